What follows belongs to an exercise in optimizing a design on an open flow for small area, a short achievable clock period and few clock cycles per item; a production flow would make more cautious choices. At most, simulation tests tie the RTL to the original design; equivalence was not proved. Order is by start time. A run may have started before the one above it ended, and the first run may already hold edits. Some runs may be left out. An edit can pass the tests and still lose a function that they never use. The RTL of runs 3 and 4 was laid out without a check of its function. Power figures rest on the tool's default switching activity, not on a simulated workload.

File: flow/run.sh
#!/bin/bash
# synth_recipe.tcl (not shown) runs the flow's synth.tcl, then flattens the netlist and writes it again
# the make line also repeats each setting of config.mk as NAME=value (left out here)
make -C /OpenROAD-flow-scripts/flow DESIGN_CONFIG=/design/flow/config.mk WORK_HOME=/design/flow/orfs CLKGATE_MAP_FILE= SYNTH_SCRIPT=/design/flow/synth_recipe.tcl finish
File: flow/design.v
package pcl_pkg;
   localparam int CAPACITY = 64;
   localparam int ADDR_W   = $clog2(CAPACITY);
   localparam int LEN_W    = $clog2(CAPACITY + 1);
   localparam logic [1:0] KIND_ADD    = 2'd0;
   localparam logic [1:0] KIND_DELETE = 2'd1;
   localparam logic [1:0] KIND_GET    = 2'd2;
   localparam logic [1:0] KIND_LIST   = 2'd3;
   localparam logic [2:0] ST_VALUE   = 3'd0;
   localparam logic [2:0] ST_INVALID = 3'd1;
   localparam logic [2:0] ST_FULL    = 3'd2;
   localparam logic [2:0] ST_ELEMENT = 3'd3;
   localparam logic [2:0] ST_EMPTY   = 3'd4;
   typedef enum logic [2:0] {
      S_IDLE,
      S_RESP,
      S_GET,
      S_LIST,
      S_SHIFT
   } state_type;
   typedef struct packed {
      logic              wr_en;
      logic [ADDR_W-1:0] wr_addr;
      logic [7:0]        wr_data;
      logic              rd_en;
      logic [ADDR_W-1:0] rd_addr;
   } mem_req_type;
endpackage
module pcl_store (
   input  logic                clock,
   input  pcl_pkg::mem_req_type mem_req,
   output logic [7:0]          rd_data
);
   logic [7:0] mem_ff [pcl_pkg::CAPACITY];
   logic [7:0] rd_data_ff;
   always_ff @(posedge clock) begin
      if (mem_req.wr_en) begin
         mem_ff[mem_req.wr_addr] <= mem_req.wr_data;
      end
      if (mem_req.rd_en) begin
         rd_data_ff <= mem_ff[mem_req.rd_addr];
      end
   end
   assign rd_data = rd_data_ff;
endmodule
module positional_char_list (
   input  logic       clock,
   input  logic       reset,
   input  logic       req_valid,
   output logic       req_ready,
   input  logic [1:0] req_kind,
   input  logic [6:0] req_position,
   input  logic [7:0] req_new_item,
   output logic       rsp_valid,
   input  logic       rsp_ready,
   output logic [2:0] rsp_status,
   output logic [7:0] rsp_value,
   output logic       rsp_last
);
   localparam int AW = pcl_pkg::ADDR_W;
   localparam int LW = pcl_pkg::LEN_W;
   pcl_pkg::state_type   state_ff, state_in;
   logic [LW-1:0]        len_ff, len_in;
   logic [LW-1:0]        cnt_ff, cnt_in;
   logic [LW-1:0]        idx_ff, idx_in;
   logic [AW-1:0]        rd_ff, rd_in;
   logic [AW-1:0]        wr_addr_ff, wr_addr_in;
   logic                 wr_pend_ff, wr_pend_in;
   logic                 op_add_ff, op_add_in;
   logic [AW-1:0]        pos_addr_ff, pos_addr_in;
   logic [7:0]           item_ff, item_in;
   logic [2:0]           resp_status_ff, resp_status_in;
   logic                 rsp_valid_ff, rsp_valid_in;
   logic [2:0]           rsp_status_ff, rsp_status_in;
   logic [7:0]           rsp_value_ff, rsp_value_in;
   logic                 rsp_last_ff, rsp_last_in;
   pcl_pkg::mem_req_type mem_req;
   logic [7:0]           rd_data;
   logic                 out_free;
   logic                 rsp_load;
   logic [7:0]           pos8, len8;
   logic [6:0]           pos_m1;
   logic [LW-1:0]        len_m1;
   logic [LW-1:0]        idx_next;
   logic                 add_bad, acc_bad, is_full;
   pcl_store u_store (
      .clock   (clock),
      .mem_req (mem_req),
      .rd_data (rd_data)
   );
   assign req_ready  = (state_ff == pcl_pkg::S_IDLE);
   assign out_free   = !rsp_valid_ff || rsp_ready;
   assign pos8       = {1'b0, req_position};
   assign len8       = 8'(len_ff);
   assign pos_m1     = req_position - 7'd1;
   assign len_m1     = len_ff - LW'(1);
   assign idx_next   = idx_ff + LW'(1);
   assign add_bad    = (req_position == 7'd0) || (pos8 > (len8 + 8'd1));
   assign acc_bad    = (req_position == 7'd0) || (pos8 > len8);
   assign is_full    = (len_ff == LW'(pcl_pkg::CAPACITY));
   always_comb begin
      state_in       = state_ff;
      len_in         = len_ff;
      cnt_in         = cnt_ff;
      idx_in         = idx_ff;
      rd_in          = rd_ff;
      wr_addr_in     = wr_addr_ff;
      wr_pend_in     = wr_pend_ff;
      op_add_in      = op_add_ff;
      pos_addr_in    = pos_addr_ff;
      item_in        = item_ff;
      resp_status_in = resp_status_ff;
      mem_req        = '0;
      rsp_load       = 1'b0;
      rsp_status_in  = rsp_status_ff;
      rsp_value_in   = rsp_value_ff;
      rsp_last_in    = rsp_last_ff;
      case (state_ff)
         pcl_pkg::S_IDLE: begin
            if (req_valid) begin
               op_add_in   = (req_kind == pcl_pkg::KIND_ADD);
               pos_addr_in = pos_m1[AW-1:0];
               item_in     = req_new_item;
               wr_pend_in  = 1'b0;
               case (req_kind)
                  pcl_pkg::KIND_ADD: begin
                     if (add_bad) begin
                        resp_status_in = pcl_pkg::ST_INVALID;
                        state_in       = pcl_pkg::S_RESP;
                     end else if (is_full) begin
                        resp_status_in = pcl_pkg::ST_FULL;
                        state_in       = pcl_pkg::S_RESP;
                     end else begin
                        cnt_in   = LW'(len8 - pos8 + 8'd1);
                        rd_in    = len_m1[AW-1:0];
                        state_in = pcl_pkg::S_SHIFT;
                     end
                  end
                  pcl_pkg::KIND_DELETE: begin
                     if (acc_bad) begin
                        resp_status_in = pcl_pkg::ST_INVALID;
                        state_in       = pcl_pkg::S_RESP;
                     end else begin
                        cnt_in   = LW'(len8 - pos8);
                        rd_in    = req_position[AW-1:0];
                        state_in = pcl_pkg::S_SHIFT;
                     end
                  end
                  pcl_pkg::KIND_GET: begin
                     if (acc_bad) begin
                        resp_status_in = pcl_pkg::ST_INVALID;
                        state_in       = pcl_pkg::S_RESP;
                     end else begin
                        mem_req.rd_en   = 1'b1;
                        mem_req.rd_addr = pos_m1[AW-1:0];
                        state_in        = pcl_pkg::S_GET;
                     end
                  end
                  pcl_pkg::KIND_LIST: begin
                     if (len_ff == '0) begin
                        resp_status_in = pcl_pkg::ST_EMPTY;
                        state_in       = pcl_pkg::S_RESP;
                     end else begin
                        mem_req.rd_en   = 1'b1;
                        mem_req.rd_addr = '0;
                        idx_in          = '0;
                        state_in        = pcl_pkg::S_LIST;
                     end
                  end
                  default: begin
                     state_in = pcl_pkg::S_IDLE;
                  end
               endcase
            end
         end
         pcl_pkg::S_RESP: begin
            if (out_free) begin
               rsp_load      = 1'b1;
               rsp_status_in = resp_status_ff;
               rsp_value_in  = 8'd0;
               rsp_last_in   = 1'b1;
               state_in      = pcl_pkg::S_IDLE;
            end
         end
         pcl_pkg::S_GET: begin
            if (out_free) begin
               rsp_load      = 1'b1;
               rsp_status_in = pcl_pkg::ST_VALUE;
               rsp_value_in  = rd_data;
               rsp_last_in   = 1'b1;
               state_in      = pcl_pkg::S_IDLE;
            end
         end
         pcl_pkg::S_LIST: begin
            if (out_free) begin
               rsp_load      = 1'b1;
               rsp_status_in = pcl_pkg::ST_ELEMENT;
               rsp_value_in  = rd_data;
               rsp_last_in   = (idx_next == len_ff);
               if (idx_next == len_ff) begin
                  state_in = pcl_pkg::S_IDLE;
               end else begin
                  mem_req.rd_en   = 1'b1;
                  mem_req.rd_addr = idx_next[AW-1:0];
                  idx_in          = idx_next;
               end
            end
         end
         pcl_pkg::S_SHIFT: begin
            if (wr_pend_ff) begin
               mem_req.wr_en   = 1'b1;
               mem_req.wr_addr = wr_addr_ff;
               mem_req.wr_data = rd_data;
            end
            if (cnt_ff != '0) begin
               mem_req.rd_en   = 1'b1;
               mem_req.rd_addr = rd_ff;
               wr_pend_in      = 1'b1;
               wr_addr_in      = op_add_ff ? (rd_ff + AW'(1)) : (rd_ff - AW'(1));
               rd_in           = op_add_ff ? (rd_ff - AW'(1)) : (rd_ff + AW'(1));
               cnt_in          = cnt_ff - LW'(1);
            end else if (!wr_pend_ff) begin
               if (op_add_ff) begin
                  mem_req.wr_en   = 1'b1;
                  mem_req.wr_addr = pos_addr_ff;
                  mem_req.wr_data = item_ff;
                  len_in          = len_ff + LW'(1);
               end else begin
                  len_in = len_ff - LW'(1);
               end
               state_in = pcl_pkg::S_IDLE;
            end else begin
               wr_pend_in = 1'b0;
            end
         end
         default: begin
            state_in = pcl_pkg::S_IDLE;
         end
      endcase
      if (rsp_load) begin
         rsp_valid_in = 1'b1;
      end else if (rsp_ready) begin
         rsp_valid_in = 1'b0;
      end else begin
         rsp_valid_in = rsp_valid_ff;
      end
   end
   always_ff @(posedge clock) begin
      if (reset) begin
         state_ff     <= pcl_pkg::S_IDLE;
         len_ff       <= '0;
         wr_pend_ff   <= 1'b0;
         rsp_valid_ff <= 1'b0;
      end else begin
         state_ff     <= state_in;
         len_ff       <= len_in;
         wr_pend_ff   <= wr_pend_in;
         rsp_valid_ff <= rsp_valid_in;
      end
   end
   always_ff @(posedge clock) begin
      cnt_ff         <= cnt_in;
      idx_ff         <= idx_in;
      rd_ff          <= rd_in;
      wr_addr_ff     <= wr_addr_in;
      op_add_ff      <= op_add_in;
      pos_addr_ff    <= pos_addr_in;
      item_ff        <= item_in;
      resp_status_ff <= resp_status_in;
      rsp_status_ff  <= rsp_status_in;
      rsp_value_ff   <= rsp_value_in;
      rsp_last_ff    <= rsp_last_in;
   end
   assign rsp_valid  = rsp_valid_ff;
   assign rsp_status = rsp_status_ff;
   assign rsp_value  = rsp_value_ff;
   assign rsp_last   = rsp_last_ff;
endmodule
File: flow/config.mk
export PLATFORM = sky130hd
export DESIGN_NAME = positional_char_list
export DESIGN_NICKNAME = positional_char_list
export VERILOG_FILES = /design/flow/design.v
export SDC_FILE = /design/flow/constraint.sdc
export NUM_CORES = 4
export LEC_CHECK = 0
export CAP_MARGIN = 20
export CORE_MARGIN = 2
export CORE_UTILIZATION = 40
export SLEW_MARGIN = 20
File: flow/constraint.sdc
create_clock -name core_clock -period 6.0 [get_ports {clock}]
set_input_delay 1.2000 -clock core_clock [delete_from_list [all_inputs] [get_ports {clock}]]
set_output_delay 1.2000 -clock core_clock [all_outputs]
set_load 0.01 [all_outputs]
==> results of run 1 <==
critical path, delay by kind of cell:
| kind | cells | cell delay, ps |
|---|---|---|
| and+or+nand+nor | 4 | 1680 |
| AOI/OAI and AO/OA | 5 | 1380 |
| buffers and inverters | 3 | 940 |
| adders and majority gates | 1 | 310 |
per-layer routing:
metal / up-vias / share of wire / track usage
met5: - / 0 / 0
met1: 8350 / 0.43 / 0.2850
li1: 7489 / - / -
met2: 671 / 0.46 / 0.3268
met4: 0 / 0.035 / 0.07418
met3: 121 / 0.074 / 0.03942
through the flow:
step / total power, uW / cells / cell area, sq um
after floorplan: 4754 / 1892 / 25900
after global placement: 4850 / 2706 / 27260
after detailed placement: 4853 / 2706 / 27260
after CTS: 8416 / 2816 / 29110
after global routing: 8586 / 2816 / 29110
final: 8360 / 2816 / 29110
state kept, by name, summed over array words and instances (netlist names), 3 cells and up:
name,flops
len_ff,7
state_ff,3
resp_status_ff,3
wr_addr_ff,6
rd_ff,6
idx_ff,7
u_store.mem_ff,512
item_ff,8
rsp_status_ff,3
pos_addr_ff,6
rsp_value_ff,8
u_store.rd_data_ff,8
cnt_ff,7
cells by family (layout without fill, tap and decap cells):
kind of cell,after synthesis,after routing,synth area share
adders and majority gates,29,29,0.01430
xor gates and xnor gates,53,53,0.01846
buffers and inverters,159,228,0.02720
DFF,588,588,0.6772
AOI/OAI and AO/OA,471,471,0.1376
muxes,24,24,0.01000
and+or+nand+nor,568,568,0.1153
worst max path at each step:
stage | end | depth (start not counted) | slack, ps
floorplan | u_store.rd_data_ff[0]$_DFFE_PP_ | 10 | 1950
global placement | u_store.rd_data_ff[0]$_DFFE_PP_ | 13 | 270
detailed placement | u_store.rd_data_ff[0]$_DFFE_PP_ | 13 | 260
CTS | u_store.rd_data_ff[0]$_DFFE_PP_ | 13 | 980
global route | u_store.rd_data_ff[0]$_DFFE_PP_ | 13 | 810
finish | u_store.rd_data_ff[7]$_DFFE_PP_ | 13 | 940
where the power goes:
part	leakage (uW)	internal [uW]	total [uW]	switching, uW
registers	0.00437	4480	4510	24.8
clock network	0.000904	2030	3590	1560
logic	0.00300	106	264	157
total	0.00828	6610	8360	1750
synth_stat cells (28+ instances only):
| cell | count |
|---|---|
| edfxtp_1 | 576 |
| and3_1 | 166 |
| a211oi_1 | 135 |
| nor2_1 | 122 |
| nand2_1 | 121 |
| clkbuf_1 | 75 |
| o21ai_0 | 73 |
| nand3_1 | 49 |
| a21oi_1 | 48 |
| xnor2_1 | 34 |
| buf_2 | 32 |
| inv_1 | 30 |
| ha_1 | 28 |
cell type report:
type | count | area (sq um) | area share
tap | 855 | 1070 | 0.03674
clock inverter | 35 | 315.3 | 0.01083
multi-input combinational | 1145 | 7726 | 0.2654
timing repair buffer | 87 | 813.3 | 0.02793
clock buffer | 75 | 1536 | 0.05277
inverter | 31 | 116.4 | 0.003997
sequential | 588 | 17540 | 0.6023
==> flow_summary.toml, run 1 <==
[synth]
ys_ff_latch = 588
yosys_warnings = 2
dominantRegCellSynth = "edfxtp_1"
syn_nets = 1942
yosysTopAreaCell = "edfxtp_1"
synth_top_area_frac = 0.6679
ys_seq_area_frac = 0.6772
synth_area_leaders = "edfxtp_1 67%, and3_1 4.0%, a211oi_1 3.9%"
synth-edff-count = 576
synth_area_per_cell_sq_um = 13.69
synth-async-reset-ratio = 0
synthesis.area_sq_um = 25900
synth_cells = 1892
synth.distinct_cells = 87

[pwr]
power-per-cell-area_nw_per_um2 = 287.1
ir_drop_mv = 0.2805
leakage_uw = 0.008283

[timing]
rsz0062_at_grt = "no"
max_freq_mhz = 197.7
fin_ws_ps = 942.9
finalCritPeriodShare = 0.8428
max-slew-margin-rel = 0.3546
slew_viol_final = 0
whs_ps = 547.9
fin_setup_tns_ps = 0
layout_min_cycle_time_ps = 5057
setup_violations = 0
hold_violations = 0
worstMarginPinSlew_ps = 960.7
fin_skew_ps = 29.08

[worst_setup_path]
criticalPathCategory = "primary input to flop"
cp-start-kind = "primary input"
crit_start = "req_position[1]"
reg2reg_depth = 14
crit_slowest_cell = "nor2_4"
max_stage_delay_ps = 650
crit_arrival_ps = 5520
reg2reg_to = "u_store.rd_data_ff[7]$_DFFE_PP_"
path_cells = "clkdlybuf4s50_1, inv_1, ha_1, nor2b_1, o31a_1, o211a_4, a32o_2, nor2_4, buf_4, a2111oi_0, nor4_1, o21ai_1, nor4b_2"
crit_required_ps = 6460
worstPathMaxFanout = 23
r2r_start = "cnt_ff[0]$_DFFE_PP_"
endpoint_kind = "flop"
reg2reg_slack_ps = 1170

[detailed_routing]
dr.first_iter.drc_count = 1777
antenna_left = 0
detail_route.wl_per_cell_um = 24.84
wl_mm = 69.96
vias = 16630
dr.pass1.iters = 6
drc = 0
via_per_inst = 5.906

[global_routing]
antenna_found_initial = 0
grt_pass1_wl_mm = 104.4
gr-total-overflow = 0
grt_pass1_vias = 16380
track_usage = 0.2066
grt_max_degree = 167

[worst_hold_path]
min-delay-start = "state_ff[0]$_SDFFE_PP0P_"
whs_path_depth = 2
holdPathEnd = "state_ff[0]$_SDFFE_PP0P_"
worstHoldPathType = "flop to flop"

[clock_network]
clk_latency_ps = 650
cts_root_buffer = "clkbuf_16"
ctsHoldBuffers = 0
clock_sinks = 588
cts_buffers = 59
cts-htree-levels = 2
cts_tree = "done"
clockBufferDepth = 3
post_cts_buffers = 0
cts_resized = 0
clkTransAtPathRegs_ps = 60

[final_layout]
postLayoutCoreUtil = 0.4533
drive_above_1_share = 0.1005
syn_to_final_growth_pct = 12.43
fillers = 5690
nNetsFinal = 1962
layout_commonest_cell = "edfxtp_1"
diodes = 0
final_cell_mix = "576 x edfxtp_1, 166 x and3_1, 135 x a211oi_1"

[die]
initial_utilization = 0.4032
io_pins = 35
core_area_sq_um = 64230
rows = 93
die_w_um = 258.4
die_area_sq_um = 66790
chipHeight_um = 258.4

[place]
io_buffers = 34
dp_hpwl_mm = 44.35
routabilityCongestion = 0.8872
pre_cts_ws_ps = 261.9

[flow_run]
cap_violations = 0

[status]
status = "no timing/DRC/antenna violations"
Testbench counts, summed over its fixed seeds: cycles 58,335, items 4,808.
==> run 2, diff against run 1 <==
==> flow/design.v (replaced) <==
package pcl_pkg;
   localparam int CAPACITY = 64;
   localparam int ADDR_W   = $clog2(CAPACITY);
   localparam int LEN_W    = $clog2(CAPACITY + 1);
   localparam logic [1:0] KIND_ADD    = 2'd0;
   localparam logic [1:0] KIND_DELETE = 2'd1;
   localparam logic [1:0] KIND_GET    = 2'd2;
   localparam logic [1:0] KIND_LIST   = 2'd3;
   localparam logic [2:0] ST_VALUE   = 3'd0;
   localparam logic [2:0] ST_INVALID = 3'd1;
   localparam logic [2:0] ST_FULL    = 3'd2;
   localparam logic [2:0] ST_ELEMENT = 3'd3;
   localparam logic [2:0] ST_EMPTY   = 3'd4;
endpackage
module pcl_store (
   input  logic       clock,
   input  logic       ins_en,
   input  logic       del_en,
   input  logic [6:0] pos,
   input  logic [7:0] item,
   output logic [7:0] rd_data
);
   localparam int N = pcl_pkg::CAPACITY;
   logic [7:0] item_ff [N];
   logic [7:0] by_pos  [N];
   logic [N-1:0] ge;
   always_comb begin
      for (int i = 0; i < N; i++) begin
         ge[i] = (pos <= 7'(i + 1));
      end
   end
   always_ff @(posedge clock) begin
      for (int i = 0; i < N; i++) begin
         if (ins_en && ge[i]) begin
            if (i == 0) begin
               item_ff[i] <= item;
            end else if (ge[i-1]) begin
               item_ff[i] <= item_ff[i-1];
            end else begin
               item_ff[i] <= item;
            end
         end else if (del_en && ge[i]) begin
            if (i < N - 1) begin
               item_ff[i] <= item_ff[i+1];
            end
         end
      end
   end
   always_comb begin
      for (int j = 0; j < N; j++) begin
         by_pos[j] = item_ff[(j + N - 1) % N];
      end
   end
   assign rd_data = by_pos[pos[5:0]];
endmodule
module positional_char_list (
   input  logic       clock,
   input  logic       reset,
   input  logic       req_valid,
   output logic       req_ready,
   input  logic [1:0] req_kind,
   input  logic [6:0] req_position,
   input  logic [7:0] req_new_item,
   output logic       rsp_valid,
   input  logic       rsp_ready,
   output logic [2:0] rsp_status,
   output logic [7:0] rsp_value,
   output logic       rsp_last
);
   localparam int LW = pcl_pkg::LEN_W;
   logic          r_valid_ff;
   logic [1:0]    r_kind_ff;
   logic [6:0]    r_pos_ff;
   logic [7:0]    r_item_ff;
   logic [LW-1:0] len_ff;
   logic          o0_valid_ff, o1_valid_ff;
   logic [2:0]    o0_status_ff, o1_status_ff;
   logic [7:0]    o0_value_ff, o1_value_ff;
   logic          o0_last_ff, o1_last_ff;
   logic [7:0]    rd_data;
   logic          is_add, is_del, is_get, is_list;
   logic          pos_zero, pos_gt_len, pos_gt_len1, is_full, is_empty;
   logic          ins_en, del_en;
   logic          beat, can_push, push, list_more, done;
   logic [2:0]    b_status;
   logic [7:0]    b_value;
   logic          b_last;
   logic          o0_load;
   assign is_add  = r_valid_ff && (r_kind_ff == pcl_pkg::KIND_ADD);
   assign is_del  = r_valid_ff && (r_kind_ff == pcl_pkg::KIND_DELETE);
   assign is_get  = r_valid_ff && (r_kind_ff == pcl_pkg::KIND_GET);
   assign is_list = r_valid_ff && (r_kind_ff == pcl_pkg::KIND_LIST);
   assign pos_zero    = (r_pos_ff == 7'd0);
   assign pos_gt_len  = (r_pos_ff > len_ff);
   assign pos_gt_len1 = (r_pos_ff > (len_ff + 7'd1));
   assign is_full     = (len_ff == LW'(pcl_pkg::CAPACITY));
   assign is_empty    = (len_ff == '0);
   assign ins_en = is_add && !pos_zero && !pos_gt_len1 && !is_full;
   assign del_en = is_del && !pos_zero && !pos_gt_len;
   pcl_store u_store (
      .clock   (clock),
      .ins_en  (ins_en),
      .del_en  (del_en),
      .pos     (r_pos_ff),
      .item    (r_item_ff),
      .rd_data (rd_data)
   );
   always_comb begin
      beat     = 1'b1;
      b_status = pcl_pkg::ST_INVALID;
      b_value  = 8'd0;
      b_last   = 1'b1;
      if (is_add) begin
         beat     = !ins_en;
         b_status = (pos_zero || pos_gt_len1) ? pcl_pkg::ST_INVALID : pcl_pkg::ST_FULL;
      end else if (is_del) begin
         beat     = !del_en;
      end else if (is_get) begin
         if (!(pos_zero || pos_gt_len)) begin
            b_status = pcl_pkg::ST_VALUE;
            b_value  = rd_data;
         end
      end else if (is_list) begin
         if (is_empty) begin
            b_status = pcl_pkg::ST_EMPTY;
         end else begin
            b_status = pcl_pkg::ST_ELEMENT;
            b_value  = rd_data;
            b_last   = (r_pos_ff == len_ff);
         end
      end else begin
         beat     = 1'b0;
      end
   end
   assign can_push  = !o1_valid_ff;
   assign push      = beat && can_push;
   assign list_more = is_list && !b_last;
   assign done      = !beat || (can_push && !list_more);
   assign req_ready = !r_valid_ff || done;
   always_ff @(posedge clock) begin
      if (reset) begin
         r_valid_ff <= 1'b0;
         len_ff     <= '0;
      end else begin
         if (req_ready) begin
            r_valid_ff <= req_valid;
         end
         if (ins_en) begin
            len_ff <= len_ff + LW'(1);
         end else if (del_en) begin
            len_ff <= len_ff - LW'(1);
         end
      end
   end
   always_ff @(posedge clock) begin
      if (req_ready) begin
         r_kind_ff <= req_kind;
         r_pos_ff  <= (req_kind == pcl_pkg::KIND_LIST) ? 7'd1 : req_position;
         r_item_ff <= req_new_item;
      end else if (push) begin
         r_pos_ff  <= r_pos_ff + 7'd1;
      end
   end
   assign o0_load = !o0_valid_ff || rsp_ready;
   always_ff @(posedge clock) begin
      if (reset) begin
         o0_valid_ff <= 1'b0;
         o1_valid_ff <= 1'b0;
      end else begin
         if (o0_load) begin
            o0_valid_ff <= o1_valid_ff || push;
            o1_valid_ff <= 1'b0;
         end else if (push) begin
            o1_valid_ff <= 1'b1;
         end
      end
   end
   always_ff @(posedge clock) begin
      if (o0_load) begin
         if (o1_valid_ff) begin
            o0_status_ff <= o1_status_ff;
            o0_value_ff  <= o1_value_ff;
            o0_last_ff   <= o1_last_ff;
         end else begin
            o0_status_ff <= b_status;
            o0_value_ff  <= b_value;
            o0_last_ff   <= b_last;
         end
      end
      if (!o1_valid_ff) begin
         o1_status_ff <= b_status;
         o1_value_ff  <= b_value;
         o1_last_ff   <= b_last;
      end
   end
   assign rsp_valid  = o0_valid_ff;
   assign rsp_status = o0_status_ff;
   assign rsp_value  = o0_value_ff;
   assign rsp_last   = o0_last_ff;
endmodule
==> run 2 against run 1 <==
Flip-flop and latch count is 25 lower. Still clean. Hold slack worse by 86 ps. Synthesized area is 32% higher. Critical path depth is 3 lower. Sequential share of layout area is 17 points lower.
==> flow_summary.toml, run 2 <==
[status]
status = "no timing/DRC/antenna violations"

[timing]
whs_ps = 462.1
hold_violations = 0
layout_min_cycle_time_ps = 5725
worstMarginPinSlew_ps = 1181
max-slew-margin-rel = 0.2103
fin_setup_tns_ps = 0
slew_viol_final = 0
fin_skew_ps = 32.34
finalCritPeriodShare = 0.9541
rsz0062_at_grt = "no"
setup_violations = 0
max_freq_mhz = 174.7

[detailed_routing]
drc = 0
dr.pass1.iters = 8
vias = 30970
via_per_inst = 6.834
dr.first_iter.drc_count = 5130
detail_route.wl_per_cell_um = 42.19
antenna_left = 0
wl_mm = 191.2

[worst_setup_path]
cp_common_cell = "inv_1"
path_cells = "inv_1, ha_2, nor3b_1, a21boi_1, nor2b_1, a221oi_1, o21a_1, buf_4, inv_1, clkdlybuf4s50_1"
reg2reg_slack_ps = 1100
reg2reg_depth = 10
endpoint_kind = "output pin"
crit_slowest_cell = "nor3b_1"
max_stage_delay_ps = 590
crit_required_ps = 4800
criticalPathCategory = "flop to output pin"
reg2reg_to = "o0_value_ff[3]$_DFFE_PP_"
cp-start-kind = "flop"
worstPathMaxFanout = 18
crit_arrival_ps = 4520
r2r_start = "r_pos_ff[1]$_DFFE_PP_"

[pwr]
ir_drop_mv = 0.2007
power-per-cell-area_nw_per_um2 = 267.8
leakage_uw = 0.01437
power_uw = 10290

[synth]
synth-async-reset-ratio = 0
ys_ff_latch = 563
synthesis.area_sq_um = 34280
synth_cells = 3339
ys_seq_area_frac = 0.4867
syn_nets = 3380
synth_area_per_cell_sq_um = 10.27
synth_area_leaders = "edfxtp_1 47%, mux2i_1 14%, a21oi_1 7.3%"
synth_top_area_frac = 0.4739
dominantRegCellSynth = "edfxtp_1"
yosys_warnings = 4
synth-edff-count = 541
synth.most_common_cell = "nor2_1"
synth_common_cells = "580 x nor2_1, 541 x edfxtp_1, 502 x a21oi_1, 478 x mux2i_1, 119 x clkbuf_1"
yosysTopAreaCell = "edfxtp_1"
synth.distinct_cells = 77

[worst_hold_path]
min-delay-start = "o1_value_ff[6]$_DFF_P_"
holdPathEnd = "o1_value_ff[6]$_DFF_P_"
worstHoldPathType = "flop to flop"
whs_path_depth = 2

[final_layout]
largest_register_ffs = 512
multi_input_area_sq_um = 16360
postLayoutCellArea_sq_um = 38430
fillers = 8171
final_cell_mix = "574 x nor2_1, 541 x edfxtp_1, 500 x a21oi_1"
nNetsFinal = 3364
seqCellArea_sq_um = 16690
top_register = "u_store.item_ff"
syn_to_final_growth_pct = 12.10
drive_above_1_share = 0.1190
layout_commonest_cell = "nor2_1"

[global_routing]
grt_pass1_wl_mm = 254.6
grt_max_degree = 64
track_usage = 0.4225
grt_pass1_vias = 28030
antenna_found_initial = 26
gr-total-overflow = 0

[die]
die_w_um = 296.8
core_area_sq_um = 85010
initial_utilization = 0.4033
die_area_sq_um = 88060
rows = 107
io_pins = 35
chipHeight_um = 296.8

[clock_network]
clk_latency_ps = 640
post_cts_buffers = 0
cts-htree-levels = 3
clock_sinks = 563
clockBufferDepth = 3
clkTransAtPathRegs_ps = 60
cts_resized = 0
cts_tree = "done"
cts_root_buffer = "clkbuf_16"
ctsHoldBuffers = 0
cts_buffers = 67

[place]
routabilityCongestion = 1.114
io_buffers = 34
dp_hpwl_mm = 146.7
place_area_sq_um = 36090

[flow_run]
cap_violations = 0
==> run 2: cell count changes after synthesis, sizes merged, moves of 47 or more <==
cell / delta
a31oi: +47
a21oi: +456
clkbuf: +58
a211oi: -136
mux2i: +469
and3: -82
a22oi: +97
nor2: +462
buf: +92
==> run 2: cells by family (layout without fill, tap and decap cells) <==
family | after synthesis | after routing | synth area share
and+or+nand+nor | 1059 | 1059 | 0.1562
xor gates and xnor gates | 12 | 12 | 0.003066
adders and majority gates | 20 | 20 | 0.007299
muxes | 511 | 511 | 0.1504
AOI/OAI and AO/OA | 871 | 871 | 0.1551
other | 0 | 10 | 0
DFF | 563 | 563 | 0.4867
buffers and inverters | 303 | 341 | 0.04128
==> run 2: stage by stage <==
step	std cells	worst slack [ps]	utilization
global placement	4397	911.4	0.4241
global route	4521	92.28	0.4518
floorplan	3339	2004	-
CTS	4521	129.3	0.4513
detailed placement	4398	830.0	0.4245
finish	4531	275.5	0.4521
==> run 2: worst max path at each step <==
stage	slack [ps]	from	end
global route	90	r_pos_ff[1]$_DFFE_PP_	req_ready
CTS	130	r_pos_ff[0]$_DFFE_PP_	req_ready
global placement	910	r_pos_ff[0]$_DFFE_PP_	req_ready
finish	280	r_pos_ff[0]$_DFFE_PP_	req_ready
floorplan	2000	r_pos_ff[0]$_DFFE_PP_	req_ready
detailed placement	830	r_pos_ff[0]$_DFFE_PP_	req_ready
==> run 2: power breakdown <==
part	internal (uW)	switching (uW)	total, uW
clock	2530	1820	4340
sequential	4350	121	4470
combinational	482	993	1470
total	7360	2930	10300
==> run 2: area by class of cell <==
type | instances | share of cell area
flip-flops and latches | 563 | 0.4342
well taps | 1144 | 0.03725
clock buffers | 90 | 0.04776
repair buffers | 193 | 0.04057
inverters | 25 | 0.002442
multi-input cells | 2473 | 0.4256
diodes | 10 | 0.0006511
clock inverters | 33 | 0.01156
==> run 2: per-layer routing <==
layer,wire length (um),GRT usage
met1,73730,0.5580
met2,80060,0.6114
met3,23190,0.1230
met4,14020,0.2539
met5,172,0
==> run 2: worst max-delay path, delay by kind of cell (launching register included) <==
kind | cells | cell delay (ps)
and+or+nand+nor | 2 | 770
adders and majority gates | 1 | 460
buffers and inverters | 4 | 1260
AOI/OAI and AO/OA | 3 | 830
DFF | 1 | 570
Testbench counts for the RTL of run 2, summed over its fixed seeds: cycles 12,369, items 4,808.
==> run 3, diff against run 2 <==
==> flow/design.v (replaced) <==
package pcl_pkg;
   localparam int CAPACITY = 64;
   localparam int ADDR_W   = $clog2(CAPACITY);
   localparam int LEN_W    = $clog2(CAPACITY + 1);
   localparam logic [1:0] KIND_ADD    = 2'd0;
   localparam logic [1:0] KIND_DELETE = 2'd1;
   localparam logic [1:0] KIND_GET    = 2'd2;
   localparam logic [1:0] KIND_LIST   = 2'd3;
   localparam logic [2:0] ST_VALUE   = 3'd0;
   localparam logic [2:0] ST_INVALID = 3'd1;
   localparam logic [2:0] ST_FULL    = 3'd2;
   localparam logic [2:0] ST_ELEMENT = 3'd3;
   localparam logic [2:0] ST_EMPTY   = 3'd4;
endpackage
module pcl_store (
   input  logic       clock,
   input  logic       ins_en,
   input  logic       del_en,
   input  logic [7:0] hi_ge,
   input  logic [7:0] lo_ge,
   input  logic [7:0] item,
   output logic [7:0] rd_data
);
   localparam int N = pcl_pkg::CAPACITY;
   logic [7:0]   item_ff [N];
   logic [7:0]   item_in [N];
   logic [7:0]   hi_eq, hi_gt, lo_eq, lo_gt;
   logic [N-1:0] ge, gt, eq;
   logic [N-1:0] s_hold, s_below, s_above, s_new;
   always_comb begin
      for (int j = 0; j < 8; j++) begin
         hi_gt[j] = (j == 0) ? 1'b0 : hi_ge[j-1];
         lo_gt[j] = (j == 0) ? 1'b0 : lo_ge[j-1];
         hi_eq[j] = hi_ge[j] && !hi_gt[j];
         lo_eq[j] = lo_ge[j] && !lo_gt[j];
      end
      for (int i = 0; i < N; i++) begin
         eq[i] = hi_eq[i/8] && lo_eq[i%8];
         gt[i] = hi_gt[i/8] || (hi_eq[i/8] && lo_gt[i%8]);
         ge[i] = hi_gt[i/8] || (hi_eq[i/8] && lo_ge[i%8]);
      end
      for (int i = 0; i < N; i++) begin
         s_new[i]   = ins_en && eq[i];
         s_below[i] = (i == 0) ? 1'b0 : (ins_en && gt[i]);
         s_above[i] = (i == N - 1) ? 1'b0 : (del_en && ge[i]);
         s_hold[i]  = !(ge[i] && (ins_en || (del_en && i != N - 1)));
      end
      for (int i = 0; i < N; i++) begin
         item_in[i] = ({8{s_hold[i]}} & item_ff[i])
                    | ({8{s_new[i]}}  & item)
                    | ({8{s_below[i]}} & item_ff[(i + N - 1) % N])
                    | ({8{s_above[i]}} & item_ff[(i + 1) % N]);
      end
   end
   always_ff @(posedge clock) begin
      for (int i = 0; i < N; i++) begin
         item_ff[i] <= item_in[i];
      end
   end
   always_comb begin
      rd_data = '0;
      for (int i = 0; i < N; i++) begin
         rd_data = rd_data | ({8{eq[i]}} & item_ff[i]);
      end
   end
endmodule
module positional_char_list (
   input  logic       clock,
   input  logic       reset,
   input  logic       req_valid,
   output logic       req_ready,
   input  logic [1:0] req_kind,
   input  logic [6:0] req_position,
   input  logic [7:0] req_new_item,
   output logic       rsp_valid,
   input  logic       rsp_ready,
   output logic [2:0] rsp_status,
   output logic [7:0] rsp_value,
   output logic       rsp_last
);
   localparam int LW = pcl_pkg::LEN_W;
   logic          ready_ff, ready_i_ff, ready_in;
   logic [LW-1:0] len_ff, len_eff, len_eff_m1;
   logic [6:0]    pos_m1;
   logic          p_lt_len, p_le_len, pm1_le_len, pm2_le_len;
   logic          r_ins_ff, r_del_ff, r_get_ff, r_list_ff, r_err_ff;
   logic [2:0]    r_status_ff;
   logic [7:0]    r_hi_ff, r_lo_ff;
   logic [7:0]    r_item_ff;
   logic          r_last_ff;
   logic          o0_valid_ff, o0_busy_ff, o1_valid_ff;
   logic [2:0]    o0_status_ff, o1_status_ff;
   logic [7:0]    o0_value_ff, o1_value_ff;
   logic          o0_last_ff, o1_last_ff;
   logic          take, is_list_kind;
   logic [5:0]    k;
   logic          pos_zero, add_ok, acc_ok, len_full, len_zero, len_one;
   logic          a_ins, a_del, a_get, a_list, a_err;
   logic [2:0]    a_status;
   logic [7:0]    rd_data;
   logic          beat, can_push, push, done;
   logic [2:0]    b_status;
   logic          b_last, b_data;
   logic          o0_load, o1_valid_in, o0_valid_in;
   logic          sel_b, sel_bd, sel_o1, sel_o0;
   logic          last_next;
   assign take         = ready_i_ff && req_valid;
   assign is_list_kind = (req_kind == pcl_pkg::KIND_LIST);
   assign pos_zero     = (req_position == 7'd0);
   always_comb begin
      if (r_ins_ff) begin
         len_eff    = len_ff + LW'(1);
         len_eff_m1 = len_ff;
      end else if (r_del_ff) begin
         len_eff    = len_ff - LW'(1);
         len_eff_m1 = len_ff - LW'(2);
      end else begin
         len_eff    = len_ff;
         len_eff_m1 = len_ff - LW'(1);
      end
   end
   assign len_full     = (len_eff == LW'(pcl_pkg::CAPACITY));
   assign len_zero     = (len_eff == '0);
   assign len_one      = (len_eff == LW'(1));
   assign pos_m1       = req_position - 7'd1;
   assign p_lt_len     = (req_position < len_ff);
   assign p_le_len     = (req_position <= len_ff);
   assign pm1_le_len   = (req_position <= len_ff + 7'd1);
   assign pm2_le_len   = (req_position <= len_ff + 7'd2);
   always_comb begin
      if (r_ins_ff) begin
         acc_ok = !pos_zero && pm1_le_len;
         add_ok = !pos_zero && pm2_le_len;
      end else if (r_del_ff) begin
         acc_ok = !pos_zero && p_lt_len;
         add_ok = !pos_zero && p_le_len;
      end else begin
         acc_ok = !pos_zero && p_le_len;
         add_ok = !pos_zero && pm1_le_len;
      end
   end
   assign k            = is_list_kind ? 6'd0 : pos_m1[5:0];
   always_comb begin
      a_ins    = 1'b0;
      a_del    = 1'b0;
      a_get    = 1'b0;
      a_list   = 1'b0;
      a_err    = 1'b0;
      a_status = pcl_pkg::ST_INVALID;
      case (req_kind)
         pcl_pkg::KIND_ADD: begin
            if (!add_ok) begin
               a_err = 1'b1;
            end else if (len_full) begin
               a_err    = 1'b1;
               a_status = pcl_pkg::ST_FULL;
            end else begin
               a_ins = 1'b1;
            end
         end
         pcl_pkg::KIND_DELETE: begin
            a_del = acc_ok;
            a_err = !acc_ok;
         end
         pcl_pkg::KIND_GET: begin
            a_get = acc_ok;
            a_err = !acc_ok;
         end
         default: begin
            a_list   = !len_zero;
            a_err    = len_zero;
            a_status = pcl_pkg::ST_EMPTY;
         end
      endcase
   end
   pcl_store u_store (
      .clock   (clock),
      .ins_en  (r_ins_ff),
      .del_en  (r_del_ff),
      .hi_ge   (r_hi_ff),
      .lo_ge   (r_lo_ff),
      .item    (r_item_ff),
      .rd_data (rd_data)
   );
   assign beat      = r_get_ff || r_list_ff || r_err_ff;
   assign can_push  = !o1_valid_ff;
   assign push      = beat && can_push;
   assign done      = can_push && (!r_list_ff || r_last_ff);
   assign b_data    = r_get_ff || r_list_ff;
   assign b_last    = !r_list_ff || r_last_ff;
   assign last_next = (r_item_ff == 8'd1);
   always_comb begin
      b_status = r_status_ff;
      if (r_get_ff) begin
         b_status = pcl_pkg::ST_VALUE;
      end else if (r_list_ff) begin
         b_status = pcl_pkg::ST_ELEMENT;
      end
   end
   assign o0_load     = !o0_busy_ff || rsp_ready;
   assign o1_valid_in = !o0_load && (o1_valid_ff || push);
   assign o0_valid_in = !o0_load || o1_valid_ff || push;
   assign sel_o1      = o0_load && o1_valid_ff;
   assign sel_b       = o0_load && !o1_valid_ff;
   assign sel_bd      = sel_b && b_data;
   assign sel_o0      = !o0_load;
   always_comb begin
      if (ready_i_ff) begin
         ready_in = !(take && a_list && !len_one) && !o1_valid_in;
      end else if (done) begin
         ready_in = 1'b1;
      end else begin
         ready_in = !o1_valid_in && r_list_ff && push && last_next;
      end
   end
   always_ff @(posedge clock) begin
      if (reset) begin
         ready_ff    <= 1'b1;
         ready_i_ff  <= 1'b1;
         len_ff      <= '0;
         r_ins_ff    <= 1'b0;
         r_del_ff    <= 1'b0;
         r_get_ff    <= 1'b0;
         r_list_ff   <= 1'b0;
         r_err_ff    <= 1'b0;
         o0_valid_ff <= 1'b0;
         o0_busy_ff  <= 1'b0;
         o1_valid_ff <= 1'b0;
      end else begin
         ready_ff    <= ready_in;
         ready_i_ff  <= ready_in;
         o0_valid_ff <= o0_valid_in;
         o0_busy_ff  <= o0_valid_in;
         o1_valid_ff <= o1_valid_in;
         len_ff      <= len_eff;
         if (ready_i_ff) begin
            r_ins_ff  <= take && a_ins;
            r_del_ff  <= take && a_del;
            r_get_ff  <= take && a_get;
            r_list_ff <= take && a_list;
            r_err_ff  <= take && a_err;
         end else begin
            r_ins_ff  <= 1'b0;
            r_del_ff  <= 1'b0;
            if (done) begin
               r_get_ff  <= 1'b0;
               r_list_ff <= 1'b0;
               r_err_ff  <= 1'b0;
            end
         end
      end
   end
   always_ff @(posedge clock) begin
      if (ready_i_ff) begin
         r_status_ff <= a_status;
         for (int j = 0; j < 8; j++) begin
            r_hi_ff[j] <= (3'(j) >= k[5:3]);
            r_lo_ff[j] <= (3'(j) >= k[2:0]);
         end
         r_item_ff   <= is_list_kind ? 8'(len_eff_m1) : req_new_item;
         r_last_ff   <= len_one;
      end else if (push) begin
         r_lo_ff     <= r_lo_ff[6] ? {r_lo_ff[6:0], 1'b0} : 8'hff;
         if (!r_lo_ff[6]) begin
            r_hi_ff  <= {r_hi_ff[6:0], 1'b0};
         end
         r_item_ff   <= r_item_ff - 8'd1;
         r_last_ff   <= last_next;
      end
   end
   always_ff @(posedge clock) begin
      o0_status_ff <= ({3{sel_o1}} & o1_status_ff) | ({3{sel_b}} & b_status)
                    | ({3{sel_o0}} & o0_status_ff);
      o0_value_ff  <= ({8{sel_o1}} & o1_value_ff) | ({8{sel_bd}} & rd_data)
                    | ({8{sel_o0}} & o0_value_ff);
      o0_last_ff   <= (sel_o1 && o1_last_ff) || (sel_b && b_last)
                    || (sel_o0 && o0_last_ff);
      if (!o1_valid_ff) begin
         o1_status_ff <= b_status;
         o1_value_ff  <= b_data ? rd_data : 8'd0;
         o1_last_ff   <= b_last;
      end
   end
   assign req_ready  = ready_ff;
   assign rsp_valid  = o0_valid_ff;
   assign rsp_status = o0_status_ff;
   assign rsp_value  = o0_value_ff;
   assign rsp_last   = o0_last_ff;
endmodule
==> run 3 against run 2 <==
Worst setup slack gained 1700 ps. Non-clock buffer count down 77. Final area is 14% lower. Core utilization down 0.071 points. First-iteration DRC count rose by 52%. Clock power fell by 1%.
==> flow_summary.toml, run 3 <==
[status]
status = "no timing/DRC/antenna violations"

[final_layout]
layout_commonest_cell = "nand2_1"
postLayoutCellArea_sq_um = 32870
largest_register_ffs = 512
top_register = "u_store.item_ff"
instances_no_fill = 4325
nNetsFinal = 3359
drive_above_1_share = 0.07536
syn_to_final_growth_pct = 11.87
final_cell_mix = "923 x nand2_1, 537 x dfxtp_1, 440 x a222oi_1"

[global_routing]
track_usage = 0.4428
grt_pass1_wl_mm = 235.7
grt_pass1_vias = 28500
antenna_found_initial = 19
grt_max_degree = 66
gr-total-overflow = 0

[clock_network]
cts_resized = 0
cts_tree = "done"
clkTransAtPathRegs_ps = 60
cts_root_buffer = "clkbuf_16"
cts_buffers = 68
ctsHoldBuffers = 0
cts-htree-levels = 3
clockBufferDepth = 3
clk_latency_ps = 630
post_cts_buffers = 0
clock_sinks = 578

[timing]
max-slew-margin-rel = 0.1797
layout_min_cycle_time_ps = 4028
fin_skew_ps = 28.98
finalCritPeriodShare = 0.6713
rsz0062_at_grt = "no"
slew_viol_final = 0
max_freq_mhz = 248.3
setup_violations = 0
worstMarginPinSlew_ps = 1230
fin_ws_ps = 1972
hold_violations = 0
whs_ps = 456.0
fin_setup_tns_ps = 0

[place]
dp_hpwl_mm = 129.4
place_area_sq_um = 30580
pre_cts_ws_ps = 2188
routabilityCongestion = 1.128
place_inst = 4192
io_buffers = 34

[worst_hold_path]
worstHoldPathType = "flop to flop"
min-delay-start = "o0_status_ff[2]$_DFF_P_"

[detailed_routing]
dr.first_iter.drc_count = 7789
vias = 32130
wl_mm = 173.1
via_per_inst = 7.428
drc = 0
antenna_left = 0
dr.pass1.iters = 15
detail_route.wl_per_cell_um = 40.02

[die]
initial_utilization = 0.4035
chipHeight_um = 275.0
core_area_sq_um = 72830
die_area_sq_um = 75650
rows = 99
io_pins = 35
die_w_um = 275.0

[synth]
yosysTopAreaCell = "dfxtp_1"
synth_area_leaders = "dfxtp_1 37%, a222oi_1 15%, nand2_1 12%"
ys_seq_area_frac = 0.4071
ys_ff_latch = 578
synthesis.area_sq_um = 29390
yosys_warnings = 4
synth_common_cells = "923 x nand2_1, 539 x dfxtp_1, 440 x a222oi_1, 205 x clkbuf_1, 202 x a22oi_1"
synth_cells = 3445
synth_area_per_cell_sq_um = 8.530
synth.distinct_cells = 70
synth-async-reset-ratio = 0
syn_nets = 3500
synth-edff-count = 39
synth.most_common_cell = "nand2_1"
dominantRegCellSynth = "dfxtp_1"
synth_top_area_frac = 0.3672

[worst_setup_path]
crit_required_ps = 6360
worstPathMaxFanout = 27
criticalPathCategory = "flop to flop"
crit_start = "r_lo_ff[6]$_DFFE_PP_"
reg2reg_slack_ps = 1970
cp-start-kind = "flop"
reg2reg_depth = 7
crit_arrival_ps = 4390
endpoint_kind = "flop"
crit_path_end = "o1_value_ff[6]$_SDFFCE_PN0N_"
reg2reg_to = "o1_value_ff[6]$_SDFFCE_PN0N_"
r2r_start = "r_lo_ff[6]$_DFFE_PP_"

[pwr]
power-per-cell-area_nw_per_um2 = 340.4
ir_drop_mv = 0.2940
leakage_uw = 0.01363

[flow_run]
cap_violations = 0
==> run 3: layer usage <==
metal,wire length [um],vias up,global-route usage,share of wire
met5,115,-,0.008145,0.00066
met4,12950,18,0.2684,0.075
met3,22330,582,0.1197,0.13
met2,71300,2699,0.6487,0.41
met1,66370,15640,0.5786,0.38
li1,-,13180,-,-
==> run 3: through the flow <==
step,power [uW],utilization
final,11190,0.4514
after global placement,6826,0.4197
after global routing,11340,0.4512
after detailed placement,6823,0.4198
after CTS,11030,0.4509
after floorplan,5583,-
==> run 3: logic make-up after synthesis <==
group	after synthesis	synth area share
AND/OR/NAND/NOR	1404	0.2155
AO/OA/AOI/OAI	1029	0.3003
flip-flops	578	0.4071
buffers and inverters	358	0.04960
adder cells (fa/ha/maj)	34	0.01448
XOR/XNOR	30	0.008941
multiplexers	12	0.004088
==> run 3: final cells by class <==
cell class,instances,area [sq um]
fill,7199,39960
multi-input combinational,2509,16350
sequential,578,11960
clock buffer,103,2046
tap,959,1200
timing repair buffer,116,953.4
clock inverter,20,220.2
inverter,31,116.4
antenna,9,22.52
==> run 3: critical path, stage by stage (launching register included) <==
cell	delay, ps
edfxtp_1	980
buf_4	550
nor3b_2	240
a22o_1	240
a221oi_1	590
nand4_1	240
or4_1	700
and2_1	220
==> run 3: report_power, final <==
group	total, uW	switching (uW)	internal, uW
Sequential	5410	1100	4310
Clock	4280	1780	2490
Combinational	1510	1020	483
==> run 3: worst min path at each step <==
stage	cells past startpoint	slack, ps	end
2_1_floorplan	2	430	u_store.item_ff[0][0]$_DFF_P_
3_3_place_gp	2	440	o0_status_ff[1]$_DFF_P_
3_5_place_dp	2	450	o0_status_ff[2]$_DFF_P_
4_1_cts	2	460	o0_status_ff[2]$_DFF_P_
5_1_grt	2	480	o0_status_ff[2]$_DFF_P_
6_report	2	460	o0_status_ff[2]$_DFF_P_
==> run 4, diff against run 3 <==
--- a/flow/config.mk
+++ b/flow/config.mk
@@ -9,3 +9,4 @@
 export CORE_MARGIN = 2
 export CORE_UTILIZATION = 40
+export SETUP_SLACK_MARGIN = 3.3
 export SLEW_MARGIN = 20
==> run 4 against run 3 <==
Total power grew 1.4%. Sequential share of layout area shrank 2.4 points. Die area is the same.
==> flow_summary.toml, run 4 <==
[detailed_routing]
antenna_left = 0
dr.first_iter.drc_count = 8168
detail_route.wl_per_cell_um = 39.78
drc = 0
wl_mm = 178.2
dr.pass1.iters = 13
via_per_inst = 7.380
vias = 33050

[worst_setup_path]
max_stage_delay_ps = 600
reg2reg_to = "o1_value_ff[6]$_SDFFCE_PN0N_"
path_buf_inv = 2
crit_slowest_cell = "or4_4"
crit_required_ps = 6370
crit_family = "simple AND/OR/NAND/NOR gates"
r2r_start = "r_lo_ff[1]$_DFFE_PP_"
cp-start-kind = "flop"
path_cells = "buf_12, nor4bb_4, buf_6, a222oi_1, and4_1, nand4_1, or4_4, and2_1"
crit_arrival_ps = 3340
reg2reg_depth = 8
reg2reg_slack_ps = 3030
endpoint_kind = "flop"
worstPathMaxFanout = 4
criticalPathCategory = "flop to flop"

[final_layout]
largest_register_ffs = 512
postLayoutCoreUtil = 0.4837
final_cell_mix = "922 x nand2_1, 529 x dfxtp_1, 440 x a222oi_1"
layout_commonest_cell = "nand2_1"
postLayoutCellArea_sq_um = 35230
drive_above_1_share = 0.1526
nNetsFinal = 3509
multi_input_area_sq_um = 17160
top_register = "u_store.item_ff"
seqCellArea_sq_um = 11980
syn_to_final_growth_pct = 19.88
fillers = 6940

[synth]
synth.most_common_cell = "nand2_1"
dominantRegCellSynth = "dfxtp_1"
synth-async-reset-ratio = 0
syn_nets = 3500
synthesis.area_sq_um = 29390
ys_seq_area_frac = 0.4071
synth-edff-count = 39
yosys_warnings = 4
yosysTopAreaCell = "dfxtp_1"
synth.distinct_cells = 70
synth_area_per_cell_sq_um = 8.530
synth_top_area_frac = 0.3672
synth_cells = 3445
synth_area_leaders = "dfxtp_1 37%, a222oi_1 15%, nand2_1 12%"
synth_common_cells = "923 x nand2_1, 539 x dfxtp_1, 440 x a222oi_1, 205 x clkbuf_1, 202 x a22oi_1"
ys_ff_latch = 578

[place]
place_area_sq_um = 30660
dp_hpwl_mm = 130.9
routabilityCongestion = 1.133
io_buffers = 34

[die]
die_w_um = 275.0
rows = 99
initial_utilization = 0.4035
core_area_sq_um = 72830
die_area_sq_um = 75650
chipHeight_um = 275.0
io_pins = 35

[global_routing]
grt_pass1_vias = 29490
track_usage = 0.4547
grt_pass1_wl_mm = 241.1
grt_max_degree = 66
antenna_found_initial = 22
gr-total-overflow = 0

[timing]
slew_viol_final = 0
worstMarginPinSlew_ps = 1183
layout_min_cycle_time_ps = 2974
setup_violations = 0
fin_setup_tns_ps = 0
hold_violations = 0
fin_skew_ps = 31.41
max-slew-margin-rel = 0.2113
whs_ps = 451.5
max_freq_mhz = 336.3
finalCritPeriodShare = 0.4956
rsz0062_at_grt = "yes"

[worst_hold_path]
min-delay-start = "o0_status_ff[1]$_DFF_P_"
whs_path_depth = 2
worstHoldPathType = "flop to flop"
holdPathEnd = "o0_status_ff[1]$_DFF_P_"

[pwr]
power-per-cell-area_nw_per_um2 = 322.2
ir_drop_mv = 0.2716
leakage_uw = 0.01497

[clock_network]
cts-htree-levels = 3
clockBufferDepth = 3
clkTransAtPathRegs_ps = 60
cts_root_buffer = "clkbuf_16"
clock_sinks = 578
cts_tree = "done"
ctsHoldBuffers = 0
clk_latency_ps = 640
cts_buffers = 66

[flow_run]
cap_violations = 0

[status]
status = "no timing/DRC/antenna violations"
run 4: area by class of cell:
class / instances / area share
Clock buffer: 90 / 0.05349
Inverter: 31 / 0.003481
Timing Repair Buffer: 268 / 0.07334
Sequential cell: 578 / 0.3402
Clock inverter: 29 / 0.007352
Tap cell: 959 / 0.03406
Multi-Input combinational cell: 2509 / 0.4870
Antenna cell: 15 / 0.001066
run 4: worst max-delay path by stage:
stage / start / end / slack [ps] / cells after the start
2_1_floorplan: req_position[4] / r_err_ff$_SDFFE_PP0P_ / 3300 / 8
3_3_place_gp: r_hi_ff[3]$_DFFE_PP_ / o0_value_ff[2]$_DFF_P_ / 2270 / 9
3_5_place_dp: r_hi_ff[3]$_DFFE_PP_ / o0_value_ff[2]$_DFF_P_ / 2320 / 9
4_1_cts: r_lo_ff[6]$_DFFE_PP_ / o1_value_ff[6]$_SDFFCE_PN0N_ / 3170 / 9
5_1_grt: r_hi_ff[0]$_SDFFCE_PN0P_ / o1_value_ff[6]$_SDFFCE_PN0N_ / 3160 / 8
6_report: r_lo_ff[1]$_DFFE_PP_ / o1_value_ff[6]$_SDFFCE_PN0N_ / 3030 / 8
run 4: metal layers:
metal  GRT usage  up-vias  routed length, um
met5           0        -                 68
met4      0.3223       12              15520
met3      0.1271      709              22920
met2      0.6506     2813              71890
met1      0.5876    16050              67780
li1            -    13470                  -
run 4: kinds of logic (layout without fill, tap and decap cells):
kind of cell	Yosys count	after routing	share of synthesized area
XOR/XNOR	30	30	0.008941
multiplexers	12	12	0.004088
adder cells (fa/ha/maj)	34	34	0.01448
AND/OR/NAND/NOR	1404	1404	0.2155
AO/OA/AOI/OAI	1029	1029	0.3003
flip-flops	578	578	0.4071
other	0	15	0
buffers and inverters	358	418	0.04960
run 4: what timing repair did:
action                     4_1_cts  5_1_grt
resized for setup              168       86
pin swaps                       51       44
setup buffers                  109       30
setup endpoints to repair      111       79
gates cloned                     5        1
run 4: tightest hold or removal path: stages, from the launching register on:
cell and delay [ps]:
dfxtp_1 320, nand2_1 40, o21ai_0 50
run 4: report_power, final:
group | internal, uW | switching, uW | total, uW
Combinational | 696 | 1120 | 1820
Clock | 2310 | 1780 | 4090
Sequential | 4310 | 1130 | 5440
run 4: through the flow:
step                worst slack [ps]  instances  total power (uW)
global route                    3156       4465             11490
finish                          3026       4479             11350
detailed placement              2323       4200              6840
CTS                             3169       4433             11100
floorplan                       3303       3445              5584
global placement                2269       4200              6845
==> run 5, diff against run 4 <==
--- a/flow/design.v
+++ b/flow/design.v
@@ -14,29 +14,20 @@
 endpackage
 module pcl_store (
-   input  logic       clock,
-   input  logic       ins_en,
-   input  logic       del_en,
-   input  logic [7:0] hi_ge,
-   input  logic [7:0] lo_ge,
-   input  logic [7:0] item,
-   output logic [7:0] rd_data
+   input  logic        clock,
+   input  logic        ins_en,
+   input  logic        del_en,
+   input  logic [63:0] ge,
+   input  logic [7:0]  item,
+   output logic [7:0]  rd_data
 );
    localparam int N = pcl_pkg::CAPACITY;
    logic [7:0]   item_ff [N];
    logic [7:0]   item_in [N];
-   logic [7:0]   hi_eq, hi_gt, lo_eq, lo_gt;
-   logic [N-1:0] ge, gt, eq;
+   logic [N-1:0] gt, eq;
    logic [N-1:0] s_hold, s_below, s_above, s_new;
    always_comb begin
-      for (int j = 0; j < 8; j++) begin
-         hi_gt[j] = (j == 0) ? 1'b0 : hi_ge[j-1];
-         lo_gt[j] = (j == 0) ? 1'b0 : lo_ge[j-1];
-         hi_eq[j] = hi_ge[j] && !hi_gt[j];
-         lo_eq[j] = lo_ge[j] && !lo_gt[j];
-      end
-      for (int i = 0; i < N; i++) begin
-         eq[i] = hi_eq[i/8] && lo_eq[i%8];
-         gt[i] = hi_gt[i/8] || (hi_eq[i/8] && lo_gt[i%8]);
-         ge[i] = hi_gt[i/8] || (hi_eq[i/8] && lo_ge[i%8]);
+      for (int i = 0; i < N; i++) begin
+         gt[i] = (i == 0) ? 1'b0 : ge[i-1];
+         eq[i] = ge[i] && !gt[i];
       end
       for (int i = 0; i < N; i++) begin
@@ -86,5 +77,5 @@
    logic          r_ins_ff, r_del_ff, r_get_ff, r_list_ff, r_err_ff;
    logic [2:0]    r_status_ff;
-   logic [7:0]    r_hi_ff, r_lo_ff;
+   logic [63:0]   r_ge_ff;
    logic [7:0]    r_item_ff;
    logic          r_last_ff;
@@ -178,6 +169,5 @@
       .ins_en  (r_ins_ff),
       .del_en  (r_del_ff),
-      .hi_ge   (r_hi_ff),
-      .lo_ge   (r_lo_ff),
+      .ge      (r_ge_ff),
       .item    (r_item_ff),
       .rd_data (rd_data)
@@ -254,15 +244,11 @@
       if (ready_i_ff) begin
          r_status_ff <= a_status;
-         for (int j = 0; j < 8; j++) begin
-            r_hi_ff[j] <= (3'(j) >= k[5:3]);
-            r_lo_ff[j] <= (3'(j) >= k[2:0]);
+         for (int i = 0; i < 64; i++) begin
+            r_ge_ff[i] <= is_list_kind || (req_position <= 7'(i + 1));
          end
          r_item_ff   <= is_list_kind ? 8'(len_eff_m1) : req_new_item;
          r_last_ff   <= len_one;
       end else if (push) begin
-         r_lo_ff     <= r_lo_ff[6] ? {r_lo_ff[6:0], 1'b0} : 8'hff;
-         if (!r_lo_ff[6]) begin
-            r_hi_ff  <= {r_hi_ff[6:0], 1'b0};
-         end
+         r_ge_ff     <= {r_ge_ff[62:0], 1'b0};
          r_item_ff   <= r_item_ff - 8'd1;
          r_last_ff   <= last_next;
@@ -276,9 +262,9 @@
       o0_last_ff   <= (sel_o1 && o1_last_ff) || (sel_b && b_last)
                     || (sel_o0 && o0_last_ff);
-      if (!o1_valid_ff) begin
-         o1_status_ff <= b_status;
-         o1_value_ff  <= b_data ? rd_data : 8'd0;
-         o1_last_ff   <= b_last;
-      end
+      o1_status_ff <= ({3{!o1_valid_ff}} & b_status)
+                    | ({3{o1_valid_ff}} & o1_status_ff);
+      o1_value_ff  <= ({8{!o1_valid_ff && b_data}} & rd_data)
+                    | ({8{o1_valid_ff}} & o1_value_ff);
+      o1_last_ff   <= (!o1_valid_ff && b_last) || (o1_valid_ff && o1_last_ff);
    end
    assign req_ready  = ready_ff;
--- a/flow/config.mk
+++ b/flow/config.mk
@@ -9,4 +9,5 @@
 export CORE_MARGIN = 2
 export CORE_UTILIZATION = 40
-export SETUP_SLACK_MARGIN = 3.3
+export PLACE_DENSITY = 0.5
+export SETUP_SLACK_MARGIN = 3.5
 export SLEW_MARGIN = 20
==> run 5 against run 4 <==
Die area grew 8.5%. Via count is 5.4% higher. Hold slack got worse by 4.6 ps. Highest routed layer unchanged.
==> flow_summary.toml, run 5 <==
[pwr]
clock_power_share = 0.269
power-per-cell-area_nw_per_um2 = 434.4
ir_drop_mv = 0.2721
leakage_uw = 0.01572
p_int_uw = 9494
pwr-share-seq = 0.503
combPwrFrac = 0.228
switching_power_uw = 7306
switching_share = 0.4349

[worst_setup_path]
reg2reg_depth = 8
criticalPathCategory = "flop to flop"
crit_arrival_ps = 3700
crit_required_ps = 6520
reg2reg_to = "o0_value_ff[6]$_DFF_P_"
reg2reg_slack_ps = 2820
endpoint_kind = "flop"
cp-start-kind = "flop"
r2r_start = "r_ge_ff[23]$_DFFE_PP_"
worstPathMaxFanout = 4

[place]
pre_cts_ws_ps = 1803
routabilityCongestion = 1.154
place_area_sq_um = 32900
dp_hpwl_mm = 144.4
io_buffers = 34

[timing]
slew_viol_final = 0
max-slew-margin-rel = 0.3458
finalCritPeriodShare = 0.5305
max_freq_mhz = 314.2
hold_violations = 0
fin_ws_ps = 2817
worstMarginPinSlew_ps = 973.8
rsz0062_at_grt = "yes"
fin_skew_ps = 42.37
setup_violations = 0
fin_setup_tns_ps = 0
layout_min_cycle_time_ps = 3183

[global_routing]
grt_max_degree = 78
grt_pass1_wl_mm = 261.4
track_usage = 0.4541
antenna_found_initial = 28
gr-total-overflow = 0
grt_pass1_vias = 31570

[clock_network]
cts-htree-levels = 3
clkTransAtPathRegs_ps = 60
clk_latency_ps = 660
cts_root_buffer = "clkbuf_16"
clock_sinks = 627
cts_buffers = 74
cts_tree = "done"
clockBufferDepth = 3
ctsHoldBuffers = 0

[synth]
synth_area_per_cell_sq_um = 8.689
synth_cells = 3675
syn_nets = 3728
ys_seq_area_frac = 0.4182
dominantRegCellSynth = "dfxtp_1"
synth_area_leaders = "dfxtp_1 34%, a22oi_1 20%, nand2_1 8.0%"
ys_ff_latch = 627
synth_common_cells = "831 x a22oi_1, 684 x nand2_1, 547 x dfxtp_1, 309 x clkbuf_1, 161 x nor2_1"
synth.most_common_cell = "a22oi_1"
synth.distinct_cells = 76
synth-edff-count = 80
yosys_warnings = 4
synthesis.area_sq_um = 31930
yosysTopAreaCell = "dfxtp_1"
synth_top_area_frac = 0.3429
synth-async-reset-ratio = 0

[final_layout]
drive_above_1_share = 0.1781
fillers = 7441
nNetsFinal = 3746
top_regs = "u_store.item_ff (512), r_ge_ff (64)"
postLayoutCellArea_sq_um = 38670
multi_input_area_sq_um = 18670
largest_register_ffs = 512
final_cell_mix = "817 x a22oi_1, 684 x nand2_1, 537 x dfxtp_1"
seqCellArea_sq_um = 13380
top_register = "u_store.item_ff"
syn_to_final_growth_pct = 21.12
layout_commonest_cell = "a22oi_1"

[die]
chipHeight_um = 286.5
initial_utilization = 0.4042
io_pins = 35
core_area_sq_um = 79000
die_w_um = 286.5
rows = 103
die_area_sq_um = 82110

[detailed_routing]
drc = 0
via_per_inst = 7.245
detail_route.wl_per_cell_um = 40.12
wl_mm = 193.0
dr.pass1.iters = 14
vias = 34850
dr.first_iter.drc_count = 6574
antenna_left = 0

[status]
status = "no timing/DRC/antenna violations"

[worst_hold_path]
whs_path_depth = 2
holdPathEnd = "o1_value_ff[4]$_DFF_P_"
worstHoldPathType = "flop to flop"
min-delay-start = "o1_value_ff[4]$_DFF_P_"

[flow_run]
cap_violations = 0
[run 5: worst max path at each step]
stage	start	end	cells past startpoint	slack (ps)
after floorplan	req_position[0]	r_err_ff$_SDFFE_PP0P_	9	3220
after global routing	r_ge_ff[54]$_DFFE_PP_	o0_value_ff[6]$_DFF_P_	9	2950
final	r_ge_ff[23]$_DFFE_PP_	o0_value_ff[6]$_DFF_P_	8	2820
after global placement	req_position[3]	r_status_ff[0]$_DFFE_PP_	9	1710
after detailed placement	req_position[3]	r_status_ff[0]$_DFFE_PP_	9	1800
after CTS	r_ge_ff[0]$_SDFFCE_PN0P_	o0_value_ff[1]$_DFF_P_	8	3130
[run 5: kinds of logic after synthesis]
| kind of cell | count (synthesis) | synth area share |
|---|---|---|
| AOI/OAI and AO/OA | 1345 | 0.3278 |
| and+or+nand+nor | 1254 | 0.1820 |
| adders and majority gates | 32 | 0.01254 |
| muxes | 11 | 0.003997 |
| DFF | 627 | 0.4182 |
| xor gates and xnor gates | 25 | 0.006857 |
| buffers and inverters | 381 | 0.04863 |
[run 5: per-stage QoR]
step / hold slack [ps] / utilization / power (uW) / std cells
detailed placement: 446.0 / 0.4164 / 11150 / 4484
global route: 470.9 / 0.4893 / 16900 / 4801
finish: 446.9 / 0.4896 / 16800 / 4810
CTS: 461.6 / 0.4752 / 16070 / 4742
global placement: 441.0 / 0.4164 / 11160 / 4484
floorplan: 421.6 / - / 8207 / 3675
[run 5: power groups by stage]
| stage | logic, uW | registers (uW) | clock network, uW |
|---|---|---|---|
| 4_1_cts | 3470 | 8080 | 4520 |
| 3_3_place_gp | 2970 | 8190 | 0 |
| 2_1_floorplan | 1900 | 6310 | 0 |
| 3_5_place_dp | 2980 | 8170 | 0 |
| 5_1_grt | 3970 | 8230 | 4700 |
| 6_report | 3840 | 8450 | 4520 |
[run 5: final cells by class]
class                      count  share of cell area
clock buffer                 111             0.05568
clock inverter                23            0.006147
inverter                      24            0.002750
multi-input combinational   2668              0.4828
tap                         1050             0.03397
sequential                   627              0.3460
antenna                        9           0.0005823
timing repair buffer         298             0.07211
[run 5: repair_timing]
| item | 4_1_cts | 5_1_grt |
|---|---|---|
| resized for setup | 305 | 138 |
| pin swaps | 53 | 50 |
| setup buffers | 119 | 59 |
| setup endpoints to repair | 428 | 292 |
| gates cloned | 5 | 0 |
[run 5: per-layer routing]
layer  routed length, um  vias up  track usage
met1               72150    17020       0.5678
li1                    -    14150            -
met3               27300      688       0.1812
met5                 118        -            0
met2               78620     2975       0.6459
met4               14800       18       0.2912
[run 5: critical path, stage by stage, from the launching register on]
cell and delay (ps):
edfxtp_1 490, buf_4 210, nand3b_1 70, o21ai_1 320
a221oi_2 430, nand4_1 210, nor4_4 860, o31ai_2 180
mux2_4 290
Testbench counts for the RTL of run 5, summed over its fixed seeds: cycles 12,369, items 4,808.
==> run 6, diff against run 5 <==
--- a/flow/design.v
+++ b/flow/design.v
@@ -49,10 +49,46 @@
       end
    end
-   always_comb begin
-      rd_data = '0;
-      for (int i = 0; i < N; i++) begin
-         rd_data = rd_data | ({8{eq[i]}} & item_ff[i]);
-      end
-   end
+   logic [7:0] grp [8];
+   for (genvar j = 0; j < 8; j++) begin : g_rd
+      pcl_sel8 u_sel (
+         .sel (eq[8*j +: 8]),
+         .d0  (item_ff[8*j]),
+         .d1  (item_ff[8*j+1]),
+         .d2  (item_ff[8*j+2]),
+         .d3  (item_ff[8*j+3]),
+         .d4  (item_ff[8*j+4]),
+         .d5  (item_ff[8*j+5]),
+         .d6  (item_ff[8*j+6]),
+         .d7  (item_ff[8*j+7]),
+         .q   (grp[j])
+      );
+   end
+   pcl_or8 u_or (
+      .d0 (grp[0]),
+      .d1 (grp[1]),
+      .d2 (grp[2]),
+      .d3 (grp[3]),
+      .d4 (grp[4]),
+      .d5 (grp[5]),
+      .d6 (grp[6]),
+      .d7 (grp[7]),
+      .q  (rd_data)
+   );
+endmodule
+module pcl_sel8 (
+   input  logic [7:0] sel,
+   input  logic [7:0] d0, d1, d2, d3, d4, d5, d6, d7,
+   output logic [7:0] q
+);
+   assign q = ({8{sel[0]}} & d0) | ({8{sel[1]}} & d1)
+            | ({8{sel[2]}} & d2) | ({8{sel[3]}} & d3)
+            | ({8{sel[4]}} & d4) | ({8{sel[5]}} & d5)
+            | ({8{sel[6]}} & d6) | ({8{sel[7]}} & d7);
+endmodule
+module pcl_or8 (
+   input  logic [7:0] d0, d1, d2, d3, d4, d5, d6, d7,
+   output logic [7:0] q
+);
+   assign q = d0 | d1 | d2 | d3 | d4 | d5 | d6 | d7;
 endmodule
 module positional_char_list (
@@ -72,5 +108,6 @@
    localparam int LW = pcl_pkg::LEN_W;
    logic          ready_ff, ready_i_ff, ready_in;
-   logic [LW-1:0] len_ff, len_eff, len_eff_m1;
+   logic [LW-1:0] len_ff, len_p1_ff, len_p2_ff, len_m1_ff;
+   logic [LW-1:0] len_eff, len_eff_m1;
    logic [6:0]    pos_m1;
    logic          p_lt_len, p_le_len, pm1_le_len, pm2_le_len;
@@ -101,14 +138,12 @@
    always_comb begin
       if (r_ins_ff) begin
-         len_eff    = len_ff + LW'(1);
-         len_eff_m1 = len_ff;
+         len_eff = len_p1_ff;
       end else if (r_del_ff) begin
-         len_eff    = len_ff - LW'(1);
-         len_eff_m1 = len_ff - LW'(2);
+         len_eff = len_m1_ff;
       end else begin
-         len_eff    = len_ff;
-         len_eff_m1 = len_ff - LW'(1);
-      end
-   end
+         len_eff = len_ff;
+      end
+   end
+   assign len_eff_m1   = len_eff - LW'(1);
    assign len_full     = (len_eff == LW'(pcl_pkg::CAPACITY));
    assign len_zero     = (len_eff == '0);
@@ -117,6 +152,6 @@
    assign p_lt_len     = (req_position < len_ff);
    assign p_le_len     = (req_position <= len_ff);
-   assign pm1_le_len   = (req_position <= len_ff + 7'd1);
-   assign pm2_le_len   = (req_position <= len_ff + 7'd2);
+   assign pm1_le_len   = (req_position <= len_p1_ff);
+   assign pm2_le_len   = (req_position <= len_p2_ff);
    always_comb begin
       if (r_ins_ff) begin
@@ -209,4 +244,7 @@
          ready_i_ff  <= 1'b1;
          len_ff      <= '0;
+         len_p1_ff   <= LW'(1);
+         len_p2_ff   <= LW'(2);
+         len_m1_ff   <= '1;
          r_ins_ff    <= 1'b0;
          r_del_ff    <= 1'b0;
@@ -224,4 +262,7 @@
          o1_valid_ff <= o1_valid_in;
          len_ff      <= len_eff;
+         len_p1_ff   <= len_eff + LW'(1);
+         len_p2_ff   <= len_eff + LW'(2);
+         len_m1_ff   <= len_eff_m1;
          if (ready_i_ff) begin
             r_ins_ff  <= take && a_ins;
--- a/flow/config.mk
+++ b/flow/config.mk
@@ -9,5 +9,5 @@
 export CORE_MARGIN = 2
 export CORE_UTILIZATION = 40
-export PLACE_DENSITY = 0.5
-export SETUP_SLACK_MARGIN = 3.5
+export SETUP_SLACK_MARGIN = 3.7
 export SLEW_MARGIN = 20
+export SYNTH_HIERARCHICAL = 1
==> run 6 against run 5 <==
Still clean on timing, DRC and antenna. Core utilization down 3.0 points. Die area up 2.7%. Sequential power down 17%. Global-route usage down 19 points. Cell count down 11%. Clock power about the same. Clock skew down 18 ps.
==> flow_summary.toml, run 6 <==
[status]
status = "no timing/DRC/antenna violations"

[synth]
synthesis.area_sq_um = 32810
synth-async-reset-ratio = 0
synth.most_common_cell = "dfxtp_1"
yosys_warnings = 13
synth_cells = 3244
syn_nets = 3298
ys_ff_latch = 646
synth_area_per_cell_sq_um = 10.11
synth-edff-count = 80
yosysTopAreaCell = "dfxtp_1"
dominantRegCellSynth = "dfxtp_1"
synth_area_leaders = "dfxtp_1 35%, a221o_1 15%, a22o_1 14%"
synth_common_cells = "566 x dfxtp_1, 521 x a22o_1, 488 x a221o_1, 232 x a22oi_1, 141 x nand2_1"
ys_seq_area_frac = 0.4185
synth.distinct_cells = 68
synth_top_area_frac = 0.3453

[worst_setup_path]
cp-start-kind = "flop"
r2r_start = "r_ge_ff[53]$_DFFE_PP_"
crit_arrival_ps = 3130
crit_family = "simple AND/OR/NAND/NOR gates"
path_cells = "nor2b_4, buf_4, a22oi_2, nand4_1, nor4_4, nand2_2, nand2_2, o21ai_2, mux2_4"
endpoint_kind = "flop"
reg2reg_slack_ps = 3370
cp.depth = 9
crit_start = "r_ge_ff[53]$_DFFE_PP_"
max_stage_delay_ps = 560
reg2reg_depth = 9
path_buf_inv = 1
reg2reg_to = "o0_value_ff[6]$_DFF_P_"
crit_slowest_cell = "edfxtp_1"
crit_path_end = "o0_value_ff[6]$_DFF_P_"
crit_required_ps = 6500
criticalPathCategory = "flop to flop"
worstPathMaxFanout = 7
cp_common_cell = "nand2_2"

[clock_network]
cts_buffers = 73
cts_root_buffer = "clkbuf_16"
cts-htree-levels = 3
cts_tree = "done"
clockBufferDepth = 3
clk_latency_ps = 620
clkTransAtPathRegs_ps = 60
clock_sinks = 646

[flow_run]
cap_violations = 0

[pwr]
ir_drop_mv = 0.2269
power-per-cell-area_nw_per_um2 = 388.1
leakage_uw = 0.01388

[detailed_routing]
dr.first_iter.drc_count = 3930
dr.pass1.iters = 8
detail_route.wl_per_cell_um = 27.62
drc = 0
antenna_left = 0
wl_mm = 117.9
via_per_inst = 7.071
vias = 30180

[final_layout]
syn_to_final_growth_pct = 14.17
final_cell_mix = "548 x dfxtp_1, 521 x a22o_1, 488 x a221o_1"
fillers = 7427
layout_commonest_cell = "dfxtp_1"
nNetsFinal = 3200
drive_above_1_share = 0.1674
largest_register_ffs = 512
seqCellArea_sq_um = 13760
top_regs = "u_store.item_ff (512), r_ge_ff (64)"
top_register = "u_store.item_ff"
multi_input_area_sq_um = 18070

[place]
routabilityCongestion = 0.9109
dp_hpwl_mm = 76.78
io_buffers = 34
pre_cts_ws_ps = 1884

[timing]
slew_viol_final = 0
hold_violations = 0
fin_skew_ps = 24.86
max-slew-margin-rel = 0.4079
fin_setup_tns_ps = 0
max_freq_mhz = 380.2
fin_ws_ps = 3370
layout_min_cycle_time_ps = 2630
worstMarginPinSlew_ps = 888.2
finalCritPeriodShare = 0.4384
rsz0062_at_grt = "yes"
setup_violations = 0

[global_routing]
grt_pass1_vias = 29150
grt_pass1_wl_mm = 178.0
gr-total-overflow = 0
grt_max_degree = 88
track_usage = 0.2646
antenna_found_initial = 2

[die]
core_area_sq_um = 81580
die_area_sq_um = 84340
die_w_um = 290.4
chipHeight_um = 290.4
rows = 105
io_pins = 35
initial_utilization = 0.4022

[worst_hold_path]
worstHoldPathType = "flop to flop"
-- run 6: cell count changes after synthesis, moves of 50 or more --
cell and delta:
a22oi_1 -599, nand2_1 -543, a221o_1 +488, a22o_1 +439, clkbuf_1 -174, a222oi_1 -102, a221oi_1 -87, buf_2 +77
buf_1 +68, nor2_1 -50
-- run 6: cell families (layout without fill, tap and decap cells) --
| logic type | Yosys count | count (layout) | synth area share |
|---|---|---|---|
| AOI/OAI and AO/OA | 1442 | 1442 | 0.3838 |
| and+or+nand+nor | 672 | 674 | 0.1086 |
| DFF | 646 | 646 | 0.4185 |
| buffers and inverters | 408 | 358 | 0.06219 |
| adders and majority gates | 33 | 33 | 0.01258 |
| muxes | 23 | 23 | 0.008923 |
| xor gates and xnor gates | 20 | 20 | 0.005338 |
| other | 0 | 2 | 0 |
-- run 6: how the worst min path moves through the flow --
stage / slack [ps] / startpoint / cells after the start / end
after global routing: 480 / o1_value_ff[6]$_DFF_P_ / 2 / o1_value_ff[6]$_DFF_P_
after global placement: 460 / o1_value_ff[1]$_DFF_P_ / 2 / o1_value_ff[1]$_DFF_P_
after detailed placement: 460 / o1_value_ff[7]$_DFF_P_ / 2 / o1_value_ff[7]$_DFF_P_
after CTS: 460 / o1_value_ff[6]$_DFF_P_ / 2 / o1_value_ff[6]$_DFF_P_
final: 460 / o1_value_ff[6]$_DFF_P_ / 2 / o1_value_ff[6]$_DFF_P_
after floorplan: 430 / o1_value_ff[0]$_DFF_P_ / 2 / o1_value_ff[0]$_DFF_P_
-- run 6: where the power goes --
part | internal (uW) | switching [uW] | total, uW
Combinational | 1470 | 1580 | 3050
Clock | 2620 | 1870 | 4500
Sequential | 5440 | 1550 | 6990
-- run 6: metrics by stage --
step	cells	hold slack, ps	power, uW	instance area (sq um)	utilization
final	4268	463.6	14540	37460	0.4592
after floorplan	3244	429.3	8138	33010	-
after detailed placement	3996	457.3	9452	32890	0.4031
after CTS	4218	456.9	14300	36710	0.4500
after global routing	4266	482.6	14950	37460	0.4591
after global placement	3996	455.4	9398	32890	0.4031
-- run 6: area by class of cell --
class / instances / area share
multi-input cells: 2192 / 0.4824
flip-flops and latches: 646 / 0.3673
clock buffers: 101 / 0.05728
repair buffers: 197 / 0.04743
well taps: 1070 / 0.03574
clock inverters: 24 / 0.005878
inverters: 36 / 0.003808
diodes: 2 / 0.0001336
-- run 6: worst register-to-register path, cell delays in order (launching register included) --
cell,delay (ps)
edfxtp_1,560
nor2b_4,240
buf_4,140
a22oi_2,140
nand4_1,320
nor4_4,500
nand2_2,190
nand2_2,120
o21ai_2,60
mux2_4,270
-- run 6: what timing repair did --
| action | CTS | global route |
|---|---|---|
| setup buffers | 92 | 48 |
| hold buffers | 0 | 0 |
| resized for setup | 270 | 83 |
| endpoints found under the setup margin | 696 | 172 |
| cloned | 5 | 0 |
| pin swaps | 61 | 46 |
-- run 6: layer usage --
layer,GRT usage,share of wire,routed length [um]
met3,0.04879,0.083,9725
met2,0.4355,0.47,55550
met1,0.3413,0.40,47720
met4,0.1102,0.041,4867
met5,0,0,0
-- run 6: modules after synthesis, one instance, submodules excluded --
| module | area [sq um] | copies in the design | cells | flip-flops and latches |
|---|---|---|---|---|
| pcl_or8 | 130.1 | 1 | 24 | 0 |
| pcl_sel8 | 379.1 | 8 | 48 | 0 |
| pcl_store | 22810 | 1 | 2127 | 512 |
| positional_char_list | 6837 | 1 | 709 | 134 |
Testbench counts for the RTL of run 6, summed over its fixed seeds: cycles 12,369, items 4,808.
==> run 7, diff against run 6 <==
--- a/flow/design.v
+++ b/flow/design.v
@@ -176,12 +176,9 @@
       case (req_kind)
          pcl_pkg::KIND_ADD: begin
-            if (!add_ok) begin
-               a_err = 1'b1;
-            end else if (len_full) begin
-               a_err    = 1'b1;
+            if (len_full && !pos_zero && req_position <= 7'd65) begin
                a_status = pcl_pkg::ST_FULL;
-            end else begin
-               a_ins = 1'b1;
             end
+            a_ins = add_ok && !len_full;
+            a_err = !a_ins;
          end
          pcl_pkg::KIND_DELETE: begin
--- a/flow/config.mk
+++ b/flow/config.mk
@@ -9,4 +9,6 @@
 export CORE_MARGIN = 2
 export CORE_UTILIZATION = 40
+export CTS_CLUSTER_DIAMETER = 80
+export CTS_CLUSTER_SIZE = 25
 export SETUP_SLACK_MARGIN = 3.7
 export SLEW_MARGIN = 20
==> run 7 against run 6 <==
Highest routed layer is now met5. Core utilization is 1.0 points lower. Worst setup slack better by 110 ps. Die area is 0.41% higher. Clock-buffer cell count is 60 lower. Critical path depth is 1 lower. Final area is 1.9% lower. Cell count is 0.28% lower. Synthesized area is 0.42% higher. Flip-flop and latch count stayed put. Largest power group unchanged. Global-route usage is 0.60 points lower. Maximum frequency is 4.4% higher. Largest cell class unchanged. Via count is 2.2% lower.
==> flow_summary.toml, run 7 <==
[timing]
fin_skew_ps = 28.50
slew_viol_final = 0
max_freq_mhz = 396.8
whs_ps = 470.3
layout_min_cycle_time_ps = 2520
worstMarginPinSlew_ps = 1038
rsz0062_at_grt = "yes"
max-slew-margin-rel = 0.3080
hold_violations = 0
setup_violations = 0
finalCritPeriodShare = 0.4200
fin_setup_tns_ps = 0

[final_layout]
drive_above_1_share = 0.1695
top_register = "u_store.item_ff"
largest_register_ffs = 512
final_cell_mix = "549 x dfxtp_1, 521 x a22o_1, 488 x a221o_1"
syn_to_final_growth_pct = 11.56
layout_commonest_cell = "dfxtp_1"
top_regs = "u_store.item_ff (512), r_ge_ff (64)"
instances_no_fill = 4256
diodes = 0
postLayoutCoreUtil = 0.4491
nNetsFinal = 3216

[worst_setup_path]
worstPathMaxFanout = 8
crit_arrival_ps = 3020
reg2reg_to = "o0_value_ff[7]$_DFF_P_"
crit_required_ps = 6500
cp-start-kind = "flop"
r2r_start = "r_ge_ff[8]$_DFFE_PP_"
reg2reg_depth = 8
endpoint_kind = "flop"
reg2reg_slack_ps = 3480
criticalPathCategory = "flop to flop"

[place]
io_buffers = 34
dp_hpwl_mm = 77.13
routabilityCongestion = 0.9466
place_inst = 3984

[synth]
synth_compound_area_frac = 0.3852
synth_comb_area_leader = "compound AO/OA/AOI/OAI gates"
synth.distinct_cells = 69
synth_top_area_frac = 0.3439
synth-simple-area-share = 0.1062
dominantRegCellSynth = "dfxtp_1"
yosys_warnings = 13
synth_xor_xnor_area_share = 0.005316
synth_area_leaders = "dfxtp_1 34%, a221o_1 15%, a22o_1 14%"
yosysTopAreaCell = "dfxtp_1"
syn_nets = 3291
synth_area_per_cell_sq_um = 10.18
ys_seq_area_frac = 0.4168
ys_ff_latch = 646
synth.most_common_cell = "dfxtp_1"
synth-async-reset-ratio = 0
synth-edff-count = 80
synth_common_cells = "566 x dfxtp_1, 521 x a22o_1, 488 x a221o_1, 233 x a22oi_1, 140 x clkbuf_1"
synthMuxAreaShare = 0.009493
synthAdderAreaFrac = 0.01291
synth_cells = 3236
synthesis.area_sq_um = 32950

[clock_network]
clockBufferDepth = 3
cts_tree = "done"
clock_sinks = 646
cts_root_buffer = "clkbuf_16"
clk_latency_ps = 610
cts_buffers = 35
cts-htree-levels = 2
clkTransAtPathRegs_ps = 110

[worst_hold_path]
whs_path_depth = 2
min-delay-start = "o1_value_ff[3]$_DFF_P_"
worstHoldPathType = "flop to flop"
holdPathEnd = "o1_value_ff[3]$_DFF_P_"

[flow_run]
cap_violations = 0

[die]
die_w_um = 291.0
core_area_sq_um = 81850
initial_utilization = 0.4026
die_area_sq_um = 84690
rows = 105
io_pins = 35
chipHeight_um = 291.0

[detailed_routing]
wl_mm = 115.9
drc = 0
dr.pass1.iters = 6
vias = 29510
via_per_inst = 6.934
detail_route.wl_per_cell_um = 27.22
antenna_left = 0
dr.first_iter.drc_count = 4207

[pwr]
power-per-cell-area_nw_per_um2 = 357.5
leakage_uw = 0.01362
ir_drop_mv = 0.2703

[global_routing]
track_usage = 0.2587
antenna_found_initial = 3
grt_pass1_wl_mm = 174.2
grt_max_degree = 100
gr-total-overflow = 0
grt_pass1_vias = 27690

[status]
status = "no timing/DRC/antenna violations"
[run 7: cell type report]
class	count	area (sq um)
fill	7602	45090
clock buffer	41	918.4
sequential	646	13770
multi-input combinational	2176	18100
inverter	38	155.1
tap	1070	1339
clock inverter	21	182.7
timing repair buffer	264	2287
[run 7: critical path, stage by stage (launching register included)]
cell and delay (ps):
edfxtp_1 550, nor2b_4 230, a22oi_2 220, nand4_1 270, nor4_4 500, nand2_1 170, nand2_1 110, o21ai_2 80
mux2_4 270
[run 7: cell families (layout without fill, tap and decap cells)]
family,count (synthesis),after routing
xor+xnor,20,20
mux,24,24
buf+inv,415,364
flops,646,646
simple gates,645,646
fa+ha+maj,34,34
compound gates,1452,1452
[run 7: how the worst max path moves through the flow]
stage | startpoint | endpoint | slack, ps | cells past startpoint
after floorplan | req_position[5] | r_get_ff$_SDFFE_PP0P_ | 3430 | 8
after global placement | req_position[4] | r_err_ff$_SDFFE_PP0P_ | 2140 | 8
after detailed placement | req_kind[0] | r_ge_ff[28]$_DFFE_PP_ | 2090 | 7
after CTS | r_ge_ff[62]$_DFFE_PP_ | o0_value_ff[5]$_DFF_P_ | 3570 | 8
after global routing | r_ge_ff[35]$_DFFE_PP_ | o0_value_ff[1]$_DFF_P_ | 3460 | 8
final | r_ge_ff[8]$_DFFE_PP_ | o0_value_ff[7]$_DFF_P_ | 3480 | 8
[run 7: layer usage]
layer / vias up / part of all wire / track usage
met5: - / 0.00011 / 0
met4: 2 / 0.041 / 0.09756
met3: 306 / 0.086 / 0.04940
met2: 1686 / 0.44 / 0.4022
met1: 14560 / 0.43 / 0.3552
li1: 12960 / - / -
[run 7: power breakdown]
part / switching (uW) / leakage (uW) / internal, uW / total (uW)
Combinational: 1630 / 0.00756 / 1610 / 3240
Clock: 1600 / 0.000553 / 1190 / 2790
Sequential: 1630 / 0.00551 / 5480 / 7110
Total: 4860 / 0.0136 / 8280 / 13100
[run 7: timing repair]
action / 4_1_cts / 5_1_grt
hold endpoints to repair: 0 / 0
setup buffers: 140 / 67
hold buffers: 0 / 0
pin swaps: 70 / 66
cloned: 2 / 1
endpoints found under the setup margin: 696 / 354
gates resized for setup: 259 / 107
[run 7: Yosys stat by module (local to each module, per instance)]
module	cells inside	times used	flip-flops and latches	area, sq um
pcl_or8	24	1	0	130.1
pcl_sel8	48	8	0	379.1
positional_char_list	701	1	134	6974
pcl_store	2127	1	512	22810
[run 7: per-stage QoR]
stage	cell area [sq um]	setup slack (ps)	power [uW]
2_1_floorplan	33100	3425	8332
3_3_place_gp	32920	2138	9596
3_5_place_dp	32920	2094	9664
4_1_cts	35820	3571	12820
5_1_grt	36760	3461	13560
6_report	36760	3480	13140
Testbench counts for the RTL of run 7, summed over its fixed seeds: cycles 12,369, items 4,808.
==> run 8, diff against run 7 <==
--- a/flow/design.v
+++ b/flow/design.v
@@ -110,5 +110,4 @@
    logic [LW-1:0] len_ff, len_p1_ff, len_p2_ff, len_m1_ff;
    logic [LW-1:0] len_eff, len_eff_m1;
-   logic [6:0]    pos_m1;
    logic          p_lt_len, p_le_len, pm1_le_len, pm2_le_len;
    logic          r_ins_ff, r_del_ff, r_get_ff, r_list_ff, r_err_ff;
@@ -117,10 +116,15 @@
    logic [7:0]    r_item_ff;
    logic          r_last_ff;
+   logic          s_valid_ff;
+   logic [1:0]    s_kind_ff;
+   logic [6:0]    s_pos_ff;
+   logic [7:0]    s_item_ff;
    logic          o0_valid_ff, o0_busy_ff, o1_valid_ff;
    logic [2:0]    o0_status_ff, o1_status_ff;
    logic [7:0]    o0_value_ff, o1_value_ff;
    logic          o0_last_ff, o1_last_ff;
-   logic          take, is_list_kind;
-   logic [5:0]    k;
+   logic          r_free, r_busy, move, s_valid_in;
+   logic          n_beat, n_list, n_last, n_free;
+   logic          is_list_kind;
    logic          pos_zero, add_ok, acc_ok, len_full, len_zero, len_one;
    logic          a_ins, a_del, a_get, a_list, a_err;
@@ -133,7 +137,6 @@
    logic          sel_b, sel_bd, sel_o1, sel_o0;
    logic          last_next;
-   assign take         = ready_i_ff && req_valid;
-   assign is_list_kind = (req_kind == pcl_pkg::KIND_LIST);
-   assign pos_zero     = (req_position == 7'd0);
+   assign is_list_kind = (s_kind_ff == pcl_pkg::KIND_LIST);
+   assign pos_zero     = (s_pos_ff == 7'd0);
    always_comb begin
       if (r_ins_ff) begin
@@ -149,9 +152,8 @@
    assign len_zero     = (len_eff == '0);
    assign len_one      = (len_eff == LW'(1));
-   assign pos_m1       = req_position - 7'd1;
-   assign p_lt_len     = (req_position < len_ff);
-   assign p_le_len     = (req_position <= len_ff);
-   assign pm1_le_len   = (req_position <= len_p1_ff);
-   assign pm2_le_len   = (req_position <= len_p2_ff);
+   assign p_lt_len     = (s_pos_ff < len_ff);
+   assign p_le_len     = (s_pos_ff <= len_ff);
+   assign pm1_le_len   = (s_pos_ff <= len_p1_ff);
+   assign pm2_le_len   = (s_pos_ff <= len_p2_ff);
    always_comb begin
       if (r_ins_ff) begin
@@ -166,5 +168,4 @@
       end
    end
-   assign k            = is_list_kind ? 6'd0 : pos_m1[5:0];
    always_comb begin
       a_ins    = 1'b0;
@@ -174,7 +175,7 @@
       a_err    = 1'b0;
       a_status = pcl_pkg::ST_INVALID;
-      case (req_kind)
+      case (s_kind_ff)
          pcl_pkg::KIND_ADD: begin
-            if (len_full && !pos_zero && req_position <= 7'd65) begin
+            if (len_full && !pos_zero && s_pos_ff <= 7'd65) begin
                a_status = pcl_pkg::ST_FULL;
             end
@@ -209,4 +210,7 @@
    assign push      = beat && can_push;
    assign done      = can_push && (!r_list_ff || r_last_ff);
+   assign r_busy    = beat;
+   assign r_free    = !r_busy || done;
+   assign move      = s_valid_ff && r_free;
    assign b_data    = r_get_ff || r_list_ff;
    assign b_last    = !r_list_ff || r_last_ff;
@@ -228,12 +232,17 @@
    assign sel_o0      = !o0_load;
    always_comb begin
-      if (ready_i_ff) begin
-         ready_in = !(take && a_list && !len_one) && !o1_valid_in;
-      end else if (done) begin
-         ready_in = 1'b1;
+      if (r_free) begin
+         n_beat = s_valid_ff && (a_get || a_list || a_err);
+         n_list = s_valid_ff && a_list;
+         n_last = len_one;
       end else begin
-         ready_in = !o1_valid_in && r_list_ff && push && last_next;
+         n_beat = 1'b1;
+         n_list = r_list_ff;
+         n_last = push ? last_next : r_last_ff;
       end
    end
+   assign n_free     = !n_beat || (!o1_valid_in && (!n_list || n_last));
+   assign s_valid_in = ready_i_ff ? req_valid : (s_valid_ff && !r_free);
+   assign ready_in   = !s_valid_in || n_free;
    always_ff @(posedge clock) begin
       if (reset) begin
@@ -249,4 +258,5 @@
          r_list_ff   <= 1'b0;
          r_err_ff    <= 1'b0;
+         s_valid_ff  <= 1'b0;
          o0_valid_ff <= 1'b0;
          o0_busy_ff  <= 1'b0;
@@ -262,18 +272,11 @@
          len_p2_ff   <= len_eff + LW'(2);
          len_m1_ff   <= len_eff_m1;
-         if (ready_i_ff) begin
-            r_ins_ff  <= take && a_ins;
-            r_del_ff  <= take && a_del;
-            r_get_ff  <= take && a_get;
-            r_list_ff <= take && a_list;
-            r_err_ff  <= take && a_err;
-         end else begin
-            r_ins_ff  <= 1'b0;
-            r_del_ff  <= 1'b0;
-            if (done) begin
-               r_get_ff  <= 1'b0;
-               r_list_ff <= 1'b0;
-               r_err_ff  <= 1'b0;
-            end
+         s_valid_ff  <= s_valid_in;
+         if (r_free) begin
+            r_ins_ff  <= move && a_ins;
+            r_del_ff  <= move && a_del;
+            r_get_ff  <= move && a_get;
+            r_list_ff <= move && a_list;
+            r_err_ff  <= move && a_err;
          end
       end
@@ -281,9 +284,16 @@
    always_ff @(posedge clock) begin
       if (ready_i_ff) begin
+         s_kind_ff   <= req_kind;
+         s_pos_ff    <= req_position;
+         s_item_ff   <= req_new_item;
+      end
+   end
+   always_ff @(posedge clock) begin
+      if (r_free) begin
          r_status_ff <= a_status;
          for (int i = 0; i < 64; i++) begin
-            r_ge_ff[i] <= is_list_kind || (req_position <= 7'(i + 1));
+            r_ge_ff[i] <= is_list_kind || (s_pos_ff <= 7'(i + 1));
          end
-         r_item_ff   <= is_list_kind ? 8'(len_eff_m1) : req_new_item;
+         r_item_ff   <= is_list_kind ? 8'(len_eff_m1) : s_item_ff;
          r_last_ff   <= len_one;
       end else if (push) begin
==> run 8 against run 7 <==
Still clean on timing, DRC and antenna. Global-route usage decreased by 1.0 points. Clock skew grew 15 ps. First-iteration DRC count is 3.7% lower. Sequential share of layout area rose by 0.62 points. Final area is 2.1% higher. Critical path type unchanged.
==> flow_summary.toml, run 8 <==
[die]
die_area_sq_um = 86040
io_pins = 35
initial_utilization = 0.4020
chipHeight_um = 293.3
core_area_sq_um = 83290
die_w_um = 293.3
rows = 106

[place]
io_buffers = 34
routabilityCongestion = 0.8965
pre_cts_ws_ps = 2534
dp_hpwl_mm = 75.70

[final_layout]
layout_commonest_cell = "dfxtp_1"
top_register = "u_store.item_ff"
seqCellArea_sq_um = 14300
fillers = 7749
top_regs = "u_store.item_ff (512), r_ge_ff (64)"
diodes = 0
nNetsFinal = 3288
multi_input_area_sq_um = 18240
largest_register_ffs = 512
drive_above_1_share = 0.1789
final_cell_mix = "549 x dfxtp_1, 520 x a22o_1, 489 x a221o_1"
syn_to_final_growth_pct = 12.09

[synth]
ys_ff_latch = 664
yosysTopAreaCell = "dfxtp_1"
synthesis.area_sq_um = 33480
synth-async-reset-ratio = 0
ys_seq_area_frac = 0.4257
synth-edff-count = 96
synth_area_per_cell_sq_um = 10.12
syn_nets = 3365
yosys_warnings = 13
synth_area_leaders = "dfxtp_1 34%, a221o_1 15%, a22o_1 14%"
synth_common_cells = "568 x dfxtp_1, 520 x a22o_1, 489 x a221o_1, 232 x a22oi_1, 181 x nand2_1"
synth_top_area_frac = 0.3396
synth.distinct_cells = 63
synth.most_common_cell = "dfxtp_1"
dominantRegCellSynth = "dfxtp_1"
synth_cells = 3310

[timing]
fin_ws_ps = 3481
max_freq_mhz = 397.0
fin_setup_tns_ps = 0
max-slew-margin-rel = 0.2368
layout_min_cycle_time_ps = 2519
setup_violations = 0
hold_violations = 0
worstMarginPinSlew_ps = 1145
rsz0062_at_grt = "yes"
fin_skew_ps = 43.67
slew_viol_final = 0
finalCritPeriodShare = 0.4198

[worst_setup_path]
path_cells = "or3_4, or4_4, or2_4, o211a_4, o21a_1, a31oi_2, o2111ai_1"
crit_slowest_cell = "or4_4"
endpoint_kind = "flop"
criticalPathCategory = "flop to flop"
crit_arrival_ps = 3010
cp-start-kind = "flop"
crit_required_ps = 6490
max_stage_delay_ps = 550
worstPathMaxFanout = 4

[clock_network]
cts_tree = "done"
cts-htree-levels = 2
clk_latency_ps = 610
cts_buffers = 36
cts_root_buffer = "clkbuf_16"
clock_sinks = 664
clockBufferDepth = 3
ctsHoldBuffers = 0
clkTransAtPathRegs_ps = 100

[detailed_routing]
antenna_left = 0
detail_route.wl_per_cell_um = 26.18
wl_mm = 113.6
dr.first_iter.drc_count = 4053
drc = 0
dr.pass1.iters = 7
via_per_inst = 6.820
vias = 29590

[pwr]
switching_power_uw = 3418
clock_power_share = 0.277
ir_drop_mv = 0.2708
power-per-cell-area_nw_per_um2 = 283.9
leakage_uw = 0.01388
power_uw = 10650
combPwrFrac = 0.180
switching_share = 0.3208
pwr-share-seq = 0.543
p_int_uw = 7236

[global_routing]
grt_max_degree = 70
grt_pass1_wl_mm = 171.0
track_usage = 0.2484
gr-total-overflow = 0
grt_pass1_vias = 27830
antenna_found_initial = 0

[worst_hold_path]
worstHoldPathType = "flop to flop"

[status]
status = "no timing/DRC/antenna violations"

[flow_run]
cap_violations = 0
[run 8: cell count changes in the layout (fill, tap and decap cells not counted), moves of 16 or more]
cell      before  now
o21ai_0       18   61
edfxtp_1      80   96
nand2_1      124  177
nor2b_1       88   36
o22a_1        30    3
nor2b_2       19   68
[run 8: layer usage]
layer,GRT usage,wire (um),up-vias
li1,-,-,13170
met5,0,0,-
met2,0.3953,51290,1501
met3,0.03283,9172,230
met1,0.3482,49410,14680
met4,0.07964,3710,0
[run 8: modules after synthesis (local to each module, per instance)]
module,cells inside,flops+latches,area (sq um),times used
pcl_or8,24,0,130.1,1
pcl_sel8,48,0,379.1,8
pcl_store,2127,512,22810,1
positional_char_list,775,152,7506,1
[run 8: worst max-delay path: cells and delay by family (launching register included)]
family           cells  cell delay, ps
flip-flops           1             510
AND/OR/NAND/NOR      3            1240
AO/OA/AOI/OAI        4             680
[run 8: stage by stage]
| stage | hold slack [ps] | area (sq um) | std cells | util |
|---|---|---|---|---|
| floorplan | 429.3 | 33520 | 3310 | - |
| global placement | 459.9 | 33440 | 4068 | 0.4015 |
| detailed placement | 470.3 | 33440 | 4068 | 0.4015 |
| CTS | 489.6 | 36380 | 4275 | 0.4368 |
| global route | 484.4 | 37530 | 4338 | 0.4506 |
| finish | 469.5 | 37530 | 4338 | 0.4506 |
[run 8: path summary, 6_finish.rpt]
path	cells after the start	slack [ps]	end	start
worst max-delay path	7	3480	ready_i_ff$_SDFF_PP1_	s_pos_ff[3]$_DFFE_PP_
worst min-delay path	2	470	o1_value_ff[1]$_DFF_P_	o1_value_ff[1]$_DFF_P_
worst max register to register	7	3480	ready_i_ff$_SDFF_PP1_	s_pos_ff[3]$_DFFE_PP_
worst min register to register	2	470	o1_value_ff[1]$_DFF_P_	o1_value_ff[1]$_DFF_P_
[run 8: what timing repair did]
action                                  4_1_cts  5_1_grt
resized for setup                           216      167
endpoints found under the setup margin      658      379
gates cloned                                  1        2
pin swaps                                    53       67
setup buffers                               143       61
[run 8: power groups by stage]
stage	registers (uW)	clock network, uW	logic (uW)
6_report	5790	2960	1910
5_1_grt	5830	3150	2000
4_1_cts	5730	2990	1740
3_5_place_dp	5870	0	1450
3_3_place_gp	5860	0	1420
2_1_floorplan	5560	0	1060
[run 8: final cells by class]
class	instances	share of cell area
multi-input combinational	2226	0.4860
sequential	664	0.3810
timing repair buffer	263	0.06057
tap	1080	0.03600
clock buffer	45	0.02600
clock inverter	18	0.005801
inverter	42	0.004701
[run 8: cells by family (layout without fill, tap and decap cells)]
family          after synthesis  after routing  share of synthesized area
flops                       664            664                     0.4257
xor+xnor                     20             20                   0.005232
compound gates             1464           1464                     0.3778
buf+inv                     421            368                    0.06248
simple gates                684            685                     0.1084
mux                          23             23                   0.007698
fa+ha+maj                    34             34                    0.01271
Testbench counts for the RTL of run 8, summed over its fixed seeds: cycles 12,377, items 4,808.
==> run 9, diff against run 8 <==
--- a/flow/design.v
+++ b/flow/design.v
@@ -49,5 +49,5 @@
       end
    end
-   logic [7:0] grp [8];
+   logic [7:0] grp_n [8];
    for (genvar j = 0; j < 8; j++) begin : g_rd
       pcl_sel8 u_sel (
@@ -61,16 +61,16 @@
          .d6  (item_ff[8*j+6]),
          .d7  (item_ff[8*j+7]),
-         .q   (grp[j])
+         .q_n (grp_n[j])
       );
    end
-   pcl_or8 u_or (
-      .d0 (grp[0]),
-      .d1 (grp[1]),
-      .d2 (grp[2]),
-      .d3 (grp[3]),
-      .d4 (grp[4]),
-      .d5 (grp[5]),
-      .d6 (grp[6]),
-      .d7 (grp[7]),
+   pcl_nand8 u_or (
+      .d0 (grp_n[0]),
+      .d1 (grp_n[1]),
+      .d2 (grp_n[2]),
+      .d3 (grp_n[3]),
+      .d4 (grp_n[4]),
+      .d5 (grp_n[5]),
+      .d6 (grp_n[6]),
+      .d7 (grp_n[7]),
       .q  (rd_data)
    );
@@ -79,16 +79,16 @@
    input  logic [7:0] sel,
    input  logic [7:0] d0, d1, d2, d3, d4, d5, d6, d7,
-   output logic [7:0] q
+   output logic [7:0] q_n
 );
-   assign q = ({8{sel[0]}} & d0) | ({8{sel[1]}} & d1)
+   assign q_n = ~(({8{sel[0]}} & d0) | ({8{sel[1]}} & d1)
             | ({8{sel[2]}} & d2) | ({8{sel[3]}} & d3)
             | ({8{sel[4]}} & d4) | ({8{sel[5]}} & d5)
-            | ({8{sel[6]}} & d6) | ({8{sel[7]}} & d7);
+            | ({8{sel[6]}} & d6) | ({8{sel[7]}} & d7));
 endmodule
-module pcl_or8 (
+module pcl_nand8 (
    input  logic [7:0] d0, d1, d2, d3, d4, d5, d6, d7,
    output logic [7:0] q
 );
-   assign q = d0 | d1 | d2 | d3 | d4 | d5 | d6 | d7;
+   assign q = ~(d0 & d1 & d2 & d3 & d4 & d5 & d6 & d7);
 endmodule
 module positional_char_list (
@@ -127,4 +127,6 @@
    logic          n_beat, n_list, n_last, n_free;
    logic          is_list_kind;
+   logic          s_ld, r_ld, r_st, r_hd;
+   logic [63:0]   ge_new;
    logic          pos_zero, add_ok, acc_ok, len_full, len_zero, len_one;
    logic          a_ins, a_del, a_get, a_list, a_err;
@@ -233,7 +235,7 @@
    always_comb begin
       if (r_free) begin
-         n_beat = s_valid_ff && (a_get || a_list || a_err);
-         n_list = s_valid_ff && a_list;
-         n_last = len_one;
+         n_beat = s_valid_ff;
+         n_list = s_valid_ff && is_list_kind;
+         n_last = len_one || len_zero;
       end else begin
          n_beat = 1'b1;
@@ -282,24 +284,27 @@
       end
    end
+   assign s_ld = ready_i_ff;
+   assign r_ld = r_free;
+   assign r_st = !r_free && push;
+   assign r_hd = !r_free && !push;
+   always_comb begin
+      for (int i = 0; i < 64; i++) begin
+         ge_new[i] = is_list_kind || (s_pos_ff <= 7'(i + 1));
+      end
+   end
    always_ff @(posedge clock) begin
-      if (ready_i_ff) begin
+      if (s_ld) begin
          s_kind_ff   <= req_kind;
          s_pos_ff    <= req_position;
          s_item_ff   <= req_new_item;
       end
-   end
-   always_ff @(posedge clock) begin
-      if (r_free) begin
+      if (r_ld) begin
          r_status_ff <= a_status;
-         for (int i = 0; i < 64; i++) begin
-            r_ge_ff[i] <= is_list_kind || (s_pos_ff <= 7'(i + 1));
-         end
-         r_item_ff   <= is_list_kind ? 8'(len_eff_m1) : s_item_ff;
-         r_last_ff   <= len_one;
-      end else if (push) begin
-         r_ge_ff     <= {r_ge_ff[62:0], 1'b0};
-         r_item_ff   <= r_item_ff - 8'd1;
-         r_last_ff   <= last_next;
       end
+      r_ge_ff     <= ({64{r_ld}} & ge_new) | ({64{r_st}} & {r_ge_ff[62:0], 1'b0})
+                   | ({64{r_hd}} & r_ge_ff);
+      r_item_ff   <= ({8{r_ld}} & (is_list_kind ? 8'(len_eff_m1) : s_item_ff))
+                   | ({8{r_st}} & (r_item_ff - 8'd1)) | ({8{r_hd}} & r_item_ff);
+      r_last_ff   <= (r_ld && len_one) || (r_st && last_next) || (r_hd && r_last_ff);
    end
    always_ff @(posedge clock) begin
@@ -310,9 +315,10 @@
       o0_last_ff   <= (sel_o1 && o1_last_ff) || (sel_b && b_last)
                     || (sel_o0 && o0_last_ff);
-      o1_status_ff <= ({3{!o1_valid_ff}} & b_status)
-                    | ({3{o1_valid_ff}} & o1_status_ff);
+      if (!o1_valid_ff) begin
+         o1_status_ff <= b_status;
+         o1_last_ff   <= b_last;
+      end
       o1_value_ff  <= ({8{!o1_valid_ff && b_data}} & rd_data)
                     | ({8{o1_valid_ff}} & o1_value_ff);
-      o1_last_ff   <= (!o1_valid_ff && b_last) || (o1_valid_ff && o1_last_ff);
    end
    assign req_ready  = ready_ff;
==> run 9 against run 8 <==
Sequential share of layout area fell by 0.44 points. Register-to-register slack improved by 140 ps. Total power rose by 1.3%. Highest routed layer is now met5.
==> flow_summary.toml, run 9 <==
[final_layout]
drive_above_1_share = 0.1626
postLayoutCoreUtil = 0.4384
diodes = 0
instances_no_fill = 4235
final_cell_mix = "552 x dfxtp_1, 521 x a22o_1, 507 x a221o_1"
postLayoutCellArea_sq_um = 36460
top_regs = "u_store.item_ff (512), r_ge_ff (64)"
syn_to_final_growth_pct = 9.038
layout_commonest_cell = "dfxtp_1"
nNetsFinal = 3189
top_register = "u_store.item_ff"
largest_register_ffs = 512

[worst_setup_path]
max_stage_delay_ps = 400
reg2reg_to = "o0_value_ff[2]$_DFF_P_"
crit_slowest_cell = "dfxtp_2"
crit_required_ps = 6500
reg2reg_slack_ps = 3620
endpoint_kind = "flop"
path_buf_inv = 0
criticalPathCategory = "flop to flop"
worstPathMaxFanout = 8
r2r_start = "r_ge_ff[4]$_DFF_P_"
crit_family = "simple AND/OR/NAND/NOR gates"
crit_arrival_ps = 2880
cp-start-kind = "flop"
path_cells = "nor2b_2, a22oi_1, and4_4, nand4_1, or2_1, nand2_1, o21ai_1, mux2_2"
reg2reg_depth = 8

[pwr]
p_int_uw = 7171
combPwrFrac = 0.173
clock_power_share = 0.266
switching_power_uw = 3620
switching_share = 0.3355
power-per-cell-area_nw_per_um2 = 296.0
pwr-share-seq = 0.560
ir_drop_mv = 0.2238
leakage_uw = 0.01300

[timing]
max_freq_mhz = 420.0
max-slew-margin-rel = 0.2444
rsz0062_at_grt = "yes"
hold_violations = 0
fin_skew_ps = 56.28
setup_violations = 0
finalCritPeriodShare = 0.3968
slew_viol_final = 0
fin_setup_tns_ps = 0
layout_min_cycle_time_ps = 2381
worstMarginPinSlew_ps = 1133

[synth]
yosys_warnings = 13
synthesis.area_sq_um = 33430
synth.most_common_cell = "dfxtp_1"
synth_top_area_frac = 0.3832
synth_common_cells = "640 x dfxtp_1, 521 x a22o_1, 507 x a221o_1, 271 x a22oi_1, 148 x clkbuf_1"
synth_area_per_cell_sq_um = 9.947
synth_area_leaders = "dfxtp_1 38%, a221o_1 15%, a22o_1 14%"
syn_nets = 3415
yosysTopAreaCell = "dfxtp_1"
ys_ff_latch = 664
synth.distinct_cells = 72
synth-edff-count = 24
ys_seq_area_frac = 0.4048
dominantRegCellSynth = "dfxtp_1"
synth-async-reset-ratio = 0
synth_cells = 3361

[worst_hold_path]
worstHoldPathType = "flop to flop"
min-delay-start = "o1_value_ff[0]$_DFF_P_"
whs_path_depth = 2
holdPathEnd = "o1_value_ff[0]$_DFF_P_"

[global_routing]
track_usage = 0.2666
antenna_found_initial = 2
grt_pass1_vias = 29320
gr-total-overflow = 0
grt_pass1_wl_mm = 182.3
grt_max_degree = 70

[clock_network]
clock_sinks = 664
clockBufferDepth = 3
cts_root_buffer = "clkbuf_16"
cts-htree-levels = 2
clkTransAtPathRegs_ps = 110
clk_latency_ps = 620
cts_buffers = 37
cts_tree = "done"
ctsHoldBuffers = 0

[die]
die_w_um = 293.1
core_area_sq_um = 83160
rows = 106
io_pins = 35
chipHeight_um = 293.1
die_area_sq_um = 85910
initial_utilization = 0.4020

[place]
dp_hpwl_mm = 80.17
routabilityCongestion = 0.9295
io_buffers = 34
place_area_sq_um = 33400
place_inst = 4107

[status]
status = "no timing/DRC/antenna violations"

[flow_run]
cap_violations = 0

[detailed_routing]
drc = 0
vias = 30570
dr.first_iter.drc_count = 3881
wl_mm = 120.9
via_per_inst = 7.218
detail_route.wl_per_cell_um = 28.55
dr.pass1.iters = 7
antenna_left = 0
## run 9: changes by cell type after synthesis, moves of 10 or more
cell      delta
a221o_1     +18
nand2_1     -42
o221ai_1    +13
edfxtp_1    -72
a22oi_1     +39
nor4_1      -17
dfxtp_1     +72
a31oi_1     -10
o21ai_0     -23
and4_1      +64
nand4_1     -44
## run 9: area by class of cell
class / instances / area [sq um]
fill: 7725 / 46700
multi-input combinational: 2265 / 18820
sequential: 664 / 13730
tap: 1080 / 1351
timing repair buffer: 127 / 1256
clock buffer: 44 / 983.4
clock inverter: 15 / 172.7
inverter: 40 / 150.1
## run 9: repair_timing
item                                    CTS  global route
resized for setup                       339           134
setup buffers                            36            28
pin swaps                                32            34
hold endpoints to repair                  0             0
endpoints found under the setup margin  624            90
gates cloned                              1             3
## run 9: modules after synthesis, one instance, submodules excluded
module	cells inside	times used
pcl_sel8	48	8
pcl_store	2127	1
pcl_nand8	24	1
positional_char_list	826	1
## run 9: how the worst max path moves through the flow
stage / from / end / slack (ps) / depth (start not counted)
after floorplan: r_ins_ff$_SDFFE_PP0N_ / r_status_ff[0]$_DFFE_PN_ / 3780 / 9
after global placement: r_del_ff$_SDFFE_PP0N_ / r_status_ff[0]$_DFFE_PN_ / 2480 / 6
after detailed placement: r_del_ff$_SDFFE_PP0N_ / r_status_ff[0]$_DFFE_PN_ / 2450 / 6
after CTS: r_del_ff$_SDFFE_PP0N_ / r_status_ff[0]$_DFFE_PN_ / 3570 / 8
after global routing: s_kind_ff[0]$_DFFE_PP_ / r_ge_ff[58]$_DFF_P_ / 3600 / 6
final: r_ge_ff[4]$_DFF_P_ / o0_value_ff[2]$_DFF_P_ / 3620 / 8
## run 9: metal layers
metal,track usage,share of wire,wire [um]
met5,0,0.00012,15
met2,0.4185,0.44,53700
met1,0.3598,0.42,50810
met3,0.04818,0.092,11150
met4,0.1123,0.043,5259
## run 9: cells by family (layout without fill, tap and decap cells)
kind of cell    Yosys count  count (layout)  synth area share
compound gates         1517            1517            0.3925
simple gates            671             672            0.1140
flops                   664             664            0.4048
buf+inv                 433             226           0.06276
fa+ha+maj                33              33           0.01235
mux                      27              27          0.009505
xor+xnor                 16              16          0.004191
## run 9: tightest hold or removal path: stages, from the launching register on
cell	delay [ps]
dfxtp_1	310
nand2_1	50
o21ai_1	70
## run 9: power groups by stage
stage	combinational (uW)	sequential, uW	clock, uW
2_1_floorplan	1190	5600	0
3_3_place_gp	1570	6040	0
3_5_place_dp	1610	6040	0
4_1_cts	1740	5970	2930
5_1_grt	1950	6090	3090
6_report	1870	6050	2870
## run 9: per-stage QoR
| step | hold slack (ps) | total power (uW) | setup WS (ps) |
|---|---|---|---|
| after floorplan | 429.3 | 6787 | 3779 |
| after global placement | 467.0 | 7610 | 2482 |
| after detailed placement | 475.4 | 7655 | 2451 |
| after CTS | 497.0 | 10640 | 3573 |
| after global routing | 516.2 | 11120 | 3603 |
| final | 475.1 | 10790 | 3619 |
Testbench counts for the RTL of run 9, summed over its fixed seeds: cycles 12,377, items 4,808.
==> run 10, diff against run 9 <==
--- a/flow/design.v
+++ b/flow/design.v
@@ -116,16 +116,10 @@
    logic [7:0]    r_item_ff;
    logic          r_last_ff;
-   logic          s_valid_ff;
-   logic [1:0]    s_kind_ff;
-   logic [6:0]    s_pos_ff;
-   logic [7:0]    s_item_ff;
    logic          o0_valid_ff, o0_busy_ff, o1_valid_ff;
    logic [2:0]    o0_status_ff, o1_status_ff;
    logic [7:0]    o0_value_ff, o1_value_ff;
    logic          o0_last_ff, o1_last_ff;
-   logic          r_free, r_busy, move, s_valid_in;
-   logic          n_beat, n_list, n_last, n_free;
-   logic          is_list_kind;
-   logic          s_ld, r_ld, r_st, r_hd;
+   logic          take, is_list_kind;
+   logic          r_ld, r_st, r_hd;
    logic [63:0]   ge_new;
    logic          pos_zero, add_ok, acc_ok, len_full, len_zero, len_one;
@@ -139,6 +133,7 @@
    logic          sel_b, sel_bd, sel_o1, sel_o0;
    logic          last_next;
-   assign is_list_kind = (s_kind_ff == pcl_pkg::KIND_LIST);
-   assign pos_zero     = (s_pos_ff == 7'd0);
+   assign take         = ready_i_ff && req_valid;
+   assign is_list_kind = (req_kind == pcl_pkg::KIND_LIST);
+   assign pos_zero     = (req_position == 7'd0);
    always_comb begin
       if (r_ins_ff) begin
@@ -154,8 +149,8 @@
    assign len_zero     = (len_eff == '0);
    assign len_one      = (len_eff == LW'(1));
-   assign p_lt_len     = (s_pos_ff < len_ff);
-   assign p_le_len     = (s_pos_ff <= len_ff);
-   assign pm1_le_len   = (s_pos_ff <= len_p1_ff);
-   assign pm2_le_len   = (s_pos_ff <= len_p2_ff);
+   assign p_lt_len     = (req_position < len_ff);
+   assign p_le_len     = (req_position <= len_ff);
+   assign pm1_le_len   = (req_position <= len_p1_ff);
+   assign pm2_le_len   = (req_position <= len_p2_ff);
    always_comb begin
       if (r_ins_ff) begin
@@ -177,7 +172,7 @@
       a_err    = 1'b0;
       a_status = pcl_pkg::ST_INVALID;
-      case (s_kind_ff)
+      case (req_kind)
          pcl_pkg::KIND_ADD: begin
-            if (len_full && !pos_zero && s_pos_ff <= 7'd65) begin
+            if (len_full && !pos_zero && req_position <= 7'd65) begin
                a_status = pcl_pkg::ST_FULL;
             end
@@ -212,7 +207,4 @@
    assign push      = beat && can_push;
    assign done      = can_push && (!r_list_ff || r_last_ff);
-   assign r_busy    = beat;
-   assign r_free    = !r_busy || done;
-   assign move      = s_valid_ff && r_free;
    assign b_data    = r_get_ff || r_list_ff;
    assign b_last    = !r_list_ff || r_last_ff;
@@ -234,17 +226,12 @@
    assign sel_o0      = !o0_load;
    always_comb begin
-      if (r_free) begin
-         n_beat = s_valid_ff;
-         n_list = s_valid_ff && is_list_kind;
-         n_last = len_one || len_zero;
+      if (ready_i_ff) begin
+         ready_in = !(take && a_list && !len_one) && !o1_valid_in;
+      end else if (done) begin
+         ready_in = 1'b1;
       end else begin
-         n_beat = 1'b1;
-         n_list = r_list_ff;
-         n_last = push ? last_next : r_last_ff;
+         ready_in = !o1_valid_in && r_list_ff && push && last_next;
       end
    end
-   assign n_free     = !n_beat || (!o1_valid_in && (!n_list || n_last));
-   assign s_valid_in = ready_i_ff ? req_valid : (s_valid_ff && !r_free);
-   assign ready_in   = !s_valid_in || n_free;
    always_ff @(posedge clock) begin
       if (reset) begin
@@ -260,5 +247,4 @@
          r_list_ff   <= 1'b0;
          r_err_ff    <= 1'b0;
-         s_valid_ff  <= 1'b0;
          o0_valid_ff <= 1'b0;
          o0_busy_ff  <= 1'b0;
@@ -274,29 +260,30 @@
          len_p2_ff   <= len_eff + LW'(2);
          len_m1_ff   <= len_eff_m1;
-         s_valid_ff  <= s_valid_in;
-         if (r_free) begin
-            r_ins_ff  <= move && a_ins;
-            r_del_ff  <= move && a_del;
-            r_get_ff  <= move && a_get;
-            r_list_ff <= move && a_list;
-            r_err_ff  <= move && a_err;
+         if (ready_i_ff) begin
+            r_ins_ff  <= take && a_ins;
+            r_del_ff  <= take && a_del;
+            r_get_ff  <= take && a_get;
+            r_list_ff <= take && a_list;
+            r_err_ff  <= take && a_err;
+         end else begin
+            r_ins_ff  <= 1'b0;
+            r_del_ff  <= 1'b0;
+            if (done) begin
+               r_get_ff  <= 1'b0;
+               r_list_ff <= 1'b0;
+               r_err_ff  <= 1'b0;
+            end
          end
       end
    end
-   assign s_ld = ready_i_ff;
-   assign r_ld = r_free;
-   assign r_st = !r_free && push;
-   assign r_hd = !r_free && !push;
+   assign r_ld = ready_i_ff;
+   assign r_st = !ready_i_ff && push;
+   assign r_hd = !ready_i_ff && !push;
    always_comb begin
       for (int i = 0; i < 64; i++) begin
-         ge_new[i] = is_list_kind || (s_pos_ff <= 7'(i + 1));
+         ge_new[i] = is_list_kind || (req_position <= 7'(i + 1));
       end
    end
    always_ff @(posedge clock) begin
-      if (s_ld) begin
-         s_kind_ff   <= req_kind;
-         s_pos_ff    <= req_position;
-         s_item_ff   <= req_new_item;
-      end
       if (r_ld) begin
          r_status_ff <= a_status;
@@ -304,5 +291,5 @@
       r_ge_ff     <= ({64{r_ld}} & ge_new) | ({64{r_st}} & {r_ge_ff[62:0], 1'b0})
                    | ({64{r_hd}} & r_ge_ff);
-      r_item_ff   <= ({8{r_ld}} & (is_list_kind ? 8'(len_eff_m1) : s_item_ff))
+      r_item_ff   <= ({8{r_ld}} & (is_list_kind ? 8'(len_eff_m1) : req_new_item))
                    | ({8{r_st}} & (r_item_ff - 8'd1)) | ({8{r_hd}} & r_item_ff);
       r_last_ff   <= (r_ld && len_one) || (r_st && last_next) || (r_hd && r_last_ff);
==> run 10 against run 9 <==
Non-clock buffer count is 24 lower. Wire length is 3.9% lower. First-iteration DRC count up 8.9%. Global-route usage is 0.77 points lower. Via count fell by 1.6%. Hold slack gained 8.6 ps. Clock skew increased by 1.5 ps. Cell count rose by 0.17%. Die area shrank 1.5%. Combinational power grew 47%. Largest power group unchanged.
==> flow_summary.toml, run 10 <==
[flow_run]
cap_violations = 0

[worst_setup_path]
criticalPathCategory = "flop to flop"
cp-start-kind = "flop"
reg2reg_to = "o0_value_ff[5]$_DFF_P_"
endpoint_kind = "flop"
crit_arrival_ps = 2840
reg2reg_depth = 8
crit_required_ps = 6520
reg2reg_slack_ps = 3680
worstPathMaxFanout = 8
r2r_start = "r_ge_ff[10]$_DFF_P_"

[worst_hold_path]
worstHoldPathType = "flop to flop"
min-delay-start = "o1_value_ff[2]$_DFF_P_"
holdPathEnd = "o1_value_ff[2]$_DFF_P_"
whs_path_depth = 2

[synth]
synthMuxAreaShare = 0.01383
synth-async-reset-ratio = 0
ys_seq_area_frac = 0.3949
syn_nets = 3437
synthAdderAreaFrac = 0.01254
synth_common_cells = "639 x dfxtp_1, 521 x a22o_1, 488 x a221o_1, 240 x a22oi_1, 226 x nand2_1"
synth_xor_xnor_area_share = 0.005814
synth.distinct_cells = 68
synthesis.area_sq_um = 32930
synth_compound_area_frac = 0.3879
ys_ff_latch = 646
dominantRegCellSynth = "dfxtp_1"
synth_cells = 3383
yosysTopAreaCell = "dfxtp_1"
yosys_warnings = 13
synth-simple-area-share = 0.1219
synth_area_leaders = "dfxtp_1 39%, a221o_1 15%, a22o_1 14%"
synth_area_per_cell_sq_um = 9.734
synth.most_common_cell = "dfxtp_1"
synth_top_area_frac = 0.3885
synth-edff-count = 7
synth_comb_area_leader = "compound AO/OA/AOI/OAI gates"

[pwr]
power_uw = 12850
leakage_uw = 0.01320
ir_drop_mv = 0.2207
power-per-cell-area_nw_per_um2 = 355.2

[final_layout]
syn_to_final_growth_pct = 9.879
nNetsFinal = 3197
drive_above_1_share = 0.1596
fillers = 7623
top_regs = "u_store.item_ff (512), r_ge_ff (64)"
top_register = "u_store.item_ff"
final_cell_mix = "551 x dfxtp_1, 521 x a22o_1, 488 x a221o_1"
layout_commonest_cell = "dfxtp_1"
postLayoutCoreUtil = 0.4421
largest_register_ffs = 512

[place]
routabilityCongestion = 0.9208
pre_cts_ws_ps = 2000
io_buffers = 34
dp_hpwl_mm = 78.30

[timing]
fin_skew_ps = 57.76
max-slew-margin-rel = 0.2143
hold_violations = 0
fin_ws_ps = 3680
layout_min_cycle_time_ps = 2320
rsz0062_at_grt = "yes"
worstMarginPinSlew_ps = 1179
finalCritPeriodShare = 0.3866
fin_setup_tns_ps = 0
max_freq_mhz = 431.1
setup_violations = 0
slew_viol_final = 0

[clock_network]
cts_root_buffer = "clkbuf_16"
clk_latency_ps = 630
clock_sinks = 646
cts_buffers = 40
clockBufferDepth = 3
cts_tree = "done"
clkTransAtPathRegs_ps = 90
cts-htree-levels = 2

[detailed_routing]
drc = 0
via_per_inst = 7.089
wl_mm = 116.2
vias = 30070
dr.first_iter.drc_count = 4225
detail_route.wl_per_cell_um = 27.39
antenna_left = 0
dr.pass1.iters = 7

[global_routing]
track_usage = 0.2590
grt_max_degree = 69
gr-total-overflow = 0
antenna_found_initial = 2
grt_pass1_vias = 28880
grt_pass1_wl_mm = 176.8

[die]
rows = 105
chipHeight_um = 290.9
die_area_sq_um = 84630
io_pins = 35
initial_utilization = 0.4023
die_w_um = 290.9
core_area_sq_um = 81850

[status]
status = "no timing/DRC/antenna violations"
## run 10: worst max-delay path by stage
stage	startpoint	end
2_1_floorplan	req_position[3]	r_ins_ff$_SDFF_PP0_
3_3_place_gp	req_position[6]	r_ins_ff$_SDFF_PP0_
3_5_place_dp	req_position[6]	r_err_ff$_SDFFE_PP0P_
4_1_cts	rsp_ready	ready_i_ff$_SDFF_PP1_
5_1_grt	r_ins_ff$_SDFF_PP0_	r_status_ff[0]$_DFFE_PP_
6_report	r_ge_ff[10]$_DFF_P_	o0_value_ff[5]$_DFF_P_
## run 10: repair_timing
| action | CTS | global route |
|---|---|---|
| hold buffers | 0 | 0 |
| endpoints found under the setup margin | 611 | 143 |
| gates resized for setup | 380 | 131 |
| gates cloned | 5 | 3 |
| pin swaps | 35 | 42 |
| setup buffers | 25 | 18 |
## run 10: worst max-delay path, stage by stage, from the launching register on
cell and delay (ps):
dfxtp_4 400, nor2b_2 230, a22oi_2 230, and4_1 290, nand4_1 240, or2_1 340, nand2_1 80, o21ai_0 90
mux2_2 300
## run 10: cell families after synthesis
logic type,Yosys count
AOI/OAI and AO/OA,1477
and+or+nand+nor,737
DFF,646
buffers and inverters,430
muxes,39
adders and majority gates,33
xor gates and xnor gates,21
## run 10: area by class of cell
type,count,area (sq um),area share
antenna,1,2.502,0.00006916
clock buffer,43,1044,0.02884
clock inverter,27,376.6,0.01041
inverter,41,163.9,0.004530
multi-input combinational,2311,18950,0.5238
sequential,646,13220,0.3654
tap,1070,1339,0.03700
timing repair buffer,103,1082,0.02991
## run 10: routing by layer
metal	part of all wire	global-route usage	up-vias	wire, um
met2	0.45	0.4089	1678	52790
met3	0.083	0.04115	310	9683
li1	-	-	13100	-
met5	0.000069	0	-	8
met1	0.42	0.3535	14990	49270
met4	0.038	0.1022	2	4443
## run 10: modules after synthesis (local to each module, per instance)
| module | copies in the design | cell area, sq um | cells inside |
|---|---|---|---|
| pcl_store | 1 | 22810 | 2127 |
| positional_char_list | 1 | 6863 | 848 |
| pcl_sel8 | 8 | 387.9 | 48 |
| pcl_nand8 | 1 | 150.1 | 24 |
## run 10: stage by stage
step           std cells  instance area [sq um]  hold WS (ps)
4_1_cts             4220                  35520         477.3
3_5_place_dp        4120                  33010         453.4
6_report            4242                  36180         483.7
2_1_floorplan       3383                  33080         429.3
3_3_place_gp        4119                  32980         460.4
5_1_grt             4241                  36180         509.9
## run 10: power breakdown
group / leakage [uW] / total (uW) / internal (uW) / switching [uW]
logic: 0.00716 / 2740 / 1400 / 1340
clock network: 0.000689 / 3240 / 1480 / 1750
registers: 0.00535 / 6870 / 5300 / 1580
total: 0.0132 / 12900 / 8180 / 4670
Testbench counts for the RTL of run 10, summed over its fixed seeds: cycles 12,369, items 4,808.
==> run 11, diff against run 10 <==
--- a/flow/design.v
+++ b/flow/design.v
@@ -107,5 +107,5 @@
 );
    localparam int LW = pcl_pkg::LEN_W;
-   logic          ready_ff, ready_i_ff, ready_in;
+   logic          ready_ff, ready_i_ff, ready_in, ready_port_in;
    logic [LW-1:0] len_ff, len_p1_ff, len_p2_ff, len_m1_ff;
    logic [LW-1:0] len_eff, len_eff_m1;
@@ -117,4 +117,5 @@
    logic          r_last_ff;
    logic          o0_valid_ff, o0_busy_ff, o1_valid_ff;
+   logic          o0_valid_port_in;
    logic [2:0]    o0_status_ff, o1_status_ff;
    logic [7:0]    o0_value_ff, o1_value_ff;
@@ -221,4 +222,5 @@
    assign o1_valid_in = !o0_load && (o1_valid_ff || push);
    assign o0_valid_in = !o0_load || o1_valid_ff || push;
+   assign o0_valid_port_in = !(o0_load && !o1_valid_ff && !push);
    assign sel_o1      = o0_load && o1_valid_ff;
    assign sel_b       = o0_load && !o1_valid_ff;
@@ -234,4 +236,8 @@
       end
    end
+   assign ready_port_in = (ready_i_ff && !o1_valid_in
+                           && !(req_valid && is_list_kind && !len_zero && !len_one))
+                        || (!ready_i_ff && (done || (!o1_valid_in && r_list_ff
+                                                     && push && last_next)));
    always_ff @(posedge clock) begin
       if (reset) begin
@@ -251,7 +257,7 @@
          o1_valid_ff <= 1'b0;
       end else begin
-         ready_ff    <= ready_in;
+         ready_ff    <= ready_port_in;
          ready_i_ff  <= ready_in;
-         o0_valid_ff <= o0_valid_in;
+         o0_valid_ff <= o0_valid_port_in;
          o0_busy_ff  <= o0_valid_in;
          o1_valid_ff <= o1_valid_in;
--- a/flow/config.mk
+++ b/flow/config.mk
@@ -8,5 +8,5 @@
 export CAP_MARGIN = 20
 export CORE_MARGIN = 2
-export CORE_UTILIZATION = 40
+export CORE_UTILIZATION = 50
 export CTS_CLUSTER_DIAMETER = 80
 export CTS_CLUSTER_SIZE = 25
==> run 11 against run 10 <==
Final area shrank 1.3%. Clock skew shrank 24 ps. Hold slack lost 12 ps. Cell count shrank 4.5%. Critical path type unchanged. Highest routed layer unchanged.
==> flow_summary.toml, run 11 <==
[final_layout]
top_regs = "u_store.item_ff (512), r_ge_ff (64)"
top_register = "u_store.item_ff"
seqCellArea_sq_um = 13170
multi_input_area_sq_um = 18690
nNetsFinal = 3213
drive_above_1_share = 0.1498
syn_to_final_growth_pct = 8.690
final_cell_mix = "559 x dfxtp_1, 520 x a22o_1, 488 x a221o_1"
largest_register_ffs = 512
layout_commonest_cell = "dfxtp_1"
fillers = 5797

[die]
die_area_sq_um = 67810
chipHeight_um = 260.4
die_w_um = 260.4
rows = 94
initial_utilization = 0.5027
io_pins = 35
core_area_sq_um = 65390

[worst_setup_path]
crit_slowest_cell = "or2_4"
crit_start = "r_ge_ff[32]$_DFF_P_"
cp-start-kind = "flop"
r2r_start = "r_ge_ff[32]$_DFF_P_"
reg2reg_slack_ps = 3510
path_cells = "nor2b_4, a22oi_2, and4_4, nand4_1, or2_4, nand2_2, o21ai_2, mux2_4"
reg2reg_to = "o0_value_ff[3]$_DFF_P_"
worstPathMaxFanout = 8
crit_path_end = "o0_value_ff[3]$_DFF_P_"
max_stage_delay_ps = 460
crit_arrival_ps = 3000
reg2reg_depth = 8
crit_required_ps = 6510
endpoint_kind = "flop"
criticalPathCategory = "flop to flop"

[timing]
hold_violations = 0
fin_ws_ps = 3505
worstMarginPinSlew_ps = 1168
fin_skew_ps = 33.82
slew_viol_final = 0
fin_setup_tns_ps = 0
layout_min_cycle_time_ps = 2495
setup_violations = 0
rsz0062_at_grt = "yes"
finalCritPeriodShare = 0.4158
max_freq_mhz = 400.9
max-slew-margin-rel = 0.2215

[pwr]
power-per-cell-area_nw_per_um2 = 364.0
ir_drop_mv = 0.2416
leakage_uw = 0.01308

[place]
pre_cts_ws_ps = 2064
dp_hpwl_mm = 77.71
io_buffers = 34
routabilityCongestion = 0.9427

[detailed_routing]
dr.first_iter.drc_count = 4067
wl_mm = 114.1
vias = 29690
detail_route.wl_per_cell_um = 28.18
antenna_left = 0
via_per_inst = 7.331
dr.pass1.iters = 6
drc = 0

[synth]
ys_ff_latch = 647
synth_area_leaders = "dfxtp_1 39%, a221o_1 15%, a22o_1 14%"
synth_common_cells = "640 x dfxtp_1, 520 x a22o_1, 488 x a221o_1, 240 x a22oi_1, 229 x nand2_1"
synth.distinct_cells = 69
synth_top_area_frac = 0.3898
synth_area_per_cell_sq_um = 9.708
yosysTopAreaCell = "dfxtp_1"
synth.most_common_cell = "dfxtp_1"
synth-async-reset-ratio = 0
yosys_warnings = 13
synth-edff-count = 7
syn_nets = 3440
ys_seq_area_frac = 0.3961
synthesis.area_sq_um = 32870
dominantRegCellSynth = "dfxtp_1"
synth_cells = 3386

[clock_network]
cts_buffers = 37
clk_latency_ps = 620
clock_sinks = 647
clkTransAtPathRegs_ps = 90
cts_tree = "done"
cts-htree-levels = 2
cts_root_buffer = "clkbuf_16"
clockBufferDepth = 3

[global_routing]
track_usage = 0.3222
grt_pass1_vias = 28090
grt_pass1_wl_mm = 173.1
gr-total-overflow = 0
grt_max_degree = 72
antenna_found_initial = 1

[status]
status = "no timing/DRC/antenna violations"

[flow_run]
cap_violations = 0

[worst_hold_path]
worstHoldPathType = "flop to flop"
-- run 11: per-stage QoR --
step	cell area (sq um)	total power (uW)	cells	utilization	hold slack, ps
6_report	35730	13010	4050	0.5464	471.4
5_1_grt	35730	13420	4049	0.5463	506.5
4_1_cts	35240	12790	4021	0.5389	473.6
3_5_place_dp	32840	9605	3919	0.5021	458.3
3_3_place_gp	32840	9556	3919	0.5021	456.9
2_1_floorplan	33130	8213	3386	-	429.3
-- run 11: power by group --
group          switching (uW)  internal (uW)  leakage, uW
Combinational            1570           1500      0.00713
Sequential               1600           5370      0.00535
Clock                    1650           1330     0.000605
Total                    4820           8190       0.0131
-- run 11: modules after synthesis, one instance, submodules excluded --
module                flops+latches  cells  area [sq um]  copies in the design
pcl_store                       512   2127         22810                     1
pcl_sel8                          0     48         387.9                     8
positional_char_list            135    851          6807                     1
pcl_nand8                         0     24         150.1                     1
-- run 11: kinds of logic after synthesis --
logic type	after synthesis	synth area share
simple gates	743	0.1240
fa+ha+maj	33	0.01256
compound gates	1479	0.3875
xor+xnor	21	0.005595
buf+inv	431	0.06295
flops	647	0.3961
mux	32	0.01127
-- run 11: critical path, delay by kind of cell, from the launching register on --
kind	cells	cell delay, ps
muxes	1	260
AOI/OAI and AO/OA	2	310
and+or+nand+nor	5	1440
DFF	1	390
-- run 11: worst min-delay path by stage --
stage / slack (ps) / start / cells after the start / endpoint
floorplan: 430 / o1_value_ff[0]$_DFF_P_ / 2 / o1_value_ff[0]$_DFF_P_
global placement: 460 / o1_value_ff[3]$_DFF_P_ / 2 / o1_value_ff[3]$_DFF_P_
detailed placement: 460 / o1_value_ff[3]$_DFF_P_ / 2 / o1_value_ff[3]$_DFF_P_
CTS: 470 / o1_value_ff[3]$_DFF_P_ / 2 / o1_value_ff[3]$_DFF_P_
global route: 510 / o1_value_ff[3]$_DFF_P_ / 2 / o1_value_ff[3]$_DFF_P_
finish: 470 / o1_value_ff[3]$_DFF_P_ / 2 / o1_value_ff[3]$_DFF_P_
-- run 11: layout make-up --
cell class,instances,area share
multi-input combinational,2310,0.5232
sequential,647,0.3687
timing repair buffer,123,0.03814
tap,864,0.03026
clock buffer,46,0.02770
clock inverter,19,0.007354
inverter,40,0.004587
antenna,1,0.00007004
-- run 11: metal layers --
layer	vias to the layer above	part of all wire	GRT usage	routed length, um
li1	13110	-	-	-
met1	14890	0.45	0.4632	51300
met2	1471	0.44	0.5041	50590
met3	210	0.078	0.04176	8910
met4	2	0.029	0.09381	3307
met5	-	0.00011	0	13
-- run 11: repair_timing --
action / CTS / global route
setup endpoints to repair: 626 / 141
hold buffers: 0 / 0
gates cloned: 6 / 2
gates resized for setup: 368 / 77
pin swaps: 42 / 41
setup buffers: 31 / 26
Testbench counts for the RTL of run 11, summed over its fixed seeds: cycles 12,369, items 4,808.
==> run 12, diff against run 11 <==
--- a/flow/config.mk
+++ b/flow/config.mk
@@ -8,5 +8,5 @@
 export CAP_MARGIN = 20
 export CORE_MARGIN = 2
-export CORE_UTILIZATION = 50
+export CORE_UTILIZATION = 60
 export CTS_CLUSTER_DIAMETER = 80
 export CTS_CLUSTER_SIZE = 25
==> run 12 against run 11 <==
Sequential power increased by 1%. Sequential share of layout area increased by 0.26 points. Flip-flop and latch count unchanged. Core utilization increased by 11 points. Synthesized area unchanged. Cell count decreased by 4.3%. Wire length decreased by 1.6%. Global-route usage increased by 5.7 points. Combinational power about the same. Clock power decreased by 1%. Highest routed layer unchanged. Via count increased by 1.7%. Worst setup slack got worse by 20 ps.
==> flow_summary.toml, run 12 <==
[die]
die_area_sq_um = 56680
io_pins = 35
die_w_um = 238.1
rows = 85
chipHeight_um = 238.1
initial_utilization = 0.6085
core_area_sq_um = 54030

[synth]
synth_top_area_frac = 0.3898
synth.most_common_cell = "dfxtp_1"
synth_common_cells = "640 x dfxtp_1, 520 x a22o_1, 488 x a221o_1, 240 x a22oi_1, 229 x nand2_1"
dominantRegCellSynth = "dfxtp_1"
synthesis.area_sq_um = 32870
yosysTopAreaCell = "dfxtp_1"
synth_area_leaders = "dfxtp_1 39%, a221o_1 15%, a22o_1 14%"
yosys_warnings = 13
ys_seq_area_frac = 0.3961
synth_area_per_cell_sq_um = 9.708
ys_ff_latch = 647
synth-edff-count = 7
synth_cells = 3386
synth-async-reset-ratio = 0
syn_nets = 3440
synth.distinct_cells = 69

[clock_network]
cts_tree = "done"
clk_latency_ps = 620
clkTransAtPathRegs_ps = 90
cts_root_buffer = "clkbuf_16"
clockBufferDepth = 3
cts-htree-levels = 2
clock_sinks = 647
cts_buffers = 36

[timing]
finalCritPeriodShare = 0.4192
fin_setup_tns_ps = 0
setup_violations = 0
max-slew-margin-rel = 0.1981
fin_skew_ps = 24.83
rsz0062_at_grt = "yes"
hold_violations = 0
max_freq_mhz = 397.6
slew_viol_final = 0
fin_ws_ps = 3485
worstMarginPinSlew_ps = 1203
layout_min_cycle_time_ps = 2515

[pwr]
leakage_uw = 0.01305
power_uw = 13030
power-per-cell-area_nw_per_um2 = 366.5
ir_drop_mv = 0.2652

[place]
place_inst = 3747
pre_cts_ws_ps = 2112
routabilityCongestion = 0.9205
dp_hpwl_mm = 75.28
io_buffers = 34

[final_layout]
final_cell_mix = "567 x dfxtp_1, 520 x a22o_1, 488 x a221o_1"
layout_commonest_cell = "dfxtp_1"
instances_no_fill = 3875
largest_register_ffs = 512
syn_to_final_growth_pct = 8.153
drive_above_1_share = 0.1603
top_register = "u_store.item_ff"
nNetsFinal = 3207
top_regs = "u_store.item_ff (512), r_ge_ff (64)"

[worst_hold_path]
whs_path_depth = 2
worstHoldPathType = "flop to flop"

[global_routing]
grt_max_degree = 72
antenna_found_initial = 5
gr-total-overflow = 0
track_usage = 0.3789
grt_pass1_vias = 28070
grt_pass1_wl_mm = 169.3

[detailed_routing]
drc = 0
dr.pass1.iters = 7
wl_mm = 112.3
dr.first_iter.drc_count = 4135
antenna_left = 0
detail_route.wl_per_cell_um = 28.98
vias = 30190
via_per_inst = 7.792

[worst_setup_path]
criticalPathCategory = "flop to flop"
reg2reg_depth = 9
path_buf_inv = 2
cp-start-kind = "flop"
cp.depth = 9
path_cells = "buf_12, buf_4, a22oi_2, and4_1, nand4_1, or2_4, nand2_2, o21ai_1, mux2_2"
crit_family = "simple AND/OR/NAND/NOR gates"
crit_arrival_ps = 3000
crit_slowest_cell = "or2_4"
max_stage_delay_ps = 450
worstPathMaxFanout = 8
endpoint_kind = "flop"
crit_required_ps = 6490

[flow_run]
cap_violations = 0

[status]
status = "no timing/DRC/antenna violations"
-- run 12: cell counts after synthesis --
Identical to the previous run, type by type.
-- run 12: where the power goes --
group / switching (uW) / internal, uW
clock: 1580 / 1360
combinational: 1560 / 1490
sequential: 1680 / 5360
total: 4820 / 8210
-- run 12: cell families (layout without fill, tap and decap cells) --
| logic type | count (synthesis) | in the layout | synth area share |
|---|---|---|---|
| compound gates | 1479 | 1479 | 0.3875 |
| xor+xnor | 21 | 21 | 0.005595 |
| fa+ha+maj | 33 | 33 | 0.01256 |
| buf+inv | 431 | 220 | 0.06295 |
| flops | 647 | 647 | 0.3961 |
| mux | 32 | 32 | 0.01127 |
| other cells | 0 | 3 | 0 |
| simple gates | 743 | 744 | 0.1240 |
-- run 12: area by class of cell --
| class | instances | area (sq um) |
|---|---|---|
| Clock inverter | 19 | 242.7 |
| Clock buffer | 42 | 985.9 |
| Timing Repair Buffer | 119 | 1187 |
| Tap cell | 696 | 870.8 |
| Fill cell | 4339 | 18470 |
| Antenna cell | 3 | 7.507 |
| Sequential cell | 647 | 13200 |
| Inverter | 40 | 167.7 |
| Multi-Input combinational cell | 2309 | 18890 |
-- run 12: metrics by stage --
stage / area, sq um / hold slack [ps] / util
3_5_place_dp: 32610 / 455.7 / 0.6035
5_1_grt: 35550 / 495.4 / 0.6579
3_3_place_gp: 32610 / 459.7 / 0.6035
2_1_floorplan: 33130 / 429.3 / -
4_1_cts: 35020 / 477.7 / 0.6482
6_report: 35550 / 466.1 / 0.6581
-- run 12: timing repair --
action	CTS	global route
gates resized for setup	350	119
hold buffers	0	0
pin swaps	46	42
gates cloned	5	1
setup buffers	37	21
hold endpoints to repair	0	0
endpoints found under the setup margin	626	377
-- run 12: worst reg2reg max path, cell delays in order (launching register included) --
cell	delay (ps)
dfxtp_4	360
buf_12	150
buf_4	150
a22oi_2	180
and4_1	260
nand4_1	440
or2_4	450
nand2_2	70
o21ai_1	70
mux2_2	270
-- run 12: path summary, 6_finish.rpt --
kind	from	end	slack, ps
max	r_ge_ff[0]$_DFF_P_	o0_value_ff[1]$_DFF_P_	3480
min	o1_value_ff[0]$_DFF_P_	o1_value_ff[0]$_DFF_P_	470
max reg2reg	r_ge_ff[0]$_DFF_P_	o0_value_ff[1]$_DFF_P_	3480
min reg2reg	o1_value_ff[0]$_DFF_P_	o1_value_ff[0]$_DFF_P_	470
-- run 12: routing by layer --
layer	vias to the layer above	track usage	wire length [um]
li1	13090	-	-
met1	14650	0.5304	46440
met2	2094	0.5542	47620
met3	362	0.07635	12780
met4	2	0.1919	5458
met5	-	0	12
-- run 12: Yosys stat by module, one instance, submodules excluded --
module	times used	flops+latches
pcl_nand8	1	0
positional_char_list	1	135
pcl_sel8	8	0
pcl_store	1	512
==> run 13, diff against run 12 <==
--- a/flow/design.v
+++ b/flow/design.v
@@ -19,5 +19,5 @@
    input  logic [63:0] ge,
    input  logic [7:0]  item,
-   output logic [7:0]  rd_data
+   output logic [63:0] rd_grp_n
 );
    localparam int N = pcl_pkg::CAPACITY;
@@ -64,15 +64,7 @@
       );
    end
-   pcl_nand8 u_or (
-      .d0 (grp_n[0]),
-      .d1 (grp_n[1]),
-      .d2 (grp_n[2]),
-      .d3 (grp_n[3]),
-      .d4 (grp_n[4]),
-      .d5 (grp_n[5]),
-      .d6 (grp_n[6]),
-      .d7 (grp_n[7]),
-      .q  (rd_data)
-   );
+   for (genvar j = 0; j < 8; j++) begin : g_out
+      assign rd_grp_n[8*j +: 8] = grp_n[j];
+   end
 endmodule
 module pcl_sel8 (
@@ -86,9 +78,21 @@
             | ({8{sel[6]}} & d6) | ({8{sel[7]}} & d7));
 endmodule
-module pcl_nand8 (
-   input  logic [7:0] d0, d1, d2, d3, d4, d5, d6, d7,
-   output logic [7:0] q
+module pcl_rdout (
+   input  logic [63:0] grp_n,
+   input  logic        sel_o1,
+   input  logic        sel_rd,
+   input  logic        sel_o0,
+   input  logic        ld_o1,
+   input  logic        hd_o1,
+   input  logic [7:0]  o0,
+   input  logic [7:0]  o1,
+   output logic [7:0]  o0_in,
+   output logic [7:0]  o1_in
 );
-   assign q = ~(d0 & d1 & d2 & d3 & d4 & d5 & d6 & d7);
+   logic [7:0] rd;
+   assign rd    = ~(grp_n[7:0] & grp_n[15:8] & grp_n[23:16] & grp_n[31:24]
+                  & grp_n[39:32] & grp_n[47:40] & grp_n[55:48] & grp_n[63:56]);
+   assign o0_in = ({8{sel_o1}} & o1) | ({8{sel_rd}} & rd) | ({8{sel_o0}} & o0);
+   assign o1_in = ({8{ld_o1}} & rd) | ({8{hd_o1}} & o1);
 endmodule
 module positional_char_list (
@@ -107,5 +111,5 @@
 );
    localparam int LW = pcl_pkg::LEN_W;
-   logic          ready_ff, ready_i_ff, ready_in, ready_port_in;
+   logic          ready_ff, ready_i_ff, ready_in;
    logic [LW-1:0] len_ff, len_p1_ff, len_p2_ff, len_m1_ff;
    logic [LW-1:0] len_eff, len_eff_m1;
@@ -117,5 +121,4 @@
    logic          r_last_ff;
    logic          o0_valid_ff, o0_busy_ff, o1_valid_ff;
-   logic          o0_valid_port_in;
    logic [2:0]    o0_status_ff, o1_status_ff;
    logic [7:0]    o0_value_ff, o1_value_ff;
@@ -127,5 +130,6 @@
    logic          a_ins, a_del, a_get, a_list, a_err;
    logic [2:0]    a_status;
-   logic [7:0]    rd_data;
+   logic [63:0]   rd_grp_n;
+   logic [7:0]    o0_value_in, o1_value_in;
    logic          beat, can_push, push, done;
    logic [2:0]    b_status;
@@ -202,5 +206,17 @@
       .ge      (r_ge_ff),
       .item    (r_item_ff),
-      .rd_data (rd_data)
+      .rd_grp_n (rd_grp_n)
+   );
+   pcl_rdout u_rdout (
+      .grp_n  (rd_grp_n),
+      .sel_o1 (sel_o1),
+      .sel_rd (sel_bd),
+      .sel_o0 (sel_o0),
+      .ld_o1  (!o1_valid_ff && b_data),
+      .hd_o1  (o1_valid_ff),
+      .o0     (o0_value_ff),
+      .o1     (o1_value_ff),
+      .o0_in  (o0_value_in),
+      .o1_in  (o1_value_in)
    );
    assign beat      = r_get_ff || r_list_ff || r_err_ff;
@@ -222,5 +238,4 @@
    assign o1_valid_in = !o0_load && (o1_valid_ff || push);
    assign o0_valid_in = !o0_load || o1_valid_ff || push;
-   assign o0_valid_port_in = !(o0_load && !o1_valid_ff && !push);
    assign sel_o1      = o0_load && o1_valid_ff;
    assign sel_b       = o0_load && !o1_valid_ff;
@@ -236,8 +251,4 @@
       end
    end
-   assign ready_port_in = (ready_i_ff && !o1_valid_in
-                           && !(req_valid && is_list_kind && !len_zero && !len_one))
-                        || (!ready_i_ff && (done || (!o1_valid_in && r_list_ff
-                                                     && push && last_next)));
    always_ff @(posedge clock) begin
       if (reset) begin
@@ -257,7 +268,7 @@
          o1_valid_ff <= 1'b0;
       end else begin
-         ready_ff    <= ready_port_in;
+         ready_ff    <= ready_in;
          ready_i_ff  <= ready_in;
-         o0_valid_ff <= o0_valid_port_in;
+         o0_valid_ff <= o0_valid_in;
          o0_busy_ff  <= o0_valid_in;
          o1_valid_ff <= o1_valid_in;
@@ -304,6 +315,5 @@
       o0_status_ff <= ({3{sel_o1}} & o1_status_ff) | ({3{sel_b}} & b_status)
                     | ({3{sel_o0}} & o0_status_ff);
-      o0_value_ff  <= ({8{sel_o1}} & o1_value_ff) | ({8{sel_bd}} & rd_data)
-                    | ({8{sel_o0}} & o0_value_ff);
+      o0_value_ff  <= o0_value_in;
       o0_last_ff   <= (sel_o1 && o1_last_ff) || (sel_b && b_last)
                     || (sel_o0 && o0_last_ff);
@@ -312,6 +322,5 @@
          o1_last_ff   <= b_last;
       end
-      o1_value_ff  <= ({8{!o1_valid_ff && b_data}} & rd_data)
-                    | ({8{o1_valid_ff}} & o1_value_ff);
+      o1_value_ff  <= o1_value_in;
    end
    assign req_ready  = ready_ff;
--- a/flow/config.mk
+++ b/flow/config.mk
@@ -8,8 +8,8 @@
 export CAP_MARGIN = 20
 export CORE_MARGIN = 2
-export CORE_UTILIZATION = 60
+export CORE_UTILIZATION = 40
 export CTS_CLUSTER_DIAMETER = 80
 export CTS_CLUSTER_SIZE = 25
-export SETUP_SLACK_MARGIN = 3.7
+export SETUP_SLACK_MARGIN = 3.8
 export SLEW_MARGIN = 20
 export SYNTH_HIERARCHICAL = 1
==> run 13 against run 12 <==
Clock-buffer cell count is 1 lower. Synthesized area is 0.38% higher. Flip-flop and latch count is 1 lower. Via count is 0.53% lower. Maximum frequency is 7.6% higher. Largest cell class unchanged.
==> flow_summary.toml, run 13 <==
[place]
dp_hpwl_mm = 81.58
pre_cts_ws_ps = 1947
io_buffers = 34
routabilityCongestion = 0.9579

[worst_setup_path]
crit_arrival_ps = 1140
crit_required_ps = 4800
criticalPathCategory = "flop to output pin"
endpoint_kind = "output pin"
crit_family = "flip-flops"
path_buf_inv = 1
max_stage_delay_ps = 400
crit_slowest_cell = "dfxtp_4"
worstPathMaxFanout = 2
cp-start-kind = "flop"
path_cells = "buf_6"

[clock_network]
cts_tree = "done"
ctsHoldBuffers = 0
clock_sinks = 646
clockBufferDepth = 3
cts-htree-levels = 2
clk_latency_ps = 620
cts_root_buffer = "clkbuf_16"
cts_buffers = 36
clkTransAtPathRegs_ps = 100

[timing]
finalCritPeriodShare = 0.3897
max_freq_mhz = 427.6
fin_setup_tns_ps = 0
setup_violations = 0
worstMarginPinSlew_ps = 1130
max-slew-margin-rel = 0.2469
fin_skew_ps = 40.29
slew_viol_final = 0
hold_violations = 0
rsz0062_at_grt = "yes"
fin_ws_ps = 3662
layout_min_cycle_time_ps = 2338

[synth]
synth_area_leaders = "dfxtp_1 39%, a221o_1 15%, a22o_1 14%"
ys_ff_latch = 646
ys_seq_area_frac = 0.3940
synth.distinct_cells = 70
syn_nets = 3461
synth_top_area_frac = 0.3877
synth-edff-count = 7
synthesis.area_sq_um = 33000
synth.most_common_cell = "dfxtp_1"
synth_area_per_cell_sq_um = 9.688
yosys_warnings = 13
synth_common_cells = "639 x dfxtp_1, 521 x a22o_1, 488 x a221o_1, 250 x a22oi_1, 234 x nand2_1"
synth-async-reset-ratio = 0
dominantRegCellSynth = "dfxtp_1"
synth_cells = 3406
yosysTopAreaCell = "dfxtp_1"

[pwr]
switching_share = 0.3577
clock_power_share = 0.246
power-per-cell-area_nw_per_um2 = 345.6
pwr-share-seq = 0.562
ir_drop_mv = 0.1790
p_int_uw = 7754
leakage_uw = 0.01257
switching_power_uw = 4318
combPwrFrac = 0.192

[final_layout]
nNetsFinal = 3195
final_cell_mix = "598 x dfxtp_1, 521 x a22o_1, 488 x a221o_1"
largest_register_ffs = 512
top_register = "u_store.item_ff"
top_regs = "u_store.item_ff (512), r_ge_ff (64)"
syn_to_final_growth_pct = 5.870
diodes = 0
drive_above_1_share = 0.09071
layout_commonest_cell = "dfxtp_1"
fillers = 7772

[detailed_routing]
drc = 0
dr.pass1.iters = 6
wl_mm = 117.9
dr.first_iter.drc_count = 4220
via_per_inst = 7.094
detail_route.wl_per_cell_um = 27.84
antenna_left = 0
vias = 30030

[flow_run]
cap_violations = 0

[global_routing]
gr-total-overflow = 0
track_usage = 0.2630
antenna_found_initial = 4
grt_pass1_vias = 28300
grt_pass1_wl_mm = 177.6
grt_max_degree = 67

[die]
core_area_sq_um = 81850
die_w_um = 291.2
rows = 105
die_area_sq_um = 84810
io_pins = 35
initial_utilization = 0.4032
chipHeight_um = 291.2

[worst_hold_path]
worstHoldPathType = "flop to flop"

[status]
status = "no timing/DRC/antenna violations"
-- run 13: logic make-up (layout without fill, tap and decap cells) --
group           count (synthesis)  count (layout)  share of synthesized area
compound gates               1490            1490                     0.3884
xor+xnor                       22              22                   0.005839
fa+ha+maj                      34              34                    0.01289
buf+inv                       434             190                    0.06438
flops                         646             646                     0.3940
mux                            26              26                   0.009821
simple gates                  754             756                     0.1247
-- run 13: cell type report --
type	count	area [sq um]	share of cell area
Clock buffer	41	940.9	0.02693
Clock inverter	21	281.5	0.008058
Inverter	39	153.9	0.004405
Multi-Input combinational cell	2328	18250	0.5223
Sequential cell	646	13090	0.3748
Tap cell	1070	1339	0.03832
Timing Repair Buffer	89	879.6	0.02518
-- run 13: timing repair --
item / 4_1_cts / 5_1_grt
gates cloned: 2 / 0
setup buffers: 20 / 14
setup endpoints to repair: 624 / 151
pin swaps: 3 / 13
gates resized for setup: 196 / 68
-- run 13: path summary, 6_finish.rpt --
check | start | end | slack [ps] | cells past startpoint
setup reg to reg | r_del_ff$_SDFF_PP0_ | r_err_ff$_SDFFE_PP0P_ | 3810 | 6
hold / removal | o1_value_ff[6]$_DFF_P_ | o1_value_ff[6]$_DFF_P_ | 450 | 2
setup / recovery | o0_value_ff[2]$_DFF_P_ | rsp_value[2] | 3660 | 1
hold reg to reg | o1_value_ff[6]$_DFF_P_ | o1_value_ff[6]$_DFF_P_ | 450 | 2
-- run 13: power by group through the flow --
stage | Combinational (uW) | Sequential (uW) | Clock [uW]
finish | 2320 | 6780 | 2970
global route | 2450 | 6850 | 3160
CTS | 2250 | 6690 | 3010
detailed placement | 2220 | 6780 | 0
global placement | 2170 | 6780 | 0
floorplan | 1710 | 6060 | 0
-- run 13: metal layers --
layer / GRT usage / wire length [um] / share of wire / vias up
li1: - / - / - / 13110
met1: 0.3582 / 50450 / 0.43 / 15030
met2: 0.4248 / 54450 / 0.46 / 1642
met3: 0.03176 / 8654 / 0.073 / 257
met4: 0.1008 / 4301 / 0.036 / 2
met5: 0 / 13 / 0.00011 / -
-- run 13: modules after synthesis (local to each module, per instance) --
module,copies in the design,area (sq um),flops+latches,cells
pcl_store,1,22810,512,2127
pcl_sel8,8,387.9,0,48
positional_char_list,1,6734,134,828
pcl_rdout,1,347.8,0,67
-- run 13: stage by stage --
stage / area, sq um / util / hold WS [ps] / cells / power, uW
2_1_floorplan: 33130 / - / 422.9 / 3406 / 7769
3_3_place_gp: 32940 / 0.4025 / 436.1 / 4136 / 8943
3_5_place_dp: 32940 / 0.4025 / 436.9 / 4136 / 8999
4_1_cts: 34610 / 0.4229 / 451.8 / 4220 / 11950
5_1_grt: 34930 / 0.4268 / 468.5 / 4234 / 12460
6_report: 34930 / 0.4268 / 451.0 / 4234 / 12070
Testbench counts for the RTL of run 13, summed over its fixed seeds: cycles 12,369, items 4,808.
==> run 14, diff against run 13 <==
--- a/flow/config.mk
+++ b/flow/config.mk
@@ -8,5 +8,5 @@
 export CAP_MARGIN = 20
 export CORE_MARGIN = 2
-export CORE_UTILIZATION = 40
+export CORE_UTILIZATION = 50
 export CTS_CLUSTER_DIAMETER = 80
 export CTS_CLUSTER_SIZE = 25
==> run 14 against run 13 <==
Still clean. Sequential power decreased by 0.6%. Via count up 0.40%. Maximum frequency increased by 1.4%. Synthesized cell count unchanged. Worst setup slack improved by 32 ps. Cell count decreased by 4.2%. Critical endpoint is now rsp_value[4]. Largest power group unchanged.
==> flow_summary.toml, run 14 <==
[global_routing]
gr-total-overflow = 0
grt_max_degree = 68
track_usage = 0.3283
grt_pass1_vias = 28480
grt_pass1_wl_mm = 175.7
antenna_found_initial = 2

[synth]
synth_area_per_cell_sq_um = 9.688
synth_top_area_frac = 0.3877
synth_area_leaders = "dfxtp_1 39%, a221o_1 15%, a22o_1 14%"
syn_nets = 3461
yosys_warnings = 13
dominantRegCellSynth = "dfxtp_1"
synth_xor_xnor_area_share = 0.005839
ys_ff_latch = 646
synth-simple-area-share = 0.1247
synth-async-reset-ratio = 0
synthMuxAreaShare = 0.009821
yosysTopAreaCell = "dfxtp_1"
synth.distinct_cells = 70
synthAdderAreaFrac = 0.01289
ys_seq_area_frac = 0.3940
synth_common_cells = "639 x dfxtp_1, 521 x a22o_1, 488 x a221o_1, 250 x a22oi_1, 234 x nand2_1"
synth_cells = 3406
synth_compound_area_frac = 0.3884
synthesis.area_sq_um = 33000
synth-edff-count = 7
synth.most_common_cell = "dfxtp_1"
synth_comb_area_leader = "compound AO/OA/AOI/OAI gates"

[pwr]
leakage_uw = 0.01278
power_uw = 12280
ir_drop_mv = 0.1876
power-per-cell-area_nw_per_um2 = 348.0

[final_layout]
final_cell_mix = "599 x dfxtp_1, 521 x a22o_1, 488 x a221o_1"
layout_commonest_cell = "dfxtp_1"
largest_register_ffs = 512
drive_above_1_share = 0.1159
nNetsFinal = 3219
syn_to_final_growth_pct = 6.935
diodes = 0
instances_no_fill = 4057
top_register = "u_store.item_ff"
fillers = 5744
top_regs = "u_store.item_ff (512), r_ge_ff (64)"

[timing]
max_freq_mhz = 433.6
rsz0062_at_grt = "yes"
worstMarginPinSlew_ps = 1197
fin_skew_ps = 32.07
finalCritPeriodShare = 0.3844
setup_violations = 0
hold_violations = 0
fin_setup_tns_ps = 0
layout_min_cycle_time_ps = 2306
max-slew-margin-rel = 0.2018
slew_viol_final = 0

[clock_network]
cts-htree-levels = 2
clk_latency_ps = 620
cts_buffers = 38
ctsHoldBuffers = 0
clkTransAtPathRegs_ps = 100
clockBufferDepth = 3
clock_sinks = 646
cts_root_buffer = "clkbuf_16"
cts_tree = "done"

[status]
status = "no timing/DRC/antenna violations"

[worst_setup_path]
crit_start = "o0_value_ff[4]$_DFF_P_"
crit_slowest_cell = "dfxtp_4"
endpoint_kind = "output pin"
r2r_start = "r_del_ff$_SDFF_PP0_"
path_cells = "buf_6"
reg2reg_to = "r_err_ff$_SDFFE_PP0P_"
criticalPathCategory = "flop to output pin"
crit_family = "flip-flops"
crit_required_ps = 4800
cp-start-kind = "flop"
worstPathMaxFanout = 2
path_buf_inv = 1
crit_arrival_ps = 1110
reg2reg_depth = 8
reg2reg_slack_ps = 3780
max_stage_delay_ps = 380

[die]
rows = 94
initial_utilization = 0.5037
core_area_sq_um = 65510
io_pins = 35
die_area_sq_um = 68070
chipHeight_um = 260.9
die_w_um = 260.9

[worst_hold_path]
whs_path_depth = 2
worstHoldPathType = "flop to flop"
holdPathEnd = "o1_value_ff[6]$_DFF_P_"
min-delay-start = "o1_value_ff[6]$_DFF_P_"

[detailed_routing]
drc = 0
vias = 30150
detail_route.wl_per_cell_um = 28.74
dr.first_iter.drc_count = 4178
wl_mm = 116.6
via_per_inst = 7.433
dr.pass1.iters = 7
antenna_left = 0

[flow_run]
cap_violations = 0

[place]
routabilityCongestion = 0.9354
io_buffers = 34
dp_hpwl_mm = 78.83
place_inst = 3929
run 14: cells by family (layout without fill, tap and decap cells):
group	Yosys count	after routing
multiplexers	26	26
buffers and inverters	434	219
adder cells (fa/ha/maj)	34	34
XOR/XNOR	22	22
AO/OA/AOI/OAI	1490	1490
flip-flops	646	646
AND/OR/NAND/NOR	754	756
run 14: per-stage QoR:
step | worst slack, ps | area (sq um) | hold slack [ps] | utilization
2_1_floorplan | 3509 | 33130 | 422.9 | -
3_3_place_gp | 2130 | 32690 | 437.3 | 0.4991
3_5_place_dp | 2148 | 32700 | 435.1 | 0.4991
4_1_cts | 3673 | 34640 | 450.2 | 0.5287
5_1_grt | 3664 | 35290 | 485.7 | 0.5386
6_report | 3694 | 35290 | 449.1 | 0.5386
run 14: power breakdown:
group / total [uW] / leakage (uW) / internal [uW] / switching (uW)
registers: 6740 / 0.00534 / 5240 / 1500
clock network: 3150 / 0.000650 / 1490 / 1660
logic: 2400 / 0.00679 / 1180 / 1210
run 14: Yosys stat by module (local to each module, per instance):
module	copies in the design	flops+latches	cell area (sq um)
positional_char_list	1	134	6734
pcl_sel8	8	0	387.9
pcl_store	1	512	22810
pcl_rdout	1	0	347.8
run 14: repair_timing:
| item | in CTS | in global routing |
|---|---|---|
| endpoints found under the setup margin | 626 | 293 |
| resized for setup | 185 | 138 |
| gates cloned | 4 | 0 |
| setup buffers | 29 | 26 |
| pin swaps | 14 | 23 |
run 14: area by class of cell:
type                       count  area [sq um]  area share
multi-input combinational   2328         18440      0.5226
sequential                   646         13110      0.3714
timing repair buffer         111          1142     0.03237
tap                          864          1081     0.03064
clock buffer                  46          1055     0.02989
clock inverter                23         306.5    0.008687
inverter                      39         156.4    0.004432
run 14: worst register-to-register path: stages, from the launching register on:
cell and delay [ps]:
dfxtp_4 370, buf_12 130, mux2_1 360, mux2i_4 250, buf_4 180, nand2_2 110, or3b_4 400, a21o_1 200
a31oi_1 150
run 14: worst max path at each step:
| stage | end | slack [ps] | cells after the start |
|---|---|---|---|
| after global placement | r_err_ff$_SDFFE_PP0P_ | 2130 | 8 |
| final | rsp_value[4] | 3690 | 1 |
| after CTS | rsp_value[1] | 3670 | 1 |
| after floorplan | r_err_ff$_SDFFE_PP0P_ | 3510 | 8 |
| after global routing | rsp_value[1] | 3660 | 1 |
| after detailed placement | r_get_ff$_SDFFE_PP0P_ | 2150 | 8 |
run 14: per-layer routing:
layer / vias to the layer above / wire length (um) / global-route usage
li1: 13200 / - / -
met1: 14940 / 49860 / 0.4506
met2: 1709 / 52730 / 0.5168
met3: 303 / 9290 / 0.04652
met4: 2 / 4714 / 0.1363
met5: - / 17 / 0

-- static timing again, ports no longer ideal --
Ports are ideal in the flow. The routed layouts listed here were re-timed in OpenROAD.
Step 1 assumes that a clkbuf_16 drives the clock port and a buf_2 every other input.
Step 2 moves the port delays by t, midway between the first and last clock arrival at a register: inputs arrive t later, outputs are due t later. That takes back most of the time a late clock gives input paths.
Slacks: ideal ports / drivers / drivers and shift; pairs: ideal ports / drivers.
| run | t, ns | setup slack, ns | hold slack, ns | pins driven straight from the clock port |
|---|---|---|---|---|
| run 1 | 0.697 | 0.943 / 0.983 / 0.286 | 0.548 / 0.548 / 0.548 | 1 |
| run 2 | 0.693 | 0.275 / 0.206 / 0.899 | 0.462 / 0.462 / 0.462 | 1 |
| run 3 | 0.693 | 1.972 / 1.972 / 1.972 | 0.456 / 0.456 / 0.456 | 1 |
| run 4 | 0.686 | 3.026 / 3.026 / 2.747 | 0.452 / 0.452 / 0.452 | 1 |
| run 5 | 0.702 | 2.817 / 2.817 / 2.780 | 0.447 / 0.447 / 0.447 | 1 |
| run 6 | 0.679 | 3.370 / 3.370 / 2.772 | 0.464 / 0.464 / 0.464 | 1 |
| run 7 | 0.668 | 3.480 / 3.480 / 3.112 | 0.470 / 0.470 / 0.470 | 1 |
| run 8 | 0.659 | 3.481 / 3.481 / 3.020 | 0.470 / 0.470 / 0.470 | 1 |
| run 9 | 0.658 | 3.619 / 3.619 / 3.208 | 0.475 / 0.475 / 0.475 | 1 |
| run 10 | 0.671 | 3.680 / 3.648 / 3.101 | 0.484 / 0.484 / 0.484 | 1 |
| run 11 | 0.669 | 3.505 / 3.505 / 3.038 | 0.471 / 0.471 / 0.471 | 1 |
| run 12 | 0.663 | 3.485 / 3.485 / 2.928 | 0.466 / 0.466 / 0.466 | 1 |
| run 13 | 0.659 | 3.662 / 3.600 / 3.126 | 0.451 / 0.451 / 0.451 | 1 |
| run 14 | 0.671 | 3.694 / 3.626 / 3.139 | 0.449 / 0.449 / 0.449 | 1 |
After both steps setup and hold are still met in every run listed. For run 1, which loses most, drivers alone change the setup slack by +0.040 ns; drivers and shift together by -0.657 ns.
